Context: an optimization exercise on an open-source flow, tuned for small area, a short achievable clock period and few clock cycles per item. The choices shown serve that exercise and are no tape-out recipe. RTL that was checked went through simulation tests only; none was proved equivalent to the original. The runs stand in the order in which they began. Some may have run side by side, so a run need not build on the results above it, and the first need not be the original design. Some runs may be left out. An edit can pass the tests and still lose a function that they never use. Only the layout flow was run in runs 4 to 10, 14, 16, 24 and 26; the RTL was not checked for function there.

`flow/config.mk`:
```
export PLATFORM = sky130hd
export DESIGN_NAME = sm3Compress
export DESIGN_NICKNAME = sm3Compress
export VERILOG_FILES = /design/flow/design.v
export SDC_FILE = /design/flow/constraint.sdc
export NUM_CORES = 4
export LEC_CHECK = 0
export CAP_MARGIN = 20
export CORE_MARGIN = 2
export CORE_UTILIZATION = 40
export PLACE_DENSITY = 0.6
export SLEW_MARGIN = 20
```
`flow/constraint.sdc`:
```
create_clock -name core_clock -period 10.0 [get_ports {clk}]
set_input_delay 2.0000 -clock core_clock [delete_from_list [all_inputs] [get_ports {clk}]]
set_output_delay 2.0000 -clock core_clock [all_outputs]
set_load 0.01 [all_outputs]
```
`flow/design.v`:
```
package sm3Pkg;
	typedef logic [31:0] wordT;
	typedef struct packed {
		wordT a;
		wordT b;
		wordT c;
		wordT d;
		wordT e;
		wordT f;
		wordT g;
		wordT h;
	} stateT;
	localparam int numRounds = 64;
	localparam int lowRounds = 16;
	localparam wordT tLow  = 32'h79cc4519;
	localparam wordT tHigh = 32'h7a879d8a;
	function automatic wordT rotl(input wordT x, input int n);
		rotl = (x << n) | (x >> (32 - n));
	endfunction
	function automatic wordT p0(input wordT x);
		p0 = x ^ rotl(x, 9) ^ rotl(x, 17);
	endfunction
	function automatic wordT p1(input wordT x);
		p1 = x ^ rotl(x, 15) ^ rotl(x, 23);
	endfunction
endpackage
module sm3RoundCtrl (
	input  logic       clk,
	input  logic       enable,
	input  logic       start,
	output logic       accept,
	output logic       high,
	output logic       lastRound,
	output logic       lowLast,
	output logic       busy,
	output logic       done
);
	logic [5:0] roundCnt;
	assign accept    = start & ~busy;
	assign lastRound = busy & (roundCnt == 6'd63);
	assign high      = roundCnt[5] | roundCnt[4];
	assign lowLast   = roundCnt == 6'd15;
	always_ff @(posedge clk or posedge enable) begin
		if (enable) begin
			busy     <= 1'b0;
			done     <= 1'b0;
			roundCnt <= '0;
		end else begin
			done <= lastRound;
			if (accept) begin
				busy     <= 1'b1;
				roundCnt <= '0;
			end else if (busy) begin
				roundCnt <= roundCnt + 1'b1;
				if (lastRound) begin
					busy <= 1'b0;
				end
			end
		end
	end
endmodule
module sm3MsgExpand (
	input  logic          clk,
	input  logic          accept,
	input  logic [511:0]  block,
	output sm3Pkg::wordT  wNext,
	output sm3Pkg::wordT  wNextPrime
);
	logic [511:0] window;
	sm3Pkg::wordT mix;
	sm3Pkg::wordT nextWord;
	always_comb begin
		mix      = window[511:480] ^ window[287:256] ^ sm3Pkg::rotl(window[95:64], 15);
		nextWord = sm3Pkg::p1(mix) ^ sm3Pkg::rotl(window[415:384], 7) ^ window[191:160];
	end
	always_ff @(posedge clk) begin
		if (accept) begin
			window <= block;
		end else begin
			window <= {window[479:0], nextWord};
		end
	end
	assign wNext      = window[479:448];
	assign wNextPrime = window[479:448] ^ window[351:320];
endmodule
module sm3RoundState (
	input  logic              clk,
	input  logic              enable,
	input  logic              accept,
	input  logic              high,
	input  logic              lastRound,
	input  logic              lowLast,
	input  sm3Pkg::stateT     chainIn,
	input  logic [511:0]      block,
	input  sm3Pkg::wordT      wNext,
	input  sm3Pkg::wordT      wNextPrime,
	output sm3Pkg::stateT     chainOut
);
	sm3Pkg::stateT st;
	sm3Pkg::stateT savedChain;
	sm3Pkg::stateT nextSt;
	sm3Pkg::stateT finalSt;
	sm3Pkg::wordT tj;
	sm3Pkg::wordT a12;
	sm3Pkg::wordT ss1;
	sm3Pkg::wordT ss2;
	sm3Pkg::wordT ffv;
	sm3Pkg::wordT ggv;
	sm3Pkg::wordT x1;
	sm3Pkg::wordT x2;
	sm3Pkg::wordT tt1;
	sm3Pkg::wordT tt2;
	sm3Pkg::wordT dIn;
	sm3Pkg::wordT dW;
	sm3Pkg::wordT hIn;
	sm3Pkg::wordT hW;
	always_comb begin
		a12 = sm3Pkg::rotl(st.a, 12);
		ss1 = sm3Pkg::rotl(a12 + st.e + tj, 7);
		ss2 = ss1 ^ a12;
		if (high) begin
			ffv = (st.a & st.b) | (st.a & st.c) | (st.b & st.c);
			ggv = (st.e & st.f) | (~st.e & st.g);
		end else begin
			ffv = st.a ^ st.b ^ st.c;
			ggv = st.e ^ st.f ^ st.g;
		end
		x1  = ffv + st.d;
		x2  = ggv + st.h;
		tt1 = x1 + ss2;
		tt2 = x2 + ss1;
	end
	always_comb begin
		if (accept) begin
			dIn = chainIn.d;
			dW  = block[511:480] ^ block[383:352];
			hIn = chainIn.h;
			hW  = block[511:480];
		end else begin
			dIn = st.c;
			dW  = wNextPrime;
			hIn = st.g;
			hW  = wNext;
		end
	end
	always_comb begin
		nextSt.a = tt1;
		nextSt.b = st.a;
		nextSt.c = sm3Pkg::rotl(st.b, 9);
		nextSt.d = dIn + dW;
		nextSt.e = sm3Pkg::p0(tt2);
		nextSt.f = st.e;
		nextSt.g = sm3Pkg::rotl(st.f, 19);
		nextSt.h = hIn + hW;
	end
	always_comb begin
		finalSt   = nextSt;
		finalSt.d = st.c;
		finalSt.h = st.g;
	end
	always_ff @(posedge clk) begin
		if (accept) begin
			st.a <= chainIn.a;
			st.b <= chainIn.b;
			st.c <= chainIn.c;
			st.e <= chainIn.e;
			st.f <= chainIn.f;
			st.g <= chainIn.g;
			tj   <= sm3Pkg::tLow;
		end else begin
			st.a <= nextSt.a;
			st.b <= nextSt.b;
			st.c <= nextSt.c;
			st.e <= nextSt.e;
			st.f <= nextSt.f;
			st.g <= nextSt.g;
			if (lowLast) begin
				tj <= sm3Pkg::rotl(sm3Pkg::tHigh, 16);
			end else begin
				tj <= sm3Pkg::rotl(tj, 1);
			end
		end
		st.d <= nextSt.d;
		st.h <= nextSt.h;
	end
	always_ff @(posedge clk) begin
		if (accept) begin
			savedChain <= chainIn;
		end
	end
	always_ff @(posedge clk or posedge enable) begin
		if (enable) begin
			chainOut <= '0;
		end else if (lastRound) begin
			chainOut <= finalSt ^ savedChain;
		end
	end
endmodule
module sm3Compress (
	input  logic          clk,
	input  logic          enable,
	input  logic          start,
	input  logic [255:0]  chainIn,
	input  logic [511:0]  block,
	output logic [255:0]  chainOut,
	output logic          busy,
	output logic          done
);
	logic         accept;
	logic         high;
	logic         lastRound;
	logic         lowLast;
	sm3Pkg::wordT wNext;
	sm3Pkg::wordT wNextPrime;
	sm3RoundCtrl u_ctrl (
		.clk       (clk),
		.enable    (enable),
		.start     (start),
		.accept    (accept),
		.high      (high),
		.lastRound (lastRound),
		.lowLast   (lowLast),
		.busy      (busy),
		.done      (done)
	);
	sm3MsgExpand u_expand (
		.clk        (clk),
		.accept     (accept),
		.block      (block),
		.wNext      (wNext),
		.wNextPrime (wNextPrime)
	);
	sm3RoundState u_round (
		.clk        (clk),
		.enable     (enable),
		.accept     (accept),
		.high       (high),
		.lastRound  (lastRound),
		.lowLast    (lowLast),
		.chainIn    (chainIn),
		.block      (block),
		.wNext      (wNext),
		.wNextPrime (wNextPrime),
		.chainOut   (chainOut)
	);
endmodule
```
`flow/run.sh`:
```
#!/bin/bash
# synth_recipe.tcl (not shown) runs the flow's synth.tcl, then flattens the netlist and writes it again
# the make line also repeats each setting of config.mk as NAME=value (left out here)
make -C /OpenROAD-flow-scripts/flow DESIGN_CONFIG=/design/flow/config.mk WORK_HOME=/design/flow/orfs CLKGATE_MAP_FILE= SYNTH_SCRIPT=/design/flow/synth_recipe.tcl finish
```
==> results of run 1 <==
## layer usage
layer | vias up | share of wire (%)
met5 | - | 0.066
met4 | 28 | 4.5
met3 | 408 | 7.2
met2 | 2081 | 48
met1 | 23900 | 40
li1 | 23300 | -
## area by class of cell
cell class                 count  area (um2)
antenna                       21        52.6
clock buffer                 219        4300
clock inverter                54         724
fill                       14100       72200
inverter                      84         330
multi-input combinational   4931       28400
sequential                  1320       30300
tap                         2016        2520
timing repair buffer        1072       10700
## worst max path at each step
| stage | slack, ns | start | endpoint | cells after the start |
|---|---|---|---|---|
| 2_1_floorplan | 0.73 | enable | u_ctrl.busy | 1 |
| 3_3_place_gp | 2.06 | u_round.st[245] | u_round.chainOut[255] | 28 |
| 3_5_place_dp | 2.02 | u_round.st[245] | u_round.chainOut[255] | 28 |
| 4_1_cts | 1.99 | u_round.st[245] | u_round.chainOut[255] | 28 |
| 5_1_grt | 1.49 | u_round.st[245] | u_round.chainOut[255] | 28 |
| 6_report | 1.94 | u_round.st[245] | u_round.chainOut[255] | 28 |
## worst register-to-register path: cells and delay by family (launching register included)
kind,cells,cell delay (ns)
xor+xnor,3,0.86
fa+ha+maj,6,2.41
simple gates,3,0.62
compound gates,14,3.41
flops,1,0.49
buf+inv,2,0.20
## cell families (layout without fill, tap and decap cells)
| kind of cell | count (synthesis) | count (layout) | synth area share, % |
|---|---|---|---|
| multiplexers | 47 | 47 | 0.808 |
| AND/OR/NAND/NOR | 2996 | 2996 | 19.4 |
| other | 0 | 21 | 0 |
| buffers and inverters | 364 | 1429 | 2.27 |
| adder cells (fa/ha/maj) | 283 | 283 | 7.52 |
| XOR/XNOR | 775 | 775 | 11.5 |
| flip-flops | 1320 | 1320 | 50.4 |
| AO/OA/AOI/OAI | 830 | 830 | 8.11 |
## registers in the layout, indices dropped and copies added (netlist names)
| name | flops |
|---|---|
| u_ctrl.busy | 1 |
| u_ctrl.done | 1 |
| u_ctrl.roundCnt | 6 |
| u_expand.window | 512 |
| u_round.chainOut | 256 |
| u_round.savedChain | 256 |
| u_round.st | 256 |
| u_round.tj | 32 |
## stage by stage
stage / cells / util [%]
final: 9717 / 51.7
after global routing: 9709 / 51.7
after CTS: 9696 / 51.7
after detailed placement: 9423 / 48.3
after global placement: 9423 / 48.3
after floorplan: 6615 / -
## cell usage in the layout, fill, tap and decap left out, types with 152 or more instances in the layout
| cell | instances |
|---|---|
| nand2_1 | 2663 |
| clkdlybuf4s50_1 | 1028 |
| dfxtp_1 | 800 |
| xnor2_1 | 602 |
| o21ai_0 | 451 |
| dfrtp_1 | 264 |
| edfxtp_1 | 256 |
| xor2_1 | 163 |
| nor2_1 | 153 |
| ha_1 | 153 |
| clkbuf_16 | 153 |
| a21oi_1 | 152 |
==> flow_summary.yaml, run 1 <==
sta:
  fmax_mhz: 124
  fin_skew_ns: 0.0327
  hold_viol_final: 0
  period_needed_ns: 8.06
  fin_worst_hold_slack_ns: 0.407
  finalCritPeriodShare_pct: 80.6
  setup_violations: 0
  maxSlewViolCount: 0
  tns_ns: 0
  grt_setup_unrepaired: "false"
  tightest_slew_ns: 1.09
  setup_ws_ns: 1.94
  max_slew_margin_pct: 27.2
placement:
  dp_slack_ns: 2.02
  place.port_buffers: 1028
  post_dp_cell_area_um2: 72300
  dp_hpwl_um: 208000
  place_congestion: 0.980
clock_network:
  path_clk_slew_ns: 0.06
  cts_made_buffers: 148
  clkLatencyLatePin_ns: 0.78
  root_buffer: "clkbuf_16"
  cts.hold.buffers_added: 0
  cts_setup_buffers: 0
  cts_tree: "built"
  clock_path_buffers: 3
  cts_resized: 0
  htree_levels: 4
  clkSinkCount: 1320
drt:
  via_per_inst: 5.11
  num_vias: 49700
  drt-total-wl_um: 259000
  first_iter_violations: 4720
  drc: 0
  first_pass_iters: 6
  ant_nets: 0
  wire_per_inst_um: 26.7
die:
  die_area_um2: 153000
  fp-row-count: 142
  dieWidth_um: 392
  start_util_pct: 40.2
  coreArea_um2: 150000
  ioPinCount: 1029
  die_h_um: 392
flow_run:
  cap_viol_max_count: 0
global_routing:
  grt_pass1_wl_um: 354000
  met2_usage_pct: 55.3
  grt_usage_pct: 33.0
  grt_max_degree: 236
  met1_usage_pct: 41.8
  grt_pass1_vias: 47300
  antenna_found_initial: 49
  busiest_layer: "met2"
  grtUsageMet3_pct: 5.80
  grt_overflow: 0
synthesis:
  synth_common_cells: "nand2_1 (2663), dfxtp_1 (800), xnor2_1 (602)"
  syn_nets: 7669
  synth_top_flop_cell: "dfxtp_1"
  synth_cells: 6615
  synth_enable_flop_cells: 256
  synth_top_cell_area_share_pct: 26.6
  synth_most_common_cell: "nand2_1"
  synth-seq-area-share_pct: 50.4
  synth_seq_cells: 1320
  ys_top_cells_by_area: "dfxtp_1 (27%), nand2_1 (17%), edfxtp_1 (13%)"
  yosysWarnings: 3
  syn_area_um2: 60100
  syn_avg_cell_area_um2: 9.09
  ys_async_sr_fraction_pct: 20.0
  synth_area_leader_cell: "dfxtp_1"
  synth_cell_types: 79
layout:
  final_area_um2: 77400
  fin_nets: 8611
  areaGrowthSynthToFinish_pct: 28.8
  drive_gt1_share_pct: 4.11
setup_path:
  crit_path_frequent_cell: "fa_1"
  crit_path_end_kind: "flip-flop"
  r2r_end: "u_round.chainOut[255]"
  required_ns: 10.69
  start_kind: "flip-flop"
  cp_data_arrival_time_ns: 8.75
  reg2reg_depth: 28
  rrSetupSlack_ns: 1.94
  cp_max_fo: 4
  critPathMaxStageDelay_ns: 0.56
  cp_top_family: "compound AO/OA/AOI/OAI gates"
  cp_num_buf_inv: 2
  crit_path_top_delay_cell: "fa_1"
  rr_startpoint: "u_round.st[245]"
  crit_type: "flip-flop to flip-flop"
hold_path:
  hold_start: "u_expand.window[14]"
  hold_path_end: "u_expand.window[46]"
  hold_path.class: "flip-flop to flip-flop"
  holdPathStages: 2
status:
  status: "complete, no violations"
Testbench counts, summed over its fixed seeds: cycles 12,488, blocks 192.
Power of run 1 is left out: the tool's default activity adds up to more than one toggle a clock period on the data nets, which glitch-free logic cannot reach.
==> run 2: changes to the inputs <==
--- a/flow/config.mk
+++ b/flow/config.mk
@@ -5,8 +5,10 @@
 export SDC_FILE = /design/flow/constraint.sdc
 export NUM_CORES = 4
 export LEC_CHECK = 0
+export ABC_CLOCK_PERIOD_IN_PS = 4000
 export CAP_MARGIN = 20
 export CORE_MARGIN = 2
 export CORE_UTILIZATION = 40
 export PLACE_DENSITY = 0.6
+export SETUP_SLACK_MARGIN = 5
 export SLEW_MARGIN = 20
==> flow_summary.yaml, run 2 <==
status:
  status: "complete, no violations"
sta:
  tns_ns: 0
  tightest_slew_ns: 1.06
  period_needed_ns: 6.54
  maxSlewViolCount: 0
  fmax_mhz: 153
  grt_setup_unrepaired: "true"
  setup_violations: 0
  finalCritPeriodShare_pct: 65.4
  max_slew_margin_pct: 29.3
  hold_viol_final: 0
  fin_skew_ns: 0.0374
drt:
  wire_per_inst_um: 27.6
  first_pass_iters: 6
  drc: 0
  drt-total-wl_um: 273000
  num_vias: 50800
  via_per_inst: 5.14
  first_iter_violations: 4342
  ant_nets: 0
placement:
  place.port_buffers: 1028
  place_congestion: 0.959
  dp_hpwl_um: 212000
setup_path:
  reg2reg_depth: 28
  r2r_end: "u_round.chainOut[112]"
  cp_max_fo: 5
  rr_startpoint: "u_round.st[245]"
  cp_data_arrival_time_ns: 7.21
  start_kind: "flip-flop"
  crit_path_end_kind: "flip-flop"
  crit_start: "u_round.st[245]"
  required_ns: 10.66
  critPathMaxStageDelay_ns: 0.51
  rrSetupSlack_ns: 3.46
  crit_path_top_delay_cell: "fa_1"
  crit_type: "flip-flop to flip-flop"
flow_run:
  cap_viol_max_count: 0
clock_network:
  cts_made_buffers: 146
  root_buffer: "clkbuf_16"
  clkLatencyLatePin_ns: 0.81
  cts.hold.buffers_added: 0
  cts_tree: "built"
  htree_levels: 4
  clock_path_buffers: 3
  path_clk_slew_ns: 0.06
  clkSinkCount: 1320
layout:
  drive_gt1_share_pct: 11.0
  areaGrowthSynthToFinish_pct: 36.9
  fin_nets: 8771
  layout_common_cells: "nand2_1 (2632), clkdlybuf4s50_1 (1025), dfxtp_1 (756)"
  final_common_cell: "nand2_1"
  regMostFlops: "u_expand.window"
  largest_reg_flops: 512
  n_fill_cell: 13600
synthesis:
  synth-compound-area-share_pct: 8.11
  synth_top_flop_cell: "dfxtp_1"
  ys_top_cells_by_area: "dfxtp_1 (27%), nand2_1 (17%), edfxtp_1 (13%)"
  synth_common_cells: "nand2_1 (2663), dfxtp_1 (800), xnor2_1 (602)"
  synthSimpleGateAreaFrac_pct: 19.4
  syn_nets: 7669
  synth_top_cell_area_share_pct: 26.6
  syn_area_um2: 60100
  ys_async_sr_fraction_pct: 20.0
  syn_avg_cell_area_um2: 9.09
  synth_xor_area_share_pct: 11.5
  synth_comb_area_leader: "simple AND/OR/NAND/NOR gates"
  yosysWarnings: 3
  synth_cells: 6615
  synth_area_leader_cell: "dfxtp_1"
  synth_enable_flop_cells: 256
  synthAdderAreaFrac_pct: 7.52
  synth_most_common_cell: "nand2_1"
  synth_mux_area_share_pct: 0.808
  synth_cell_types: 79
  synth_seq_cells: 1320
  synth-seq-area-share_pct: 50.4
hold_path:
  hold_path_end: "u_expand.window[283]"
  hold_path.class: "flip-flop to flip-flop"
  holdPathStages: 2
  hold_start: "u_expand.window[251]"
die:
  ioPinCount: 1029
  die_h_um: 392
  die_area_um2: 153000
  dieWidth_um: 392
  start_util_pct: 40.2
  fp-row-count: 142
  coreArea_um2: 150000
global_routing:
  grt_overflow: 0
  antenna_found_initial: 50
  grt_max_degree: 225
  grt_usage_pct: 34.4
  grt_pass1_vias: 48900
  grt_pass1_wl_um: 368000
-- run 2: worst max-delay path, delay by kind of cell (launching register included) --
kind | cells | cell delay (ns)
buffers and inverters | 4 | 0.38
adder cells (fa/ha/maj) | 5 | 1.81
multiplexers | 1 | 0.26
AND/OR/NAND/NOR | 2 | 0.28
AO/OA/AOI/OAI | 13 | 2.39
XOR/XNOR | 3 | 0.90
flip-flops | 1 | 0.38
-- run 2: metrics by stage --
stage               hold WS, ns  setup WS [ns]  util (%)  instances  instance area (um2)
global route              0.424           3.24      55.0       9870                82300
floorplan                 0.399           4.06         -       6615                60500
CTS                       0.413           3.47      53.9       9791                80600
finish                    0.413           3.46      55.0       9877                82300
detailed placement        0.405           2.70      48.6       9422                72700
global placement          0.404           2.76      48.6       9422                72700
-- run 2: worst max-delay path by stage --
| stage | slack [ns] | cells after the start | to |
|---|---|---|---|
| floorplan | 4.06 | 28 | u_round.chainOut[255] |
| global placement | 2.76 | 14 | u_round.st[156] |
| detailed placement | 2.70 | 14 | u_round.st[156] |
| CTS | 3.47 | 28 | u_round.chainOut[255] |
| global route | 3.24 | 28 | u_round.chainOut[255] |
| finish | 3.46 | 28 | u_round.chainOut[112] |
-- run 2: metal layers --
metal,track usage (%),vias up,wire length [um]
met4,17.3,20,15000
met1,43.2,24500,108000
li1,-,23600,-
met5,0,-,144
met3,5.67,478,19100
met2,57.3,2160,131000
-- run 2: layout make-up --
type                    instances  area (um2)  area share (%)
repair inverters                1        8.76          0.0106
inverters                      84         343           0.417
repair buffers               1231       12700            15.4
well taps                    2016        2520            3.06
multi-input cells            4933       31400            38.1
clock inverters                71         737           0.895
diodes                         22        55.1          0.0669
clock buffers                 199        4160            5.06
flip-flops and latches       1320       30400            36.9
-- run 2: logic make-up (layout without fill, tap and decap cells) --
family,after synthesis,count (layout)
AOI/OAI and AO/OA,830,830
xor gates and xnor gates,775,775
adders and majority gates,283,283
buffers and inverters,364,1586
DFF,1320,1320
muxes,47,47
other,0,22
and+or+nand+nor,2996,2998
-- run 2: timing repair --
item | in CTS | in global routing
endpoints found under the setup margin | 424 | 138
resized for setup | 354 | 212
pin swaps | 169 | 166
setup buffers | 87 | 59
cloned | 12 | 4
Power of run 2 is left out for the same reason.
==> run 3: changes to the inputs <==
--- a/flow/config.mk
+++ b/flow/config.mk
@@ -5,7 +5,6 @@
 export SDC_FILE = /design/flow/constraint.sdc
 export NUM_CORES = 4
 export LEC_CHECK = 0
-export ABC_CLOCK_PERIOD_IN_PS = 4000
 export CAP_MARGIN = 20
 export CORE_MARGIN = 2
 export CORE_UTILIZATION = 40
==> flow_summary.yaml, run 3 <==
setup_path:
  cp_data_arrival_time_ns: 7.21
  start_kind: "flip-flop"
  crit_path_end_kind: "flip-flop"
  rrSetupSlack_ns: 3.46
  cp_max_fo: 5
  rr_startpoint: "u_round.st[245]"
  r2r_end: "u_round.chainOut[112]"
  crit_type: "flip-flop to flip-flop"
  required_ns: 10.66
  crit_path_top_delay_cell: "fa_1"
  reg2reg_depth: 28
  critPathMaxStageDelay_ns: 0.51
clock_network:
  cts_made_buffers: 146
  root_buffer: "clkbuf_16"
  clkLatencyLatePin_ns: 0.81
  clock_path_buffers: 3
  path_clk_slew_ns: 0.06
  htree_levels: 4
  clkSinkCount: 1320
  cts.hold.buffers_added: 0
  cts_tree: "built"
drt:
  wire_per_inst_um: 27.6
  drt-total-wl_um: 273000
  via_per_inst: 5.14
  drc: 0
  first_iter_violations: 4342
  ant_nets: 0
  num_vias: 50800
  first_pass_iters: 6
sta:
  period_needed_ns: 6.54
  fin_worst_hold_slack_ns: 0.413
  grt_setup_unrepaired: "true"
  tns_ns: 0
  setup_violations: 0
  hold_viol_final: 0
  fin_skew_ns: 0.0374
  tightest_slew_ns: 1.06
  setup_ws_ns: 3.46
  fmax_mhz: 153
  maxSlewViolCount: 0
  max_slew_margin_pct: 29.3
  finalCritPeriodShare_pct: 65.4
layout:
  fin_nets: 8771
  regMostFlops: "u_expand.window"
  final_area_um2: 82300
  n_fill_cell: 13600
  areaGrowthSynthToFinish_pct: 36.9
  layout_common_cells: "nand2_1 (2632), clkdlybuf4s50_1 (1025), dfxtp_1 (756)"
  final_common_cell: "nand2_1"
  drive_gt1_share_pct: 11.0
  largest_reg_flops: 512
flow_run:
  cap_viol_max_count: 0
synthesis:
  synth_cells: 6615
  synth_common_cells: "nand2_1 (2663), dfxtp_1 (800), xnor2_1 (602)"
  ys_async_sr_fraction_pct: 20.0
  yosysWarnings: 3
  ys_top_cells_by_area: "dfxtp_1 (27%), nand2_1 (17%), edfxtp_1 (13%)"
  synth_top_cell_area_share_pct: 26.6
  synth_top_flop_cell: "dfxtp_1"
  synth_seq_cells: 1320
  syn_nets: 7669
  synth_enable_flop_cells: 256
  synth_area_leader_cell: "dfxtp_1"
  synth-seq-area-share_pct: 50.4
  synth_most_common_cell: "nand2_1"
  syn_area_um2: 60100
  synth_cell_types: 79
  syn_avg_cell_area_um2: 9.09
global_routing:
  grt_pass1_wl_um: 368000
  grt_overflow: 0
  grt_max_degree: 225
  grt_usage_pct: 34.4
  grt_pass1_vias: 48900
  antenna_found_initial: 50
hold_path:
  hold_path_end: "u_expand.window[283]"
  holdPathStages: 2
  hold_path.class: "flip-flop to flip-flop"
  hold_start: "u_expand.window[251]"
die:
  start_util_pct: 40.2
  coreArea_um2: 150000
  fp-row-count: 142
  ioPinCount: 1029
  die_area_um2: 153000
  dieWidth_um: 392
  die_h_um: 392
status:
  status: "complete, no violations"
placement:
  dp_hpwl_um: 212000
  post_dp_cell_area_um2: 72700
  place_congestion: 0.959
  dp_slack_ns: 2.70
  place.port_buffers: 1028
==> run 3: timing repair <==
action | CTS | global route
cloned | 12 | 4
setup endpoints to repair | 424 | 138
pin swaps | 169 | 166
resized for setup | 354 | 212
setup buffers | 87 | 59
==> run 3: final cells by class <==
type | instances | area, um2 | area share (%)
Tap cell | 2016 | 2520 | 3.06
Inverter | 84 | 343 | 0.417
Multi-Input combinational cell | 4933 | 31400 | 38.1
Timing Repair Buffer | 1231 | 12700 | 15.4
Antenna cell | 22 | 55.1 | 0.0669
Clock buffer | 199 | 4160 | 5.06
Sequential cell | 1320 | 30400 | 36.9
Timing Repair inverter | 1 | 8.76 | 0.0106
Clock inverter | 71 | 737 | 0.895
==> run 3: critical path: cells and delay by family (launching register included) <==
family | cells | cell delay (ns)
multiplexers | 1 | 0.26
flip-flops | 1 | 0.38
XOR/XNOR | 3 | 0.90
adder cells (fa/ha/maj) | 5 | 1.81
AND/OR/NAND/NOR | 2 | 0.28
AO/OA/AOI/OAI | 13 | 2.39
buffers and inverters | 4 | 0.38
==> run 3: kinds of logic after synthesis <==
group / Yosys count / share of synthesized area, %
AND/OR/NAND/NOR: 2996 / 19.4
multiplexers: 47 / 0.808
buffers and inverters: 364 / 2.27
adder cells (fa/ha/maj): 283 / 7.52
XOR/XNOR: 775 / 11.5
flip-flops: 1320 / 50.4
AO/OA/AOI/OAI: 830 / 8.11
==> run 3: layer usage <==
layer  global-route usage [%]  vias to the layer above  wire length [um]
li1                         -                    23600                 -
met1                     43.2                    24500            108000
met2                     57.3                     2160            131000
met3                     5.67                      478             19100
met4                     17.3                       20             15000
met5                        0                        -               144
==> run 3: worst max-delay path by stage <==
stage               startpoint               endpoint  slack [ns]  cells after the start
6_report       u_round.st[245]  u_round.chainOut[112]        3.46                     28
5_1_grt        u_round.st[245]  u_round.chainOut[255]        3.24                     28
4_1_cts        u_round.st[245]  u_round.chainOut[255]        3.47                     28
3_5_place_dp             start        u_round.st[156]        2.70                     14
3_3_place_gp             start        u_round.st[156]        2.76                     14
2_1_floorplan  u_round.st[245]  u_round.chainOut[255]        4.06                     28
==> run 3: per-stage QoR <==
| stage | utilization (%) | instances |
|---|---|---|
| final | 55.0 | 9877 |
| after global routing | 55.0 | 9870 |
| after CTS | 53.9 | 9791 |
| after detailed placement | 48.6 | 9422 |
| after global placement | 48.6 | 9422 |
| after floorplan | - | 6615 |
Power of run 3 is left out for the same reason.
==> run 4: changes to the inputs <==
--- a/flow/design.v
+++ b/flow/design.v
@@ -23,6 +23,34 @@
 	function automatic wordT p1(input wordT x);
 		p1 = x ^ rotl(x, 15) ^ rotl(x, 23);
 	endfunction
+	function automatic wordT add2(input wordT x, input wordT y);
+		logic [31:0] p;
+		logic [31:0] g;
+		logic [31:0] gp;
+		logic [31:0] pp;
+		int          k;
+		p  = x ^ y;
+		g  = x & y;
+		gp = g;
+		pp = p;
+		for (int l = 0; l < 5; l++) begin
+			for (int j = 0; j < 32; j++) begin
+				if (((j >> l) & 1) == 1) begin
+					k = ((j >> (l + 1)) << (l + 1)) + (1 << l) - 1;
+					gp[j] = gp[j] | (pp[j] & gp[k]);
+					pp[j] = pp[j] & pp[k];
+				end
+			end
+		end
+		add2 = p ^ {gp[30:0], 1'b0};
+	endfunction
+	function automatic wordT add3(input wordT x, input wordT y, input wordT z);
+		wordT s;
+		wordT c;
+		s = x ^ y ^ z;
+		c = (x & y) | (x & z) | (y & z);
+		add3 = add2(s, {c[30:0], 1'b0});
+	endfunction
 endpackage
 module sm3RoundCtrl (
 	input  logic       clk,
@@ -116,7 +144,7 @@
 	sm3Pkg::wordT hW;
 	always_comb begin
 		a12 = sm3Pkg::rotl(st.a, 12);
-		ss1 = sm3Pkg::rotl(a12 + st.e + tj, 7);
+		ss1 = sm3Pkg::rotl(sm3Pkg::add3(a12, st.e, tj), 7);
 		ss2 = ss1 ^ a12;
 		if (high) begin
 			ffv = (st.a & st.b) | (st.a & st.c) | (st.b & st.c);
@@ -125,10 +153,10 @@
 			ffv = st.a ^ st.b ^ st.c;
 			ggv = st.e ^ st.f ^ st.g;
 		end
-		x1  = ffv + st.d;
-		x2  = ggv + st.h;
-		tt1 = x1 + ss2;
-		tt2 = x2 + ss1;
+		x1  = sm3Pkg::add2(ffv, st.d);
+		x2  = sm3Pkg::add2(ggv, st.h);
+		tt1 = sm3Pkg::add2(x1, ss2);
+		tt2 = sm3Pkg::add2(x2, ss1);
 	end
 	always_comb begin
 		if (accept) begin
@@ -147,11 +175,11 @@
 		nextSt.a = tt1;
 		nextSt.b = st.a;
 		nextSt.c = sm3Pkg::rotl(st.b, 9);
-		nextSt.d = dIn + dW;
+		nextSt.d = sm3Pkg::add2(dIn, dW);
 		nextSt.e = sm3Pkg::p0(tt2);
 		nextSt.f = st.e;
 		nextSt.g = sm3Pkg::rotl(st.f, 19);
-		nextSt.h = hIn + hW;
+		nextSt.h = sm3Pkg::add2(hIn, hW);
 	end
 	always_comb begin
 		finalSt   = nextSt;
==> flow/flow/run.sh (new file) <==
#!/bin/bash
set -e
export BUFFER_PORTS_ARGS="-buffer_cell sky130_fd_sc_hd__buf_1"
bash standard.sh > standard.log 2>&1
==> flow/standard.sh (new file) <==
#!/bin/bash
# synth_recipe.tcl (not shown) runs the flow's synth.tcl, then flattens the netlist and writes it again
# the make line also repeats each setting of config.mk as NAME=value (left out here)
make -C /OpenROAD-flow-scripts/flow DESIGN_CONFIG=/design/flow/config.mk WORK_HOME=/design/flow/orfs CLKGATE_MAP_FILE= SYNTH_SCRIPT=/design/flow/synth_recipe.tcl "${@:-finish}"
removed: flow/run.sh
==> flow_summary.yaml, run 4 <==
clock_network:
  cts_tree: "built"
  root_buffer: "clkbuf_16"
  clkLatencyLatePin_ns: 0.82
  clock_path_buffers: 3
  clkSinkCount: 1320
  htree_levels: 4
  cts_made_buffers: 149
  path_clk_slew_ns: 0.06
setup_path:
  cp_top_family: "compound AO/OA/AOI/OAI gates"
  required_ns: 10.65
  cp_max_fo: 6
  crit_path_end_kind: "flip-flop"
  start_kind: "flip-flop"
  cp_num_buf_inv: 3
  cp_data_arrival_time_ns: 6.78
  crit_path_top_delay_cell: "dfrtp_2"
  crit_type: "flip-flop to flip-flop"
  critPathMaxStageDelay_ns: 0.51
flow_run:
  cap_viol_max_count: 0
die:
  dieWidth_um: 390
  fp-row-count: 141
  ioPinCount: 1029
  die_area_um2: 152000
  die_h_um: 390
  start_util_pct: 40.3
  coreArea_um2: 148000
synthesis:
  syn_nets: 7605
  synth_cells: 6526
  synth_top_cell_area_share_pct: 26.9
  ys_async_sr_fraction_pct: 20.0
  synth_common_cells: "nand2_1 (2543), dfxtp_1 (800), xnor2_1 (592)"
  ys_top_cells_by_area: "dfxtp_1 (27%), nand2_1 (16%), edfxtp_1 (13%)"
  synth_seq_cells: 1320
  syn_area_um2: 59500
  yosysWarnings: 3
  syn_avg_cell_area_um2: 9.11
  synth_area_leader_cell: "dfxtp_1"
  synth_enable_flop_cells: 256
  synth_top_flop_cell: "dfxtp_1"
  synth_cell_types: 75
  synth_most_common_cell: "nand2_1"
  synth-seq-area-share_pct: 51.0
drt:
  ant_nets: 0
  drc: 0
  first_pass_iters: 5
  num_vias: 50600
  drt-total-wl_um: 263000
  first_iter_violations: 4091
  wire_per_inst_um: 26.9
  via_per_inst: 5.18
sta:
  fmax_mhz: 163
  period_needed_ns: 6.14
  tightest_slew_ns: 1.12
  hold_viol_final: 0
  max_slew_margin_pct: 25.2
  fin_skew_ns: 0.0289
  grt_setup_unrepaired: "true"
  finalCritPeriodShare_pct: 61.4
  maxSlewViolCount: 0
  tns_ns: 0
  setup_violations: 0
global_routing:
  grt_pass1_vias: 48600
  grt_max_degree: 237
  grt_usage_pct: 33.1
  antenna_found_initial: 39
  grt_pass1_wl_um: 355000
  grt_overflow: 0
layout:
  regMostFlops: "u_expand.window"
  final_area_um2: 75300
  areaGrowthSynthToFinish_pct: 26.7
  layout_common_cells: "nand2_1 (2509), buf_1 (1027), dfxtp_1 (767)"
  final_common_cell: "nand2_1"
  post-route-util_pct: 51.0
  largest_reg_flops: 512
  drive_gt1_share_pct: 11.8
  instances_no_fill: 9769
  fin_nets: 8772
placement:
  post_dp_cell_area_um2: 65600
  dp.cells: 9268
  place.port_buffers: 1028
  place_congestion: 0.943
  dp_hpwl_um: 200000
status:
  status: "complete, no violations"
hold_path:
  hold_path.class: "flip-flop to flip-flop"
[run 4: cell types whose count changed after synthesis, sizes merged, moves of 33 or more]
cell / before / now
nor2b: 11 / 50
nand2: 2663 / 2543
nor2: 154 / 190
fa: 130 / 97
ha: 153 / 211
o21ai: 458 / 417
[run 4: through the flow]
step	hold WS [ns]	setup WS [ns]
4_1_cts	0.412	3.86
5_1_grt	0.426	3.64
3_3_place_gp	0.402	2.98
2_1_floorplan	0.399	4.38
6_report	0.408	3.86
3_5_place_dp	0.406	2.94
[run 4: cell families (layout without fill, tap and decap cells)]
group	after synthesis	count (layout)	share of synthesized area (%)
flops	1320	1320	51.0
buf+inv	369	1659	2.33
xor+xnor	771	771	11.5
mux	17	17	0.290
simple gates	2947	2951	19.4
other cells	0	19	0
fa+ha+maj	308	308	7.70
compound gates	794	794	7.84
[run 4: area by class of cell]
class	instances	area [um2]
fill	14000	72300
multi-input combinational	4841	30600
sequential	1320	30400
timing repair buffer	1268	6410
clock buffer	200	4150
tap	1930	2410
clock inverter	78	747
inverter	106	432
timing repair inverter	7	140
antenna	19	47.5
[run 4: worst reg2reg max path: cells and delay by family (launching register included)]
family / cells / cell delay, ns
compound gates: 14 / 2.45
simple gates: 8 / 1.01
xor+xnor: 3 / 0.83
fa+ha+maj: 3 / 0.74
flops: 1 / 0.51
buf+inv: 3 / 0.45
[run 4: repair_timing]
action                     CTS  global route
setup buffers              126            56
hold endpoints to repair     0             0
cloned                      11            10
pin swaps                  172           168
resized for setup          376           257
setup endpoints to repair  171           133
hold buffers                 0             0
[run 4: metal layers]
metal  global-route usage (%)  part of all wire [%]
met4                     16.1                   5.5
met1                     41.3                    39
met5                        0                 0.068
met3                     6.29                   7.6
met2                     55.2                    48
[run 4: worst paths after layout]
kind / start / to / slack, ns / cells after the start
max: u_ctrl.roundCnt[4] / u_round.chainOut[103] / 3.86 / 31
min: u_expand.window[229] / u_expand.window[261] / 0.41 / 2
max reg2reg: u_ctrl.roundCnt[4] / u_round.chainOut[103] / 3.86 / 31
min reg2reg: u_expand.window[229] / u_expand.window[261] / 0.41 / 2
max in group asynchronous: enable / u_round.chainOut[132] / 6.66 / 4
min in group asynchronous: enable / u_round.chainOut[73] / 1.30 / 2
Power of run 4 is left out for the same reason.
==> run 5: changes to the inputs <==
==> flow/run.sh (new file) <==
#!/bin/bash
# synth_recipe.tcl (not shown) runs the flow's synth.tcl, then flattens the netlist and writes it again
# the make line also repeats each setting of config.mk as NAME=value (left out here)
make -C /OpenROAD-flow-scripts/flow DESIGN_CONFIG=/design/flow/config.mk WORK_HOME=/design/flow/orfs CLKGATE_MAP_FILE= SYNTH_SCRIPT=/design/flow/synth_recipe.tcl finish
removed: flow/flow/run.sh
removed: flow/standard.sh
==> flow_summary.yaml, run 5 <==
hold_path:
  hold_path.class: "flip-flop to flip-flop"
  holdPathStages: 2
  hold_path_end: "u_expand.window[393]"
  hold_start: "u_expand.window[361]"
sta:
  hold_viol_final: 0
  fin_skew_ns: 0.0283
  fmax_mhz: 162
  max_slew_margin_pct: 24.0
  finalCritPeriodShare_pct: 61.7
  fin_worst_hold_slack_ns: 0.406
  grt_setup_unrepaired: "true"
  setup_violations: 0
  tns_ns: 0
  maxSlewViolCount: 0
  period_needed_ns: 6.17
  tightest_slew_ns: 1.13
  setup_ws_ns: 3.83
placement:
  dp_slack_ns: 2.65
  place.port_buffers: 1028
  post_dp_cell_area_um2: 72000
  dp_hpwl_um: 203000
  place_congestion: 0.963
die:
  die_area_um2: 152000
  fp-row-count: 141
  ioPinCount: 1029
  start_util_pct: 40.3
  coreArea_um2: 148000
  die_h_um: 390
  dieWidth_um: 390
layout:
  fin_nets: 8782
  drive_gt1_share_pct: 11.8
  final_area_um2: 82100
  final-seq-area_um2: 30400
  final_common_cell: "nand2_1"
  regMostFlops: "u_expand.window"
  multi_input_area_um2: 30800
  largest_reg_flops: 512
  areaGrowthSynthToFinish_pct: 38.0
  n_fill_cell: 13100
  layout_common_cells: "nand2_1 (2505), clkdlybuf4s50_1 (1026), dfxtp_1 (760)"
clock_network:
  htree_levels: 4
  clkSinkCount: 1320
  path_clk_slew_ns: 0.06
  clkLatencyLatePin_ns: 0.79
  cts.hold.buffers_added: 0
  clock_path_buffers: 3
  cts_made_buffers: 146
  root_buffer: "clkbuf_16"
  cts_tree: "built"
drt:
  drt-total-wl_um: 266000
  wire_per_inst_um: 27.2
  ant_nets: 0
  first_iter_violations: 4493
  num_vias: 50400
  via_per_inst: 5.15
  first_pass_iters: 6
  drc: 0
synthesis:
  yosysWarnings: 3
  synth_top_cell_area_share_pct: 26.9
  syn_area_um2: 59500
  synth-compound-area-share_pct: 7.84
  synth_top_flop_cell: "dfxtp_1"
  synth_common_cells: "nand2_1 (2543), dfxtp_1 (800), xnor2_1 (592)"
  synth_cell_types: 75
  syn_avg_cell_area_um2: 9.11
  synth_xor_area_share_pct: 11.5
  synth_cells: 6526
  synth_enable_flop_cells: 256
  synth_comb_area_leader: "simple AND/OR/NAND/NOR gates"
  synth_most_common_cell: "nand2_1"
  syn_nets: 7605
  synthAdderAreaFrac_pct: 7.70
  synth_seq_cells: 1320
  ys_async_sr_fraction_pct: 20.0
  synth_area_leader_cell: "dfxtp_1"
  synthSimpleGateAreaFrac_pct: 19.4
  synth-seq-area-share_pct: 51.0
  ys_top_cells_by_area: "dfxtp_1 (27%), nand2_1 (16%), edfxtp_1 (13%)"
  synth_mux_area_share_pct: 0.290
setup_path:
  rr_startpoint: "u_ctrl.roundCnt[4]"
  required_ns: 10.62
  cp_data_arrival_time_ns: 6.79
  crit_path_end_kind: "flip-flop"
  reg2reg_depth: 26
  start_kind: "flip-flop"
  crit_path_top_delay_cell: "xnor3_2"
  crit_type: "flip-flop to flip-flop"
  r2r_end: "u_round.chainOut[99]"
  critPathMaxStageDelay_ns: 0.51
  cp_max_fo: 5
  rrSetupSlack_ns: 3.83
status:
  status: "complete, no violations"
global_routing:
  grt_overflow: 0
  grt_max_degree: 197
  antenna_found_initial: 54
  grt_pass1_wl_um: 360000
  grt_usage_pct: 33.8
  grt_pass1_vias: 48600
flow_run:
  cap_viol_max_count: 0
-- run 5: changes by cell type in the layout (fill, tap and decap cells not counted), sizes merged --
cell           delta
clkinvlp          -5
diode            +17
dlygate4sd2       +1
clkdlybuf4s50  +1026
or2               -1
buf            -1008
clkbuf           +20
bufinv            +3
inv               -8
clkinv           -24
-- run 5: cell families (layout without fill, tap and decap cells) --
family,after synthesis,after routing
buf+inv,369,1664
mux,17,17
xor+xnor,771,771
flops,1320,1320
simple gates,2947,2950
compound gates,794,794
other cells,0,36
fa+ha+maj,308,308
-- run 5: area by class of cell --
| cell class | instances | share of cell area, % |
|---|---|---|
| inverter | 106 | 0.526 |
| clock buffer | 224 | 5.31 |
| clock inverter | 45 | 0.690 |
| antenna | 36 | 0.110 |
| tap | 1930 | 2.94 |
| sequential | 1320 | 37.0 |
| timing repair inverter | 6 | 0.186 |
| timing repair buffer | 1283 | 15.7 |
| multi-input combinational | 4840 | 37.5 |
-- run 5: worst max-delay path by stage --
stage                        from                    end  slack [ns]  cells after the start
2_1_floorplan  u_ctrl.roundCnt[4]  u_round.chainOut[127]        4.38                     26
3_3_place_gp                start         u_round.st[31]        2.71                     17
3_5_place_dp                start         u_round.st[31]        2.65                     17
4_1_cts        u_ctrl.roundCnt[5]  u_round.chainOut[127]        3.83                     26
5_1_grt        u_ctrl.roundCnt[5]   u_round.chainOut[99]        3.65                     28
6_report       u_ctrl.roundCnt[4]   u_round.chainOut[99]        3.83                     26
-- run 5: timing repair --
item	CTS	global route
pin swaps	220	185
cloned	14	4
gates resized for setup	463	195
setup buffers	135	67
setup endpoints to repair	226	134
-- run 5: critical path, delay by kind of cell, from the launching register on --
family / cells / cell delay [ns]
AO/OA/AOI/OAI: 7 / 1.58
AND/OR/NAND/NOR: 9 / 1.45
XOR/XNOR: 4 / 1.12
adder cells (fa/ha/maj): 3 / 0.96
flip-flops: 1 / 0.48
buffers and inverters: 2 / 0.30
multiplexers: 1 / 0.09
-- run 5: per-layer routing --
metal | share of wire (%) | vias up | track usage [%]
li1 | - | 23500 | -
met1 | 39 | 24300 | 42.0
met2 | 48 | 2110 | 56.8
met3 | 7.3 | 478 | 6.61
met4 | 4.9 | 34 | 15.3
met5 | 0.091 | - | 0
-- run 5: per-stage QoR --
stage | std cells | util [%]
after floorplan | 6526 | -
after global placement | 9264 | 48.7
after detailed placement | 9264 | 48.7
after CTS | 9682 | 54.5
after global routing | 9782 | 55.6
final | 9790 | 55.6
Power of run 5 is left out for the same reason.
==> run 6: changes to the inputs <==
==> flow/flow/run.sh (new file) <==
#!/bin/bash
set -e
export BUFFER_PORTS_ARGS="-buffer_cell sky130_fd_sc_hd__buf_1"
sed -e 's/SETUP_SLACK_MARGIN=[0-9.]*/SETUP_SLACK_MARGIN=6.5/' standard.sh > standard_tight.sh
bash standard_tight.sh > standard.log 2>&1
==> flow/standard.sh (new file) <==
#!/bin/bash
# synth_recipe.tcl (not shown) runs the flow's synth.tcl, then flattens the netlist and writes it again
# the make line also repeats each setting of config.mk as NAME=value (left out here)
make -C /OpenROAD-flow-scripts/flow DESIGN_CONFIG=/design/flow/config.mk WORK_HOME=/design/flow/orfs CLKGATE_MAP_FILE= SYNTH_SCRIPT=/design/flow/synth_recipe.tcl "${@:-finish}"
removed: flow/run.sh
==> flow_summary.yaml, run 6 <==
global_routing:
  grt_max_degree: 223
  grt_overflow: 0
  grt_pass1_vias: 49200
  grtUsageMet3_pct: 6.20
  met1_usage_pct: 43.3
  antenna_found_initial: 45
  grt_usage_pct: 34.4
  met2_usage_pct: 56.6
  busiest_layer: "met2"
  grt_pass1_wl_um: 366000
sta:
  setup_violations: 0
  tns_ns: 0
  hold_viol_final: 0
  tightest_slew_ns: 1.15
  finalCritPeriodShare_pct: 61.1
  grt_setup_unrepaired: "true"
  fmax_mhz: 164
  period_needed_ns: 6.11
  max_slew_margin_pct: 23.2
  maxSlewViolCount: 0
  fin_skew_ns: 0.0269
synthesis:
  syn_area_um2: 59500
  synth_top_flop_cell: "dfxtp_1"
  synth_enable_flop_cells: 256
  synth_most_common_cell: "nand2_1"
  synth_seq_cells: 1320
  synth_cells: 6526
  syn_nets: 7605
  synth-seq-area-share_pct: 51.0
  synth_common_cells: "nand2_1 (2543), dfxtp_1 (800), xnor2_1 (592)"
  ys_top_cells_by_area: "dfxtp_1 (27%), nand2_1 (16%), edfxtp_1 (13%)"
  yosysWarnings: 3
  syn_avg_cell_area_um2: 9.11
  synth_cell_types: 75
  synth_area_leader_cell: "dfxtp_1"
  ys_async_sr_fraction_pct: 20.0
  synth_top_cell_area_share_pct: 26.9
layout:
  layout_common_cells: "nand2_1 (2485), buf_1 (1025), dfxtp_1 (758)"
  areaGrowthSynthToFinish_pct: 31.0
  largest_reg_flops: 512
  regMostFlops: "u_expand.window"
  fin_nets: 8876
  drive_gt1_share_pct: 14.1
  instances_no_fill: 9877
  final_common_cell: "nand2_1"
clock_network:
  root_buffer: "clkbuf_16"
  path_clk_slew_ns: 0.07
  clkLatencyLatePin_ns: 0.77
  cts_tree: "built"
  cts_made_buffers: 147
  clock_path_buffers: 3
  htree_levels: 4
  clkSinkCount: 1320
drt:
  drc: 0
  num_vias: 51300
  first_iter_violations: 4626
  via_per_inst: 5.19
  first_pass_iters: 5
  wire_per_inst_um: 27.4
  drt-total-wl_um: 271000
  ant_nets: 0
setup_path:
  rr_startpoint: "u_round.st[226]"
  crit_path_end_kind: "flip-flop"
  crit_type: "flip-flop to flip-flop"
  start_kind: "flip-flop"
  required_ns: 10.58
  cp_max_fo: 5
  crit_start: "u_round.st[226]"
  rrSetupSlack_ns: 3.89
  cp_data_arrival_time_ns: 6.69
placement:
  dp.cells: 9263
  place_congestion: 0.963
  place.port_buffers: 1028
  dp_hpwl_um: 199000
die:
  die_area_um2: 152000
  coreArea_um2: 148000
  start_util_pct: 40.3
  ioPinCount: 1029
  fp-row-count: 141
  die_h_um: 390
  dieWidth_um: 390
hold_path:
  hold_start: "u_expand.window[426]"
  hold_path.class: "flip-flop to flip-flop"
status:
  status: "complete, no violations"
flow_run:
  cap_viol_max_count: 0
[run 6: path summary, 6_finish.rpt]
kind                                         end  cells after the start
max                        u_round.chainOut[102]                     26
min                         u_expand.window[458]                      2
max reg2reg                u_round.chainOut[102]                     26
min reg2reg                 u_expand.window[458]                      2
max in group asynchronous  u_round.chainOut[140]                      4
min in group asynchronous   u_round.chainOut[43]                      2
[run 6: through the flow]
step	worst slack [ns]	instance area (um2)	hold slack [ns]	utilization, %
detailed placement	2.99	65600	0.403	44.4
global route	3.64	77900	0.433	52.7
global placement	3.06	65600	0.404	44.4
finish	3.89	77900	0.419	52.8
CTS	4.03	75800	0.415	51.3
floorplan	4.38	60000	0.399	-
[run 6: area by class of cell]
type                       instances  area [um2]
antenna                           29        72.6
clock buffer                     217        4330
clock inverter                    53         686
fill                           13600       69800
inverter                         106         434
multi-input combinational       4844       31600
sequential                      1320       30400
tap                             1930        2410
timing repair buffer            1373        7920
timing repair inverter             5        90.1
[run 6: per-layer routing]
metal	vias up	wire, um
li1	23700	-
met1	24700	107000
met2	2288	128000
met3	540	20000
met4	20	16200
met5	-	124
[run 6: critical path, stage by stage, from the launching register on]
cell       delay, ns
dfxtp_1         0.69
fa_1            0.50
ha_1            0.36
and3_1          0.24
a211oi_4        0.34
nor3_2          0.09
a41o_1          0.29
a311oi_2        0.35
o21bai_2        0.14
a21oi_2         0.20
xnor2_2         0.10
ha_1            0.32
o21a_1          0.22
o2111ai_2       0.17
a21o_1          0.18
buf_6           0.13
buf_6           0.10
nand2_8         0.05
o21ai_4         0.23
o21bai_4        0.11
buf_6           0.13
xnor2_4         0.18
buf_4           0.18
xor2_4          0.20
xnor2_4         0.15
xnor2_1         0.15
o21ai_1         0.12
[run 6: what timing repair did]
action | 4_1_cts | 5_1_grt
setup endpoints to repair | 854 | 272
gates cloned | 36 | 3
gates resized for setup | 594 | 266
setup buffers | 191 | 85
pin swaps | 267 | 239
hold buffers | 0 | 0
[run 6: kinds of logic (layout without fill, tap and decap cells)]
group | count (synthesis) | in the layout | synth area share (%)
buffers and inverters | 369 | 1754 | 2.33
other | 0 | 29 | 0
and+or+nand+nor | 2947 | 2954 | 19.4
xor gates and xnor gates | 771 | 771 | 11.5
muxes | 17 | 17 | 0.290
adders and majority gates | 308 | 308 | 7.70
DFF | 1320 | 1320 | 51.0
AOI/OAI and AO/OA | 794 | 794 | 7.84
Power of run 6 is left out for the same reason.
==> run 7: changes to the inputs <==
--- a/flow/design.v
+++ b/flow/design.v
@@ -66,8 +66,14 @@
 	logic [5:0] roundCnt;
 	assign accept    = start & ~busy;
 	assign lastRound = busy & (roundCnt == 6'd63);
-	assign high      = roundCnt[5] | roundCnt[4];
 	assign lowLast   = roundCnt == 6'd15;
+	always_ff @(posedge clk) begin
+		if (accept) begin
+			high <= 1'b0;
+		end else if (lowLast) begin
+			high <= 1'b1;
+		end
+	end
 	always_ff @(posedge clk or posedge enable) begin
 		if (enable) begin
 			busy     <= 1'b0;
==> flow/flow/run.sh (replaced) <==
#!/bin/bash
set -e
export BUFFER_PORTS_ARGS="-buffer_cell sky130_fd_sc_hd__buf_1"
bash standard.sh > standard.log 2>&1
==> flow_summary.yaml, run 7 <==
synthesis:
  syn_avg_cell_area_um2: 9.23
  synth_top_cell_area_share_pct: 26.9
  synth_area_leader_cell: "dfxtp_1"
  syn_nets: 7548
  synth-seq-area-share_pct: 50.8
  syn_area_um2: 59700
  synth_top_flop_cell: "dfxtp_1"
  synth_common_cells: "nand2_1 (2456), dfxtp_1 (801), xnor2_1 (565)"
  synth_cells: 6469
  ys_async_sr_fraction_pct: 20.0
  yosysWarnings: 3
  synth_most_common_cell: "nand2_1"
  synth_seq_cells: 1321
  ys_top_cells_by_area: "dfxtp_1 (27%), nand2_1 (15%), edfxtp_1 (13%)"
  synth_cell_types: 68
  synth_enable_flop_cells: 256
placement:
  place.port_buffers: 1028
  dp_hpwl_um: 201000
  dp.cells: 9212
  place_congestion: 0.952
  post_dp_cell_area_um2: 65900
sta:
  grt_setup_unrepaired: "true"
  finalCritPeriodShare_pct: 61.7
  fin_skew_ns: 0.0281
  tightest_slew_ns: 1.09
  maxSlewViolCount: 0
  fmax_mhz: 162
  tns_ns: 0
  setup_violations: 0
  period_needed_ns: 6.17
  hold_viol_final: 0
  max_slew_margin_pct: 27.2
clock_network:
  htree_levels: 4
  clock_path_buffers: 3
  path_clk_slew_ns: 0.06
  clkSinkCount: 1321
  cts_tree: "built"
  cts.hold.buffers_added: 0
  root_buffer: "clkbuf_16"
  clkLatencyLatePin_ns: 0.80
  cts_made_buffers: 149
setup_path:
  crit_path_end_kind: "flip-flop"
  critPathMaxStageDelay_ns: 0.56
  reg2reg_depth: 26
  crit_start: "u_round.st[104]"
  cp_max_fo: 4
  r2r_end: "u_round.chainOut[240]"
  crit_type: "flip-flop to flip-flop"
  start_kind: "flip-flop"
  crit_path_top_delay_cell: "fa_2"
  rr_startpoint: "u_round.st[104]"
  rrSetupSlack_ns: 3.83
  cp_data_arrival_time_ns: 6.80
  required_ns: 10.63
die:
  coreArea_um2: 148000
  die_area_um2: 152000
  fp-row-count: 141
  ioPinCount: 1029
  dieWidth_um: 390
  die_h_um: 390
  start_util_pct: 40.3
drt:
  via_per_inst: 5.18
  num_vias: 49900
  ant_nets: 0
  wire_per_inst_um: 27.1
  first_pass_iters: 5
  first_iter_violations: 4039
  drt-total-wl_um: 261000
  drc: 0
layout:
  final_common_cell: "nand2_1"
  regMostFlops: "u_expand.window"
  instances_no_fill: 9632
  final_area_um2: 74100
  areaGrowthSynthToFinish_pct: 24.2
  largest_reg_flops: 512
  n_fill_cell: 14100
  drive_gt1_share_pct: 9.83
  fin_nets: 8639
  layout_common_cells: "nand2_1 (2448), buf_1 (1027), dfxtp_1 (755)"
hold_path:
  holdPathStages: 2
  hold_start: "u_expand.window[440]"
  hold_path.class: "flip-flop to flip-flop"
  hold_path_end: "u_expand.window[472]"
global_routing:
  grt_pass1_wl_um: 354000
  grt_max_degree: 175
  grt_usage_pct: 33.1
  antenna_found_initial: 28
  grt_pass1_vias: 48300
  grt_overflow: 0
flow_run:
  cap_viol_max_count: 0
status:
  status: "complete, no violations"
run 7: cell types whose count changed in the layout (fill, tap and decap cells not counted), moves of 20 or more:
cell     change
buf_6       -87
buf_4       -65
nand2_1     -37
mux2_2      +36
nand2_2     -30
xnor2_2     -27
o21ai_0     +26
a21oi_2     -23
a21oi_1     +22
nor2_1      +20
run 7: layout make-up:
class / instances / area, um2 / share of cell area [%]
repair inverters: 3 / 42.5 / 0.0574
flip-flops and latches: 1321 / 30400 / 41.1
multi-input cells: 4787 / 30100 / 40.6
clock buffers: 216 / 4260 / 5.75
repair buffers: 1191 / 5680 / 7.66
diodes: 21 / 52.6 / 0.0709
inverters: 107 / 435 / 0.587
clock inverters: 56 / 689 / 0.930
well taps: 1930 / 2410 / 3.26
run 7: worst max-delay path by stage:
| stage | end | cells after the start |
|---|---|---|
| finish | u_round.chainOut[240] | 26 |
| global route | u_round.chainOut[243] | 27 |
| CTS | u_round.chainOut[254] | 27 |
| detailed placement | u_round.st[30] | 16 |
| global placement | u_round.st[30] | 16 |
| floorplan | u_round.chainOut[112] | 28 |
run 7: worst max-delay path: cells and delay by family, from the launching register on:
family	cells	cell delay, ns
buffers and inverters	3	0.39
XOR/XNOR	3	0.51
AND/OR/NAND/NOR	4	1.03
adder cells (fa/ha/maj)	4	1.58
flip-flops	1	0.40
AO/OA/AOI/OAI	12	2.06
run 7: logic make-up (layout without fill, tap and decap cells):
family | after synthesis | after routing | synth area share, %
simple gates | 2869 | 2871 | 18.9
flops | 1321 | 1321 | 50.8
compound gates | 798 | 798 | 7.82
xor+xnor | 763 | 763 | 11.7
buf+inv | 363 | 1573 | 2.28
fa+ha+maj | 308 | 308 | 7.67
mux | 47 | 47 | 0.865
other cells | 0 | 21 | 0
run 7: routing by layer:
metal / wire, um / GRT usage [%] / vias up
met4: 15000 / 16.7 / 8
li1: - / - / 23200
met5: 37 / 0 / -
met1: 106000 / 42.0 / 24200
met3: 17300 / 5.45 / 466
met2: 123000 / 54.7 / 2098
run 7: what timing repair did:
item                       4_1_cts  5_1_grt
gates cloned                    10        7
pin swaps                       83       72
resized for setup              270      119
setup endpoints to repair      174      132
setup buffers                   75       35
run 7: stage by stage:
stage / setup slack (ns) / hold slack, ns / utilization, %
detailed placement: 2.94 / 0.406 / 44.5
global route: 3.69 / 0.426 / 50.1
CTS: 3.89 / 0.416 / 49.3
floorplan: 4.43 / 0.399 / -
global placement: 3.00 / 0.403 / 44.5
finish: 3.83 / 0.415 / 50.1
Power of run 7 is left out for the same reason.
==> run 8: changes to the inputs <==
--- a/flow/design.v
+++ b/flow/design.v
@@ -66,14 +66,8 @@
 	logic [5:0] roundCnt;
 	assign accept    = start & ~busy;
 	assign lastRound = busy & (roundCnt == 6'd63);
+	assign high      = roundCnt[5] | roundCnt[4];
 	assign lowLast   = roundCnt == 6'd15;
-	always_ff @(posedge clk) begin
-		if (accept) begin
-			high <= 1'b0;
-		end else if (lowLast) begin
-			high <= 1'b1;
-		end
-	end
 	always_ff @(posedge clk or posedge enable) begin
 		if (enable) begin
 			busy     <= 1'b0;
--- a/flow/config.mk
+++ b/flow/config.mk
@@ -5,6 +5,7 @@
 export SDC_FILE = /design/flow/constraint.sdc
 export NUM_CORES = 4
 export LEC_CHECK = 0
+export ABC_AREA = 1
 export CAP_MARGIN = 20
 export CORE_MARGIN = 2
 export CORE_UTILIZATION = 40
==> flow_summary.yaml, run 8 <==
synthesis:
  synth_common_cells: "nand2_1 (2729), dfxtp_1 (800), inv_1 (522)"
  synth_seq_cells: 1320
  synth-seq-area-share_pct: 49.9
  ys_top_cells_by_area: "dfxtp_1 (26%), nand2_1 (17%), edfxtp_1 (13%)"
  syn_area_um2: 60700
  ys_async_sr_fraction_pct: 20.0
  synth_area_leader_cell: "dfxtp_1"
  syn_avg_cell_area_um2: 8.49
  synth_cells: 7153
  synth_cell_types: 59
  yosysWarnings: 3
  synth_top_flop_cell: "dfxtp_1"
  synth_enable_flop_cells: 256
  synth_top_cell_area_share_pct: 26.4
  syn_nets: 8232
  synth_most_common_cell: "nand2_1"
die:
  coreArea_um2: 151000
  die_area_um2: 155000
  die_h_um: 394
  dieWidth_um: 394
  fp-row-count: 143
  start_util_pct: 40.1
  ioPinCount: 1029
placement:
  place_congestion: 0.968
  dp_hpwl_um: 209000
  dp.cells: 9995
  place.port_buffers: 1028
layout:
  multi_input_area_um2: 30800
  n_fill_cell: 14500
  areaGrowthSynthToFinish_pct: 27.5
  fin_nets: 9388
  layout_common_cells: "nand2_1 (2559), buf_1 (1027), dfxtp_1 (745)"
  final-seq-area_um2: 30500
  final_common_cell: "nand2_1"
  instances_no_fill: 10500
  regMostFlops: "u_expand.window"
  drive_gt1_share_pct: 13.3
  largest_reg_flops: 512
status:
  status: "complete, no violations"
setup_path:
  required_ns: 10.65
  crit_path_end_kind: "flip-flop"
  start_kind: "flip-flop"
  cp_max_fo: 5
  crit_type: "flip-flop to flip-flop"
  cp_data_arrival_time_ns: 6.01
clock_network:
  clkLatencyLatePin_ns: 0.82
  clock_path_buffers: 3
  clkSinkCount: 1320
  path_clk_slew_ns: 0.06
  cts_tree: "built"
  cts_made_buffers: 149
  root_buffer: "clkbuf_16"
  htree_levels: 4
  cts.hold.buffers_added: 0
drt:
  num_vias: 53300
  first_pass_iters: 8
  first_iter_violations: 4401
  drt-total-wl_um: 270000
  via_per_inst: 5.08
  drc: 0
  ant_nets: 0
  wire_per_inst_um: 25.7
sta:
  period_needed_ns: 5.36
  setup_violations: 0
  maxSlewViolCount: 0
  hold_viol_final: 0
  fin_worst_hold_slack_ns: 0.403
  fmax_mhz: 186
  tns_ns: 0
  max_slew_margin_pct: 25.7
  grt_setup_unrepaired: "true"
  tightest_slew_ns: 1.11
  finalCritPeriodShare_pct: 53.6
  fin_skew_ns: 0.0515
global_routing:
  grt_pass1_vias: 51400
  grt_max_degree: 213
  grt_usage_pct: 33.7
  grt_overflow: 0
  antenna_found_initial: 39
  grt_pass1_wl_um: 371000
hold_path:
  hold_path.class: "flip-flop to flip-flop"
flow_run:
  cap_viol_max_count: 0
[run 8: layer usage]
metal	share of wire [%]	GRT usage, %	wire length (um)	up-vias
met5	0.047	0	127	-
met4	5.5	16.0	15000	20
met3	6.9	5.46	18500	526
met2	48	57.6	131000	2276
met1	39	41.6	105000	25500
li1	-	-	-	24900
[run 8: stage by stage]
step                      area [um2]  worst slack (ns)  utilization [%]
after global placement         66600              3.45             44.0
after global routing           77400              4.49             51.2
final                          77500              4.64             51.2
after floorplan                60900              4.52                -
after detailed placement       66600              3.50             44.0
after CTS                      75100              4.66             49.6
[run 8: final timing paths]
check                      cells after the start                  from  slack, ns                    end
setup / recovery                              23    u_ctrl.roundCnt[5]       4.64   u_round.chainOut[97]
hold / removal                                 2  u_expand.window[446]       0.40   u_expand.window[478]
setup reg to reg                              23    u_ctrl.roundCnt[5]       4.64   u_round.chainOut[97]
hold reg to reg                                2  u_expand.window[446]       0.40   u_expand.window[478]
max in group asynchronous                      4                enable       6.75    u_round.chainOut[8]
min in group asynchronous                      2                enable       1.29  u_round.chainOut[118]
[run 8: cell families (layout without fill, tap and decap cells)]
| logic type | Yosys count | count (layout) | share of synthesized area (%) |
|---|---|---|---|
| and+or+nand+nor | 3327 | 3328 | 21.7 |
| DFF | 1320 | 1320 | 49.9 |
| AOI/OAI and AO/OA | 805 | 805 | 7.19 |
| buffers and inverters | 783 | 2064 | 4.86 |
| xor gates and xnor gates | 608 | 608 | 8.81 |
| adders and majority gates | 308 | 308 | 7.54 |
| muxes | 2 | 2 | 0.0330 |
| other | 0 | 19 | 0 |
[run 8: critical path, cell delays in order, from the launching register on]
cell and delay (ns):
dfrtp_2 0.44, nor2_4 0.15, buf_12 0.13, buf_12 0.12
buf_16 0.12, nand3_2 0.07, o21ai_2 0.10, xnor2_1 0.09
ha_2 0.19, fa_2 0.40, buf_4 0.15, fa_1 0.39
xor2_1 0.56, ha_4 0.31, a21oi_1 0.18, o21a_4 0.19
o21ai_4 0.08, nand3_4 0.11, nand2_8 0.07, fa_2 0.66
xor2_1 0.21, xor2_1 0.23, xor2_1 0.16, o21ai_1 0.07
[run 8: final cells by class]
cell class                      count  area share, %
Sequential cell                  1320           39.3
Antenna cell                       19         0.0614
Timing Repair inverter              2         0.0226
Clock buffer                      218           5.58
Clock inverter                     59           1.10
Multi-Input combinational cell   5051           39.8
Tap cell                         2030           3.28
Timing Repair Buffer             1252           8.15
Inverter                          533           2.70
[run 8: repair_timing]
| action | CTS | global route |
|---|---|---|
| gates resized for setup | 530 | 412 |
| setup endpoints to repair | 157 | 149 |
| pin swaps | 163 | 205 |
| gates cloned | 10 | 1 |
| setup buffers | 122 | 60 |
Power of run 8 is left out for the same reason.
==> run 9: changes to the inputs <==
--- a/flow/design.v
+++ b/flow/design.v
@@ -66,8 +66,14 @@
 	logic [5:0] roundCnt;
 	assign accept    = start & ~busy;
 	assign lastRound = busy & (roundCnt == 6'd63);
-	assign high      = roundCnt[5] | roundCnt[4];
 	assign lowLast   = roundCnt == 6'd15;
+	always_ff @(posedge clk) begin
+		if (accept) begin
+			high <= 1'b0;
+		end else if (lowLast) begin
+			high <= 1'b1;
+		end
+	end
 	always_ff @(posedge clk or posedge enable) begin
 		if (enable) begin
 			busy     <= 1'b0;
==> flow_summary.yaml, run 9 <==
global_routing:
  antenna_found_initial: 63
  met2_usage_pct: 56.6
  grt_overflow: 0
  grtUsageMet3_pct: 5.17
  busiest_layer: "met2"
  grt_pass1_vias: 51000
  grt_max_degree: 227
  met1_usage_pct: 41.9
  grt_pass1_wl_um: 370000
  grt_usage_pct: 33.6
drt:
  via_per_inst: 5.08
  drt-total-wl_um: 272000
  first_pass_iters: 6
  num_vias: 53700
  first_iter_violations: 4573
  wire_per_inst_um: 25.8
  drc: 0
  ant_nets: 0
clock_network:
  root_buffer: "clkbuf_16"
  cts.hold.buffers_added: 0
  cts_tree: "built"
  clkSinkCount: 1321
  path_clk_slew_ns: 0.06
  clock_path_buffers: 3
  clkLatencyLatePin_ns: 0.81
  htree_levels: 4
  cts_made_buffers: 150
status:
  status: "complete, no violations"
setup_path:
  crit_path_top_delay_cell: "fa_2"
  rrSetupSlack_ns: 4.80
  critPathMaxStageDelay_ns: 0.68
  required_ns: 10.65
  crit_path_end_kind: "flip-flop"
  crit_type: "flip-flop to flip-flop"
  crit_path_frequent_cell: "nand2_4"
  start_kind: "flip-flop"
  cp_data_arrival_time_ns: 5.84
  cp_max_fo: 6
synthesis:
  synth_most_common_cell: "nand2_1"
  synth_top_flop_cell: "dfxtp_1"
  synth_cell_types: 55
  synth_enable_flop_cells: 256
  synth_common_cells: "nand2_1 (2776), dfxtp_1 (801), inv_1 (571)"
  syn_nets: 8323
  ys_async_sr_fraction_pct: 20.0
  syn_avg_cell_area_um2: 8.45
  synth_area_leader_cell: "dfxtp_1"
  synth_seq_cells: 1321
  synth-seq-area-share_pct: 49.5
  yosysWarnings: 3
  syn_area_um2: 61200
  synth_top_cell_area_share_pct: 26.2
  ys_top_cells_by_area: "dfxtp_1 (26%), nand2_1 (17%), edfxtp_1 (13%)"
  synth_cells: 7244
placement:
  place.port_buffers: 1028
  dp_hpwl_um: 210000
  dp_slack_ns: 2.92
  post_dp_cell_area_um2: 67000
  dp.cells: 10100
  place_congestion: 0.971
sta:
  fin_skew_ns: 0.0335
  setup_violations: 0
  setup_ws_ns: 4.80
  fmax_mhz: 192
  maxSlewViolCount: 0
  grt_setup_unrepaired: "true"
  period_needed_ns: 5.20
  max_slew_margin_pct: 17.0
  tns_ns: 0
  tightest_slew_ns: 1.25
  hold_viol_final: 0
  finalCritPeriodShare_pct: 52.0
die:
  die_area_um2: 156000
  coreArea_um2: 152000
  die_h_um: 395
  ioPinCount: 1029
  fp-row-count: 143
  dieWidth_um: 395
  start_util_pct: 40.3
layout:
  final_area_um2: 77400
  fin_nets: 9441
  regMostFlops: "u_expand.window"
  drive_gt1_share_pct: 12.4
  n_fill_cell: 14500
  instances_no_fill: 10600
  layout_common_cells: "nand2_1 (2612), buf_1 (1027), dfxtp_1 (741)"
  final-seq-area_um2: 30500
  largest_reg_flops: 512
  final_common_cell: "nand2_1"
  multi_input_area_um2: 30900
  areaGrowthSynthToFinish_pct: 26.4
hold_path:
  hold_path.class: "flip-flop to flip-flop"
flow_run:
  cap_viol_max_count: 0
run 9: cell types whose count changed in the layout (fill, tap and decap cells not counted), sizes merged, moves of 21 or more:
cell,delta
xor2,+38
nand2,+59
inv,+48
xnor2,-28
diode,+21
buf,-41
run 9: logic make-up (layout without fill, tap and decap cells):
| logic type | after synthesis | after routing | share of synthesized area (%) |
|---|---|---|---|
| adders and majority gates | 308 | 308 | 7.48 |
| xor gates and xnor gates | 618 | 618 | 8.93 |
| other | 0 | 40 | 0 |
| AOI/OAI and AO/OA | 795 | 795 | 7.00 |
| muxes | 2 | 2 | 0.0327 |
| and+or+nand+nor | 3371 | 3374 | 21.8 |
| buffers and inverters | 829 | 2072 | 5.21 |
| DFF | 1321 | 1321 | 49.5 |
run 9: per-stage QoR:
stage	hold slack, ns	utilization, %
after global placement	0.406	44.1
after floorplan	0.403	-
after CTS	0.414	48.8
after detailed placement	0.409	44.1
after global routing	0.430	50.9
final	0.412	50.9
run 9: routing by layer:
layer	vias up	routed length, um
li1	25100	-
met1	25600	107000
met2	2357	131000
met3	549	18500
met4	8	15600
met5	-	60
run 9: critical path: cells and delay by family (launching register included):
family          cells  cell delay [ns]
buf+inv             4             0.42
simple gates       23             1.90
compound gates      1             0.07
flops               1             0.41
fa+ha+maj           4             1.73
xor+xnor            3             0.46
run 9: final cells by class:
| cell class | count | area share, % |
|---|---|---|
| Antenna cell | 40 | 0.129 |
| Clock buffer | 215 | 5.52 |
| Clock inverter | 65 | 1.18 |
| Inverter | 578 | 2.90 |
| Multi-Input combinational cell | 5097 | 40.0 |
| Sequential cell | 1321 | 39.4 |
| Tap cell | 2030 | 3.28 |
| Timing Repair Buffer | 1210 | 7.57 |
| Timing Repair inverter | 4 | 0.0453 |
run 9: path summary, 6_finish.rpt:
path	from	to	cells past startpoint
setup / recovery	u_round.st[248]	u_round.chainOut[97]	35
hold / removal	u_expand.window[298]	u_expand.window[330]	2
setup reg to reg	u_round.st[248]	u_round.chainOut[97]	35
hold reg to reg	u_expand.window[298]	u_expand.window[330]	2
max in group asynchronous	enable	u_round.chainOut[145]	4
min in group asynchronous	enable	u_round.chainOut[118]	3
run 9: timing repair:
item                                    in CTS  in global routing
cloned                                      12                  1
pin swaps                                   50                196
resized for setup                          284                588
setup buffers                               75                 69
endpoints found under the setup margin     165                142
Power of run 9 is left out for the same reason.
==> run 10: changes to the inputs <==
--- a/flow/config.mk
+++ b/flow/config.mk
@@ -8,7 +8,7 @@
 export ABC_AREA = 1
 export CAP_MARGIN = 20
 export CORE_MARGIN = 2
-export CORE_UTILIZATION = 40
-export PLACE_DENSITY = 0.6
+export CORE_UTILIZATION = 60
+export PLACE_DENSITY = 0.7
 export SETUP_SLACK_MARGIN = 5
 export SLEW_MARGIN = 20
==> flow_summary.yaml, run 10 <==
sta:
  tightest_slew_ns: 1.31
  max_slew_margin_pct: 11.7
  period_needed_ns: 5.12
  setup_violations: 0
  fmax_mhz: 195
  grt_setup_unrepaired: "true"
  fin_skew_ns: 0.0283
  setup_ws_ns: 4.88
  finalCritPeriodShare_pct: 51.2
  tns_ns: 0
  hold_viol_final: 0
  maxSlewViolCount: 0
setup_path:
  required_ns: 10.63
  crit_type: "flip-flop to flip-flop"
  crit_path_end_kind: "flip-flop"
  cp_data_arrival_time_ns: 5.75
  rrSetupSlack_ns: 4.88
  reg2reg_depth: 22
  cp_max_fo: 6
  start_kind: "flip-flop"
synthesis:
  synth_cell_types: 55
  ys_async_sr_fraction_pct: 20.0
  synth_cells: 7244
  synth_area_leader_cell: "dfxtp_1"
  synth_top_flop_cell: "dfxtp_1"
  syn_area_um2: 61200
  synth_most_common_cell: "nand2_1"
  yosysWarnings: 3
  syn_nets: 8323
  synth-seq-area-share_pct: 49.5
  synth_seq_cells: 1321
  synth_top_cell_area_share_pct: 26.2
  ys_top_cells_by_area: "dfxtp_1 (26%), nand2_1 (17%), edfxtp_1 (13%)"
  syn_avg_cell_area_um2: 8.45
  synth_common_cells: "nand2_1 (2776), dfxtp_1 (801), inv_1 (571)"
  synth_enable_flop_cells: 256
die:
  die_area_um2: 105000
  coreArea_um2: 101000
  fp-row-count: 117
  start_util_pct: 60.3
  dieWidth_um: 323
  ioPinCount: 1029
  die_h_um: 323
placement:
  place.port_buffers: 1028
  dp_hpwl_um: 196000
  dp_slack_ns: 3.41
  place_congestion: 1.07
clock_network:
  path_clk_slew_ns: 0.06
  clock_path_buffers: 3
  cts_made_buffers: 137
  cts_tree: "built"
  root_buffer: "clkbuf_16"
  htree_levels: 4
  clkLatencyLatePin_ns: 0.77
  clkSinkCount: 1321
hold_path:
  hold_path.class: "flip-flop to flip-flop"
  holdPathStages: 2
global_routing:
  grt_pass1_vias: 52300
  grt_overflow: 0
  antenna_found_initial: 53
  grt_pass1_wl_um: 350000
  grt_usage_pct: 47.6
  grt_max_degree: 197
layout:
  multi_input_area_um2: 29900
  drive_gt1_share_pct: 10.4
  layout_common_cells: "nand2_1 (2676), buf_1 (1027), dfxtp_1 (732)"
  final-seq-area_um2: 30500
  areaGrowthSynthToFinish_pct: 21.3
  fin_nets: 9395
  n_fill_cell: 7759
  final_common_cell: "nand2_1"
  regMostFlops: "u_expand.window"
  largest_reg_flops: 512
drt:
  via_per_inst: 5.72
  drt-total-wl_um: 260000
  first_pass_iters: 8
  ant_nets: 0
  first_iter_violations: 7252
  wire_per_inst_um: 26.4
  drc: 0
  num_vias: 56200
status:
  status: "complete, no violations"
flow_run:
  cap_viol_max_count: 0
-- run 10: cell count changes in the layout (fill, tap and decap cells not counted), moves of 16 or more --
| cell | delta |
|---|---|
| nand2_2 | -19 |
| nand2_1 | +64 |
| nand2_4 | -36 |
| buf_4 | +25 |
| nand3_4 | -18 |
| nand3_1 | +34 |
| nand3_2 | -16 |
| buf_6 | -48 |
-- run 10: per-stage QoR --
step / hold WS, ns / instance area, um2 / util, % / std cells
after detailed placement: 0.408 / 66100 / 65.2 / 9424
after global placement: 0.407 / 66100 / 65.2 / 9424
after floorplan: 0.403 / 61300 / - / 7244
after CTS: 0.422 / 71900 / 70.9 / 9732
final: 0.424 / 74300 / 73.2 / 9832
after global routing: 0.435 / 74300 / 73.2 / 9821
-- run 10: logic make-up (layout without fill, tap and decap cells) --
group	count (synthesis)	after routing	share of synthesized area [%]
other	0	36	0
adders and majority gates	308	308	7.48
DFF	1321	1321	49.5
and+or+nand+nor	3371	3373	21.8
muxes	2	2	0.0327
AOI/OAI and AO/OA	795	795	7.00
buffers and inverters	829	2011	5.21
xor gates and xnor gates	618	618	8.93
-- run 10: worst paths after layout --
check                                    start                    end
setup / recovery               u_round.st[251]        u_round.st[252]
hold / removal             u_expand.window[37]    u_expand.window[69]
setup reg to reg               u_round.st[251]        u_round.st[252]
hold reg to reg            u_expand.window[37]    u_expand.window[69]
max in group asynchronous               enable   u_round.chainOut[70]
min in group asynchronous               enable  u_round.chainOut[103]
-- run 10: per-layer routing --
metal	global-route usage, %	vias to the layer above	wire length [um]
met5	0	-	142
met4	39.6	22	26400
met3	12.6	1053	30100
met2	72.5	3775	113000
met1	56.3	26400	89700
li1	-	25000	-
-- run 10: worst max-delay path, stage by stage (launching register included) --
cell and delay (ns):
dfxtp_4 0.43, fa_1 0.60, ha_4 0.22, nand2_1 0.12
inv_1 0.09, a21oi_2 0.17, nand2_2 0.09, buf_4 0.15
fa_1 0.37, xor2_1 0.84, xor2_1 0.19, inv_1 0.11
ha_1 0.21, a21oi_2 0.18, o21ai_1 0.10, a21oi_2 0.19
o21ai_2 0.08, inv_2 0.10, buf_12 0.11, nand2_4 0.08
nand2_1 0.11, nand3_2 0.10, a31oi_2 0.36
-- run 10: final cells by class --
type	instances	share of cell area [%]
sequential	1321	41.1
multi-input combinational	5096	40.2
timing repair buffer	1180	7.19
clock buffer	195	5.29
inverter	578	3.01
tap	1368	2.30
clock inverter	56	0.744
antenna	36	0.121
timing repair inverter	2	0.0236
-- run 10: what timing repair did --
item | 4_1_cts | 5_1_grt
setup buffers | 50 | 62
cloned | 7 | 2
hold buffers | 0 | 0
pin swaps | 46 | 134
gates resized for setup | 231 | 386
endpoints found under the setup margin | 154 | 140
Power of run 10 is left out for the same reason.
==> run 11: changes to the inputs <==
--- a/flow/design.v
+++ b/flow/design.v
@@ -43,6 +43,27 @@
 			end
 		end
 		add2 = p ^ {gp[30:0], 1'b0};
+	endfunction
+	function automatic wordT add2x(input wordT x, input wordT y, input wordT v);
+		logic [31:0] p;
+		logic [31:0] g;
+		logic [31:0] gp;
+		logic [31:0] pp;
+		int          k;
+		p  = x ^ y;
+		g  = x & y;
+		gp = g;
+		pp = p;
+		for (int l = 0; l < 5; l++) begin
+			for (int j = 0; j < 32; j++) begin
+				if (((j >> l) & 1) == 1) begin
+					k = ((j >> (l + 1)) << (l + 1)) + (1 << l) - 1;
+					gp[j] = gp[j] | (pp[j] & gp[k]);
+					pp[j] = pp[j] & pp[k];
+				end
+			end
+		end
+		add2x = (p ^ v) ^ {gp[30:0], 1'b0};
 	endfunction
 	function automatic wordT add3(input wordT x, input wordT y, input wordT z);
 		wordT s;
@@ -188,9 +209,11 @@
 		nextSt.h = sm3Pkg::add2(hIn, hW);
 	end
 	always_comb begin
-		finalSt   = nextSt;
-		finalSt.d = st.c;
-		finalSt.h = st.g;
+		finalSt   = nextSt ^ savedChain;
+		finalSt.a = sm3Pkg::add2x(x1, ss2, savedChain.a);
+		finalSt.d = st.c ^ savedChain.d;
+		finalSt.e = (tt2 ^ sm3Pkg::rotl(tt2, 9)) ^ (sm3Pkg::rotl(tt2, 17) ^ savedChain.e);
+		finalSt.h = st.g ^ savedChain.h;
 	end
 	always_ff @(posedge clk) begin
 		if (accept) begin
@@ -226,7 +249,7 @@
 		if (enable) begin
 			chainOut <= '0;
 		end else if (lastRound) begin
-			chainOut <= finalSt ^ savedChain;
+			chainOut <= finalSt;
 		end
 	end
 endmodule
--- a/flow/config.mk
+++ b/flow/config.mk
@@ -8,7 +8,7 @@
 export ABC_AREA = 1
 export CAP_MARGIN = 20
 export CORE_MARGIN = 2
-export CORE_UTILIZATION = 60
-export PLACE_DENSITY = 0.7
+export CORE_UTILIZATION = 40
+export PLACE_DENSITY = 0.6
 export SETUP_SLACK_MARGIN = 5
 export SLEW_MARGIN = 20
==> flow_summary.yaml, run 11 <==
status:
  status: "complete, no violations"
sta:
  setup_violations: 0
  fin_skew_ns: 0.0364
  tightest_slew_ns: 1.07
  max_slew_margin_pct: 28.9
  tns_ns: 0
  hold_viol_final: 0
  grt_setup_unrepaired: "true"
  finalCritPeriodShare_pct: 50.4
  period_needed_ns: 5.04
  fmax_mhz: 198
  maxSlewViolCount: 0
synthesis:
  synth-seq-area-share_pct: 49.0
  yosysWarnings: 3
  ys_top_cells_by_area: "dfxtp_1 (26%), nand2_1 (17%), edfxtp_1 (12%)"
  synth_top_flop_cell: "dfxtp_1"
  synth_most_common_cell: "nand2_1"
  syn_nets: 8447
  synth_cells: 7367
  synth_area_leader_cell: "dfxtp_1"
  synth_cell_types: 63
  synth_enable_flop_cells: 256
  syn_avg_cell_area_um2: 8.40
  synth_seq_cells: 1321
  synth_top_cell_area_share_pct: 25.9
  ys_async_sr_fraction_pct: 20.0
  syn_area_um2: 61900
  synth_common_cells: "nand2_1 (2849), dfxtp_1 (801), inv_1 (542)"
setup_path:
  critPathMaxStageDelay_ns: 0.55
  start_kind: "flip-flop"
  crit_path_end_kind: "flip-flop"
  cp_data_arrival_time_ns: 5.73
  crit_path_top_delay_cell: "fa_1"
  crit_path_frequent_cell: "nand2_2"
  crit_type: "flip-flop to flip-flop"
  cp_num_buf_inv: 5
  cp_max_fo: 4
  required_ns: 10.69
  cp_top_family: "simple AND/OR/NAND/NOR gates"
layout:
  layout_common_cells: "nand2_1 (2746), buf_1 (1027), dfxtp_1 (744)"
  areaGrowthSynthToFinish_pct: 24.0
  regMostFlops: "u_expand.window"
  fin_nets: 9541
  largest_reg_flops: 512
  final_common_cell: "nand2_1"
  post-route-util_pct: 49.9
  drive_gt1_share_pct: 11.3
drt:
  first_iter_violations: 4603
  drt-total-wl_um: 274000
  num_vias: 54400
  drc: 0
  first_pass_iters: 8
  ant_nets: 0
  wire_per_inst_um: 25.8
  via_per_inst: 5.12
global_routing:
  grt_max_degree: 148
  grt_pass1_wl_um: 372000
  antenna_found_initial: 36
  grt_pass1_vias: 51400
  grt_overflow: 0
  grt_usage_pct: 33.4
clock_network:
  cts.hold.buffers_added: 0
  clock_path_buffers: 3
  root_buffer: "clkbuf_16"
  path_clk_slew_ns: 0.06
  cts_made_buffers: 148
  clkLatencyLatePin_ns: 0.77
  clkSinkCount: 1321
  cts_tree: "built"
  htree_levels: 4
die:
  dieWidth_um: 397
  coreArea_um2: 154000
  ioPinCount: 1029
  die_area_um2: 158000
  fp-row-count: 144
  die_h_um: 397
  start_util_pct: 40.2
placement:
  dp_hpwl_um: 213000
  place_congestion: 0.995
  place.port_buffers: 1028
hold_path:
  hold_path.class: "flip-flop to flip-flop"
flow_run:
  cap_viol_max_count: 0
run 11: what timing repair did:
action | CTS | global route
endpoints found under the setup margin | 158 | 136
resized for setup | 255 | 406
setup buffers | 49 | 67
cloned | 11 | 5
pin swaps | 48 | 152
run 11: cell type report:
type,instances,area (um2)
inverter,555,2190
clock buffer,219,4390
multi-input combinational,5240,30900
tap,2044,2560
clock inverter,48,547
timing repair inverter,2,17.5
sequential,1321,30500
timing repair buffer,1193,5680
antenna,13,32.5
fill,15000,77100
run 11: worst min-delay path: stages (launching register included):
cell and delay, ns:
dfxtp_1 0.30, nand2_1 0.04, nand2_1 0.05
run 11: logic make-up after synthesis:
group | after synthesis | share of synthesized area, %
AOI/OAI and AO/OA | 785 | 6.97
muxes | 2 | 0.0323
DFF | 1321 | 49.0
and+or+nand+nor | 3515 | 22.7
xor gates and xnor gates | 627 | 8.93
adders and majority gates | 309 | 7.42
buffers and inverters | 808 | 4.97
run 11: path summary, 6_finish.rpt:
check | start | endpoint | slack, ns | cells past startpoint
min reg2reg | u_expand.window[423] | u_expand.window[455] | 0.42 | 2
max reg2reg | u_round.st[100] | u_round.chainOut[105] | 4.96 | 35
max in group asynchronous | enable | u_round.chainOut[152] | 6.96 | 4
min | u_expand.window[423] | u_expand.window[455] | 0.42 | 2
min in group asynchronous | enable | u_round.chainOut[114] | 1.42 | 3
max | u_round.st[100] | u_round.chainOut[105] | 4.96 | 35
run 11: metrics by stage:
stage | cell area, um2 | hold WS (ns) | instances | setup WS [ns]
after global placement | 67700 | 0.409 | 10200 | 3.29
after detailed placement | 67700 | 0.408 | 10200 | 3.29
after global routing | 76800 | 0.436 | 10600 | 4.75
after floorplan | 62000 | 0.403 | 7367 | 4.52
final | 76800 | 0.423 | 10600 | 4.96
after CTS | 74300 | 0.420 | 10600 | 5.00
run 11: routing by layer:
| layer | GRT usage, % | wire (um) | vias up |
|---|---|---|---|
| li1 | - | - | 25400 |
| met1 | 41.2 | 107000 | 26000 |
| met2 | 56.1 | 131000 | 2397 |
| met3 | 5.53 | 20200 | 526 |
| met4 | 17.0 | 16100 | 30 |
| met5 | 0 | 205 | - |
Testbench counts for the RTL of run 11, summed over its fixed seeds: cycles 12,488, blocks 192.
Power of run 11 is left out for the same reason.
==> run 12: changes to the inputs <==
--- a/flow/config.mk
+++ b/flow/config.mk
@@ -8,7 +8,7 @@
 export ABC_AREA = 1
 export CAP_MARGIN = 20
 export CORE_MARGIN = 2
-export CORE_UTILIZATION = 40
-export PLACE_DENSITY = 0.6
+export CORE_UTILIZATION = 70
+export PLACE_DENSITY = 0.8
 export SETUP_SLACK_MARGIN = 5
 export SLEW_MARGIN = 20
==> flow_summary.yaml, run 12 <==
synthesis:
  syn_area_um2: 61900
  syn_avg_cell_area_um2: 8.40
  synth_common_cells: "nand2_1 (2849), dfxtp_1 (801), inv_1 (542)"
  synthSimpleGateAreaFrac_pct: 22.7
  synthAdderAreaFrac_pct: 7.42
  syn_nets: 8447
  ys_async_sr_fraction_pct: 20.0
  synth_xor_area_share_pct: 8.93
  synth_cell_types: 63
  synth_top_flop_cell: "dfxtp_1"
  synth_most_common_cell: "nand2_1"
  synth_mux_area_share_pct: 0.0323
  synth-compound-area-share_pct: 6.97
  synth_area_leader_cell: "dfxtp_1"
  synth_top_cell_area_share_pct: 25.9
  synth_cells: 7367
  yosysWarnings: 3
  ys_top_cells_by_area: "dfxtp_1 (26%), nand2_1 (17%), edfxtp_1 (12%)"
  synth-seq-area-share_pct: 49.0
  synth_comb_area_leader: "simple AND/OR/NAND/NOR gates"
  synth_seq_cells: 1321
  synth_enable_flop_cells: 256
global_routing:
  grt_max_degree: 207
  grt_overflow: 135
  grt_usage_pct: 75.3
die:
  die_h_um: 301
  start_util_pct: 70.4
  ioPinCount: 1029
  fp-row-count: 109
  dieWidth_um: 301
sta:
  worst-ep-kind: "register data pin"
  worstEndpointGrtRepair: "u_round.chainOut[241]$_DFFE_PP0P_/D"
clock_network:
  clkSinkCount: 1321
  cts_made_buffers: 134
  clock_path_buffers: 3
  htree_levels: 4
  cts.hold.buffers_added: 0
  root_buffer: "clkbuf_16"
status:
  status: "aborted with a tool error"
  stop_error: "[ERROR GRT-0232] Routing congestion too high. Check the congestion heatmap in the GUI."
  stop_stage: "5_1_grt"
placement:
  place.port_buffers: 1028
  place_congestion: 1.18
  dp_hpwl_um: 197000
==> run 12: cell counts after synthesis <==
No cell type changed its count.
==> run 12: timing repair <==
item / CTS
gates cloned: 10
pin swaps: 57
setup buffers: 71
setup endpoints to repair: 170
resized for setup: 264
==> run 12: worst max-delay path by stage <==
stage,to,slack [ns],cells past startpoint
after CTS,u_round.st[103],4.94,33
after detailed placement,u_round.st[144],3.09,21
after global placement,u_round.st[144],3.27,21
after floorplan,u_ctrl.busy,4.52,1
==> run 12: logic make-up after synthesis <==
family,after synthesis
compound gates,785
simple gates,3515
buf+inv,808
mux,2
flops,1321
xor+xnor,627
fa+ha+maj,309
==> run 12: metal layers <==
metal | global-route usage [%] | overflow
met5 | 33.1 | 0
met4 | 77.2 | 50
met3 | 56.6 | 8
met2 | 92.1 | 72
met1 | 76.1 | 5
==> run 12: stage by stage <==
step | instances | hold WS (ns) | setup WS [ns] | cell area [um2]
floorplan | 7367 | 0.403 | 4.52 | 62000
global placement | 9339 | 0.406 | 3.27 | 66500
detailed placement | 9339 | 0.408 | 3.09 | 66500
CTS | 9660 | 0.422 | 4.94 | 72600
==> run 13: changes to the inputs <==
==> flow/flow/run.sh (replaced) <==
#!/bin/bash
set -e
export BUFFER_PORTS_ARGS="-buffer_cell sky130_fd_sc_hd__buf_1"
sed -e 's/SETUP_SLACK_MARGIN=[0-9.]*/SETUP_SLACK_MARGIN=6/' standard.sh > standard_tight.sh
bash standard_tight.sh > standard.log 2>&1
--- a/flow/config.mk
+++ b/flow/config.mk
@@ -8,7 +8,7 @@
 export ABC_AREA = 1
 export CAP_MARGIN = 20
 export CORE_MARGIN = 2
-export CORE_UTILIZATION = 70
-export PLACE_DENSITY = 0.8
+export CORE_UTILIZATION = 60
+export PLACE_DENSITY = 0.7
 export SETUP_SLACK_MARGIN = 5
 export SLEW_MARGIN = 20
==> flow_summary.yaml, run 13 <==
sta:
  hold_viol_final: 0
  maxSlewViolCount: 0
  fin_skew_ns: 0.0323
  max_slew_margin_pct: 17.5
  finalCritPeriodShare_pct: 56.0
  grt_setup_unrepaired: "true"
  fmax_mhz: 179
  tns_ns: 0
  period_needed_ns: 5.60
  tightest_slew_ns: 1.24
  setup_violations: 0
status:
  status: "complete, no violations"
layout:
  fin_nets: 9697
  areaGrowthSynthToFinish_pct: 30.0
  regMostFlops: "u_expand.window"
  drive_gt1_share_pct: 17.7
  layout_common_cells: "nand2_1 (2610), buf_1 (1027), dfxtp_1 (738)"
  final_common_cell: "nand2_1"
  largest_reg_flops: 512
placement:
  place_congestion: 1.02
  dp_hpwl_um: 191000
  place.port_buffers: 1028
setup_path:
  crit_path_frequent_cell: "nand2_2"
  r2r_end: "u_round.st[107]"
  critPathMaxStageDelay_ns: 0.58
  crit_path_top_delay_cell: "dfxtp_2"
  rr_startpoint: "u_round.st[229]"
  required_ns: 10.64
  crit_path_end_kind: "flip-flop"
  reg2reg_depth: 33
  cp_max_fo: 4
  crit_type: "flip-flop to flip-flop"
  start_kind: "flip-flop"
  cp_data_arrival_time_ns: 6.24
  rrSetupSlack_ns: 4.40
drt:
  wire_per_inst_um: 27.4
  drc: 0
  ant_nets: 0
  first_pass_iters: 12
  num_vias: 60400
  via_per_inst: 5.96
  first_iter_violations: 8585
  drt-total-wl_um: 278000
flow_run:
  cap_viol_max_count: 0
synthesis:
  synth_cell_types: 63
  synth_cells: 7367
  ys_top_cells_by_area: "dfxtp_1 (26%), nand2_1 (17%), edfxtp_1 (12%)"
  ys_async_sr_fraction_pct: 20.0
  yosysWarnings: 3
  synth_top_flop_cell: "dfxtp_1"
  synth_area_leader_cell: "dfxtp_1"
  synth_top_cell_area_share_pct: 25.9
  syn_area_um2: 61900
  syn_nets: 8447
  synth_enable_flop_cells: 256
  synth_seq_cells: 1321
  synth-seq-area-share_pct: 49.0
  synth_most_common_cell: "nand2_1"
  syn_avg_cell_area_um2: 8.40
  synth_common_cells: "nand2_1 (2849), dfxtp_1 (801), inv_1 (542)"
global_routing:
  grt_usage_pct: 48.7
  grt_pass1_vias: 56200
  grt_max_degree: 223
  grt_overflow: 0
  antenna_found_initial: 43
  grt_pass1_wl_um: 372000
clock_network:
  path_clk_slew_ns: 0.07
  clkLatencyLatePin_ns: 0.80
  htree_levels: 4
  cts.hold.buffers_added: 0
  clock_path_buffers: 3
  root_buffer: "clkbuf_16"
  cts_made_buffers: 138
  cts_tree: "built"
  clkSinkCount: 1321
die:
  die_h_um: 325
  dieWidth_um: 325
  start_util_pct: 60.7
  die_area_um2: 106000
  coreArea_um2: 102000
  ioPinCount: 1029
  fp-row-count: 117
hold_path:
  hold_path.class: "flip-flop to flip-flop"
  holdPathStages: 2
  hold_path_end: "u_expand.window[164]"
  hold_start: "u_expand.window[132]"
-- run 13: cell counts after synthesis --
Identical to the previous run, type by type.
-- run 13: worst max path at each step --
stage | from | to | slack, ns | depth (start not counted)
finish | u_round.st[229] | u_round.st[107] | 4.40 | 33
global route | u_round.st[121] | u_round.st[107] | 4.44 | 29
CTS | u_round.st[248] | u_round.chainOut[113] | 5.10 | 31
detailed placement | start | u_round.st[145] | 3.67 | 19
global placement | start | u_round.st[145] | 3.73 | 19
floorplan | enable | u_ctrl.busy | 4.52 | 1
-- run 13: worst max-delay path: cells and delay by family, from the launching register on --
kind	cells	cell delay (ns)
buffers and inverters	10	0.94
adders and majority gates	3	1.24
DFF	1	0.58
and+or+nand+nor	15	1.78
AOI/OAI and AO/OA	5	0.89
-- run 13: cell type report --
class	count	area, um2
timing repair inverter	8	140
clock inverter	76	798
antenna	30	75.1
tap	1368	1710
fill	6685	21500
sequential	1321	30500
clock buffer	180	3830
multi-input combinational	5239	33600
timing repair buffer	1354	7600
inverter	555	2230
-- run 13: stage by stage --
stage	instances	worst slack, ns	hold WS [ns]	instance area [um2]	util [%]
global placement	9534	3.73	0.408	67300	66.0
finish	10100	4.40	0.422	80500	78.9
CTS	9999	5.10	0.420	77100	75.6
global route	10100	4.44	0.436	80500	78.9
detailed placement	9534	3.67	0.408	67300	66.0
floorplan	7367	4.52	0.403	62700	-
-- run 13: routing by layer --
layer | up-vias | track usage [%] | wire (um) | part of all wire (%)
met4 | 22 | 40.7 | 31400 | 11
met1 | 28200 | 57.6 | 91700 | 33
met5 | - | 0 | 137 | 0.049
met3 | 1548 | 12.1 | 33900 | 12
li1 | 25800 | - | - | -
met2 | 4848 | 74.9 | 121000 | 43
-- run 13: kinds of logic (layout without fill, tap and decap cells) --
| kind of cell | count (synthesis) | after routing | synth area share [%] |
|---|---|---|---|
| AO/OA/AOI/OAI | 785 | 785 | 6.97 |
| other | 0 | 30 | 0 |
| buffers and inverters | 808 | 2173 | 4.97 |
| flip-flops | 1321 | 1321 | 49.0 |
| multiplexers | 2 | 2 | 0.0323 |
| AND/OR/NAND/NOR | 3515 | 3516 | 22.7 |
| XOR/XNOR | 627 | 627 | 8.93 |
| adder cells (fa/ha/maj) | 309 | 309 | 7.42 |
-- run 13: timing repair --
action                                  CTS  global route
setup buffers                           185            99
pin swaps                               212           276
gates cloned                             24             3
endpoints found under the setup margin  463           168
gates resized for setup                 712           556
Power of run 13 is left out for the same reason.
==> run 14: changes to the inputs <==
--- a/flow/design.v
+++ b/flow/design.v
@@ -23,7 +23,7 @@
 	function automatic wordT p1(input wordT x);
 		p1 = x ^ rotl(x, 15) ^ rotl(x, 23);
 	endfunction
-	function automatic wordT add2(input wordT x, input wordT y);
+	function automatic wordT addSk(input wordT x, input wordT y);
 		logic [31:0] p;
 		logic [31:0] g;
 		logic [31:0] gp;
@@ -42,28 +42,32 @@
 				end
 			end
 		end
-		add2 = p ^ {gp[30:0], 1'b0};
+		addSk = p ^ {gp[30:0], 1'b0};
 	endfunction
-	function automatic wordT add2x(input wordT x, input wordT y, input wordT v);
-		logic [31:0] p;
-		logic [31:0] g;
+	function automatic logic [31:0] ksCarry(input wordT x, input wordT y);
 		logic [31:0] gp;
 		logic [31:0] pp;
-		int          k;
-		p  = x ^ y;
-		g  = x & y;
-		gp = g;
-		pp = p;
+		logic [31:0] gn;
+		logic [31:0] pn;
+		gp = x & y;
+		pp = x ^ y;
 		for (int l = 0; l < 5; l++) begin
-			for (int j = 0; j < 32; j++) begin
-				if (((j >> l) & 1) == 1) begin
-					k = ((j >> (l + 1)) << (l + 1)) + (1 << l) - 1;
-					gp[j] = gp[j] | (pp[j] & gp[k]);
-					pp[j] = pp[j] & pp[k];
-				end
+			gn = gp;
+			pn = pp;
+			for (int j = (1 << l); j < 32; j++) begin
+				gn[j] = gp[j] | (pp[j] & gp[j - (1 << l)]);
+				pn[j] = pp[j] & pp[j - (1 << l)];
 			end
+			gp = gn;
+			pp = pn;
 		end
-		add2x = (p ^ v) ^ {gp[30:0], 1'b0};
+		ksCarry = {gp[30:0], 1'b0};
+	endfunction
+	function automatic wordT add2(input wordT x, input wordT y);
+		add2 = x ^ y ^ ksCarry(x, y);
+	endfunction
+	function automatic wordT add2x(input wordT x, input wordT y, input wordT v);
+		add2x = (x ^ y ^ v) ^ ksCarry(x, y);
 	endfunction
 	function automatic wordT add3(input wordT x, input wordT y, input wordT z);
 		wordT s;
@@ -202,11 +206,11 @@
 		nextSt.a = tt1;
 		nextSt.b = st.a;
 		nextSt.c = sm3Pkg::rotl(st.b, 9);
-		nextSt.d = sm3Pkg::add2(dIn, dW);
+		nextSt.d = sm3Pkg::addSk(dIn, dW);
 		nextSt.e = sm3Pkg::p0(tt2);
 		nextSt.f = st.e;
 		nextSt.g = sm3Pkg::rotl(st.f, 19);
-		nextSt.h = sm3Pkg::add2(hIn, hW);
+		nextSt.h = sm3Pkg::addSk(hIn, hW);
 	end
 	always_comb begin
 		finalSt   = nextSt ^ savedChain;
==> flow/flow/run.sh (replaced) <==
#!/bin/bash
set -e
export BUFFER_PORTS_ARGS="-buffer_cell sky130_fd_sc_hd__buf_1"
bash standard.sh > standard.log 2>&1
==> flow_summary.yaml, run 14 <==
global_routing:
  grt_overflow: 0
  met2_usage_pct: 74.6
  grt_pass1_vias: 58100
  grt_usage_pct: 49.0
  busiest_layer: "met2"
  grt_max_degree: 255
  grt_pass1_wl_um: 382000
  met1_usage_pct: 57.6
  antenna_found_initial: 39
  grtUsageMet3_pct: 14.2
setup_path:
  crit_path_frequent_cell: "nand2_1"
  r2r_end: "u_round.chainOut[99]"
  rrSetupSlack_ns: 4.74
  crit_path_top_delay_cell: "xor2_1"
  cp_data_arrival_time_ns: 5.95
  cp_max_fo: 5
  required_ns: 10.69
  start_kind: "flip-flop"
  critPathMaxStageDelay_ns: 0.95
  rr_startpoint: "u_round.st[97]"
  crit_type: "flip-flop to flip-flop"
  reg2reg_depth: 25
  crit_path_end_kind: "flip-flop"
placement:
  dp_hpwl_um: 207000
  place.port_buffers: 1028
  place_congestion: 1.07
  post_dp_cell_area_um2: 68400
layout:
  regMostFlops: "u_expand.window"
  fin_nets: 9885
  final_area_um2: 78000
  final_common_cell: "nand2_1"
  layout_common_cells: "nand2_1 (2829), buf_1 (1027), dfxtp_1 (732)"
  largest_reg_flops: 512
  areaGrowthSynthToFinish_pct: 23.0
  post-route-util_pct: 74.2
  drive_gt1_share_pct: 11.5
hold_path:
  holdPathStages: 2
  hold_path_end: "u_expand.window[451]"
  hold_path.class: "flip-flop to flip-flop"
  hold_start: "u_expand.window[419]"
synthesis:
  synth_cells: 7735
  syn_area_um2: 63400
  syn_nets: 8799
  synth_top_cell_area_share_pct: 25.3
  synth_top_flop_cell: "dfxtp_1"
  synth_seq_cells: 1321
  ys_top_cells_by_area: "dfxtp_1 (25%), nand2_1 (17%), edfxtp_1 (12%)"
  synth_xor_area_share_pct: 9.46
  ys_async_sr_fraction_pct: 20.0
  synth-compound-area-share_pct: 8.11
  synth_common_cells: "nand2_1 (2952), dfxtp_1 (801), inv_1 (541)"
  synthAdderAreaFrac_pct: 6.70
  synth_enable_flop_cells: 256
  yosysWarnings: 3
  syn_avg_cell_area_um2: 8.20
  synth-seq-area-share_pct: 47.8
  synthSimpleGateAreaFrac_pct: 23.1
  synth_comb_area_leader: "simple AND/OR/NAND/NOR gates"
  synth_area_leader_cell: "dfxtp_1"
  synth_mux_area_share_pct: 0.0158
  synth_cell_types: 63
  synth_most_common_cell: "nand2_1"
status:
  status: "complete, no violations"
die:
  die_h_um: 329
  fp-row-count: 119
  coreArea_um2: 105000
  start_util_pct: 60.3
  dieWidth_um: 329
  die_area_um2: 108000
  ioPinCount: 1029
sta:
  period_needed_ns: 5.26
  maxSlewViolCount: 0
  hold_viol_final: 0
  finalCritPeriodShare_pct: 52.6
  setup_violations: 0
  fmax_mhz: 190
  fin_worst_hold_slack_ns: 0.390
  tightest_slew_ns: 1.22
  grt_setup_unrepaired: "true"
  max_slew_margin_pct: 18.3
  fin_skew_ns: 0.0685
  tns_ns: 0
clock_network:
  cts_made_buffers: 136
  cts.hold.buffers_added: 0
  root_buffer: "clkbuf_16"
  clkSinkCount: 1321
  htree_levels: 4
  cts_tree: "built"
  path_clk_slew_ns: 0.06
  clkLatencyLatePin_ns: 0.81
  clock_path_buffers: 3
drt:
  first_iter_violations: 8585
  via_per_inst: 6.04
  wire_per_inst_um: 27.3
  drc: 0
  ant_nets: 0
  num_vias: 62600
  first_pass_iters: 16
  drt-total-wl_um: 283000
flow_run:
  cap_viol_max_count: 0
==> run 14: cell types whose count changed in the layout (fill, tap and decap cells not counted), sizes merged, moves of 9 or more <==
| cell | previous run | this run |
|---|---|---|
| fa | 97 | 78 |
| clkinv | 57 | 37 |
| diode | 30 | 41 |
| clkbuf | 182 | 203 |
| or2 | 56 | 43 |
| a21oi | 214 | 255 |
| buf | 1343 | 1189 |
| nor2 | 232 | 315 |
| o21ai | 424 | 526 |
| nand3 | 274 | 286 |
| nand2 | 2886 | 2972 |
| xor2 | 315 | 349 |
| inv | 560 | 569 |
==> run 14: cell type report <==
cell class	instances	area, um2
multi-input cells	5602	33100
clock inverters	57	758
repair buffers	1199	5740
inverters	557	2190
diodes	41	103
repair inverters	4	45.0
fillers	7381	27100
well taps	1391	1740
clock buffers	197	3880
flip-flops and latches	1321	30500
==> run 14: logic make-up (layout without fill, tap and decap cells) <==
| group | Yosys count | count (layout) |
|---|---|---|
| AOI/OAI and AO/OA | 943 | 943 |
| xor gates and xnor gates | 668 | 668 |
| DFF | 1321 | 1321 |
| other | 0 | 41 |
| and+or+nand+nor | 3695 | 3697 |
| muxes | 1 | 1 |
| adders and majority gates | 293 | 293 |
| buffers and inverters | 814 | 2014 |
==> run 14: metrics by stage <==
step | worst slack (ns) | cells
final | 4.74 | 10400
after floorplan | 4.52 | 7735
after CTS | 4.97 | 10200
after global placement | 3.26 | 9928
after global routing | 4.71 | 10300
after detailed placement | 3.15 | 9928
==> run 14: worst max-delay path by stage <==
stage,from,end,slack (ns),cells after the start
final,u_round.st[97],u_round.chainOut[99],4.74,25
after detailed placement,u_ctrl.high,u_round.chainOut[100],3.15,34
after CTS,u_round.st[97],u_round.chainOut[99],4.97,32
after global routing,u_round.st[122],u_round.chainOut[99],4.71,19
after global placement,start,u_round.st[31],3.26,14
after floorplan,enable,u_ctrl.busy,4.52,1
==> run 14: worst max-delay path, delay by kind of cell (launching register included) <==
kind,cells,cell delay (ns)
fa+ha+maj,4,1.34
xor+xnor,2,1.18
simple gates,11,1.12
buf+inv,5,0.67
compound gates,3,0.43
flops,1,0.39
==> run 14: timing repair <==
action                                  CTS  global route
setup buffers                            44            86
gates cloned                              9             7
gates resized for setup                 333           479
endpoints found under the setup margin  263           134
pin swaps                                51           146
endpoints found under the hold margin     0             0
==> run 14: layer usage <==
metal  up-vias  share of wire, %  wire length [um]
li1      26800                 -                 -
met1     28800                33             94100
met2      5345                43            122000
met3      1596                13             37400
met4        24                11             30000
met5         -             0.071               200
Power of run 14 is left out for the same reason.
==> run 15: changes to the inputs <==
--- a/flow/design.v
+++ b/flow/design.v
@@ -23,7 +23,7 @@
 	function automatic wordT p1(input wordT x);
 		p1 = x ^ rotl(x, 15) ^ rotl(x, 23);
 	endfunction
-	function automatic wordT addSk(input wordT x, input wordT y);
+	function automatic wordT add2(input wordT x, input wordT y);
 		logic [31:0] p;
 		logic [31:0] g;
 		logic [31:0] gp;
@@ -42,32 +42,28 @@
 				end
 			end
 		end
-		addSk = p ^ {gp[30:0], 1'b0};
+		add2 = p ^ {gp[30:0], 1'b0};
 	endfunction
-	function automatic logic [31:0] ksCarry(input wordT x, input wordT y);
+	function automatic wordT add2x(input wordT x, input wordT y, input wordT v);
+		logic [31:0] p;
+		logic [31:0] g;
 		logic [31:0] gp;
 		logic [31:0] pp;
-		logic [31:0] gn;
-		logic [31:0] pn;
-		gp = x & y;
-		pp = x ^ y;
+		int          k;
+		p  = x ^ y;
+		g  = x & y;
+		gp = g;
+		pp = p;
 		for (int l = 0; l < 5; l++) begin
-			gn = gp;
-			pn = pp;
-			for (int j = (1 << l); j < 32; j++) begin
-				gn[j] = gp[j] | (pp[j] & gp[j - (1 << l)]);
-				pn[j] = pp[j] & pp[j - (1 << l)];
+			for (int j = 0; j < 32; j++) begin
+				if (((j >> l) & 1) == 1) begin
+					k = ((j >> (l + 1)) << (l + 1)) + (1 << l) - 1;
+					gp[j] = gp[j] | (pp[j] & gp[k]);
+					pp[j] = pp[j] & pp[k];
+				end
 			end
-			gp = gn;
-			pp = pn;
 		end
-		ksCarry = {gp[30:0], 1'b0};
-	endfunction
-	function automatic wordT add2(input wordT x, input wordT y);
-		add2 = x ^ y ^ ksCarry(x, y);
-	endfunction
-	function automatic wordT add2x(input wordT x, input wordT y, input wordT v);
-		add2x = (x ^ y ^ v) ^ ksCarry(x, y);
+		add2x = (p ^ v) ^ {gp[30:0], 1'b0};
 	endfunction
 	function automatic wordT add3(input wordT x, input wordT y, input wordT z);
 		wordT s;
@@ -206,11 +202,11 @@
 		nextSt.a = tt1;
 		nextSt.b = st.a;
 		nextSt.c = sm3Pkg::rotl(st.b, 9);
-		nextSt.d = sm3Pkg::addSk(dIn, dW);
+		nextSt.d = sm3Pkg::add2(dIn, dW);
 		nextSt.e = sm3Pkg::p0(tt2);
 		nextSt.f = st.e;
 		nextSt.g = sm3Pkg::rotl(st.f, 19);
-		nextSt.h = sm3Pkg::addSk(hIn, hW);
+		nextSt.h = sm3Pkg::add2(hIn, hW);
 	end
 	always_comb begin
 		finalSt   = nextSt ^ savedChain;
==> flow_summary.yaml, run 15 <==
layout:
  final_common_cell: "nand2_1"
  drive_gt1_share_pct: 9.97
  fin_nets: 9504
  regMostFlops: "u_expand.window"
  largest_reg_flops: 512
  final_area_um2: 74900
  n_fill_cell: 7880
  layout_common_cells: "nand2_1 (2774), buf_1 (1027), dfxtp_1 (739)"
  areaGrowthSynthToFinish_pct: 21.0
synthesis:
  synth_area_leader_cell: "dfxtp_1"
  ys_async_sr_fraction_pct: 20.0
  synth_comb_area_leader: "simple AND/OR/NAND/NOR gates"
  syn_nets: 8447
  synthSimpleGateAreaFrac_pct: 22.7
  syn_avg_cell_area_um2: 8.40
  synth_mux_area_share_pct: 0.0323
  synth_cell_types: 63
  synth-compound-area-share_pct: 6.97
  synthAdderAreaFrac_pct: 7.42
  synth_enable_flop_cells: 256
  synth_xor_area_share_pct: 8.93
  syn_area_um2: 61900
  yosysWarnings: 3
  synth_top_cell_area_share_pct: 25.9
  synth_top_flop_cell: "dfxtp_1"
  ys_top_cells_by_area: "dfxtp_1 (26%), nand2_1 (17%), edfxtp_1 (12%)"
  synth_cells: 7367
  synth-seq-area-share_pct: 49.0
  synth_most_common_cell: "nand2_1"
  synth_seq_cells: 1321
  synth_common_cells: "nand2_1 (2849), dfxtp_1 (801), inv_1 (542)"
drt:
  num_vias: 56700
  first_pass_iters: 8
  drc: 0
  drt-total-wl_um: 254000
  topRoutingLayerUsed: "met5"
  ant_nets: 0
  first_iter_violations: 6945
  met2_wirelength_um: 112000
  wire_per_inst_um: 25.6
  dr_wl_met3_um: 27600
  wl_met1_um: 90100
  via_per_inst: 5.70
sta:
  tightest_slew_ns: 1.06
  tns_ns: 0
  fin_skew_ns: 0.0280
  fmax_mhz: 197
  setup_violations: 0
  grt_setup_unrepaired: "true"
  hold_viol_final: 0
  setup_ws_ns: 4.93
  maxSlewViolCount: 0
  period_needed_ns: 5.07
  max_slew_margin_pct: 29.5
  finalCritPeriodShare_pct: 50.7
setup_path:
  path_cells: "fa_1 > ha_1 > inv_1 > o21ai_0 > a21oi_1 > o21ai_4 > or2_2 > nand2_4 > inv_1 > ha_1 > inv_2 > o211ai_2 > nand3_2 > nand2_4 > inv_4 > fa_2 > clkinvlp_4 > xor2_4 > xor2_1 > o21ai_1"
  start_kind: "flip-flop"
  cp_data_arrival_time_ns: 5.68
  required_ns: 10.60
  cp_max_fo: 6
  crit_path_end_kind: "flip-flop"
  cp_num_buf_inv: 5
  crit_path_top_delay_cell: "dfxtp_1"
  crit_type: "flip-flop to flip-flop"
  cp_top_family: "adder cells"
  critPathMaxStageDelay_ns: 0.82
  rrSetupSlack_ns: 4.93
die:
  fp-row-count: 117
  start_util_pct: 60.7
  die_area_um2: 106000
  dieWidth_um: 325
  die_h_um: 325
  ioPinCount: 1029
  coreArea_um2: 102000
flow_run:
  cap_viol_max_count: 0
clock_network:
  cts_made_buffers: 137
  htree_levels: 4
  root_buffer: "clkbuf_16"
  clkLatencyLatePin_ns: 0.77
  clkSinkCount: 1321
  path_clk_slew_ns: 0.07
  cts.hold.buffers_added: 0
  cts_tree: "built"
  clock_path_buffers: 3
status:
  status: "complete, no violations"
placement:
  dp_slack_ns: 3.23
  place.port_buffers: 1028
  place_congestion: 1.04
  dp_hpwl_um: 194000
  post_dp_cell_area_um2: 66900
global_routing:
  grt_usage_pct: 46.0
  grt_pass1_vias: 52700
  grt_overflow: 0
  grt_pass1_wl_um: 350000
  antenna_found_initial: 51
  grt_max_degree: 158
hold_path:
  hold_path.class: "flip-flop to flip-flop"
run 15: cell types whose count changed in the layout (fill, tap and decap cells not counted), sizes merged, moves of 19 or more:
cell	delta
xor2	-34
fa	+19
a21oi	-41
nand2	-83
nor2	-83
o21ai	-102
buf	-34
run 15: layer usage:
metal	up-vias	track usage, %
met1	26800	56.2
met2	3520	70.7
met3	973	10.4
met5	-	0
met4	30	35.6
li1	25400	-
run 15: final timing paths:
| path | startpoint | end | cells past startpoint |
|---|---|---|---|
| max | u_round.st[122] | u_round.chainOut[113] | 20 |
| min | u_expand.window[145] | u_expand.window[177] | 2 |
| max reg2reg | u_round.st[122] | u_round.chainOut[113] | 20 |
| min reg2reg | u_expand.window[145] | u_expand.window[177] | 2 |
| max in group asynchronous | enable | u_round.chainOut[25] | 4 |
| min in group asynchronous | enable | u_round.chainOut[75] | 3 |
run 15: cell families (layout without fill, tap and decap cells):
logic type,count (synthesis),count (layout)
AO/OA/AOI/OAI,785,785
XOR/XNOR,627,627
adder cells (fa/ha/maj),309,309
buffers and inverters,808,1976
flip-flops,1321,1321
multiplexers,2,2
other,0,32
AND/OR/NAND/NOR,3515,3519
run 15: final cells by class:
type	count	area (um2)	share of cell area, %
Timing Repair Buffer	1161	5230	6.99
Sequential cell	1321	30500	40.7
Inverter	555	2160	2.89
Timing Repair inverter	6	55.1	0.0735
Multi-Input combinational cell	5242	30500	40.8
Clock inverter	49	537	0.717
Tap cell	1368	1710	2.29
Clock buffer	205	4090	5.46
Antenna cell	32	80.1	0.107
run 15: what timing repair did:
| action | CTS | global route |
|---|---|---|
| pin swaps | 42 | 124 |
| setup buffers | 42 | 47 |
| endpoints found under the setup margin | 170 | 143 |
| gates resized for setup | 208 | 358 |
| gates cloned | 8 | 9 |
run 15: metrics by stage:
stage                     utilization, %  cells  hold slack (ns)
after global placement              65.5   9547            0.406
final                               73.4   9939            0.419
after CTS                           71.2   9851            0.420
after floorplan                        -   7367            0.403
after global routing                73.4   9932            0.438
after detailed placement            65.5   9547            0.408
run 15: worst reg2reg max path: stages (launching register included):
cell and delay, ns:
dfxtp_1 0.82, fa_1 0.56, ha_1 0.38, inv_1 0.09, o21ai_0 0.09, a21oi_1 0.22
o21ai_4 0.11, or2_2 0.32, nand2_4 0.12, inv_1 0.06, ha_1 0.30, inv_2 0.06
o211ai_2 0.19, nand3_2 0.11, nand2_4 0.12, inv_4 0.04, fa_2 0.60, clkinvlp_4 0.22
xor2_4 0.24, xor2_1 0.18, o21ai_1 0.09
Testbench counts for the RTL of run 15, summed over its fixed seeds: cycles 12,488, blocks 192.
Power of run 15 is left out for the same reason.
==> run 16: changes to the inputs <==
--- a/flow/design.v
+++ b/flow/design.v
@@ -169,16 +169,19 @@
 	sm3Pkg::wordT dW;
 	sm3Pkg::wordT hIn;
 	sm3Pkg::wordT hW;
+	logic         first;
+	sm3Pkg::wordT eCur;
+	assign eCur = st.e ^ ({32{~first}} & (sm3Pkg::rotl(st.e, 9) ^ sm3Pkg::rotl(st.e, 17)));
 	always_comb begin
 		a12 = sm3Pkg::rotl(st.a, 12);
-		ss1 = sm3Pkg::rotl(sm3Pkg::add3(a12, st.e, tj), 7);
+		ss1 = sm3Pkg::rotl(sm3Pkg::add3(a12, eCur, tj), 7);
 		ss2 = ss1 ^ a12;
 		if (high) begin
 			ffv = (st.a & st.b) | (st.a & st.c) | (st.b & st.c);
-			ggv = (st.e & st.f) | (~st.e & st.g);
+			ggv = (eCur & st.f) | (~eCur & st.g);
 		end else begin
 			ffv = st.a ^ st.b ^ st.c;
-			ggv = st.e ^ st.f ^ st.g;
+			ggv = eCur ^ st.f ^ st.g;
 		end
 		x1  = sm3Pkg::add2(ffv, st.d);
 		x2  = sm3Pkg::add2(ggv, st.h);
@@ -203,8 +206,8 @@
 		nextSt.b = st.a;
 		nextSt.c = sm3Pkg::rotl(st.b, 9);
 		nextSt.d = sm3Pkg::add2(dIn, dW);
-		nextSt.e = sm3Pkg::p0(tt2);
-		nextSt.f = st.e;
+		nextSt.e = tt2;
+		nextSt.f = eCur;
 		nextSt.g = sm3Pkg::rotl(st.f, 19);
 		nextSt.h = sm3Pkg::add2(hIn, hW);
 	end
@@ -241,6 +244,9 @@
 		st.h <= nextSt.h;
 	end
 	always_ff @(posedge clk) begin
+		first <= accept;
+	end
+	always_ff @(posedge clk) begin
 		if (accept) begin
 			savedChain <= chainIn;
 		end
==> flow/flow/run.sh (replaced) <==
#!/bin/bash
# The standard layout (standard.sh) with single-strength port buffers and
# a clock tree of clkbuf_8 buffers without dummy balancing loads
set -e
export BUFFER_PORTS_ARGS="-buffer_cell sky130_fd_sc_hd__buf_1"
export CTS_ARGS="-sink_clustering_enable -repair_clock_nets -dont_use_dummy_load -buf_list {sky130_fd_sc_hd__clkbuf_8}"
bash standard.sh > standard.log 2>&1
==> flow_summary.yaml, run 16 <==
status:
  status: "complete, no violations"
die:
  die_h_um: 326
  fp-row-count: 118
  coreArea_um2: 103000
  ioPinCount: 1029
  start_util_pct: 60.3
  dieWidth_um: 326
  die_area_um2: 106000
sta:
  max_slew_margin_pct: 24.7
  tns_ns: 0
  finalCritPeriodShare_pct: 55.9
  hold_viol_final: 0
  tightest_slew_ns: 1.13
  fin_skew_ns: 0.0711
  fmax_mhz: 179
  setup_violations: 0
  period_needed_ns: 5.59
  grt_setup_unrepaired: "true"
  maxSlewViolCount: 0
setup_path:
  cp_max_fo: 5
  crit_type: "flip-flop to flip-flop"
  rr_startpoint: "u_round.first"
  start_kind: "flip-flop"
  r2r_end: "u_round.chainOut[243]"
  crit_path_end_kind: "flip-flop"
  rrSetupSlack_ns: 4.41
  cp_data_arrival_time_ns: 6.37
  required_ns: 10.78
  crit_path_frequent_cell: "nand2_4"
  crit_path_top_delay_cell: "dfxtp_4"
  reg2reg_depth: 32
  critPathMaxStageDelay_ns: 0.38
clock_network:
  clkSinkCount: 1322
  htree_levels: 4
  root_buffer: "clkbuf_8"
  clock_path_buffers: 3
  cts_made_buffers: 208
  path_clk_slew_ns: 0.06
  clkLatencyLatePin_ns: 0.90
  cts_tree: "built"
hold_path:
  hold_start: "u_expand.window[423]"
  hold_path.class: "flip-flop to flip-flop"
  holdPathStages: 2
  hold_path_end: "u_expand.window[455]"
layout:
  instances_no_fill: 10000
  final-seq-area_um2: 30400
  n_fill_cell: 7958
  regMostFlops: "u_expand.window"
  final_common_cell: "nand2_1"
  areaGrowthSynthToFinish_pct: 21.9
  layout_common_cells: "nand2_1 (2689), buf_1 (1027), dfxtp_1 (764)"
  multi_input_area_um2: 32200
  fin_nets: 9700
  largest_reg_flops: 512
  drive_gt1_share_pct: 12.7
synthesis:
  ys_top_cells_by_area: "dfxtp_1 (26%), nand2_1 (17%), edfxtp_1 (12%)"
  synth_most_common_cell: "nand2_1"
  synth_top_cell_area_share_pct: 25.8
  synth_area_leader_cell: "dfxtp_1"
  synth_top_flop_cell: "dfxtp_1"
  synth_seq_cells: 1322
  synth-seq-area-share_pct: 48.8
  syn_area_um2: 62100
  synthSimpleGateAreaFrac_pct: 21.9
  ys_async_sr_fraction_pct: 20.0
  synth_comb_area_leader: "simple AND/OR/NAND/NOR gates"
  synth_cells: 7408
  synth_common_cells: "nand2_1 (2839), dfxtp_1 (802), inv_1 (558)"
  synth_xor_area_share_pct: 10.1
  synth_enable_flop_cells: 256
  synth_cell_types: 59
  synthAdderAreaFrac_pct: 7.01
  yosysWarnings: 3
  synth_mux_area_share_pct: 0.0322
  syn_avg_cell_area_um2: 8.39
  synth-compound-area-share_pct: 6.96
  syn_nets: 8476
drt:
  via_per_inst: 5.66
  ant_nets: 0
  drc: 0
  drt-total-wl_um: 255000
  num_vias: 56900
  first_iter_violations: 7089
  wire_per_inst_um: 25.4
  first_pass_iters: 8
global_routing:
  antenna_found_initial: 70
  grt_pass1_vias: 53200
  grt_max_degree: 207
  grt_pass1_wl_um: 353000
  grt_overflow: 0
  grt_usage_pct: 46.2
placement:
  dp_hpwl_um: 195000
  place_congestion: 1.07
  place.port_buffers: 1028
  dp.cells: 9594
flow_run:
  cap_viol_max_count: 0
## run 16: cell types whose count changed in the layout (fill, tap and decap cells not counted), moves of 60 or more
cell / previous run / this run
nand3_1: 232 / 172
clkbuf_8: 34 / 208
clkbuf_16: 145 / 0
o21ai_0: 390 / 462
nand2_1: 2774 / 2689
## run 16: worst max-delay path by stage
stage / startpoint / end / slack, ns / cells after the start
5_1_grt: u_round.st[120] / u_round.chainOut[243] / 4.26 / 48
6_report: u_round.first / u_round.chainOut[243] / 4.41 / 32
3_5_place_dp: u_round.first / u_round.chainOut[105] / 3.25 / 30
2_1_floorplan: enable / u_ctrl.busy / 4.52 / 1
3_3_place_gp: u_round.first / u_round.chainOut[114] / 3.38 / 30
4_1_cts: u_round.first / u_round.chainOut[112] / 4.64 / 37
## run 16: layer usage
layer  up-vias  part of all wire (%)  wire length (um)  track usage, %
met5         -                  0.11               269               0
met4        40                   9.3             23800            36.1
met3       961                    11             27500            10.8
met2      3590                    44            113000            71.1
met1     26700                    35             90300            56.2
li1      25600                     -                 -               -
## run 16: logic make-up after synthesis
logic type | count (synthesis)
buffers and inverters | 823
and+or+nand+nor | 3437
DFF | 1322
adders and majority gates | 297
AOI/OAI and AO/OA | 812
muxes | 2
xor gates and xnor gates | 715
## run 16: final cells by class
type | count | area share, %
multi-input cells | 5265 | 42.4
flip-flops and latches | 1322 | 40.2
repair buffers | 1266 | 8.21
clock buffers | 208 | 3.78
inverters | 565 | 2.94
well taps | 1380 | 2.28
diodes | 39 | 0.129
repair inverters | 4 | 0.0528
## run 16: stage by stage
stage	hold WS, ns	worst slack [ns]	cell area, um2	util [%]
after floorplan	0.403	4.52	62500	-
after global placement	0.407	3.38	67300	65.3
after detailed placement	0.409	3.25	67300	65.3
after CTS	0.397	4.64	73900	71.7
after global routing	0.422	4.26	75700	73.5
final	0.411	4.41	75800	73.5
## run 16: timing repair
action / in CTS / in global routing
gates resized for setup: 587 / 297
setup buffers: 132 / 68
pin swaps: 189 / 202
hold buffers: 0 / 0
gates cloned: 5 / 3
setup endpoints to repair: 171 / 153
## run 16: critical path: cells and delay by family, from the launching register on
family,cells,cell delay [ns]
flip-flops,1,0.38
adder cells (fa/ha/maj),2,0.65
XOR/XNOR,3,0.63
buffers and inverters,6,0.80
AO/OA/AOI/OAI,5,0.93
AND/OR/NAND/NOR,16,2.05
Power of run 16 is left out for the same reason.
==> run 17: changes to the inputs <==
--- a/flow/design.v
+++ b/flow/design.v
@@ -169,19 +169,16 @@
 	sm3Pkg::wordT dW;
 	sm3Pkg::wordT hIn;
 	sm3Pkg::wordT hW;
-	logic         first;
-	sm3Pkg::wordT eCur;
-	assign eCur = st.e ^ ({32{~first}} & (sm3Pkg::rotl(st.e, 9) ^ sm3Pkg::rotl(st.e, 17)));
 	always_comb begin
 		a12 = sm3Pkg::rotl(st.a, 12);
-		ss1 = sm3Pkg::rotl(sm3Pkg::add3(a12, eCur, tj), 7);
+		ss1 = sm3Pkg::rotl(sm3Pkg::add3(a12, st.e, tj), 7);
 		ss2 = ss1 ^ a12;
 		if (high) begin
 			ffv = (st.a & st.b) | (st.a & st.c) | (st.b & st.c);
-			ggv = (eCur & st.f) | (~eCur & st.g);
+			ggv = (st.e & st.f) | (~st.e & st.g);
 		end else begin
 			ffv = st.a ^ st.b ^ st.c;
-			ggv = eCur ^ st.f ^ st.g;
+			ggv = st.e ^ st.f ^ st.g;
 		end
 		x1  = sm3Pkg::add2(ffv, st.d);
 		x2  = sm3Pkg::add2(ggv, st.h);
@@ -206,8 +203,8 @@
 		nextSt.b = st.a;
 		nextSt.c = sm3Pkg::rotl(st.b, 9);
 		nextSt.d = sm3Pkg::add2(dIn, dW);
-		nextSt.e = tt2;
-		nextSt.f = eCur;
+		nextSt.e = sm3Pkg::p0(tt2);
+		nextSt.f = st.e;
 		nextSt.g = sm3Pkg::rotl(st.f, 19);
 		nextSt.h = sm3Pkg::add2(hIn, hW);
 	end
@@ -244,9 +241,6 @@
 		st.h <= nextSt.h;
 	end
 	always_ff @(posedge clk) begin
-		first <= accept;
-	end
-	always_ff @(posedge clk) begin
 		if (accept) begin
 			savedChain <= chainIn;
 		end
==> flow/flow/run.sh (replaced) <==
#!/bin/bash
# The standard layout (standard.sh) with single-strength port buffers and
# a clock tree of clkbuf_4 and clkbuf_8 buffers without dummy balancing loads
set -e
export BUFFER_PORTS_ARGS="-buffer_cell sky130_fd_sc_hd__buf_1"
export CTS_ARGS="-sink_clustering_enable -repair_clock_nets -dont_use_dummy_load -buf_list {sky130_fd_sc_hd__clkbuf_4 sky130_fd_sc_hd__clkbuf_8} -sink_clustering_size 24"
bash standard.sh > standard.log 2>&1
==> flow_summary.yaml, run 17 <==
setup_path:
  cp_top_family: "simple AND/OR/NAND/NOR gates"
  cp_num_cells: 34
  cp_num_buf_inv: 5
  crit_start: "u_round.st[111]"
  cp_data_arrival_time_ns: 5.76
  critPathMaxStageDelay_ns: 0.46
  required_ns: 10.71
  crit_type: "flip-flop to flip-flop"
  crit_path_top_delay_cell: "fa_1"
  cp_max_fo: 6
  crit_path_end_kind: "flip-flop"
  reg2reg_depth: 34
  start_kind: "flip-flop"
  rr_startpoint: "u_round.st[111]"
synthesis:
  ys_async_sr_fraction_pct: 20.0
  synth_seq_cells: 1321
  synth_common_cells: "nand2_1 (2849), dfxtp_1 (801), inv_1 (542)"
  synth-seq-area-share_pct: 49.0
  synthSimpleGateAreaFrac_pct: 22.7
  syn_area_um2: 61900
  synth_enable_flop_cells: 256
  synth_cell_types: 63
  synth_area_leader_cell: "dfxtp_1"
  synth_cells: 7367
  syn_nets: 8447
  synth_top_cell_area_share_pct: 25.9
  ys_top_cells_by_area: "dfxtp_1 (26%), nand2_1 (17%), edfxtp_1 (12%)"
  synth_mux_area_share_pct: 0.0323
  synth_most_common_cell: "nand2_1"
  yosysWarnings: 3
  synth_comb_area_leader: "simple AND/OR/NAND/NOR gates"
  syn_avg_cell_area_um2: 8.40
  synth_top_flop_cell: "dfxtp_1"
  synthAdderAreaFrac_pct: 7.42
  synth-compound-area-share_pct: 6.97
  synth_xor_area_share_pct: 8.93
sta:
  setup_violations: 0
  period_needed_ns: 5.06
  fin_worst_hold_slack_ns: 0.385
  max_slew_margin_pct: 29.2
  hold_viol_final: 0
  grt_setup_unrepaired: "true"
  fin_skew_ns: 0.123
  tns_ns: 0
  finalCritPeriodShare_pct: 50.6
  tightest_slew_ns: 1.05
  fmax_mhz: 198
  maxSlewViolCount: 0
global_routing:
  grt_max_degree: 158
  grt_pass1_vias: 52300
  antenna_found_initial: 60
  grt_overflow: 0
  grt_usage_pct: 45.6
  grt_pass1_wl_um: 347000
die:
  die_area_um2: 106000
  ioPinCount: 1029
  die_h_um: 325
  dieWidth_um: 325
  fp-row-count: 117
  coreArea_um2: 102000
  start_util_pct: 60.7
layout:
  final_common_cell: "nand2_1"
  areaGrowthSynthToFinish_pct: 18.3
  regMostFlops: "u_expand.window"
  largest_reg_flops: 512
  layout_common_cells: "nand2_1 (2757), buf_1 (1027), dfxtp_1 (740)"
  drive_gt1_share_pct: 10.2
  fin_nets: 9571
  instances_no_fill: 9898
clock_network:
  cts_made_buffers: 208
  htree_levels: 4
  path_clk_slew_ns: 0.06
  clkLatencyLatePin_ns: 0.96
  clock_path_buffers: 3
  clkSinkCount: 1321
  cts_tree: "built"
  root_buffer: "clkbuf_8"
drt:
  wire_per_inst_um: 25.6
  num_vias: 56500
  via_per_inst: 5.71
  first_iter_violations: 6945
  drt-total-wl_um: 253000
  drc: 0
  first_pass_iters: 8
  ant_nets: 0
placement:
  dp_hpwl_um: 194000
  dp.cells: 9547
  place_congestion: 1.04
  place.port_buffers: 1028
hold_path:
  hold_start: "u_expand.window[131]"
  hold_path.class: "flip-flop to flip-flop"
  holdPathStages: 2
flow_run:
  cap_viol_max_count: 0
status:
  status: "complete, no violations"
## run 17: cell count changes in the layout (fill, tap and decap cells not counted), sizes merged, moves of 12 or more
cell    change
a21o       +16
nand2      +28
nand3      +47
xor2       -77
fa         +12
buf       -110
nand3b     +14
o22ai      +14
a21oi      +29
nor3       -16
o21ai     -106
## run 17: metal layers
layer / routed length, um / track usage, %
met5: 196 / 0
met3: 27900 / 9.85
met2: 112000 / 70.8
met1: 89300 / 56.3
met4: 23100 / 33.6
## run 17: worst reg2reg max path, delay by kind of cell (launching register included)
family | cells | cell delay [ns]
buffers and inverters | 5 | 0.57
AND/OR/NAND/NOR | 22 | 2.24
flip-flops | 1 | 0.44
AO/OA/AOI/OAI | 4 | 0.54
adder cells (fa/ha/maj) | 3 | 1.09
## run 17: final cells by class
cell class,count,area [um2]
Inverter,555,2170
Timing Repair Buffer,1159,5230
Timing Repair inverter,5,48.8
Multi-Input combinational cell,5241,30700
Tap cell,1368,1710
Fill cell,8215,28800
Clock buffer,208,2860
Sequential cell,1321,30500
Antenna cell,41,103
## run 17: worst paths after layout
check                                   endpoint  slack, ns
max                              u_round.st[110]       4.94
min                         u_expand.window[163]       0.39
max reg2reg                      u_round.st[110]       4.94
min reg2reg                 u_expand.window[163]       0.39
max in group asynchronous   u_round.chainOut[50]       7.00
min in group asynchronous  u_round.chainOut[115]       1.42
## run 17: timing repair
action	CTS	global route
resized for setup	217	385
pin swaps	38	144
gates cloned	7	7
endpoints found under the setup margin	166	133
setup buffers	39	49
hold buffers	0	0
## run 17: kinds of logic (layout without fill, tap and decap cells)
kind of cell | count (synthesis) | in the layout
and+or+nand+nor | 3515 | 3518
DFF | 1321 | 1321
buffers and inverters | 808 | 1927
AOI/OAI and AO/OA | 785 | 785
xor gates and xnor gates | 627 | 627
adders and majority gates | 309 | 309
muxes | 2 | 2
other | 0 | 41
## run 17: metrics by stage
stage / worst slack, ns / area (um2) / utilization [%]
after floorplan: 4.52 / 62000 / -
after global placement: 3.35 / 66900 / 65.5
final: 4.94 / 73300 / 71.8
after CTS: 4.95 / 70900 / 69.5
after detailed placement: 3.23 / 66900 / 65.5
after global routing: 4.67 / 73200 / 71.8
Testbench counts for the RTL of run 17, summed over its fixed seeds: cycles 12,488, blocks 192.
Power of run 17 is left out for the same reason.
==> run 18: changes to the inputs <==
==> flow/flow/run.sh (replaced) <==
#!/bin/bash
# The standard layout (standard.sh) with single-strength port buffers and
# a clock tree of clkbuf_8 buffers without dummy balancing loads
set -e
export BUFFER_PORTS_ARGS="-buffer_cell sky130_fd_sc_hd__buf_1"
export CTS_ARGS="-sink_clustering_enable -repair_clock_nets -dont_use_dummy_load -buf_list {sky130_fd_sc_hd__clkbuf_8}"
bash standard.sh > standard.log 2>&1
--- a/flow/config.mk
+++ b/flow/config.mk
@@ -6,6 +6,7 @@
 export NUM_CORES = 4
 export LEC_CHECK = 0
 export ABC_AREA = 1
+export ABC_CLOCK_PERIOD_IN_PS = 4000
 export CAP_MARGIN = 20
 export CORE_MARGIN = 2
 export CORE_UTILIZATION = 60
==> flow_summary.yaml, run 18 <==
status:
  status: "complete, no violations"
hold_path:
  hold_start: "u_expand.window[14]"
  hold_path.class: "flip-flop to flip-flop"
  hold_path_end: "u_expand.window[46]"
  holdPathStages: 2
synthesis:
  synthSimpleGateAreaFrac_pct: 22.7
  synth_top_cell_area_share_pct: 25.9
  synth_area_leader_cell: "dfxtp_1"
  synth_mux_area_share_pct: 0.0323
  syn_area_um2: 61900
  synthAdderAreaFrac_pct: 7.42
  ys_top_cells_by_area: "dfxtp_1 (26%), nand2_1 (17%), edfxtp_1 (12%)"
  synth_xor_area_share_pct: 8.93
  synth_most_common_cell: "nand2_1"
  synth_cell_types: 63
  synth_top_flop_cell: "dfxtp_1"
  yosysWarnings: 3
  syn_nets: 8447
  synth_cells: 7367
  syn_avg_cell_area_um2: 8.40
  synth-seq-area-share_pct: 49.0
  synth_comb_area_leader: "simple AND/OR/NAND/NOR gates"
  synth_common_cells: "nand2_1 (2849), dfxtp_1 (801), inv_1 (542)"
  synth_seq_cells: 1321
  synth-compound-area-share_pct: 6.97
  ys_async_sr_fraction_pct: 20.0
  synth_enable_flop_cells: 256
setup_path:
  required_ns: 10.70
  crit_path_frequent_cell: "nand2_4"
  start_kind: "flip-flop"
  critPathMaxStageDelay_ns: 0.54
  cp_data_arrival_time_ns: 5.74
  cp_num_cells: 29
  rr_startpoint: "u_round.st[232]"
  reg2reg_depth: 29
  crit_type: "flip-flop to flip-flop"
  crit_path_end_kind: "flip-flop"
  crit_start: "u_round.st[232]"
  cp_max_fo: 3
  cp_top_family: "adder cells"
  r2r_end: "u_round.chainOut[241]"
  cp_num_buf_inv: 4
  crit_path_top_delay_cell: "fa_1"
  rrSetupSlack_ns: 4.97
sta:
  max_slew_margin_pct: 29.9
  fmax_mhz: 199
  finalCritPeriodShare_pct: 50.3
  tightest_slew_ns: 1.05
  grt_setup_unrepaired: "true"
  tns_ns: 0
  hold_viol_final: 0
  maxSlewViolCount: 0
  period_needed_ns: 5.03
  setup_violations: 0
  fin_skew_ns: 0.103
drt:
  drt-total-wl_um: 254000
  first_iter_violations: 7221
  wire_per_inst_um: 25.6
  via_per_inst: 5.69
  first_pass_iters: 7
  num_vias: 56400
  ant_nets: 0
  drc: 0
die:
  dieWidth_um: 325
  coreArea_um2: 102000
  fp-row-count: 117
  start_util_pct: 60.7
  die_area_um2: 106000
  die_h_um: 325
  ioPinCount: 1029
placement:
  dp_hpwl_um: 194000
  place_congestion: 1.04
  place.port_buffers: 1028
layout:
  n_fill_cell: 8240
  final-seq-area_um2: 30500
  drive_gt1_share_pct: 10.3
  largest_reg_flops: 512
  layout_common_cells: "nand2_1 (2761), buf_1 (1027), dfxtp_1 (740)"
  fin_nets: 9584
  regMostFlops: "u_expand.window"
  final_common_cell: "nand2_1"
  multi_input_area_um2: 30600
  areaGrowthSynthToFinish_pct: 18.4
global_routing:
  grt_pass1_vias: 52100
  grt_overflow: 0
  grt_max_degree: 158
  grt_pass1_wl_um: 347000
  grt_usage_pct: 45.6
  antenna_found_initial: 53
flow_run:
  cap_viol_max_count: 0
clock_network:
  path_clk_slew_ns: 0.06
  cts_tree: "built"
  root_buffer: "clkbuf_8"
  clkSinkCount: 1321
  clkLatencyLatePin_ns: 0.93
  cts_made_buffers: 207
  clock_path_buffers: 3
  htree_levels: 4
  cts.hold.buffers_added: 0
run 18: cell count changes in the layout (fill, tap and decap cells not counted), moves of 5 or more:
cell,delta
nand3_2,+5
diode_2,-7
buf_4,+16
xnor2_2,-5
nand2_2,-5
xnor2_1,+5
nand3_4,-6
ha_4,+6
run 18: worst max path at each step:
stage / to / slack [ns]
after floorplan: u_ctrl.busy / 4.52
after global placement: u_round.st[145] / 3.35
after detailed placement: u_round.st[145] / 3.23
after CTS: u_round.chainOut[241] / 4.95
after global routing: u_round.chainOut[105] / 4.72
final: u_round.chainOut[241] / 4.97
run 18: per-stage QoR:
stage | area, um2 | setup slack, ns | cells | utilization (%) | hold WS (ns)
final | 73300 | 4.97 | 9904 | 71.8 | 0.396
after global routing | 73300 | 4.72 | 9899 | 71.8 | 0.416
after CTS | 70800 | 4.95 | 9799 | 69.4 | 0.388
after detailed placement | 66900 | 3.23 | 9547 | 65.5 | 0.408
after global placement | 66900 | 3.35 | 9547 | 65.5 | 0.406
after floorplan | 62000 | 4.52 | 7367 | - | 0.403
run 18: cell families after synthesis:
kind of cell,count (synthesis)
AND/OR/NAND/NOR,3515
buffers and inverters,808
AO/OA/AOI/OAI,785
flip-flops,1321
multiplexers,2
XOR/XNOR,627
adder cells (fa/ha/maj),309
run 18: area by class of cell:
class / instances / area share, %
multi-input cells: 5242 / 41.8
well taps: 1368 / 2.33
repair buffers: 1171 / 7.25
clock buffers: 207 / 3.89
diodes: 34 / 0.116
repair inverters: 6 / 0.0785
flip-flops and latches: 1321 / 41.6
inverters: 555 / 2.95
run 18: routing by layer:
layer	global-route usage, %	up-vias	routed length [um]
met5	0	-	166
met4	33.2	26	23100
met3	9.59	927	28200
met2	71.1	3641	113000
met1	56.3	26400	89200
li1	-	25400	-
run 18: tightest hold or removal path, delay by kind of cell (launching register included):
kind	cells	cell delay [ns]
and+or+nand+nor	2	0.10
DFF	1	0.31
run 18: repair_timing:
item	CTS	global route
setup buffers	38	61
pin swaps	36	135
resized for setup	203	391
setup endpoints to repair	167	129
cloned	7	10
Power of run 18 is left out for the same reason.
==> run 19: changes to the inputs <==
--- a/flow/config.mk
+++ b/flow/config.mk
@@ -6,7 +6,6 @@
 export NUM_CORES = 4
 export LEC_CHECK = 0
 export ABC_AREA = 1
-export ABC_CLOCK_PERIOD_IN_PS = 4000
 export CAP_MARGIN = 20
 export CORE_MARGIN = 2
 export CORE_UTILIZATION = 60
==> flow_summary.yaml, run 19 <==
setup_path:
  cp_max_fo: 3
  crit_start: "u_round.st[232]"
  rr_startpoint: "u_round.st[232]"
  crit_type: "flip-flop to flip-flop"
  r2r_end: "u_round.chainOut[241]"
  start_kind: "flip-flop"
  rrSetupSlack_ns: 4.97
  crit_path_end_kind: "flip-flop"
  reg2reg_depth: 29
  cp_data_arrival_time_ns: 5.74
  crit_end: "u_round.chainOut[241]"
  critPathMaxStageDelay_ns: 0.54
  required_ns: 10.70
  crit_path_top_delay_cell: "fa_1"
  crit_path_frequent_cell: "nand2_4"
clock_network:
  clkSinkCount: 1321
  clkLatencyLatePin_ns: 0.93
  cts_tree: "built"
  clock_path_buffers: 3
  root_buffer: "clkbuf_8"
  cts.hold.buffers_added: 0
  path_clk_slew_ns: 0.06
  htree_levels: 4
  cts_made_buffers: 207
drt:
  wire_per_inst_um: 25.6
  first_pass_iters: 7
  drc: 0
  via_per_inst: 5.69
  drt-total-wl_um: 254000
  ant_nets: 0
  num_vias: 56400
  first_iter_violations: 7221
die:
  die_area_um2: 106000
  coreArea_um2: 102000
  start_util_pct: 60.7
  ioPinCount: 1029
  die_h_um: 325
  fp-row-count: 117
  dieWidth_um: 325
layout:
  regMostFlops: "u_expand.window"
  largest_reg_flops: 512
  areaGrowthSynthToFinish_pct: 18.4
  drive_gt1_share_pct: 10.3
  final_common_cell: "nand2_1"
  layout_common_cells: "nand2_1 (2761), buf_1 (1027), dfxtp_1 (740)"
  post-route-util_pct: 71.8
  fin_nets: 9584
synthesis:
  syn_nets: 8447
  synth_cell_types: 63
  ys_top_cells_by_area: "dfxtp_1 (26%), nand2_1 (17%), edfxtp_1 (12%)"
  synth_cells: 7367
  synth_area_leader_cell: "dfxtp_1"
  synth_seq_cells: 1321
  synth_top_cell_area_share_pct: 25.9
  syn_area_um2: 61900
  syn_avg_cell_area_um2: 8.40
  synth_most_common_cell: "nand2_1"
  synth_common_cells: "nand2_1 (2849), dfxtp_1 (801), inv_1 (542)"
  yosysWarnings: 3
  synth-seq-area-share_pct: 49.0
  synth_enable_flop_cells: 256
  ys_async_sr_fraction_pct: 20.0
  synth_top_flop_cell: "dfxtp_1"
placement:
  place_congestion: 1.04
  dp_slack_ns: 3.23
  place.port_buffers: 1028
  dp_hpwl_um: 194000
sta:
  tns_ns: 0
  fin_skew_ns: 0.103
  tightest_slew_ns: 1.05
  fmax_mhz: 199
  hold_viol_final: 0
  grt_setup_unrepaired: "true"
  setup_ws_ns: 4.97
  max_slew_margin_pct: 29.9
  finalCritPeriodShare_pct: 50.3
  maxSlewViolCount: 0
  period_needed_ns: 5.03
  setup_violations: 0
hold_path:
  hold_path.class: "flip-flop to flip-flop"
global_routing:
  grt_pass1_wl_um: 347000
  grt_usage_pct: 45.6
  grt_max_degree: 158
  grt_pass1_vias: 52100
  antenna_found_initial: 53
  grt_overflow: 0
status:
  status: "complete, no violations"
flow_run:
  cap_viol_max_count: 0
==> run 19: cell counts after synthesis <==
No cell type changed its count.
==> run 19: how the worst min path moves through the flow <==
stage	start	end	cells past startpoint
after global placement	u_expand.window[201]	u_expand.window[233]	2
final	u_expand.window[14]	u_expand.window[46]	2
after CTS	u_expand.window[6]	u_expand.window[38]	2
after global routing	u_expand.window[6]	u_expand.window[38]	2
after floorplan	u_expand.window[96]	u_expand.window[128]	2
after detailed placement	u_expand.window[151]	u_expand.window[183]	2
==> run 19: stage by stage <==
| step | hold slack [ns] | instances | instance area [um2] |
|---|---|---|---|
| 3_3_place_gp | 0.406 | 9547 | 66900 |
| 3_5_place_dp | 0.408 | 9547 | 66900 |
| 5_1_grt | 0.416 | 9899 | 73300 |
| 2_1_floorplan | 0.403 | 7367 | 62000 |
| 4_1_cts | 0.388 | 9799 | 70800 |
| 6_report | 0.396 | 9904 | 73300 |
==> run 19: kinds of logic (layout without fill, tap and decap cells) <==
group,count (synthesis),in the layout,share of synthesized area (%)
adder cells (fa/ha/maj),309,309,7.42
AND/OR/NAND/NOR,3515,3519,22.7
flip-flops,1321,1321,49.0
AO/OA/AOI/OAI,785,785,6.97
other,0,34,0
XOR/XNOR,627,627,8.93
multiplexers,2,2,0.0323
buffers and inverters,808,1939,4.97
==> run 19: repair_timing <==
action | in CTS | in global routing
gates resized for setup | 203 | 391
pin swaps | 36 | 135
gates cloned | 7 | 10
setup endpoints to repair | 167 | 129
setup buffers | 38 | 61
==> run 19: cell type report <==
class                           instances  area [um2]
Timing Repair Buffer                 1171        5320
Fill cell                            8240       28700
Sequential cell                      1321       30500
Antenna cell                           34        85.1
Timing Repair inverter                  6        57.6
Multi-Input combinational cell       5242       30600
Clock buffer                          207        2850
Tap cell                             1368        1710
Inverter                              555        2170
==> run 19: critical path: cells and delay by family (launching register included) <==
| kind | cells | cell delay, ns |
|---|---|---|
| AOI/OAI and AO/OA | 3 | 0.45 |
| and+or+nand+nor | 15 | 1.53 |
| xor gates and xnor gates | 3 | 0.50 |
| DFF | 1 | 0.44 |
| buffers and inverters | 4 | 0.35 |
| adders and majority gates | 4 | 1.59 |
==> run 19: layer usage <==
layer	track usage (%)	routed length, um	vias up
met3	9.59	28200	927
li1	-	-	25400
met1	56.3	89200	26400
met5	0	166	-
met4	33.2	23100	26
met2	71.1	113000	3641
Power of run 19 is left out for the same reason.
==> run 20: changes to the inputs <==
--- a/flow/config.mk
+++ b/flow/config.mk
@@ -9,6 +9,6 @@
 export CAP_MARGIN = 20
 export CORE_MARGIN = 2
 export CORE_UTILIZATION = 60
-export PLACE_DENSITY = 0.7
+export PLACE_DENSITY = 0.8
 export SETUP_SLACK_MARGIN = 5
 export SLEW_MARGIN = 20
==> flow_summary.yaml, run 20 <==
sta:
  maxSlewViolCount: 0
  tightest_slew_ns: 1.07
  hold_viol_final: 0
  finalCritPeriodShare_pct: 51.5
  fmax_mhz: 194
  max_slew_margin_pct: 28.6
  period_needed_ns: 5.15
  tns_ns: 0
  grt_setup_unrepaired: "true"
  setup_violations: 0
  fin_skew_ns: 0.0929
die:
  dieWidth_um: 325
  die_h_um: 325
  ioPinCount: 1029
  start_util_pct: 60.7
  coreArea_um2: 102000
  die_area_um2: 106000
  fp-row-count: 117
clock_network:
  htree_levels: 4
  path_clk_slew_ns: 0.06
  clkLatencyLatePin_ns: 0.92
  cts.hold.buffers_added: 0
  root_buffer: "clkbuf_8"
  cts_tree: "built"
  cts_made_buffers: 205
  clock_path_buffers: 3
  clkSinkCount: 1321
synthesis:
  syn_avg_cell_area_um2: 8.40
  yosysWarnings: 3
  ys_top_cells_by_area: "dfxtp_1 (26%), nand2_1 (17%), edfxtp_1 (12%)"
  synth_area_leader_cell: "dfxtp_1"
  synth_most_common_cell: "nand2_1"
  syn_nets: 8447
  synth_top_flop_cell: "dfxtp_1"
  synth_cells: 7367
  synth_top_cell_area_share_pct: 25.9
  synth_cell_types: 63
  ys_async_sr_fraction_pct: 20.0
  synth_seq_cells: 1321
  syn_area_um2: 61900
  synth-seq-area-share_pct: 49.0
  synth_enable_flop_cells: 256
  synth_common_cells: "nand2_1 (2849), dfxtp_1 (801), inv_1 (542)"
setup_path:
  critPathMaxStageDelay_ns: 0.61
  crit_path_frequent_cell: "nand2_4"
  r2r_end: "u_round.st[113]"
  cp_data_arrival_time_ns: 5.83
  reg2reg_depth: 28
  required_ns: 10.68
  start_kind: "flip-flop"
  cp_top_family: "adder cells"
  crit_type: "flip-flop to flip-flop"
  crit_path_end_kind: "flip-flop"
  crit_path_top_delay_cell: "fa_2"
  cp_num_buf_inv: 6
  cp_max_fo: 4
  rr_startpoint: "u_round.st[100]"
  rrSetupSlack_ns: 4.85
placement:
  dp_hpwl_um: 192000
  place_congestion: 1.04
  place.port_buffers: 1028
hold_path:
  hold_path_end: "u_expand.window[152]"
  hold_path.class: "flip-flop to flip-flop"
  hold_start: "u_expand.window[120]"
  holdPathStages: 2
drt:
  num_vias: 57000
  first_pass_iters: 9
  ant_nets: 0
  drc: 0
  via_per_inst: 5.74
  first_iter_violations: 6870
  drt-total-wl_um: 253000
  wire_per_inst_um: 25.5
global_routing:
  busiest_layer: "met2"
  antenna_found_initial: 45
  grt_usage_pct: 45.7
  grt_overflow: 0
  grt_max_degree: 188
  met2_usage_pct: 72.0
  met1_usage_pct: 54.5
  grt_pass1_wl_um: 349000
  grt_pass1_vias: 53100
  grtUsageMet3_pct: 10.2
layout:
  final_common_cell: "nand2_1"
  areaGrowthSynthToFinish_pct: 19.9
  fin_nets: 9598
  drive_gt1_share_pct: 11.8
  largest_reg_flops: 512
  layout_common_cells: "nand2_1 (2716), buf_1 (1027), dfxtp_1 (740)"
  regMostFlops: "u_expand.window"
status:
  status: "complete, no violations"
flow_run:
  cap_viol_max_count: 0
[run 20: cell counts after synthesis]
No cell type changed its count.
[run 20: cells by family (layout without fill, tap and decap cells)]
family | Yosys count | after routing | share of synthesized area (%)
buf+inv | 808 | 1955 | 4.97
other cells | 0 | 39 | 0
mux | 2 | 2 | 0.0323
compound gates | 785 | 785 | 6.97
simple gates | 3515 | 3517 | 22.7
xor+xnor | 627 | 627 | 8.93
flops | 1321 | 1321 | 49.0
fa+ha+maj | 309 | 309 | 7.42
[run 20: how the worst max path moves through the flow]
| stage | slack, ns | start | depth (start not counted) | end |
|---|---|---|---|---|
| 6_report | 4.85 | u_round.st[100] | 28 | u_round.st[113] |
| 5_1_grt | 4.71 | u_round.st[100] | 28 | u_round.st[113] |
| 4_1_cts | 4.90 | u_round.st[100] | 29 | u_round.st[113] |
| 3_5_place_dp | 3.46 | u_ctrl.high | 31 | u_round.st[113] |
| 3_3_place_gp | 3.56 | start | 21 | u_round.st[145] |
| 2_1_floorplan | 4.52 | enable | 1 | u_ctrl.busy |
[run 20: tightest hold or removal path, stage by stage (launching register included)]
cell	delay (ns)
dfxtp_1	0.30
nand2_1	0.05
nand2_1	0.05
[run 20: per-layer routing]
layer  wire (um)  share of wire, %
met1       88400                35
met2      114000                45
met3       27100                11
met4       24000               9.5
met5         135             0.053
[run 20: final cells by class]
cell class | instances | area [um2]
multi-input cells | 5240 | 31300
flip-flops and latches | 1321 | 30500
fillers | 8017 | 27800
repair buffers | 1191 | 5590
clock buffers | 205 | 2820
inverters | 555 | 2190
well taps | 1368 | 1710
diodes | 39 | 97.6
repair inverters | 4 | 37.5
[run 20: timing repair]
| item | 4_1_cts | 5_1_grt |
|---|---|---|
| setup buffers | 38 | 85 |
| gates resized for setup | 257 | 496 |
| cloned | 9 | 6 |
| pin swaps | 71 | 204 |
| endpoints found under the setup margin | 155 | 143 |
[run 20: metrics by stage]
step / hold WS, ns / worst slack (ns) / instance area, um2 / utilization (%) / instances
after floorplan: 0.403 / 4.52 / 62000 / - / 7367
after global placement: 0.406 / 3.56 / 66800 / 65.5 / 9541
after detailed placement: 0.409 / 3.46 / 66800 / 65.5 / 9541
after CTS: 0.399 / 4.90 / 71200 / 69.7 / 9793
after global routing: 0.421 / 4.71 / 74200 / 72.7 / 9910
final: 0.401 / 4.85 / 74300 / 72.8 / 9923
Power of run 20 is left out for the same reason.
==> run 21: changes to the inputs <==
==> flow/flow/run.sh (replaced) <==
#!/bin/bash
set -e
export BUFFER_PORTS_ARGS="-buffer_cell sky130_fd_sc_hd__buf_1"
export CTS_ARGS="-sink_clustering_enable -repair_clock_nets -dont_use_dummy_load -buf_list {sky130_fd_sc_hd__clkbuf_8}"
sed -e 's/SETUP_SLACK_MARGIN=[0-9.]*/SETUP_SLACK_MARGIN=5.4/' standard.sh > standard_tight.sh
bash standard_tight.sh > standard.log 2>&1
--- a/flow/config.mk
+++ b/flow/config.mk
@@ -9,6 +9,6 @@
 export CAP_MARGIN = 20
 export CORE_MARGIN = 2
 export CORE_UTILIZATION = 60
-export PLACE_DENSITY = 0.8
+export PLACE_DENSITY = 0.7
 export SETUP_SLACK_MARGIN = 5
 export SLEW_MARGIN = 20
==> flow_summary.yaml, run 21 <==
status:
  status: "complete, no violations"
global_routing:
  grt_pass1_vias: 54300
  met2_usage_pct: 72.6
  grtUsageMet3_pct: 10.2
  grt_overflow: 0
  grt_pass1_wl_um: 353000
  antenna_found_initial: 48
  grt_max_degree: 177
  busiest_layer: "met2"
  met1_usage_pct: 55.5
  grt_usage_pct: 46.2
drt:
  ant_nets: 0
  num_vias: 57900
  first_pass_iters: 6
  drc: 0
  via_per_inst: 5.79
  wire_per_inst_um: 25.9
  first_iter_violations: 7105
  drt-total-wl_um: 258000
layout:
  post-route-util_pct: 74.4
  regMostFlops: "u_expand.window"
  instances_no_fill: 9988
  fin_nets: 9660
  areaGrowthSynthToFinish_pct: 22.5
  drive_gt1_share_pct: 13.9
  layout_common_cells: "nand2_1 (2658), buf_1 (1027), dfxtp_1 (735)"
  final_common_cell: "nand2_1"
  largest_reg_flops: 512
sta:
  max_slew_margin_pct: 24.5
  hold_viol_final: 0
  tns_ns: 0
  fmax_mhz: 187
  fin_skew_ns: 0.109
  period_needed_ns: 5.34
  setup_ws_ns: 4.66
  maxSlewViolCount: 0
  setup_violations: 0
  finalCritPeriodShare_pct: 53.4
  tightest_slew_ns: 1.13
  grt_setup_unrepaired: "true"
die:
  ioPinCount: 1029
  die_area_um2: 106000
  die_h_um: 325
  coreArea_um2: 102000
  start_util_pct: 60.7
  dieWidth_um: 325
  fp-row-count: 117
synthesis:
  synth_cell_types: 63
  syn_area_um2: 61900
  ys_async_sr_fraction_pct: 20.0
  synth_common_cells: "nand2_1 (2849), dfxtp_1 (801), inv_1 (542)"
  synth_cells: 7367
  yosysWarnings: 3
  synth_top_flop_cell: "dfxtp_1"
  synth_enable_flop_cells: 256
  synth_most_common_cell: "nand2_1"
  synth-seq-area-share_pct: 49.0
  synth_top_cell_area_share_pct: 25.9
  ys_top_cells_by_area: "dfxtp_1 (26%), nand2_1 (17%), edfxtp_1 (12%)"
  syn_nets: 8447
  synth_area_leader_cell: "dfxtp_1"
  syn_avg_cell_area_um2: 8.40
  synth_seq_cells: 1321
placement:
  dp_hpwl_um: 191000
  dp_slack_ns: 3.30
  place.port_buffers: 1028
  dp.cells: 9538
  place_congestion: 1.05
hold_path:
  holdPathStages: 2
  hold_path.class: "flip-flop to flip-flop"
setup_path:
  crit_path_end_kind: "flip-flop"
  crit_path_top_delay_cell: "fa_2"
  reg2reg_depth: 32
  cp_max_fo: 6
  crit_path_frequent_cell: "nand2_2"
  cp_num_buf_inv: 2
  cp_data_arrival_time_ns: 6.11
  critPathMaxStageDelay_ns: 0.56
  cp_top_family: "simple AND/OR/NAND/NOR gates"
  required_ns: 10.77
  cp_num_cells: 32
  crit_type: "flip-flop to flip-flop"
  start_kind: "flip-flop"
clock_network:
  clkLatencyLatePin_ns: 0.94
  clock_path_buffers: 3
  clkSinkCount: 1321
  cts_tree: "built"
  cts_made_buffers: 208
  htree_levels: 4
  root_buffer: "clkbuf_8"
  path_clk_slew_ns: 0.06
flow_run:
  cap_viol_max_count: 0
==> run 21: cell counts after synthesis <==
Identical to the previous run, type by type.
==> run 21: cells by family (layout without fill, tap and decap cells) <==
logic type / count (synthesis) / after routing / synth area share [%]
simple gates: 3515 / 3518 / 22.7
flops: 1321 / 1321 / 49.0
buf+inv: 808 / 2016 / 4.97
compound gates: 785 / 785 / 6.97
xor+xnor: 627 / 627 / 8.93
fa+ha+maj: 309 / 309 / 7.42
mux: 2 / 2 / 0.0323
other cells: 0 / 42 / 0
==> run 21: area by class of cell <==
class                   instances  area (um2)
diodes                         42         105
clock buffers                 208        2860
fillers                      7606       26200
inverters                     555        2200
multi-input cells            5241       32300
flip-flops and latches       1321       30500
well taps                    1368        1710
repair buffers               1245        6030
repair inverters                8         105
==> run 21: worst min-delay path, stage by stage (launching register included) <==
cell	delay (ns)
dfxtp_1	0.30
nand2_1	0.04
nand2_1	0.05
==> run 21: path summary, 6_finish.rpt <==
check                                    start                    to  slack [ns]
setup reg to reg               u_round.st[100]  u_round.chainOut[98]        4.66
max in group asynchronous               enable  u_round.chainOut[27]        7.20
hold reg to reg            u_expand.window[29]   u_expand.window[61]        0.38
hold / removal             u_expand.window[29]   u_expand.window[61]        0.38
min in group asynchronous               enable  u_round.chainOut[71]        1.38
setup / recovery               u_round.st[100]  u_round.chainOut[98]        4.66
==> run 21: metal layers <==
| layer | share of wire [%] | up-vias |
|---|---|---|
| met3 | 11 | 1162 |
| met5 | 0.043 | - |
| met1 | 34 | 27000 |
| met2 | 45 | 4057 |
| li1 | - | 25600 |
| met4 | 9.8 | 18 |
==> run 21: metrics by stage <==
step | instance area [um2] | hold slack (ns)
6_report | 75900 | 0.382
5_1_grt | 75900 | 0.410
4_1_cts | 73000 | 0.376
3_5_place_dp | 67000 | 0.409
3_3_place_gp | 67000 | 0.405
2_1_floorplan | 62300 | 0.403
==> run 21: what timing repair did <==
action	4_1_cts	5_1_grt
setup buffers	98	86
resized for setup	516	438
hold buffers	0	0
pin swaps	156	204
setup endpoints to repair	217	153
cloned	12	4
Power of run 21 is left out for the same reason.
==> run 22: changes to the inputs <==
==> flow/flow/run.sh (replaced) <==
#!/bin/bash
# The standard layout (standard.sh) with single-strength port buffers and
# a clock tree of clkbuf_8 buffers without dummy balancing loads
set -e
export BUFFER_PORTS_ARGS="-buffer_cell sky130_fd_sc_hd__buf_1"
export CTS_ARGS="-sink_clustering_enable -repair_clock_nets -dont_use_dummy_load -buf_list {sky130_fd_sc_hd__clkbuf_8}"
bash standard.sh > standard.log 2>&1
--- a/flow/config.mk
+++ b/flow/config.mk
@@ -10,5 +10,5 @@
 export CORE_MARGIN = 2
 export CORE_UTILIZATION = 60
 export PLACE_DENSITY = 0.7
-export SETUP_SLACK_MARGIN = 5
+export SETUP_SLACK_MARGIN = 4.7
 export SLEW_MARGIN = 20
==> flow_summary.yaml, run 22 <==
drt:
  first_pass_iters: 6
  wire_per_inst_um: 25.1
  drc: 0
  ant_nets: 0
  drt-total-wl_um: 247000
  via_per_inst: 5.66
  first_iter_violations: 6562
  num_vias: 55700
setup_path:
  crit_type: "flip-flop to flip-flop"
  crit_path_top_delay_cell: "fa_2"
  critPathMaxStageDelay_ns: 0.56
  crit_path_end_kind: "flip-flop"
  required_ns: 10.70
  cp_max_fo: 5
  cp_data_arrival_time_ns: 5.94
  start_kind: "flip-flop"
clock_network:
  cts_tree: "built"
  cts_made_buffers: 207
  path_clk_slew_ns: 0.06
  clkSinkCount: 1321
  clkLatencyLatePin_ns: 0.94
  root_buffer: "clkbuf_8"
  clock_path_buffers: 3
  htree_levels: 4
die:
  start_util_pct: 60.7
  die_h_um: 325
  dieWidth_um: 325
  coreArea_um2: 102000
  ioPinCount: 1029
  fp-row-count: 117
  die_area_um2: 106000
layout:
  fin_nets: 9513
  n_fill_cell: 8369
  areaGrowthSynthToFinish_pct: 15.1
  largest_reg_flops: 512
  drive_gt1_share_pct: 7.09
  layout_common_cells: "nand2_1 (2826), buf_1 (1028), dfxtp_1 (750)"
  regMostFlops: "u_expand.window"
  final-seq-area_um2: 30500
  multi_input_area_um2: 29200
  final_common_cell: "nand2_1"
sta:
  tightest_slew_ns: 1.18
  finalCritPeriodShare_pct: 52.5
  fmax_mhz: 191
  period_needed_ns: 5.25
  tns_ns: 0
  hold_viol_final: 0
  setup_violations: 0
  maxSlewViolCount: 0
  max_slew_margin_pct: 20.6
  fin_skew_ns: 0.110
  grt_setup_unrepaired: "true"
flow_run:
  cap_viol_max_count: 0
global_routing:
  grt_max_degree: 200
  grt_usage_pct: 45.1
  grtUsageMet3_pct: 10.2
  grt_pass1_vias: 52200
  met2_usage_pct: 70.9
  busiest_layer: "met2"
  grt_overflow: 0
  grt_pass1_wl_um: 344000
  antenna_found_initial: 52
  met1_usage_pct: 55.2
synthesis:
  synth_top_cell_area_share_pct: 25.9
  synth_cells: 7367
  syn_nets: 8447
  ys_async_sr_fraction_pct: 20.0
  syn_area_um2: 61900
  synth_common_cells: "nand2_1 (2849), dfxtp_1 (801), inv_1 (542)"
  synth_area_leader_cell: "dfxtp_1"
  synth_most_common_cell: "nand2_1"
  yosysWarnings: 3
  synth_top_flop_cell: "dfxtp_1"
  ys_top_cells_by_area: "dfxtp_1 (26%), nand2_1 (17%), edfxtp_1 (12%)"
  synth-seq-area-share_pct: 49.0
  syn_avg_cell_area_um2: 8.40
  synth_enable_flop_cells: 256
  synth_seq_cells: 1321
  synth_cell_types: 63
placement:
  place.port_buffers: 1028
  place_congestion: 1.03
  dp_hpwl_um: 194000
status:
  status: "complete, no violations"
hold_path:
  hold_path.class: "flip-flop to flip-flop"
## run 22: cell counts after synthesis
No cell type changed its count.
## run 22: metrics by stage
| step | cell area [um2] | std cells | hold slack (ns) | setup WS, ns | util [%] |
|---|---|---|---|---|---|
| after global placement | 66800 | 9540 | 0.406 | 3.23 | 65.5 |
| after floorplan | 61900 | 7367 | 0.403 | 4.52 | - |
| final | 71300 | 9843 | 0.390 | 4.75 | 69.9 |
| after detailed placement | 66800 | 9540 | 0.409 | 3.23 | 65.5 |
| after CTS | 70100 | 9759 | 0.383 | 4.65 | 68.7 |
| after global routing | 71200 | 9826 | 0.413 | 4.60 | 69.8 |
## run 22: timing repair
| action | 4_1_cts | 5_1_grt |
|---|---|---|
| pin swaps | 5 | 38 |
| setup buffers | 9 | 37 |
| resized for setup | 101 | 172 |
| endpoints found under the setup margin | 142 | 134 |
| endpoints found under the hold margin | 0 | 0 |
| gates cloned | 3 | 3 |
| hold buffers | 0 | 0 |
## run 22: cells by family (layout without fill, tap and decap cells)
kind of cell,Yosys count,after routing,share of synthesized area (%)
xor+xnor,627,627,8.93
compound gates,785,785,6.97
other cells,0,44,0
fa+ha+maj,309,309,7.42
flops,1321,1321,49.0
simple gates,3515,3515,22.7
mux,2,2,0.0323
buf+inv,808,1872,4.97
## run 22: path summary, 6_finish.rpt
path                                 startpoint                    end  slack [ns]  depth (start not counted)
max                             u_round.st[104]  u_round.chainOut[241]        4.75                         34
min                        u_expand.window[132]   u_expand.window[164]        0.39                          2
max reg2reg                     u_round.st[104]  u_round.chainOut[241]        4.75                         34
min reg2reg                u_expand.window[132]   u_expand.window[164]        0.39                          2
max in group asynchronous                enable   u_round.chainOut[61]        6.91                          4
min in group asynchronous                enable  u_round.chainOut[117]        1.23                          2
## run 22: final cells by class
cell class,count,share of cell area [%]
Sequential cell,1321,42.7
Multi-Input combinational cell,5238,41.0
Timing Repair Buffer,1108,6.62
Clock buffer,207,4.00
Inverter,555,3.02
Tap cell,1368,2.40
Antenna cell,44,0.154
Timing Repair inverter,2,0.0316
## run 22: critical path, delay by kind of cell, from the launching register on
| family | cells | cell delay (ns) |
|---|---|---|
| fa+ha+maj | 4 | 1.60 |
| simple gates | 18 | 1.55 |
| xor+xnor | 4 | 0.69 |
| buf+inv | 5 | 0.51 |
| flops | 1 | 0.44 |
| compound gates | 3 | 0.31 |
## run 22: metal layers
| metal | vias to the layer above | wire length, um |
|---|---|---|
| met5 | - | 119 |
| met4 | 18 | 19900 |
| met3 | 816 | 26400 |
| met2 | 3496 | 112000 |
| met1 | 26000 | 88400 |
| li1 | 25300 | - |
Power of run 22 is left out for the same reason.
==> run 23: changes to the inputs <==
--- a/flow/config.mk
+++ b/flow/config.mk
@@ -10,5 +10,5 @@
 export CORE_MARGIN = 2
 export CORE_UTILIZATION = 60
 export PLACE_DENSITY = 0.7
-export SETUP_SLACK_MARGIN = 4.7
+export SETUP_SLACK_MARGIN = 4.4
 export SLEW_MARGIN = 20
==> flow_summary.yaml, run 23 <==
layout:
  n_fill_cell: 8477
  largest_reg_flops: 512
  areaGrowthSynthToFinish_pct: 13.8
  drive_gt1_share_pct: 5.83
  layout_common_cells: "nand2_1 (2839), buf_1 (1028), dfxtp_1 (758)"
  multi_input_area_um2: 28800
  fin_nets: 9480
  final_common_cell: "nand2_1"
  regMostFlops: "u_expand.window"
  final-seq-area_um2: 30400
clock_network:
  path_clk_slew_ns: 0.06
  cts.hold.buffers_added: 0
  htree_levels: 4
  cts_tree: "built"
  cts_made_buffers: 207
  clkSinkCount: 1321
  clock_path_buffers: 3
  root_buffer: "clkbuf_8"
  clkLatencyLatePin_ns: 0.94
die:
  dieWidth_um: 325
  coreArea_um2: 102000
  fp-row-count: 117
  start_util_pct: 60.7
  ioPinCount: 1029
  die_area_um2: 106000
  die_h_um: 325
setup_path:
  critPathMaxStageDelay_ns: 0.77
  cp_top_family: "simple AND/OR/NAND/NOR gates"
  required_ns: 10.72
  crit_type: "flip-flop to flip-flop"
  crit_path_frequent_cell: "nand2_1"
  reg2reg_depth: 27
  crit_path_top_delay_cell: "xor2_1"
  cp_max_fo: 6
  start_kind: "flip-flop"
  rrSetupSlack_ns: 4.56
  r2r_end: "u_round.st[102]"
  crit_path_end_kind: "flip-flop"
  cp_data_arrival_time_ns: 6.16
  cp_num_buf_inv: 5
  rr_startpoint: "u_round.st[103]"
drt:
  wire_per_inst_um: 24.9
  num_vias: 55300
  drt-total-wl_um: 245000
  ant_nets: 0
  drc: 0
  first_pass_iters: 7
  first_iter_violations: 6262
  via_per_inst: 5.64
hold_path:
  hold_path_end: "u_expand.window[164]"
  holdPathStages: 2
  hold_start: "u_expand.window[132]"
  hold_path.class: "flip-flop to flip-flop"
synthesis:
  synth-seq-area-share_pct: 49.0
  synth_top_flop_cell: "dfxtp_1"
  ys_top_cells_by_area: "dfxtp_1 (26%), nand2_1 (17%), edfxtp_1 (12%)"
  synth_cell_types: 63
  synth_enable_flop_cells: 256
  syn_nets: 8447
  syn_area_um2: 61900
  synth_cells: 7367
  syn_avg_cell_area_um2: 8.40
  ys_async_sr_fraction_pct: 20.0
  synth_most_common_cell: "nand2_1"
  synth_top_cell_area_share_pct: 25.9
  yosysWarnings: 3
  synth_common_cells: "nand2_1 (2849), dfxtp_1 (801), inv_1 (542)"
  synth_area_leader_cell: "dfxtp_1"
  synth_seq_cells: 1321
global_routing:
  grt_pass1_wl_um: 342000
  grt_pass1_vias: 51800
  grt_max_degree: 214
  grt_usage_pct: 44.8
  antenna_found_initial: 50
  grt_overflow: 0
placement:
  dp_hpwl_um: 194000
  place.port_buffers: 1028
  place_congestion: 1.03
sta:
  tightest_slew_ns: 1.19
  finalCritPeriodShare_pct: 54.4
  setup_violations: 0
  tns_ns: 0
  max_slew_margin_pct: 20.7
  fin_worst_hold_slack_ns: 0.381
  fin_skew_ns: 0.110
  maxSlewViolCount: 0
  hold_viol_final: 0
  period_needed_ns: 5.44
  grt_setup_unrepaired: "true"
  fmax_mhz: 184
flow_run:
  cap_viol_max_count: 0
status:
  status: "complete, no violations"
==> run 23: tightest hold or removal path, delay by kind of cell (launching register included) <==
kind	cells	cell delay (ns)
flops	1	0.31
simple gates	2	0.10
==> run 23: cell type report <==
| cell class | count | area share, % |
|---|---|---|
| antenna | 40 | 0.142 |
| clock buffer | 207 | 4.04 |
| inverter | 555 | 3.06 |
| multi-input combinational | 5238 | 40.9 |
| sequential | 1321 | 43.2 |
| tap | 1368 | 2.43 |
| timing repair buffer | 1077 | 6.24 |
==> run 23: per-stage QoR <==
stage | utilization, % | setup WS [ns] | std cells | area [um2]
after detailed placement | 65.5 | 3.23 | 9540 | 66800
after global placement | 65.5 | 3.23 | 9540 | 66800
after floorplan | - | 4.52 | 7367 | 61900
after global routing | 69.0 | 4.36 | 9794 | 70400
final | 69.0 | 4.56 | 9806 | 70500
after CTS | 68.4 | 4.36 | 9750 | 69800
==> run 23: metal layers <==
| metal | wire, um | GRT usage (%) |
|---|---|---|
| met5 | 141 | 0 |
| met3 | 24400 | 9.54 |
| met2 | 111000 | 70.4 |
| met1 | 89600 | 55.3 |
| met4 | 19700 | 31.5 |
==> run 23: worst max-delay path by stage <==
stage	startpoint	end	depth (start not counted)
2_1_floorplan	enable	u_ctrl.busy	1
3_3_place_gp	start	u_round.st[17]	20
3_5_place_dp	start	u_round.st[17]	20
4_1_cts	u_round.st[224]	u_round.chainOut[113]	31
5_1_grt	u_round.st[224]	u_round.st[113]	32
6_report	u_round.st[103]	u_round.st[102]	27
==> run 23: logic make-up after synthesis <==
logic type,count (synthesis),share of synthesized area (%)
adders and majority gates,309,7.42
AOI/OAI and AO/OA,785,6.97
buffers and inverters,808,4.97
muxes,2,0.0323
and+or+nand+nor,3515,22.7
DFF,1321,49.0
xor gates and xnor gates,627,8.93
==> run 23: timing repair <==
action | in CTS | in global routing
pin swaps | 1 | 14
resized for setup | 55 | 95
gates cloned | 0 | 2
endpoints found under the setup margin | 94 | 116
endpoints found under the hold margin | 0 | 0
setup buffers | 3 | 14
Power of run 23 is left out for the same reason.
==> run 24: changes to the inputs <==
--- a/flow/design.v
+++ b/flow/design.v
@@ -65,11 +65,11 @@
 		end
 		add2x = (p ^ v) ^ {gp[30:0], 1'b0};
 	endfunction
-	function automatic wordT add3(input wordT x, input wordT y, input wordT z);
+	function automatic wordT add3(input wordT x, input wordT y, input wordT z, input wordT zc);
 		wordT s;
 		wordT c;
 		s = x ^ y ^ z;
-		c = (x & y) | (x & z) | (y & z);
+		c = (x & y) | (x & zc) | (y & zc);
 		add3 = add2(s, {c[30:0], 1'b0});
 	endfunction
 endpackage
@@ -156,6 +156,7 @@
 	sm3Pkg::stateT nextSt;
 	sm3Pkg::stateT finalSt;
 	sm3Pkg::wordT tj;
+	sm3Pkg::wordT tjCarry;
 	sm3Pkg::wordT a12;
 	sm3Pkg::wordT ss1;
 	sm3Pkg::wordT ss2;
@@ -171,7 +172,7 @@
 	sm3Pkg::wordT hW;
 	always_comb begin
 		a12 = sm3Pkg::rotl(st.a, 12);
-		ss1 = sm3Pkg::rotl(sm3Pkg::add3(a12, st.e, tj), 7);
+		ss1 = sm3Pkg::rotl(sm3Pkg::add3(a12, st.e, tj, tjCarry), 7);
 		ss2 = ss1 ^ a12;
 		if (high) begin
 			ffv = (st.a & st.b) | (st.a & st.c) | (st.b & st.c);
@@ -224,6 +225,7 @@
 			st.f <= chainIn.f;
 			st.g <= chainIn.g;
 			tj   <= sm3Pkg::tLow;
+			tjCarry <= sm3Pkg::tLow;
 		end else begin
 			st.a <= nextSt.a;
 			st.b <= nextSt.b;
@@ -233,8 +235,10 @@
 			st.g <= nextSt.g;
 			if (lowLast) begin
 				tj <= sm3Pkg::rotl(sm3Pkg::tHigh, 16);
+				tjCarry <= sm3Pkg::rotl(sm3Pkg::tHigh, 16);
 			end else begin
 				tj <= sm3Pkg::rotl(tj, 1);
+				tjCarry <= sm3Pkg::rotl(tjCarry, 1);
 			end
 		end
 		st.d <= nextSt.d;
--- a/flow/config.mk
+++ b/flow/config.mk
@@ -10,5 +10,5 @@
 export CORE_MARGIN = 2
 export CORE_UTILIZATION = 60
 export PLACE_DENSITY = 0.7
-export SETUP_SLACK_MARGIN = 4.4
+export SETUP_SLACK_MARGIN = 5
 export SLEW_MARGIN = 20
==> flow_summary.yaml, run 24 <==
placement:
  place.port_buffers: 1028
  place_congestion: 1.05
  dp_hpwl_um: 196000
setup_path:
  crit_path_top_delay_cell: "ha_1"
  cp_top_family: "simple AND/OR/NAND/NOR gates"
  critPathMaxStageDelay_ns: 0.35
  crit_type: "flip-flop to flip-flop"
  cp_data_arrival_time_ns: 6.00
  crit_path_frequent_cell: "nand2_2"
  required_ns: 10.84
  crit_path_end_kind: "flip-flop"
  cp_num_buf_inv: 3
  cp_max_fo: 14
  start_kind: "flip-flop"
layout:
  multi_input_area_um2: 31100
  n_fill_cell: 8174
  final_common_cell: "nand2_1"
  final-seq-area_um2: 31100
  layout_common_cells: "nand2_1 (2818), buf_1 (1027), dfxtp_1 (780)"
  largest_reg_flops: 512
  areaGrowthSynthToFinish_pct: 19.0
  regMostFlops: "u_expand.window"
  drive_gt1_share_pct: 10.5
  fin_nets: 9800
die:
  coreArea_um2: 104000
  die_h_um: 328
  ioPinCount: 1029
  die_area_um2: 108000
  fp-row-count: 118
  start_util_pct: 60.7
  dieWidth_um: 328
clock_network:
  path_clk_slew_ns: 0.06
  htree_levels: 4
  clock_path_buffers: 3
  cts.hold.buffers_added: 0
  root_buffer: "clkbuf_8"
  cts_made_buffers: 213
  cts_tree: "built"
  clkSinkCount: 1353
  clkLatencyLatePin_ns: 0.93
synthesis:
  synth_top_flop_cell: "dfxtp_1"
  synth_most_common_cell: "nand2_1"
  synth-seq-area-share_pct: 49.1
  syn_nets: 8630
  synth_area_leader_cell: "dfxtp_1"
  ys_top_cells_by_area: "dfxtp_1 (26%), nand2_1 (17%), edfxtp_1 (12%)"
  synth_common_cells: "nand2_1 (2913), dfxtp_1 (833), inv_1 (550)"
  synth_enable_flop_cells: 256
  syn_area_um2: 63100
  yosysWarnings: 3
  synth_top_cell_area_share_pct: 26.4
  synth_cell_types: 61
  ys_async_sr_fraction_pct: 19.5
  syn_avg_cell_area_um2: 8.35
  synth_seq_cells: 1353
  synth_cells: 7550
status:
  status: "complete, no violations"
global_routing:
  grt_max_degree: 258
  grt_pass1_wl_um: 357000
  grt_pass1_vias: 53800
  grt_usage_pct: 46.4
  antenna_found_initial: 50
  grt_overflow: 0
drt:
  via_per_inst: 5.77
  num_vias: 58400
  ant_nets: 0
  first_pass_iters: 10
  first_iter_violations: 7349
  wire_per_inst_um: 25.9
  drt-total-wl_um: 262000
  drc: 0
sta:
  maxSlewViolCount: 0
  period_needed_ns: 5.16
  max_slew_margin_pct: 16.1
  setup_violations: 0
  fmax_mhz: 194
  tightest_slew_ns: 1.25
  hold_viol_final: 0
  tns_ns: 0
  fin_skew_ns: 0.106
  finalCritPeriodShare_pct: 51.6
  grt_setup_unrepaired: "true"
hold_path:
  hold_path.class: "flip-flop to flip-flop"
flow_run:
  cap_viol_max_count: 0
## run 24: per-stage QoR
| stage | setup WS (ns) | instance area, um2 | hold WS, ns | util (%) | cells |
|---|---|---|---|---|---|
| finish | 4.84 | 75100 | 0.360 | 72.2 | 10100 |
| global route | 4.65 | 75100 | 0.402 | 72.2 | 10100 |
| CTS | 4.93 | 72700 | 0.360 | 70.0 | 10000 |
| detailed placement | 3.09 | 68100 | 0.408 | 65.5 | 9742 |
| global placement | 3.17 | 68100 | 0.402 | 65.5 | 9741 |
| floorplan | 4.52 | 63100 | 0.393 | - | 7550 |
## run 24: worst paths after layout
check                                      from               endpoint  slack, ns  cells after the start
max in group asynchronous                enable     u_ctrl.roundCnt[4]       6.82                      4
min                        u_expand.window[289]   u_expand.window[321]       0.36                      2
max reg2reg                     u_round.st[253]  u_round.chainOut[247]       4.84                     40
max                             u_round.st[253]  u_round.chainOut[247]       4.84                     40
min reg2reg                u_expand.window[289]   u_expand.window[321]       0.36                      2
min in group asynchronous                enable  u_round.chainOut[128]       1.20                      2
## run 24: kinds of logic after synthesis
logic type               count (synthesis)  synth area share (%)
AND/OR/NAND/NOR                       3598                  22.7
flip-flops                            1353                  49.1
buffers and inverters                  824                  4.96
AO/OA/AOI/OAI                          798                  7.02
XOR/XNOR                               666                  9.32
adder cells (fa/ha/maj)                309                  6.92
multiplexers                             2                0.0317
## run 24: worst register-to-register path, delay by kind of cell, from the launching register on
kind / cells / cell delay (ns)
AOI/OAI and AO/OA: 3 / 0.39
DFF: 1 / 0.34
xor gates and xnor gates: 2 / 0.43
and+or+nand+nor: 29 / 2.72
adders and majority gates: 3 / 0.83
buffers and inverters: 3 / 0.39
## run 24: timing repair
action | in CTS | in global routing
setup buffers | 70 | 55
gates resized for setup | 238 | 376
setup endpoints to repair | 188 | 135
pin swaps | 66 | 129
endpoints found under the hold margin | 0 | 0
gates cloned | 11 | 6
## run 24: per-layer routing
metal	vias up	part of all wire (%)	global-route usage, %
met5	-	0.061	0
met4	26	9.8	37.8
met3	1121	12	12.0
met2	4108	43	70.0
met1	27100	35	56.1
li1	26100	-	-
## run 24: area by class of cell
class,instances,share of cell area (%)
antenna,39,0.130
clock buffer,213,3.90
inverter,563,2.92
multi-input combinational,5375,41.5
sequential,1353,41.5
tap,1380,2.30
timing repair buffer,1208,7.69
timing repair inverter,6,0.0983
Power of run 24 is left out for the same reason.
==> run 25: changes to the inputs <==
--- a/flow/design.v
+++ b/flow/design.v
@@ -65,11 +65,11 @@
 		end
 		add2x = (p ^ v) ^ {gp[30:0], 1'b0};
 	endfunction
-	function automatic wordT add3(input wordT x, input wordT y, input wordT z, input wordT zc);
+	function automatic wordT add3(input wordT x, input wordT y, input wordT z);
 		wordT s;
 		wordT c;
 		s = x ^ y ^ z;
-		c = (x & y) | (x & zc) | (y & zc);
+		c = (x & y) | (x & z) | (y & z);
 		add3 = add2(s, {c[30:0], 1'b0});
 	endfunction
 endpackage
@@ -156,7 +156,6 @@
 	sm3Pkg::stateT nextSt;
 	sm3Pkg::stateT finalSt;
 	sm3Pkg::wordT tj;
-	sm3Pkg::wordT tjCarry;
 	sm3Pkg::wordT a12;
 	sm3Pkg::wordT ss1;
 	sm3Pkg::wordT ss2;
@@ -172,7 +171,7 @@
 	sm3Pkg::wordT hW;
 	always_comb begin
 		a12 = sm3Pkg::rotl(st.a, 12);
-		ss1 = sm3Pkg::rotl(sm3Pkg::add3(a12, st.e, tj, tjCarry), 7);
+		ss1 = sm3Pkg::rotl(sm3Pkg::add3(a12, st.e, tj), 7);
 		ss2 = ss1 ^ a12;
 		if (high) begin
 			ffv = (st.a & st.b) | (st.a & st.c) | (st.b & st.c);
@@ -225,7 +224,6 @@
 			st.f <= chainIn.f;
 			st.g <= chainIn.g;
 			tj   <= sm3Pkg::tLow;
-			tjCarry <= sm3Pkg::tLow;
 		end else begin
 			st.a <= nextSt.a;
 			st.b <= nextSt.b;
@@ -235,10 +233,8 @@
 			st.g <= nextSt.g;
 			if (lowLast) begin
 				tj <= sm3Pkg::rotl(sm3Pkg::tHigh, 16);
-				tjCarry <= sm3Pkg::rotl(sm3Pkg::tHigh, 16);
 			end else begin
 				tj <= sm3Pkg::rotl(tj, 1);
-				tjCarry <= sm3Pkg::rotl(tjCarry, 1);
 			end
 		end
 		st.d <= nextSt.d;
--- a/flow/config.mk
+++ b/flow/config.mk
@@ -8,7 +8,7 @@
 export ABC_AREA = 1
 export CAP_MARGIN = 20
 export CORE_MARGIN = 2
-export CORE_UTILIZATION = 60
-export PLACE_DENSITY = 0.7
+export CORE_UTILIZATION = 65
+export PLACE_DENSITY = 0.75
 export SETUP_SLACK_MARGIN = 5
 export SLEW_MARGIN = 20
==> flow_summary.yaml, run 25 <==
sta:
  fin_skew_ns: 0.0710
  fmax_mhz: 191
  tns_ns: 0
  grt_setup_unrepaired: "true"
  fin_worst_hold_slack_ns: 0.383
  maxSlewViolCount: 0
  tightest_slew_ns: 1.23
  hold_viol_final: 0
  finalCritPeriodShare_pct: 52.3
  max_slew_margin_pct: 17.3
  period_needed_ns: 5.23
  setup_violations: 0
clock_network:
  root_buffer: "clkbuf_8"
  clkSinkCount: 1321
  clock_path_buffers: 3
  cts_made_buffers: 206
  cts_tree: "built"
  path_clk_slew_ns: 0.06
  clkLatencyLatePin_ns: 0.93
  htree_levels: 4
setup_path:
  cp_data_arrival_time_ns: 6.03
  cp_num_cells: 33
  start_kind: "flip-flop"
  crit_path_top_delay_cell: "fa_2"
  crit_type: "flip-flop to flip-flop"
  crit_path_end_kind: "flip-flop"
  cp_max_fo: 6
  cp_num_buf_inv: 6
  cp_top_family: "simple AND/OR/NAND/NOR gates"
  rrSetupSlack_ns: 4.77
  critPathMaxStageDelay_ns: 0.56
  crit_path_frequent_cell: "nand2_2"
  reg2reg_depth: 33
  required_ns: 10.80
synthesis:
  syn_nets: 8447
  synth-compound-area-share_pct: 6.97
  syn_avg_cell_area_um2: 8.40
  synth_top_flop_cell: "dfxtp_1"
  synth_area_leader_cell: "dfxtp_1"
  synth_comb_area_leader: "simple AND/OR/NAND/NOR gates"
  syn_area_um2: 61900
  synth-seq-area-share_pct: 49.0
  ys_top_cells_by_area: "dfxtp_1 (26%), nand2_1 (17%), edfxtp_1 (12%)"
  synth_seq_cells: 1321
  synth_xor_area_share_pct: 8.93
  synth_most_common_cell: "nand2_1"
  synth_top_cell_area_share_pct: 25.9
  synth_common_cells: "nand2_1 (2849), dfxtp_1 (801), inv_1 (542)"
  ys_async_sr_fraction_pct: 20.0
  synth_enable_flop_cells: 256
  synth_mux_area_share_pct: 0.0323
  synth_cell_types: 63
  synthSimpleGateAreaFrac_pct: 22.7
  synthAdderAreaFrac_pct: 7.42
  synth_cells: 7367
  yosysWarnings: 3
global_routing:
  grt_pass1_vias: 53900
  grt_pass1_wl_um: 353000
  antenna_found_initial: 73
  grt_overflow: 0
  grt_max_degree: 245
  grt_usage_pct: 50.6
die:
  die_h_um: 313
  ioPinCount: 1029
  coreArea_um2: 94700
  start_util_pct: 65.4
  fp-row-count: 113
  die_area_um2: 97700
  dieWidth_um: 313
layout:
  areaGrowthSynthToFinish_pct: 20.5
  fin_nets: 9628
  largest_reg_flops: 512
  layout_common_cells: "nand2_1 (2696), buf_1 (1027), dfxtp_1 (742)"
  final_area_um2: 74600
  regMostFlops: "u_expand.window"
  final_common_cell: "nand2_1"
  drive_gt1_share_pct: 12.2
drt:
  wire_per_inst_um: 26.5
  num_vias: 59000
  drt-total-wl_um: 261000
  first_pass_iters: 10
  first_iter_violations: 8415
  ant_nets: 0
  drc: 0
  via_per_inst: 5.98
placement:
  place.port_buffers: 1028
  post_dp_cell_area_um2: 66700
  dp_hpwl_um: 195000
  place_congestion: 1.05
status:
  status: "complete, no violations"
hold_path:
  hold_path.class: "flip-flop to flip-flop"
  holdPathStages: 2
flow_run:
  cap_viol_max_count: 0
run 25: worst min-delay path, stage by stage, from the launching register on:
cell and delay [ns]:
dfxtp_1 0.31, nand2_1 0.05, nand2_1 0.05
run 25: repair_timing:
item / 4_1_cts / 5_1_grt
pin swaps: 52 / 270
gates resized for setup: 229 / 580
gates cloned: 8 / 3
setup buffers: 52 / 99
hold endpoints to repair: 0 / 0
hold buffers: 0 / 0
setup endpoints to repair: 155 / 146
run 25: metrics by stage:
step | cells | setup slack (ns) | utilization, %
4_1_cts | 9708 | 4.89 | 74.9
2_1_floorplan | 7367 | 4.52 | -
6_report | 9866 | 4.77 | 78.7
5_1_grt | 9854 | 4.63 | 78.7
3_3_place_gp | 9442 | 3.56 | 70.5
3_5_place_dp | 9442 | 3.45 | 70.5
run 25: final timing paths:
path / from / endpoint
min in group asynchronous: enable / u_round.chainOut[118]
worst max-delay path: u_round.st[104] / u_round.st[104]
worst min-delay path: u_expand.window[61] / u_expand.window[93]
worst max register to register: u_round.st[104] / u_round.st[104]
worst min register to register: u_expand.window[61] / u_expand.window[93]
max in group asynchronous: enable / u_round.chainOut[92]
run 25: cell type report:
type,instances,area (um2)
antenna,55,138
timing repair inverter,3,31.3
inverter,555,2200
sequential,1321,30500
tap,1265,1580
timing repair buffer,1221,5860
fill,6510,20100
clock buffer,206,2840
multi-input combinational,5240,31500
run 25: cells by family (layout without fill, tap and decap cells):
logic type	count (synthesis)	in the layout
buf+inv	808	1985
fa+ha+maj	309	309
other cells	0	55
simple gates	3515	3517
compound gates	785	785
flops	1321	1321
xor+xnor	627	627
mux	2	2
run 25: routing by layer:
metal	share of wire (%)	global-route usage, %
met5	0.083	0
met4	11	43.2
met1	33	60.2
met3	14	15.3
met2	42	75.1
Testbench counts for the RTL of run 25, summed over its fixed seeds: cycles 12,488, blocks 192.
Power of run 25 is left out for the same reason.
==> run 26: changes to the inputs <==
--- a/flow/design.v
+++ b/flow/design.v
@@ -24,53 +24,13 @@
 		p1 = x ^ rotl(x, 15) ^ rotl(x, 23);
 	endfunction
 	function automatic wordT add2(input wordT x, input wordT y);
-		logic [31:0] p;
-		logic [31:0] g;
-		logic [31:0] gp;
-		logic [31:0] pp;
-		int          k;
-		p  = x ^ y;
-		g  = x & y;
-		gp = g;
-		pp = p;
-		for (int l = 0; l < 5; l++) begin
-			for (int j = 0; j < 32; j++) begin
-				if (((j >> l) & 1) == 1) begin
-					k = ((j >> (l + 1)) << (l + 1)) + (1 << l) - 1;
-					gp[j] = gp[j] | (pp[j] & gp[k]);
-					pp[j] = pp[j] & pp[k];
-				end
-			end
-		end
-		add2 = p ^ {gp[30:0], 1'b0};
+		add2 = x + y;
 	endfunction
 	function automatic wordT add2x(input wordT x, input wordT y, input wordT v);
-		logic [31:0] p;
-		logic [31:0] g;
-		logic [31:0] gp;
-		logic [31:0] pp;
-		int          k;
-		p  = x ^ y;
-		g  = x & y;
-		gp = g;
-		pp = p;
-		for (int l = 0; l < 5; l++) begin
-			for (int j = 0; j < 32; j++) begin
-				if (((j >> l) & 1) == 1) begin
-					k = ((j >> (l + 1)) << (l + 1)) + (1 << l) - 1;
-					gp[j] = gp[j] | (pp[j] & gp[k]);
-					pp[j] = pp[j] & pp[k];
-				end
-			end
-		end
-		add2x = (p ^ v) ^ {gp[30:0], 1'b0};
+		add2x = (x + y) ^ v;
 	endfunction
 	function automatic wordT add3(input wordT x, input wordT y, input wordT z);
-		wordT s;
-		wordT c;
-		s = x ^ y ^ z;
-		c = (x & y) | (x & z) | (y & z);
-		add3 = add2(s, {c[30:0], 1'b0});
+		add3 = x + y + z;
 	endfunction
 endpackage
 module sm3RoundCtrl (
--- a/flow/config.mk
+++ b/flow/config.mk
@@ -8,7 +8,7 @@
 export ABC_AREA = 1
 export CAP_MARGIN = 20
 export CORE_MARGIN = 2
-export CORE_UTILIZATION = 65
-export PLACE_DENSITY = 0.75
+export CORE_UTILIZATION = 60
+export PLACE_DENSITY = 0.7
 export SETUP_SLACK_MARGIN = 5
 export SLEW_MARGIN = 20
==> flow_summary.yaml, run 26 <==
hold_path:
  hold_path_end: "u_expand.window[258]"
  hold_path.class: "flip-flop to flip-flop"
  holdPathStages: 2
  hold_start: "u_expand.window[226]"
drt:
  num_vias: 62800
  ant_nets: 0
  wire_per_inst_um: 28.7
  via_per_inst: 6.22
  drt-total-wl_um: 289000
  first_iter_violations: 9942
  first_pass_iters: 10
  drc: 0
global_routing:
  grt_overflow: 0
  grt_usage_pct: 49.7
  grt_max_degree: 267
  antenna_found_initial: 45
  grt_pass1_wl_um: 381000
  grt_pass1_vias: 58300
setup_path:
  crit_type: "flip-flop to flip-flop"
  cp_data_arrival_time_ns: 6.59
  critPathMaxStageDelay_ns: 0.54
  required_ns: 10.75
  crit_path_frequent_cell: "nand2_2"
  reg2reg_depth: 33
  crit_path_top_delay_cell: "fa_1"
  cp_num_buf_inv: 4
  rr_startpoint: "u_round.st[245]"
  cp_top_family: "simple AND/OR/NAND/NOR gates"
  crit_path_end_kind: "flip-flop"
  r2r_end: "u_round.st[117]"
  crit_start: "u_round.st[245]"
  cp_max_fo: 6
  start_kind: "flip-flop"
  rrSetupSlack_ns: 4.16
sta:
  setup_violations: 0
  fin_skew_ns: 0.104
  finalCritPeriodShare_pct: 58.4
  period_needed_ns: 5.84
  setup_ws_ns: 4.16
  fmax_mhz: 171
  hold_viol_final: 0
  tightest_slew_ns: 1.28
  fin_worst_hold_slack_ns: 0.366
  maxSlewViolCount: 0
  tns_ns: 0
  grt_setup_unrepaired: "true"
  max_slew_margin_pct: 14.8
status:
  status: "complete, no violations"
clock_network:
  path_clk_slew_ns: 0.08
  htree_levels: 4
  clkLatencyLatePin_ns: 0.94
  clock_path_buffers: 3
  root_buffer: "clkbuf_8"
  clkSinkCount: 1321
  cts_made_buffers: 202
  cts_tree: "built"
layout:
  areaGrowthSynthToFinish_pct: 23.1
  regMostFlops: "u_expand.window"
  drive_gt1_share_pct: 13.8
  fin_nets: 9727
  post-route-util_pct: 74.2
  layout_common_cells: "nand2_1 (2820), buf_1 (1027), dfxtp_1 (743)"
  largest_reg_flops: 512
  final_common_cell: "nand2_1"
synthesis:
  synth_cells: 7499
  synth_top_flop_cell: "dfxtp_1"
  synth_common_cells: "nand2_1 (3060), dfxtp_1 (801), o21ai_0 (499)"
  synth-seq-area-share_pct: 48.7
  synth_enable_flop_cells: 256
  synth_most_common_cell: "nand2_1"
  synth_area_leader_cell: "dfxtp_1"
  ys_async_sr_fraction_pct: 20.0
  syn_nets: 8553
  ys_top_cells_by_area: "dfxtp_1 (26%), nand2_1 (18%), edfxtp_1 (12%)"
  syn_area_um2: 62200
  synth_cell_types: 59
  yosysWarnings: 3
  synth_top_cell_area_share_pct: 25.8
  syn_avg_cell_area_um2: 8.30
  synth_seq_cells: 1321
die:
  dieWidth_um: 326
  fp-row-count: 118
  die_h_um: 326
  ioPinCount: 1029
  coreArea_um2: 103000
  start_util_pct: 60.3
  die_area_um2: 106000
placement:
  place.port_buffers: 1028
  dp_slack_ns: 3.01
  dp_hpwl_um: 208000
  place_congestion: 1.08
flow_run:
  cap_viol_max_count: 0
==> run 26: repair_timing <==
item                                    4_1_cts  5_1_grt
hold buffers                                  0        0
setup buffers                                93       67
endpoints found under the setup margin      177      147
resized for setup                           846      363
cloned                                        1        5
pin swaps                                   222      192
==> run 26: worst reg2reg max path: cells and delay by family (launching register included) <==
kind	cells	cell delay (ns)
AOI/OAI and AO/OA	5	0.76
adders and majority gates	5	1.99
buffers and inverters	4	0.40
DFF	1	0.38
and+or+nand+nor	19	2.13
==> run 26: how the worst max path moves through the flow <==
| stage | end | cells past startpoint |
|---|---|---|
| 2_1_floorplan | u_ctrl.busy | 1 |
| 3_3_place_gp | u_round.st[18] | 19 |
| 3_5_place_dp | u_round.st[18] | 19 |
| 4_1_cts | u_round.chainOut[249] | 32 |
| 5_1_grt | u_round.st[117] | 33 |
| 6_report | u_round.st[117] | 33 |
==> run 26: cell families (layout without fill, tap and decap cells) <==
group,count (synthesis),after routing,share of synthesized area (%)
and+or+nand+nor,3680,3681,23.3
buffers and inverters,731,1902,4.47
muxes,2,2,0.0322
adders and majority gates,283,283,7.26
AOI/OAI and AO/OA,865,865,7.42
DFF,1321,1321,48.7
other,0,39,0
xor gates and xnor gates,617,617,8.79
==> run 26: per-layer routing <==
metal,track usage (%),vias to the layer above,share of wire (%)
met5,0.177,-,0.082
met4,44.6,18,12
met3,14.5,2007,14
met2,74.7,5721,42
met1,57.7,29000,32
li1,-,26000,-
==> run 26: metrics by stage <==
| step | std cells | cell area [um2] |
|---|---|---|
| after CTS | 9979 | 74200 |
| final | 10100 | 76600 |
| after detailed placement | 9683 | 67100 |
| after global placement | 9683 | 67100 |
| after floorplan | 7499 | 62200 |
| after global routing | 10100 | 76500 |
==> run 26: final cells by class <==
class / count / area, um2
Sequential cell: 1321 / 30500
Inverter: 477 / 1870
Fill cell: 7034 / 26600
Antenna cell: 39 / 97.6
Timing Repair inverter: 1 / 8.76
Clock buffer: 202 / 2780
Multi-Input combinational cell: 5448 / 33600
Tap cell: 1380 / 1730
Timing Repair Buffer: 1222 / 5940
Power of run 26 is left out for the same reason.
==> run 27: changes to the inputs <==
--- a/flow/design.v
+++ b/flow/design.v
@@ -24,13 +24,53 @@
 		p1 = x ^ rotl(x, 15) ^ rotl(x, 23);
 	endfunction
 	function automatic wordT add2(input wordT x, input wordT y);
-		add2 = x + y;
+		logic [31:0] p;
+		logic [31:0] g;
+		logic [31:0] gp;
+		logic [31:0] pp;
+		int          k;
+		p  = x ^ y;
+		g  = x & y;
+		gp = g;
+		pp = p;
+		for (int l = 0; l < 5; l++) begin
+			for (int j = 0; j < 32; j++) begin
+				if (((j >> l) & 1) == 1) begin
+					k = ((j >> (l + 1)) << (l + 1)) + (1 << l) - 1;
+					gp[j] = gp[j] | (pp[j] & gp[k]);
+					pp[j] = pp[j] & pp[k];
+				end
+			end
+		end
+		add2 = p ^ {gp[30:0], 1'b0};
 	endfunction
 	function automatic wordT add2x(input wordT x, input wordT y, input wordT v);
-		add2x = (x + y) ^ v;
+		logic [31:0] p;
+		logic [31:0] g;
+		logic [31:0] gp;
+		logic [31:0] pp;
+		int          k;
+		p  = x ^ y;
+		g  = x & y;
+		gp = g;
+		pp = p;
+		for (int l = 0; l < 5; l++) begin
+			for (int j = 0; j < 32; j++) begin
+				if (((j >> l) & 1) == 1) begin
+					k = ((j >> (l + 1)) << (l + 1)) + (1 << l) - 1;
+					gp[j] = gp[j] | (pp[j] & gp[k]);
+					pp[j] = pp[j] & pp[k];
+				end
+			end
+		end
+		add2x = (p ^ v) ^ {gp[30:0], 1'b0};
 	endfunction
 	function automatic wordT add3(input wordT x, input wordT y, input wordT z);
-		add3 = x + y + z;
+		wordT s;
+		wordT c;
+		s = x ^ y ^ z;
+		c = (x & y) | (x & z) | (y & z);
+		add3 = add2(s, {c[30:0], 1'b0});
 	endfunction
 endpackage
 module sm3RoundCtrl (
--- a/flow/config.mk
+++ b/flow/config.mk
@@ -8,7 +8,7 @@
 export ABC_AREA = 1
 export CAP_MARGIN = 20
 export CORE_MARGIN = 2
-export CORE_UTILIZATION = 60
-export PLACE_DENSITY = 0.7
+export CORE_UTILIZATION = 50
+export PLACE_DENSITY = 0.6
 export SETUP_SLACK_MARGIN = 5
 export SLEW_MARGIN = 20
==> flow_summary.yaml, run 27 <==
global_routing:
  grt_pass1_vias: 51900
  grt_pass1_wl_um: 353000
  grt_max_degree: 225
  grt_overflow: 0
  antenna_found_initial: 29
  grt_usage_pct: 39.3
clock_network:
  clock_path_buffers: 3
  cts_tree: "built"
  htree_levels: 4
  root_buffer: "clkbuf_8"
  clkLatencyLatePin_ns: 0.96
  clkSinkCount: 1321
  cts_made_buffers: 216
  path_clk_slew_ns: 0.06
  cts.hold.buffers_added: 0
drt:
  via_per_inst: 5.33
  first_pass_iters: 6
  drt-total-wl_um: 259000
  met2_wirelength_um: 124000
  ant_nets: 0
  drc: 0
  wl_met1_um: 98600
  dr_wl_met3_um: 18300
  first_iter_violations: 5273
  num_vias: 54400
  wire_per_inst_um: 25.4
  topRoutingLayerUsed: "met5"
synthesis:
  synth-seq-area-share_pct: 49.0
  synth_xor_area_share_pct: 8.93
  syn_nets: 8447
  synth_enable_flop_cells: 256
  synth_cells: 7367
  yosysWarnings: 3
  synth_area_leader_cell: "dfxtp_1"
  synth_comb_area_leader: "simple AND/OR/NAND/NOR gates"
  syn_avg_cell_area_um2: 8.40
  synth_seq_cells: 1321
  synth_cell_types: 63
  synth_common_cells: "nand2_1 (2849), dfxtp_1 (801), inv_1 (542)"
  synth_mux_area_share_pct: 0.0323
  syn_area_um2: 61900
  synth_top_flop_cell: "dfxtp_1"
  synth_most_common_cell: "nand2_1"
  synthAdderAreaFrac_pct: 7.42
  synthSimpleGateAreaFrac_pct: 22.7
  ys_async_sr_fraction_pct: 20.0
  synth_top_cell_area_share_pct: 25.9
  synth-compound-area-share_pct: 6.97
  ys_top_cells_by_area: "dfxtp_1 (26%), nand2_1 (17%), edfxtp_1 (12%)"
sta:
  tightest_slew_ns: 1.15
  maxSlewViolCount: 0
  fmax_mhz: 192
  max_slew_margin_pct: 23.4
  period_needed_ns: 5.22
  hold_viol_final: 0
  finalCritPeriodShare_pct: 52.2
  grt_setup_unrepaired: "true"
  fin_skew_ns: 0.123
  setup_violations: 0
  tns_ns: 0
layout:
  n_fill_cell: 11300
  final_common_cell: "nand2_1"
  drive_gt1_share_pct: 12.3
  regMostFlops: "u_expand.window"
  largest_reg_flops: 512
  fin_nets: 9615
  layout_common_cells: "nand2_1 (2679), buf_1 (1027), dfxtp_1 (734)"
  areaGrowthSynthToFinish_pct: 21.3
setup_path:
  crit_type: "flip-flop to flip-flop"
  crit_path_frequent_cell: "nand2_4"
  crit_path_end_kind: "flip-flop"
  start_kind: "flip-flop"
  reg2reg_depth: 30
  critPathMaxStageDelay_ns: 0.62
  crit_path_top_delay_cell: "fa_2"
  required_ns: 10.76
  cp_data_arrival_time_ns: 5.98
  cp_max_fo: 4
status:
  status: "complete, no violations"
hold_path:
  hold_path.class: "flip-flop to flip-flop"
  holdPathStages: 2
flow_run:
  cap_viol_max_count: 0
die:
  dieWidth_um: 356
  start_util_pct: 50.2
  ioPinCount: 1029
  fp-row-count: 129
  die_area_um2: 127000
  die_h_um: 356
  coreArea_um2: 123000
placement:
  place_congestion: 0.997
  dp_hpwl_um: 200000
  place.port_buffers: 1028
run 27: layer usage:
metal  track usage (%)  vias to the layer above
met1              47.7                    25800
li1                  -                    25500
met4              24.1                       10
met2              65.6                     2435
met3              6.09                      645
met5                 0                        -
run 27: metrics by stage:
| stage | instance area, um2 | setup WS [ns] | utilization (%) | hold WS (ns) | std cells |
|---|---|---|---|---|---|
| after floorplan | 62000 | 4.52 | - | 0.403 | 7367 |
| after global placement | 67200 | 3.50 | 54.5 | 0.406 | 9809 |
| after detailed placement | 67200 | 3.44 | 54.5 | 0.409 | 9809 |
| after CTS | 71700 | 4.85 | 58.2 | 0.385 | 10100 |
| after global routing | 75100 | 4.63 | 60.9 | 0.422 | 10200 |
| final | 75100 | 4.78 | 60.9 | 0.381 | 10200 |
run 27: kinds of logic after synthesis:
family / after synthesis
multiplexers: 2
XOR/XNOR: 627
adder cells (fa/ha/maj): 309
buffers and inverters: 808
flip-flops: 1321
AO/OA/AOI/OAI: 785
AND/OR/NAND/NOR: 3515
run 27: worst max-delay path: cells and delay by family (launching register included):
| family | cells | cell delay [ns] |
|---|---|---|
| AO/OA/AOI/OAI | 2 | 0.28 |
| buffers and inverters | 6 | 0.65 |
| AND/OR/NAND/NOR | 16 | 1.50 |
| XOR/XNOR | 2 | 0.43 |
| adder cells (fa/ha/maj) | 4 | 1.75 |
| flip-flops | 1 | 0.40 |
run 27: area by class of cell:
cell class	count	area (um2)	area share, %
diodes	22	55.1	0.0733
clock buffers	216	2970	3.96
inverters	555	2220	2.95
multi-input cells	5240	31500	42.0
flip-flops and latches	1321	30500	40.6
well taps	1637	2050	2.73
repair buffers	1197	5690	7.58
repair inverters	4	45.0	0.0600
run 27: path summary, 6_finish.rpt:
check | slack, ns | endpoint | start
hold reg to reg | 0.38 | u_expand.window[410] | u_expand.window[378]
max in group asynchronous | 7.27 | u_round.chainOut[159] | enable
setup / recovery | 4.78 | u_round.st[113] | u_round.st[108]
min in group asynchronous | 1.28 | u_round.chainOut[117] | enable
hold / removal | 0.38 | u_expand.window[410] | u_expand.window[378]
setup reg to reg | 4.78 | u_round.st[113] | u_round.st[108]
run 27: what timing repair did:
item	in CTS	in global routing
gates cloned	6	5
gates resized for setup	286	581
setup buffers	45	89
pin swaps	67	245
endpoints found under the setup margin	155	145
Testbench counts for the RTL of run 27, summed over its fixed seeds: cycles 12,488, blocks 192.
Power of run 27 is left out for the same reason.
==> run 28: changes to the inputs <==
--- a/flow/config.mk
+++ b/flow/config.mk
@@ -8,7 +8,7 @@
 export ABC_AREA = 1
 export CAP_MARGIN = 20
 export CORE_MARGIN = 2
-export CORE_UTILIZATION = 50
-export PLACE_DENSITY = 0.6
+export CORE_UTILIZATION = 60
+export PLACE_DENSITY = 0.62
 export SETUP_SLACK_MARGIN = 5
 export SLEW_MARGIN = 20
==> flow_summary.yaml, run 28 <==
status:
  status: "complete, no violations"
layout:
  final_area_um2: 73300
  areaGrowthSynthToFinish_pct: 18.4
  fin_nets: 9557
  largest_reg_flops: 512
  n_fill_cell: 8141
  layout_common_cells: "nand2_1 (2747), buf_1 (1027), dfxtp_1 (732)"
  drive_gt1_share_pct: 10.7
  regMostFlops: "u_expand.window"
  final_common_cell: "nand2_1"
placement:
  dp_hpwl_um: 191000
  place.port_buffers: 1028
  post_dp_cell_area_um2: 66900
  place_congestion: 1.02
global_routing:
  grt_max_degree: 200
  antenna_found_initial: 53
  grt_pass1_wl_um: 346000
  grt_overflow: 0
  grt_usage_pct: 45.4
  grt_pass1_vias: 52400
sta:
  finalCritPeriodShare_pct: 50.4
  max_slew_margin_pct: 22.0
  period_needed_ns: 5.04
  grt_setup_unrepaired: "true"
  fmax_mhz: 199
  hold_viol_final: 0
  tightest_slew_ns: 1.17
  setup_violations: 0
  tns_ns: 0
  maxSlewViolCount: 0
  fin_skew_ns: 0.117
hold_path:
  hold_path.class: "flip-flop to flip-flop"
synthesis:
  synth_cells: 7367
  synth_common_cells: "nand2_1 (2849), dfxtp_1 (801), inv_1 (542)"
  ys_top_cells_by_area: "dfxtp_1 (26%), nand2_1 (17%), edfxtp_1 (12%)"
  synth-compound-area-share_pct: 6.97
  ys_async_sr_fraction_pct: 20.0
  synth_area_leader_cell: "dfxtp_1"
  synth_cell_types: 63
  yosysWarnings: 3
  synth_enable_flop_cells: 256
  synth_seq_cells: 1321
  syn_avg_cell_area_um2: 8.40
  synthAdderAreaFrac_pct: 7.42
  synth_mux_area_share_pct: 0.0323
  synth-seq-area-share_pct: 49.0
  synth_comb_area_leader: "simple AND/OR/NAND/NOR gates"
  synth_top_flop_cell: "dfxtp_1"
  synth_xor_area_share_pct: 8.93
  syn_nets: 8447
  synth_top_cell_area_share_pct: 25.9
  synth_most_common_cell: "nand2_1"
  syn_area_um2: 61900
  synthSimpleGateAreaFrac_pct: 22.7
die:
  coreArea_um2: 102000
  start_util_pct: 60.7
  ioPinCount: 1029
  die_h_um: 325
  fp-row-count: 117
  die_area_um2: 106000
  dieWidth_um: 325
drt:
  wire_per_inst_um: 25.5
  first_iter_violations: 6967
  drc: 0
  drt-total-wl_um: 252000
  first_pass_iters: 7
  ant_nets: 0
  num_vias: 56500
  via_per_inst: 5.72
setup_path:
  cp_max_fo: 6
  cp_data_arrival_time_ns: 5.77
  crit_path_top_delay_cell: "fa_2"
  crit_path_frequent_cell: "nand2_2"
  critPathMaxStageDelay_ns: 0.62
  crit_path_end_kind: "flip-flop"
  crit_type: "flip-flop to flip-flop"
  start_kind: "flip-flop"
  required_ns: 10.74
clock_network:
  cts_tree: "built"
  path_clk_slew_ns: 0.06
  root_buffer: "clkbuf_8"
  htree_levels: 4
  cts.hold.buffers_added: 0
  cts_made_buffers: 207
  clock_path_buffers: 3
  clkSinkCount: 1321
  clkLatencyLatePin_ns: 0.94
flow_run:
  cap_viol_max_count: 0
[run 28: layout make-up]
| type | count | area (um2) | area share (%) |
|---|---|---|---|
| Timing Repair inverter | 2 | 17.5 | 0.0239 |
| Clock buffer | 207 | 2850 | 3.89 |
| Antenna cell | 39 | 97.6 | 0.133 |
| Inverter | 555 | 2150 | 2.94 |
| Tap cell | 1368 | 1710 | 2.33 |
| Multi-Input combinational cell | 5241 | 30700 | 41.9 |
| Timing Repair Buffer | 1149 | 5280 | 7.21 |
| Sequential cell | 1321 | 30500 | 41.6 |
[run 28: routing by layer]
layer	track usage [%]	vias up	routed length, um
met5	0	-	98
met4	35.6	16	23200
met3	9.01	921	27100
met2	70.0	3610	112000
met1	56.1	26500	89800
li1	-	25400	-
[run 28: logic make-up (layout without fill, tap and decap cells)]
logic type                 Yosys count  after routing
and+or+nand+nor                   3515           3518
other                                0             39
DFF                               1321           1321
xor gates and xnor gates           627            627
adders and majority gates          309            309
muxes                                2              2
AOI/OAI and AO/OA                  785            785
buffers and inverters              808           1913
[run 28: metrics by stage]
stage	std cells	setup WS, ns	util, %	hold WS, ns
final	9882	4.96	71.9	0.384
after global routing	9875	4.76	71.8	0.420
after floorplan	7367	4.52	-	0.403
after detailed placement	9540	2.93	65.5	0.409
after global placement	9540	3.04	65.5	0.405
after CTS	9782	4.97	69.4	0.393
[run 28: final timing paths]
kind | from | endpoint | cells past startpoint | slack (ns)
max | u_round.st[100] | u_round.st[112] | 29 | 4.96
min | u_expand.window[353] | u_expand.window[385] | 2 | 0.38
max reg2reg | u_round.st[100] | u_round.st[112] | 29 | 4.96
min reg2reg | u_expand.window[353] | u_expand.window[385] | 2 | 0.38
max in group asynchronous | enable | u_round.chainOut[63] | 4 | 7.07
min in group asynchronous | enable | u_round.chainOut[9] | 3 | 1.35
[run 28: repair_timing]
item / in CTS / in global routing
cloned: 9 / 8
setup buffers: 26 / 53
pin swaps: 37 / 151
gates resized for setup: 207 / 419
endpoints found under the setup margin: 169 / 130
[run 28: worst max-delay path, delay by kind of cell (launching register included)]
kind | cells | cell delay [ns]
AOI/OAI and AO/OA | 4 | 0.87
xor gates and xnor gates | 1 | 0.10
adders and majority gates | 4 | 1.58
buffers and inverters | 3 | 0.26
DFF | 1 | 0.42
and+or+nand+nor | 17 | 1.62
Power of run 28 is left out for the same reason.

==> what the ideal ports hide <==
In the flow no input, the clock included, has a driving cell. The finished layouts below were timed again as built, in two steps.
Step 1 (the two cells are an assumption about what drives the block):
set clk [get_ports {clk}]
set_driving_cell -lib_cell sky130_fd_sc_hd__clkbuf_16 $clk
set_driving_cell -lib_cell sky130_fd_sc_hd__buf_2 [delete_from_list [all_inputs] $clk]
Step 2 moves the port delays by t, midway between the first and last clock arrival at a register: inputs arrive t later, outputs are due t later. That takes back most of the time a late clock gives input paths.
a / b / c = ideal / step 1 / step 2; a / b = the first two.
run	shift t [ns]	slack for setup (ns)	worst setup path at the end
run 1	0.843	1.941 / 1.941 / 1.941	register to register
run 2	0.882	3.455 / 3.455 / 3.455	register to register
run 3	0.882	3.455 / 3.455 / 3.455	register to register
run 4	0.881	3.864 / 3.864 / 3.864	register to register
run 5	0.855	3.830 / 3.830 / 3.830	register to register
run 6	0.833	3.891 / 3.891 / 3.891	register to register
run 7	0.865	3.833 / 3.833 / 3.833	register to register
run 8	0.881	4.636 / 4.636 / 4.341	input to register
run 9	0.878	4.801 / 4.801 / 4.314	input to register
run 10	0.841	4.878 / 4.878 / 4.301	input to register
run 11	0.833	4.960 / 4.960 / 4.350	input to register
run 13	0.869	4.398 / 4.398 / 4.398	register to register
run 14	0.856	4.738 / 4.738 / 4.252	input to register
run 15	0.837	4.926 / 4.926 / 4.299	input to register
run 16	0.964	4.407 / 4.407 / 4.262	input to register
run 17	0.978	4.944 / 4.944 / 4.207	input to register
run 18	0.959	4.966 / 4.966 / 4.288	input to register
run 19	0.959	4.966 / 4.966 / 4.288	input to register
run 20	0.939	4.851 / 4.851 / 4.327	input to register
run 21	0.968	4.658 / 4.658 / 4.628	input to register
run 22	0.966	4.753 / 4.753 / 3.975	input to register
run 23	0.964	4.561 / 4.561 / 3.752	input to register
run 24	0.962	4.841 / 4.841 / 4.200	input to register
run 25	0.971	4.768 / 4.768 / 4.153	input to register
run 26	0.968	4.161 / 4.161 / 4.061	input to register
run 27	0.984	4.779 / 4.779 / 4.224	input to register
run 28	0.944	4.964 / 4.964 / 4.133	input to register
After both steps every run listed still meets setup and hold. For run 28, which loses most, drivers alone change the setup slack by 0.000 ns; drivers and shift together by -0.831 ns.
